From an optimization exercise on the open Yosys and OpenROAD flow, aimed at small area and a short achievable clock period; shortcuts taken in it are not production practice.
Where RTL was checked, it was by simulation tests only, not by an equivalence proof against the original.
Order is by start time. A run may have started before the one above it ended, and the first run may already hold edits.
The series may have gaps, and a smaller design here may also do less where the tests do not look.
The RTL of runs 5 to 7, 10, 11, 16 and 17 was laid out without a check of its function.
The flow treats the clock pin as an ideal source, which a real chip does not have.
Power and IR drop assume default switching activity.

==> design.v <==
package xor128_prng_bank_pkg;
  localparam int unsigned WORD_W  = 32;
  localparam int unsigned STATE_W = 2;
  localparam logic [STATE_W-1:0] ST_SEEDING = 2'd0;
  localparam logic [STATE_W-1:0] ST_WARMUP  = 2'd1;
  localparam logic [STATE_W-1:0] ST_RUN     = 2'd2;
  localparam logic [WORD_W-1:0] DEF_SEED0 = 32'd123456789;
  localparam logic [WORD_W-1:0] DEF_SEED1 = 32'd362436069;
  localparam logic [WORD_W-1:0] DEF_SEED2 = 32'd521288629;
  localparam logic [WORD_W-1:0] DEF_SEED3 = 32'd88675123;
  typedef struct packed {
    logic [WORD_W-1:0] w;
    logic [WORD_W-1:0] z;
    logic [WORD_W-1:0] y;
    logic [WORD_W-1:0] x;
  } xs_state_t;
  function automatic logic [WORD_W-1:0] xs_next_word(input logic [WORD_W-1:0] x,
                                                     input logic [WORD_W-1:0] w);
    logic [WORD_W-1:0] t;
    t = x ^ (x << 11);
    xs_next_word = w ^ (w >> 19) ^ t ^ (t >> 8);
  endfunction
  function automatic xs_state_t xs_step(input xs_state_t s);
    xs_state_t n;
    n.x = s.y;
    n.y = s.z;
    n.z = s.w;
    n.w = xs_next_word(s.x, s.w);
    xs_step = n;
  endfunction
endpackage
module xor128_lane
(
  input  logic              clk,
  input  logic              rst_n,
  input  logic              load_en,
  input  logic [1:0]        load_slot,
  input  logic [31:0]       load_word,
  input  logic              step_en,
  output logic [31:0]       w_o
);
  xor128_prng_bank_pkg::xs_state_t st_q;
  xor128_prng_bank_pkg::xs_state_t st_d;
  always_comb begin : lane_next
    st_d = st_q;
    if (load_en) begin
      case (load_slot)
        2'd0:    st_d.x = load_word;
        2'd1:    st_d.y = load_word;
        2'd2:    st_d.z = load_word;
        default: st_d.w = load_word;
      endcase
    end else if (step_en) begin
      st_d = xor128_prng_bank_pkg::xs_step(st_q);
    end
  end
  always_ff @(posedge clk or negedge rst_n) begin : lane_reg
    if (!rst_n) begin
      st_q <= '0;
    end else begin
      st_q <= st_d;
    end
  end
  assign w_o = st_q.w;
endmodule
module xor128_prng_bank
#(
  parameter int unsigned SIZE   = 8,
  parameter int unsigned WARMUP = 16,
  parameter logic [31:0] SEED0  = xor128_prng_bank_pkg::DEF_SEED0,
  parameter logic [31:0] SEED1  = xor128_prng_bank_pkg::DEF_SEED1,
  parameter logic [31:0] SEED2  = xor128_prng_bank_pkg::DEF_SEED2,
  parameter logic [31:0] SEED3  = xor128_prng_bank_pkg::DEF_SEED3
) (
  input  logic                 iClk,
  input  logic                 iRst_n,
  input  logic                 iSeedValid,
  input  logic [127:0]         iSeed,
  output logic [SIZE*32-1:0]   oRand,
  output logic                 oValid,
  input  logic                 iReady,
  output logic                 oBusy
);
  localparam int unsigned CNT_W  = 9;
  localparam int unsigned LANE_W = CNT_W - 2;
  localparam logic [CNT_W-1:0] SEED_LAST = CNT_W'(4 * SIZE - 1);
  localparam logic [CNT_W-1:0] WARM_LAST = CNT_W'((WARMUP == 0) ? 0 : WARMUP - 1);
  localparam xor128_prng_bank_pkg::xs_state_t        SEED_DEF  = {SEED3, SEED2, SEED1, SEED0};
  logic [xor128_prng_bank_pkg::STATE_W-1:0] state_q, state_d;
  logic [CNT_W-1:0]   cnt_q, cnt_d;
  xor128_prng_bank_pkg::xs_state_t          chain_q, chain_d;
  logic               valid_q, valid_d;
  logic               busy_q, busy_d;
  xor128_prng_bank_pkg::xs_state_t          seed_c;
  logic [xor128_prng_bank_pkg::WORD_W-1:0]  new_word_c;
  logic               seed_wr_c;
  logic               lane_step_c;
  assign seed_c     = (iSeed == '0) ? SEED_DEF : xor128_prng_bank_pkg::xs_state_t'(iSeed);
  assign new_word_c = xor128_prng_bank_pkg::xs_next_word(chain_q.x, chain_q.w);
  always_comb begin : fsm_next
    state_d     = state_q;
    cnt_d       = cnt_q;
    chain_d     = chain_q;
    seed_wr_c   = 1'b0;
    lane_step_c = 1'b0;
    if (iSeedValid) begin
      state_d = xor128_prng_bank_pkg::ST_SEEDING;
      cnt_d   = '0;
      chain_d = seed_c;
    end else begin
      case (state_q)
        xor128_prng_bank_pkg::ST_SEEDING: begin
          seed_wr_c = 1'b1;
          chain_d   = xor128_prng_bank_pkg::xs_step(chain_q);
          if (cnt_q == SEED_LAST) begin
            cnt_d   = '0;
            state_d = (WARMUP == 0) ? xor128_prng_bank_pkg::ST_RUN : xor128_prng_bank_pkg::ST_WARMUP;
          end else begin
            cnt_d = cnt_q + CNT_W'(1);
          end
        end
        xor128_prng_bank_pkg::ST_WARMUP: begin
          lane_step_c = 1'b1;
          if (cnt_q == WARM_LAST) begin
            cnt_d   = '0;
            state_d = xor128_prng_bank_pkg::ST_RUN;
          end else begin
            cnt_d = cnt_q + CNT_W'(1);
          end
        end
        xor128_prng_bank_pkg::ST_RUN: begin
          lane_step_c = iReady;
        end
        default: begin
          state_d = xor128_prng_bank_pkg::ST_SEEDING;
          cnt_d   = '0;
          chain_d = SEED_DEF;
        end
      endcase
    end
    valid_d = (state_d == xor128_prng_bank_pkg::ST_RUN);
    busy_d  = ~valid_d;
  end
  always_ff @(posedge iClk or negedge iRst_n) begin : fsm_reg
    if (!iRst_n) begin
      state_q <= xor128_prng_bank_pkg::ST_SEEDING;
      cnt_q   <= '0;
      chain_q <= SEED_DEF;
      valid_q <= 1'b0;
      busy_q  <= 1'b1;
    end else begin
      state_q <= state_d;
      cnt_q   <= cnt_d;
      chain_q <= chain_d;
      valid_q <= valid_d;
      busy_q  <= busy_d;
    end
  end
  for (genvar k = 0; k < SIZE; k++) begin : g_lane
    logic [xor128_prng_bank_pkg::WORD_W-1:0] lane_w;
    logic              lane_load;
    assign lane_load = seed_wr_c && (cnt_q[CNT_W-1:2] == LANE_W'(k));
    xor128_lane u_lane (
      .clk       (iClk),
      .rst_n     (iRst_n),
      .load_en   (lane_load),
      .load_slot (cnt_q[1:0]),
      .load_word (new_word_c),
      .step_en   (lane_step_c),
      .w_o       (lane_w)
    );
    assign oRand[k*32 +: 32] = lane_w;
  end
  assign oValid = valid_q;
  assign oBusy  = busy_q;
endmodule
==> run.sh <==
#!/bin/bash
# synth_recipe.tcl (not shown) runs the flow's synth.tcl, then flattens the netlist and writes it again
# the make line also repeats each setting of config.mk as NAME=value (left out here)
make -C /OpenROAD-flow-scripts/flow DESIGN_CONFIG=/design/flow/config.mk WORK_HOME=/design/flow/orfs CLKGATE_MAP_FILE= SYNTH_SCRIPT=/design/flow/synth_recipe.tcl finish
==> config.mk <==
export PLATFORM = sky130hd
export DESIGN_NAME = xor128_prng_bank
export DESIGN_NICKNAME = xor128_prng_bank
export VERILOG_FILES = /design/flow/design.v
export SDC_FILE = /design/flow/constraint.sdc
export NUM_CORES = 4
export LEC_CHECK = 0
export CAP_MARGIN = 20
export CORE_AREA = 5 5 415 415
export DIE_AREA = 0 0 420 420
export SLEW_MARGIN = 20
==> constraint.sdc <==
create_clock -name core_clock -period 3.0 [get_ports {iClk}]
set_input_delay 0.6000 -clock core_clock [delete_from_list [all_inputs] [get_ports {iClk}]]
set_output_delay 0.6000 -clock core_clock [all_outputs]
set_load 0.01 [all_outputs]
==> flow_summary.yaml, run 1 <==
global_routing:
  first_global_vias: 51100
  grt_remaining_overflow: 0
  grt_antenna_before_repair: 8
  grt_pass1_wl_um: 356000
  grtUsageTotal_pct: 27.1
  grt_start_max_net_pins: 103
power:
  leakagePower_nw: 30.5
  power.density_cell_area_nw_per_um2: 887
  power.ir.vdd_worst_mv: 0.770
setup_path:
  worstPathArrival_ps: 3560
  rrSetupSlack_ps: 170
  critical_path.cell_chain: "inv_1 > ha_2 > or3b_2 > nor3_4 > nor2_1 > a32o_1 > a21oi_1"
  cp_required_ps: 3720
  critPathKind: "flip-flop to flip-flop"
  max_stage_delay_ps: 600
  worstSetupStartpointType: "flip-flop"
  timing.critical_path.slowest_stage_cell: "or3b_2"
  setup.worst_path.end_class: "flip-flop"
  max_fanout_on_critical_path: 12
die:
  die_area_um2: 176000
  core-area_um2: 167000
  effective_utilization_at_floorplan_pct: 36.4
  fp-row-count: 150
  io_pins: 390
  die_h_um: 420
  chipWidth_um: 420
min_path:
  timing.hold.worst.class: "primary input to asynchronous set/reset pin"
detailed_routing:
  routed-via-count: 53200
  route.detailed.wl_per_inst_um: 26.8
  post_drt_via_cell_ratio: 5.82
  drt_pass1_iterations: 8
  drt_wl_total_um: 244000
  final_antenna_net_count: 0
  drc_errors: 0
  first_iter_violations: 5557
timing:
  rsz0062_at_grt: "false"
  maxClockFrequency_mhz: 353
  totalNegativeSetupSlack_ps: 0
  worst-slew-pin-transition_ps: 1110
  fin_crit_ps: 2830
  slew_viol_final: 0
  relSlewSlack_pct: 26.1
  hold_viol: 0
  timing.clock.skew_ps: 34.2
  final.hold.worst_slack_ps: 374
  setup_viol: 0
  finalCritPeriodShare_pct: 94.5
yosys:
  dominantRegCellSynth: "dfrtp_1"
  ys_seq_elements: 1165
  synth_enable_flop_cells: 0
  synth-async-reset-ratio_pct: 100
  seq_area_frac_synth_pct: 48.1
  number_of_library_cell_types_mapped_by_synthesis: 72
  mappedNetlistArea_um2: 60800
  syn_inst: 6687
  postSynthAreaPerCell_um2: 9.09
  synth.yosys.warnings: 2
  synth_nets: 6828
clock_network:
  worst_skew_pair.late_latency_ps: 800
  clk_transition_reported_paths_ps: 60
  cts.root.buffer_cell: "clkbuf_16"
  clock_tree.buffer_depth: 3
  numClockSinks: 1165
  cts_tree: "built"
  htree_levels: 4
  numCtsBuffers: 135
status:
  status: "finished clean"
place:
  place_hpwl_um: 168000
  gp_congestion: 0.921
  placement.io_buffers: 389
cells_and_area:
  final_common_cell: "dfrtp_1"
  mostFrequentLayoutCells: "dfrtp_1 (1103), a21oi_1 (938), nor2_1 (767)"
  final_nets: 6952
  area_growth_syn_to_layout_pct: 19.3
  layout-drive-gt1-share_pct: 11.8
  fillerInstances: 15900
flow_run:
  cap_viol_max_count: 0
final timing paths:
path | start | cells past startpoint | endpoint
worst max-delay path | state_q[0]$_DFF_PN0_ | 7 | g_lane[3].u_lane.st_q[98]$_DFFE_PN0P_
worst min-delay path | iRst_n | 2 | chain_q[116]$_DFFE_PN0P_
worst max register to register | state_q[0]$_DFF_PN0_ | 7 | g_lane[3].u_lane.st_q[98]$_DFFE_PN0P_
worst min register to register | g_lane[0].u_lane.st_q[32]$_DFFE_PN0P_ | 2 | g_lane[0].u_lane.st_q[32]$_DFFE_PN0P_
max in group asynchronous | iRst_n | 3 | g_lane[2].u_lane.st_q[91]$_DFFE_PN0P_
min in group core_clock | iSeed[66] | 2 | chain_q[66]$_DFFE_PN1P_
cells by family after synthesis:
logic type / after synthesis / share of synthesized area, %
flip-flops: 1165 / 48.1
multiplexers: 58 / 0.971
XOR/XNOR: 695 / 10.4
AO/OA/AOI/OAI: 2139 / 20.8
adder cells (fa/ha/maj): 9 / 0.185
buffers and inverters: 797 / 6.72
AND/OR/NAND/NOR: 1824 / 12.9
synth_stat cells (all sizes together) (14+ instances only):
| cell type | n | share of area [%] |
|---|---|---|
| o21ai | 584 | 4.8 |
| nand2 | 701 | 4.3 |
| a31o | 16 | 0.23 |
| o22a | 46 | 0.66 |
| dfstp | 62 | 2.7 |
| o22ai | 149 | 1.5 |
| a21oi | 938 | 7.7 |
| a31oi | 30 | 0.31 |
| nor3 | 90 | 0.77 |
| nand3 | 36 | 0.30 |
| inv | 73 | 0.45 |
| a32o | 14 | 0.23 |
| nor2 | 769 | 4.8 |
| xor2 | 142 | 2.0 |
| a311oi | 20 | 0.29 |
| xnor2 | 537 | 7.7 |
| nor4 | 64 | 0.94 |
| a221oi | 17 | 0.24 |
| buf | 338 | 3.9 |
| a221o | 62 | 1.0 |
| o21a | 46 | 0.57 |
| o221a | 67 | 1.2 |
| a211oi | 86 | 1.1 |
| and3 | 68 | 0.70 |
| nor2b | 15 | 0.15 |
| mux2i | 50 | 0.82 |
| a22oi | 21 | 0.26 |
| nand4 | 36 | 0.43 |
| and2 | 16 | 0.16 |
| clkbuf | 385 | 2.4 |
| dfrtp | 1103 | 45 |
per-stage QoR:
step / util, % / instances / area (um2) / setup slack, ps / power, mW
6_report: 43.4 / 9130 / 72500 / 166 / 64.4
5_1_grt: 43.4 / 9126 / 72500 / 14.3 / 66.3
4_1_cts: 43.3 / 9122 / 72500 / 110 / 64.1
3_5_place_dp: 40.6 / 8874 / 67900 / 58.3 / 46.9
3_3_place_gp: 40.6 / 8873 / 67900 / 56.2 / 46.5
2_1_floorplan: - / 6687 / 60800 / 431 / 33.0
critical path, delay by kind of cell, from the launching register on:
family	cells	cell delay [ps]
fa+ha+maj	1	290
flops	1	410
buf+inv	1	100
simple gates	3	1470
compound gates	2	480
final cells by class:
cell class / count / area, um2 / share of cell area, %
antenna: 6 / 15.0 / 0.0207
sequential: 1165 / 29200 / 40.3
tap: 2204 / 2760 / 3.80
timing repair buffer: 710 / 7350 / 10.1
clock buffer: 198 / 4020 / 5.55
inverter: 74 / 278 / 0.383
multi-input combinational: 4725 / 28300 / 39.1
clock inverter: 48 / 549 / 0.757
state kept, by name, indices dropped and copies added, names as in the netlist:
name and cells:
g_lane.u_lane.st_q 1024, state_q 2, chain_q 128, cnt_q 9, busy_q 1, valid_q 1
metal layers:
metal | global-route usage [%] | routed length [um]
met1 | 35.7 | 97700
met2 | 41.1 | 109000
met4 | 16.2 | 16900
met5 | 0 | 41
met3 | 5.81 | 20800
power breakdown:
part	switching, mW	total (mW)	internal (mW)
Clock	7.05	17.2	10.1
Sequential	3.32	21.9	18.5
Combinational	16.3	25.3	9.00
repair_timing:
action                     in CTS  in global routing
setup endpoints to repair       0                 25
hold buffers                    2                  0
gates resized for setup         0                  2
setup buffers                   0                  2
hold endpoints to repair       46                  0
==> run 2: changes to the inputs <==
==> design.v (replaced) <==
package xor128_prng_bank_pkg;
  localparam int unsigned WORD_W  = 32;
  localparam logic [WORD_W-1:0] DEF_SEED0 = 32'd123456789;
  localparam logic [WORD_W-1:0] DEF_SEED1 = 32'd362436069;
  localparam logic [WORD_W-1:0] DEF_SEED2 = 32'd521288629;
  localparam logic [WORD_W-1:0] DEF_SEED3 = 32'd88675123;
  function automatic logic [WORD_W-1:0] xs_next_word(input logic [WORD_W-1:0] x,
                                                     input logic [WORD_W-1:0] w);
    logic [WORD_W-1:0] t;
    t = x ^ (x << 11);
    xs_next_word = w ^ (w >> 19) ^ t ^ (t >> 8);
  endfunction
endpackage
module xor128_lane
(
  input  logic              clk,
  input  logic              step_en,
  input  logic              seeding,
  input  logic [31:0]       shift_in,
  output logic [31:0]       x_o,
  output logic [31:0]       w_o
);
  logic [31:0] x_q, y_q, z_q, w_q;
  always_ff @(posedge clk) begin : lane_reg
    if (step_en) begin
      x_q <= y_q;
      y_q <= z_q;
      z_q <= w_q;
      w_q <= seeding ? shift_in : xor128_prng_bank_pkg::xs_next_word(x_q, w_q);
    end
  end
  assign x_o = x_q;
  assign w_o = w_q;
endmodule
module xor128_prng_bank
#(
  parameter int unsigned SIZE   = 8,
  parameter int unsigned WARMUP = 16,
  parameter logic [31:0] SEED0  = xor128_prng_bank_pkg::DEF_SEED0,
  parameter logic [31:0] SEED1  = xor128_prng_bank_pkg::DEF_SEED1,
  parameter logic [31:0] SEED2  = xor128_prng_bank_pkg::DEF_SEED2,
  parameter logic [31:0] SEED3  = xor128_prng_bank_pkg::DEF_SEED3
) (
  input  logic                 iClk,
  input  logic                 iRst_n,
  input  logic                 iSeedValid,
  input  logic [127:0]         iSeed,
  output logic [SIZE*32-1:0]   oRand,
  output logic                 oValid,
  input  logic                 iReady,
  output logic                 oBusy
);
  localparam int unsigned CNT_W    = 6;   
  localparam logic [CNT_W-1:0] SEED_END = CNT_W'(4 * SIZE);
  localparam logic [CNT_W-1:0] LAST_CNT = CNT_W'(4 * SIZE + WARMUP - 1);
  localparam logic [31:0] DEF_WORD0 = xor128_prng_bank_pkg::xs_next_word(SEED0, SEED3);
  localparam logic [127:0] DEF_STEP1 = {DEF_WORD0, SEED3, SEED2, SEED1};
  logic             run_q;     
  logic [CNT_W-1:0] cnt_q;     
  logic             dflt_q;    
  logic             seeding;
  logic             step_en;
  always_ff @(posedge iClk or negedge iRst_n) begin : fsm_reg
    if (!iRst_n) begin
      run_q  <= 1'b0;
      cnt_q  <= '0;
      dflt_q <= 1'b1;
    end else if (iSeedValid) begin
      run_q  <= 1'b0;
      cnt_q  <= '0;
      dflt_q <= (iSeed == '0);
    end else begin
      dflt_q <= 1'b0;
      if (!run_q) begin
        cnt_q <= cnt_q + CNT_W'(1);
        if (cnt_q == LAST_CNT) run_q <= 1'b1;
      end
    end
  end
  assign seeding = !run_q && (cnt_q < SEED_END);
  assign step_en = !run_q || iReady;
  logic [31:0] lx_q, ly_q, lz_q, lw_q;
  always_ff @(posedge iClk) begin : last_lane_reg
    if (iSeedValid) begin
      {lw_q, lz_q, ly_q, lx_q} <= iSeed;
    end else if (dflt_q) begin
      {lw_q, lz_q, ly_q, lx_q} <= DEF_STEP1;
    end else if (step_en) begin
      lx_q <= ly_q;
      ly_q <= lz_q;
      lz_q <= lw_q;
      lw_q <= xor128_prng_bank_pkg::xs_next_word(lx_q, lw_q);
    end
  end
  logic [31:0] chain_x [SIZE];
  assign chain_x[SIZE-1] = lx_q;
  assign oRand[(SIZE-1)*32 +: 32] = lw_q;
  for (genvar k = 0; k < SIZE - 1; k++) begin : g_lane
    logic [31:0] lane_w;
    xor128_lane u_lane (
      .clk      (iClk),
      .step_en  (step_en),
      .seeding  (seeding),
      .shift_in (chain_x[k+1]),
      .x_o      (chain_x[k]),
      .w_o      (lane_w)
    );
    assign oRand[k*32 +: 32] = lane_w;
  end
  assign oValid = run_q;
  assign oBusy  = !run_q;
endmodule
--- a/config.mk
+++ b/config.mk
@@ -6,6 +6,6 @@
 export NUM_CORES = 4
 export LEC_CHECK = 0
 export CAP_MARGIN = 20
-export CORE_AREA = 5 5 415 415
-export DIE_AREA = 0 0 420 420
+export CORE_MARGIN = 2
+export CORE_UTILIZATION = 50
 export SLEW_MARGIN = 20
==> run 2 against run 1 <==
  * Clock power down 27%
  * Count of clock-buffer cells in the layout shrank 49
  * Wire length is 59% lower
  * Critical path depth is 6 lower
  * Fmax increased by 8.9%
  * Cell count fell by 53%
  * Combinational power down 76%
  * Sequential cell count down 133
  * Setup slack gained 230 ps
  * Die area shrank 51%
  * Clock skew shrank 13 ps
==> flow_summary.yaml, run 2 <==
status:
  status: "finished clean"
global_routing:
  grt_pass1_wl_um: 148000
  grt_antenna_before_repair: 5
  grt_start_max_net_pins: 105
  first_global_vias: 23200
  grt_remaining_overflow: 0
  grtUsageTotal_pct: 23.1
detailed_routing:
  post_drt_via_cell_ratio: 5.28
  drc_errors: 0
  first_iter_violations: 1747
  final_antenna_net_count: 0
  route.detailed.wl_per_inst_um: 23.6
  drt_pass1_iterations: 6
  routed-via-count: 22400
  drt_wl_total_um: 100000
setup_path:
  worstPathBufferInverterCount: 1
  critical_path.cell_chain: "clkdlybuf4s50_1"
  top_delay_family_on_crit_path: "flip-flops"
  cp_required_ps: 2400
  worstSetupStartpointType: "flip-flop"
  setup.worst_path.end_class: "output port"
  timing.critical_path.slowest_stage_cell: "edfxtp_1"
  max_fanout_on_critical_path: 4
  max_stage_delay_ps: 690
  critPathKind: "flip-flop to output port"
  worstPathArrival_ps: 2000
yosys:
  synth_top_cells_by_area: "edfxtp_1 (73%), xnor2_1 (13%), xor2_1 (2.7%)"
  number_of_library_cell_types_mapped_by_synthesis: 33
  most_frequently_used_cell_type_in_the_post_synthesis_netlist: "edfxtp_1"
  ys_seq_elements: 1032
  synth_enable_flop_cells: 1024
  seq_area_frac_synth_pct: 73.8
  dominantRegCellSynth: "edfxtp_1"
  synth.yosys.warnings: 4
  synth-async-reset-ratio_pct: 0.775
  mappedNetlistArea_um2: 41900
  postSynthAreaPerCell_um2: 16.0
  synth_nets: 2753
  synth_area_leader_cell: "edfxtp_1"
  synthDominantCellAreaShare_pct: 73.3
  synth_commonest_cells: "edfxtp_1 (1024), xnor2_1 (602), nor2_1 (238), a21oi_1 (152), xor2_1 (130)"
  syn_inst: 2620
clock_network:
  htree_levels: 3
  worst_skew_pair.late_latency_ps: 660
  clock_tree.buffer_depth: 3
  numClockSinks: 1032
  postCtsSetupBuffers: 0
  clk_transition_reported_paths_ps: 60
  ctsHoldBuffers: 0
  cts_tree: "built"
  numCtsBuffers: 107
  post_cts_resized: 0
  cts.root.buffer_cell: "clkbuf_16"
die:
  effective_utilization_at_floorplan_pct: 50.4
  chipWidth_um: 294
  io_pins: 390
  die_h_um: 294
  die_area_um2: 86200
  fp-row-count: 106
  core-area_um2: 83300
power:
  power.ir.vdd_worst_mv: 0.568
  clock_power_share_pct: 32.9
  leakagePower_nw: 18.3
  net-switching-power_mw: 9.73
  cellInternalPower_mw: 28.4
  seq_power_share_pct: 51.0
  sw_frac_of_total_pct: 25.5
  power.combinational.fraction_pct: 16.1
  power.density_cell_area_nw_per_um2: 752
cells_and_area:
  final_common_cell: "edfxtp_1"
  area_growth_syn_to_layout_pct: 20.8
  mostFrequentLayoutCells: "edfxtp_1 (1024), xnor2_1 (602), clkdlybuf4s50_1 (388)"
  fillerInstances: 6339
  final_nets: 3218
  layout-drive-gt1-share_pct: 6.88
  register_area_um2: 31000
  final-instance-count-excl-fill: 4254
  multi_input_comb_area_um2: 10600
timing:
  layout_setup_ws_ps: 399
  relSlewSlack_pct: 39.2
  fin_crit_ps: 2600
  finalCritPeriodShare_pct: 86.7
  maxClockFrequency_mhz: 384
  rsz0062_at_grt: "false"
  timing.clock.skew_ps: 20.9
  worst-slew-pin-transition_ps: 909
  setup_viol: 0
  slew_viol_final: 0
  final.hold.worst_slack_ps: 276
  hold_viol: 0
place:
  place_ws_ps: 203
  place_hpwl_um: 70100
  placement.io_buffers: 389
  gp_congestion: 0.949
  placed_cells_incl_taps: 4056
flow_run:
  cap_viol_max_count: 0
min_path:
  timing.hold.worst.class: "primary input to asynchronous set/reset pin"
==> run 2: cell count changes after synthesis, sizes merged, moves of 488 or more <==
| cell | before | now |
|---|---|---|
| edfxtp | 0 | 1024 |
| o21ai | 584 | 96 |
| nand2 | 701 | 106 |
| nor2 | 769 | 238 |
| a21oi | 938 | 152 |
| dfrtp | 1103 | 7 |
==> run 2: power by group through the flow <==
stage	clock network (mW)	logic [mW]	registers (mW)
after floorplan	0	3.93	19.2
after global placement	0	6.08	19.7
after detailed placement	0	6.08	19.7
after CTS	12.8	6.18	19.5
after global routing	13.3	6.68	19.6
final	12.5	6.14	19.4
==> run 2: kinds of logic (layout without fill, tap and decap cells) <==
logic type      after synthesis  in the layout  synth area share [%]
xor+xnor                    744            744                  15.9
simple gates                414            414                  4.12
buf+inv                      88            637                  1.11
fa+ha+maj                     1              1                0.0298
flops                      1032           1032                  73.8
mux                          25             25                 0.668
other cells                   0              5                     0
compound gates              316            316                  4.35
==> run 2: layer usage <==
layer / share of wire (%) / GRT usage (%) / up-vias
met2: 48 / 37.3 / 582
met5: 0.013 / 0 / -
met1: 42 / 31.0 / 11300
li1: - / - / 10400
met4: 3.3 / 7.99 / 2
met3: 6.1 / 5.44 / 165
==> run 2: stage by stage <==
step | TNS, ps | power [mW] | area [um2] | util, %
2_1_floorplan | -4683260 | 23.2 | 42000 | -
3_3_place_gp | 0 | 25.8 | 47400 | 56.9
3_5_place_dp | 0 | 25.8 | 47400 | 56.9
4_1_cts | 0 | 38.5 | 50700 | 60.8
5_1_grt | 0 | 39.6 | 50700 | 60.8
6_report | 0 | 38.1 | 50700 | 60.8
==> run 2: final timing paths <==
kind	startpoint	to	slack [ps]	cells past startpoint
max	lw_q[29]$_DFFE_PP_	oRand[253]	400	1
max in group asynchronous	iRst_n	dflt_q$_DFF_PN1_	2370	1
min	iRst_n	cnt_q[1]$_DFFE_PN0P_	280	1
max reg2reg	run_q$_DFF_PN0_	g_lane[1].u_lane.w_q[25]$_DFFE_PP_	880	4
min reg2reg	g_lane[2].u_lane.z_q[31]$_DFFE_PP_	g_lane[2].u_lane.y_q[31]$_DFFE_PP_	400	0
min in group core_clock	iSeedValid	cnt_q[1]$_DFFE_PN0P_	360	2
==> run 2: cell type report <==
class                           count  area share (%)
Clock buffer                      149            5.75
Antenna cell                        5          0.0247
Tap cell                         1080            2.67
Inverter                            5          0.0370
Timing Repair Buffer              439            8.94
Sequential cell                  1032            61.1
Multi-Input combinational cell   1500            20.8
Clock inverter                     44           0.669
==> run 3: changes to the inputs <==
==> flow/run.sh (new file) <==
#!/bin/bash
# Standard ORFS layout, with plain buffers (instead of the resizer's default pick) on the ports.
set -euo pipefail
export BUFFER_PORTS_ARGS="-buffer_cell sky130_fd_sc_hd__buf_2"
bash standard.sh > standard_flow.log 2>&1
==> standard.sh (new file) <==
#!/bin/bash
# synth_recipe.tcl (not shown) runs the flow's synth.tcl, then flattens the netlist and writes it again
# the make line also repeats each setting of config.mk as NAME=value (left out here)
make -C /OpenROAD-flow-scripts/flow DESIGN_CONFIG=/design/flow/config.mk WORK_HOME=/design/flow/orfs CLKGATE_MAP_FILE= SYNTH_SCRIPT=/design/flow/synth_recipe.tcl "${@:-finish}"
--- a/config.mk
+++ b/config.mk
@@ -7,5 +7,5 @@
 export LEC_CHECK = 0
 export CAP_MARGIN = 20
 export CORE_MARGIN = 2
-export CORE_UTILIZATION = 50
+export CORE_UTILIZATION = 60
 export SLEW_MARGIN = 20
removed: run.sh
==> run 3 against run 2 <==
  * Sequential cell count did not move
  * Register-to-register slack barely moved
  * Design area fell by 4.1%
  * Count of clock-buffer cells in the layout fell by 30
  * Critical path depth rose by 1
  * Via count rose by 1.7%
  * Worst hold slack got worse by 53 ps
==> flow_summary.yaml, run 3 <==
detailed_routing:
  drt_pass1_iterations: 5
  final_antenna_net_count: 0
  drc_errors: 0
  routed-via-count: 22800
  post_drt_via_cell_ratio: 5.58
  first_iter_violations: 2399
  route.detailed.wl_per_inst_um: 23.8
  drt_wl_total_um: 97400
status:
  status: "finished clean"
clock_network:
  post_cts_resized: 0
  cts_tree: "built"
  htree_levels: 3
  worst_skew_pair.late_latency_ps: 660
  clock_tree.buffer_depth: 3
  postCtsSetupBuffers: 0
  numClockSinks: 1032
  cts.root.buffer_cell: "clkbuf_16"
  numCtsBuffers: 104
  clk_transition_reported_paths_ps: 60
yosys:
  synth_enable_flop_cells: 1024
  synth-async-reset-ratio_pct: 0.775
  mappedNetlistArea_um2: 41900
  postSynthAreaPerCell_um2: 16.0
  synth-xor-area-share_pct: 15.9
  synth_commonest_cells: "edfxtp_1 (1024), xnor2_1 (602), nor2_1 (238), a21oi_1 (152), xor2_1 (130)"
  synth_area_leader_cell: "edfxtp_1"
  number_of_library_cell_types_mapped_by_synthesis: 33
  synth_comb_area_leader: "XOR/XNOR gates"
  synth.yosys.warnings: 4
  ys_seq_elements: 1032
  synth_nets: 2753
  dominantRegCellSynth: "edfxtp_1"
  yosys.area_share.simple_pct: 4.12
  post_synth_mux_area_share_pct: 0.668
  synthesized_area_fraction_occupied_by_adder_cells_pct: 0.0298
  synth_top_cells_by_area: "edfxtp_1 (73%), xnor2_1 (13%), xor2_1 (2.7%)"
  share_of_the_synthesized_area_in_compound_gates_ao_oa_aoi_oai_pct: 4.35
  seq_area_frac_synth_pct: 73.8
  most_frequently_used_cell_type_in_the_post_synthesis_netlist: "edfxtp_1"
  syn_inst: 2620
  synthDominantCellAreaShare_pct: 73.3
setup_path:
  critical_path.cell_chain: "inv_1 > buf_2"
  max_fanout_on_critical_path: 11
  setup.worst_path.end_class: "output port"
  worst_r2r_startpoint: "run_q$_DFF_PN0_"
  timing.critical_path.from: "run_q$_DFF_PN0_"
  reg2reg_to: "g_lane[4].u_lane.w_q[9]$_DFFE_PP_"
  worstPathArrival_ps: 1580
  rrSetupSlack_ps: 880
  worst_r2r_path_depth: 5
  critPathKind: "flip-flop to output port"
  cp_required_ps: 2400
  max_stage_delay_ps: 630
  timing.critical_path.slowest_stage_cell: "dfrtp_1"
  worstSetupStartpointType: "flip-flop"
timing:
  relSlewSlack_pct: 45.0
  maxClockFrequency_mhz: 459
  timing.clock.skew_ps: 20.0
  final.hold.worst_slack_ps: 222
  rsz0062_at_grt: "false"
  finalCritPeriodShare_pct: 72.6
  setup_viol: 0
  worst-slew-pin-transition_ps: 822
  hold_viol: 0
  slew_viol_final: 0
  fin_crit_ps: 2180
  layout_setup_ws_ps: 823
cells_and_area:
  layout-drive-gt1-share_pct: 19.4
  final_common_cell: "edfxtp_1"
  final_nets: 3216
  final_core_util_pct: 70.5
  mostFrequentLayoutCells: "edfxtp_1 (1024), xnor2_1 (602), buf_2 (388)"
  final-instance-count-excl-fill: 4096
  area_growth_syn_to_layout_pct: 15.9
  fillerInstances: 4806
min_path:
  min_from: "iSeed[114]"
  timing.hold.worst.class: "primary input to flip-flop"
  endpoint_of_the_worst_hold_path: "dflt_q$_DFF_PN1_"
  timing.hold.worst_path_depth: 3
die:
  die_h_um: 268
  die_area_um2: 72000
  core-area_um2: 68900
  fp-row-count: 96
  io_pins: 390
  effective_utilization_at_floorplan_pct: 60.8
  chipWidth_um: 268
place:
  place_hpwl_um: 68700
  placement.io_buffers: 389
  gp_congestion: 0.953
  place_ws_ps: 814
  placed_cells_incl_taps: 3907
global_routing:
  grt_antenna_before_repair: 1
  grt_start_max_net_pins: 118
  first_global_vias: 22900
  grt_remaining_overflow: 0
  grt_pass1_wl_um: 143000
  grtUsageTotal_pct: 27.1
power:
  power.density_cell_area_nw_per_um2: 769
  design_power_total_mw: 37.4
  power.ir.vdd_worst_mv: 0.647
  leakagePower_nw: 18.4
flow_run:
  cap_viol_max_count: 0
## run 3: final cells by class
class | count | area (um2) | share of cell area, %
diodes | 2 | 5.00 | 0.0103
clock buffers | 119 | 2680 | 5.51
clock inverters | 67 | 549 | 1.13
inverters | 5 | 18.8 | 0.0386
multi-input cells | 1500 | 10600 | 21.7
flip-flops and latches | 1032 | 31000 | 63.7
well taps | 931 | 1160 | 2.40
repair buffers | 440 | 2670 | 5.50
## run 3: worst max-delay path: cells and delay by family (launching register included)
family | cells | cell delay (ps)
buffers and inverters | 2 | 290
flip-flops | 1 | 630
## run 3: per-stage QoR
| stage | cell area, um2 | TNS, ps |
|---|---|---|
| after floorplan | 42000 | -4683260 |
| after global placement | 45400 | 0 |
| after detailed placement | 45400 | 0 |
| after CTS | 48600 | 0 |
| after global routing | 48600 | 0 |
| final | 48600 | 0 |
## run 3: how the worst max path moves through the flow
stage,endpoint,slack (ps),depth (start not counted)
3_5_place_dp,lz_q[12]$_DFFE_PP_,810,4
3_3_place_gp,lw_q[10]$_DFFE_PP_,840,4
5_1_grt,g_lane[4].u_lane.w_q[9]$_DFFE_PP_,720,5
4_1_cts,oBusy,790,2
2_1_floorplan,lw_q[0]$_DFFE_PP_,-6300,2
6_report,oBusy,820,2
## run 3: logic make-up after synthesis
logic type / Yosys count
AOI/OAI and AO/OA: 316
xor gates and xnor gates: 744
DFF: 1032
muxes: 25
adders and majority gates: 1
and+or+nand+nor: 414
buffers and inverters: 88
## run 3: per-layer routing
metal / routed length [um] / vias up / track usage (%)
li1: - / 10400 / -
met1: 39900 / 11400 / 37.2
met2: 46400 / 790 / 42.4
met3: 7580 / 205 / 6.67
met4: 3470 / 0 / 9.95
met5: 0 / - / 0
## run 3: what timing repair did
action	4_1_cts	5_1_grt
endpoints found under the setup margin	0	0
hold endpoints to repair	7	0
hold buffers	1	0
## run 3: power by group
part           internal (mW)  switching [mW]
registers               17.8            1.54
clock network           6.99            5.38
logic                   2.90            2.69
==> run 4: changes to the inputs <==
--- a/config.mk
+++ b/config.mk
@@ -8,4 +8,5 @@
 export CAP_MARGIN = 20
 export CORE_MARGIN = 2
 export CORE_UTILIZATION = 60
+export SETUP_SLACK_MARGIN = 1.6
 export SLEW_MARGIN = 20
==> run 4 against run 3 <==
  * The flow now stops in 5_1_grt
  * Synthesized cell count is the same
  * Synthesized area stayed put
==> flow_summary.yaml, run 4 <==
status:
  status: "did not finish"
  haltStage: "5_1_grt"
  firstError: "[ERROR GRT-0232] Routing congestion too high. Check the congestion heatmap in the GUI."
global_routing:
  grtUsageTotal_pct: 83.8
  grt_start_max_net_pins: 92
  grt_remaining_overflow: 1067
yosys:
  synthDominantCellAreaShare_pct: 73.3
  synth_nets: 2753
  seq_area_frac_synth_pct: 73.8
  number_of_library_cell_types_mapped_by_synthesis: 33
  dominantRegCellSynth: "edfxtp_1"
  ys_seq_elements: 1032
  postSynthAreaPerCell_um2: 16.0
  synth_commonest_cells: "edfxtp_1 (1024), xnor2_1 (602), nor2_1 (238), a21oi_1 (152), xor2_1 (130)"
  synth_enable_flop_cells: 1024
  synth.yosys.warnings: 4
  most_frequently_used_cell_type_in_the_post_synthesis_netlist: "edfxtp_1"
  synth_top_cells_by_area: "edfxtp_1 (73%), xnor2_1 (13%), xor2_1 (2.7%)"
  synth_area_leader_cell: "edfxtp_1"
  synth-async-reset-ratio_pct: 0.775
  mappedNetlistArea_um2: 41900
  syn_inst: 2620
clock_network:
  cts.root.buffer_cell: "clkbuf_16"
  numCtsBuffers: 102
  clock_tree.buffer_depth: 3
  numClockSinks: 1032
  htree_levels: 3
die:
  io_pins: 390
  chipWidth_um: 268
  die_h_um: 268
  fp-row-count: 96
  effective_utilization_at_floorplan_pct: 60.8
place:
  placement.io_buffers: 389
  gp_congestion: 0.993
  place_hpwl_um: 67400
  placed_cells_incl_taps: 3898
timing:
  worstEndpointType: "sequential cell input"
  globalroute.repair_timing.worst_endpoint: "g_lane[0].u_lane.w_q[16]$_DFFE_PP_/D"
run 4: cell counts after synthesis:
No cell type changed its count.
run 4: timing repair:
action                                  in CTS
hold buffers                                 1
hold endpoints to repair                     7
setup buffers                              492
endpoints found under the setup margin    1629
pin swaps                                   90
resized for setup                          994
gates cloned                               206
run 4: worst max-delay path by stage:
stage	endpoint
after floorplan	lw_q[0]$_DFFE_PP_
after global placement	ly_q[1]$_DFFE_PP_
after detailed placement	lz_q[19]$_DFFE_PP_
after CTS	oRand[246]
run 4: power by group through the flow:
stage | sequential, mW | combinational, mW | clock [mW]
floorplan | 19.2 | 3.94 | 0
CTS | 19.2 | 7.49 | 13.1
detailed placement | 19.6 | 5.57 | 0
global placement | 19.6 | 5.52 | 0
run 4: stage by stage:
step / worst slack (ps) / setup TNS (ps) / area, um2
floorplan: -6300 / -4683260 / 42100
global placement: 763 / 0 / 45200
detailed placement: 749 / 0 / 45200
CTS: 981 / 0 / 61800
run 4: kinds of logic after synthesis:
logic type                 synth area share [%]
buffers and inverters                      1.11
muxes                                     0.668
xor gates and xnor gates                   15.9
adders and majority gates                0.0298
and+or+nand+nor                            4.12
DFF                                        73.8
AOI/OAI and AO/OA                          4.35
run 4: metal layers:
metal	GRT overflow	GRT usage (%)
met2	613	99.4
met5	1	36.6
met3	40	67.9
met4	380	92.9
met1	33	81.2
==> run 5: changes to the inputs <==
--- a/design.v
+++ b/design.v
@@ -21,13 +21,19 @@
   output logic [31:0]       w_o
 );
   logic [31:0] x_q, y_q, z_q, w_q;
+  logic [31:0] t, delta, w_d;
+  always_comb begin : lane_w_next
+    t     = x_q ^ (x_q << 11);
+    delta = (w_q >> 19) ^ t ^ (t >> 8);
+    w_d   = (w_q & {32{!seeding}}) ^ (seeding ? shift_in : (delta & {32{step_en}}));
+  end
   always_ff @(posedge clk) begin : lane_reg
     if (step_en) begin
       x_q <= y_q;
       y_q <= z_q;
       z_q <= w_q;
-      w_q <= seeding ? shift_in : xor128_prng_bank_pkg::xs_next_word(x_q, w_q);
     end
+    w_q <= w_d;
   end
   assign x_o = x_q;
   assign w_o = w_q;
@@ -55,42 +61,66 @@
   localparam logic [CNT_W-1:0] LAST_CNT = CNT_W'(4 * SIZE + WARMUP - 1);
   localparam logic [31:0] DEF_WORD0 = xor128_prng_bank_pkg::xs_next_word(SEED0, SEED3);
   localparam logic [127:0] DEF_STEP1 = {DEF_WORD0, SEED3, SEED2, SEED1};
-  logic             run_q;     
-  logic [CNT_W-1:0] cnt_q;     
-  logic             dflt_q;    
-  logic             seeding;
+  logic             run_q;       
+  logic             valid_q;     
+  logic             busy_q;      
+  logic [CNT_W-1:0] cnt_q;       
+  logic             seeding_q;   
+  logic             dflt_q;      
   logic             step_en;
   always_ff @(posedge iClk or negedge iRst_n) begin : fsm_reg
     if (!iRst_n) begin
-      run_q  <= 1'b0;
-      cnt_q  <= '0;
-      dflt_q <= 1'b1;
+      run_q     <= 1'b0;
+      valid_q   <= 1'b0;
+      busy_q    <= 1'b1;
+      cnt_q     <= '0;
+      seeding_q <= 1'b1;
+      dflt_q    <= 1'b1;
     end else if (iSeedValid) begin
-      run_q  <= 1'b0;
-      cnt_q  <= '0;
-      dflt_q <= (iSeed == '0);
+      run_q     <= 1'b0;
+      valid_q   <= 1'b0;
+      busy_q    <= 1'b1;
+      cnt_q     <= '0;
+      seeding_q <= 1'b1;
+      dflt_q    <= (iSeed == '0);
     end else begin
       dflt_q <= 1'b0;
       if (!run_q) begin
         cnt_q <= cnt_q + CNT_W'(1);
-        if (cnt_q == LAST_CNT) run_q <= 1'b1;
+        if (cnt_q == SEED_END - CNT_W'(1)) seeding_q <= 1'b0;
+        if (cnt_q == LAST_CNT) begin
+          run_q   <= 1'b1;
+          valid_q <= 1'b1;
+          busy_q  <= 1'b0;
+        end
       end
     end
   end
-  assign seeding = !run_q && (cnt_q < SEED_END);
   assign step_en = !run_q || iReady;
   logic [31:0] lx_q, ly_q, lz_q, lw_q;
   always_ff @(posedge iClk) begin : last_lane_reg
     if (iSeedValid) begin
-      {lw_q, lz_q, ly_q, lx_q} <= iSeed;
+      {lz_q, ly_q, lx_q} <= iSeed[95:0];
     end else if (dflt_q) begin
-      {lw_q, lz_q, ly_q, lx_q} <= DEF_STEP1;
+      {lz_q, ly_q, lx_q} <= DEF_STEP1[95:0];
     end else if (step_en) begin
       lx_q <= ly_q;
       ly_q <= lz_q;
       lz_q <= lw_q;
-      lw_q <= xor128_prng_bank_pkg::xs_next_word(lx_q, lw_q);
     end
+  end
+  logic [31:0] lt, ldelta, lw_d;
+  logic        lw_load;
+  always_comb begin : last_lane_w
+    lt      = lx_q ^ (lx_q << 11);
+    ldelta  = (lw_q >> 19) ^ lt ^ (lt >> 8);
+    lw_load = iSeedValid || dflt_q;
+    if (iSeedValid)  lw_d = iSeed[127:96];
+    else if (dflt_q) lw_d = DEF_STEP1[127:96];
+    else             lw_d = lw_q ^ (ldelta & {32{step_en}});
+  end
+  always_ff @(posedge iClk) begin : last_lane_w_reg
+    lw_q <= lw_d;
   end
   logic [31:0] chain_x [SIZE];
   assign chain_x[SIZE-1] = lx_q;
@@ -100,13 +130,13 @@
     xor128_lane u_lane (
       .clk      (iClk),
       .step_en  (step_en),
-      .seeding  (seeding),
+      .seeding  (seeding_q),
       .shift_in (chain_x[k+1]),
       .x_o      (chain_x[k]),
       .w_o      (lane_w)
     );
     assign oRand[k*32 +: 32] = lane_w;
   end
-  assign oValid = run_q;
-  assign oBusy  = !run_q;
+  assign oValid = valid_q;
+  assign oBusy  = busy_q;
 endmodule
--- a/config.mk
+++ b/config.mk
@@ -8,5 +8,4 @@
 export CAP_MARGIN = 20
 export CORE_MARGIN = 2
 export CORE_UTILIZATION = 60
-export SETUP_SLACK_MARGIN = 1.6
 export SLEW_MARGIN = 20
==> run 5 against run 4 <==
  * Synthesized cell count is 11% higher
  * Now clean on timing, DRC and antenna
  * Synthesized area is 1.7% lower
==> flow_summary.yaml, run 5 <==
status:
  status: "finished clean"
setup_path:
  max_fanout_on_critical_path: 73
  worstSetupStartpointType: "flip-flop"
  setup.worst_path.end_class: "flip-flop"
  max_stage_delay_ps: 460
  critical_path.cell_chain: "and2b_4 > buf_12 > buf_12 > nor2_1 > xor2_1 > mux2_2"
  timing.critical_path.slowest_stage_cell: "dfrtp_1"
  critPathKind: "flip-flop to flip-flop"
  cp_required_ps: 3540
  cpMostUsedCell: "buf_12"
  worstPathArrival_ps: 2630
detailed_routing:
  routed-via-count: 25300
  post_drt_via_cell_ratio: 5.94
  route.detailed.wl_per_inst_um: 24.1
  drt_pass1_iterations: 5
  drt_wl_total_um: 103000
  final_antenna_net_count: 0
  first_iter_violations: 2308
  drc_errors: 0
yosys:
  synthDominantCellAreaShare_pct: 55.9
  dominantRegCellSynth: "edfxtp_1"
  seq_area_frac_synth_pct: 69.1
  synth_enable_flop_cells: 768
  synth_nets: 3032
  most_frequently_used_cell_type_in_the_post_synthesis_netlist: "edfxtp_1"
  syn_inst: 2899
  synth_commonest_cells: "edfxtp_1 (768), xnor2_1 (369), dfxtp_1 (256), nand2_1 (217), nand3_1 (152)"
  ys_seq_elements: 1035
  postSynthAreaPerCell_um2: 14.2
  synth.yosys.warnings: 4
  synth-async-reset-ratio_pct: 1.06
  synth_area_leader_cell: "edfxtp_1"
  number_of_library_cell_types_mapped_by_synthesis: 48
  synth_top_cells_by_area: "edfxtp_1 (56%), dfxtp_1 (12%), xnor2_1 (7.8%)"
  mappedNetlistArea_um2: 41200
place:
  placement.cell_area_um2: 44200
  gp_congestion: 0.941
  place_hpwl_um: 71100
  placement.io_buffers: 389
  place_ws_ps: 610
cells_and_area:
  mostFrequentLayoutCells: "edfxtp_1 (768), buf_2 (388), xnor2_1 (369)"
  final_nets: 3417
  layout-drive-gt1-share_pct: 19.0
  area_growth_syn_to_layout_pct: 15.3
  final_common_cell: "edfxtp_1"
  antenna_cells_inserted: 0
  layout.cell_area.non_filler_um2: 47500
  final_core_util_pct: 69.5
timing:
  rsz0062_at_grt: "false"
  worst-slew-pin-transition_ps: 796
  hold_viol: 0
  fin_crit_ps: 2090
  layout_setup_ws_ps: 912
  timing.clock.skew_ps: 19.9
  finalCritPeriodShare_pct: 69.6
  slew_viol_final: 0
  maxClockFrequency_mhz: 479
  setup_viol: 0
  relSlewSlack_pct: 47.0
clock_network:
  cts_tree: "built"
  cts.root.buffer_cell: "clkbuf_16"
  worst_skew_pair.late_latency_ps: 660
  clk_transition_reported_paths_ps: 60
  clock_tree.buffer_depth: 3
  numClockSinks: 1035
  ctsHoldBuffers: 1
  numCtsBuffers: 104
  postCtsSetupBuffers: 0
  htree_levels: 3
  post_cts_resized: 0
power:
  leakagePower_nw: 18.7
  power.density_cell_area_nw_per_um2: 754
  design_power_total_mw: 35.8
  power.ir.vdd_worst_mv: 0.550
min_path:
  timing.hold.worst.class: "primary input to flip-flop"
global_routing:
  grt_antenna_before_repair: 1
  grt_start_max_net_pins: 173
  first_global_vias: 25100
  grt_pass1_wl_um: 154000
  grt_remaining_overflow: 0
  grtUsageTotal_pct: 28.8
flow_run:
  cap_viol_max_count: 0
die:
  core-area_um2: 68300
  die_h_um: 266
  chipWidth_um: 266
  fp-row-count: 96
  io_pins: 390
  die_area_um2: 70800
  effective_utilization_at_floorplan_pct: 60.3
[run 5: cell types whose count changed after synthesis, moves of 20 or more]
cell | before | now
edfxtp_1 | 1024 | 768
nand3_1 | 1 | 152
xnor2_1 | 602 | 369
clkbuf_1 | 35 | 105
dfxtp_1 | 0 | 256
o211ai_1 | 0 | 141
or4_1 | 1 | 142
inv_1 | 5 | 25
nand2_1 | 106 | 217
a21oi_1 | 152 | 15
nor2_1 | 238 | 138
mux2_2 | 24 | 57
[run 5: layout make-up]
cell class | count | area [um2]
clock buffers | 138 | 2840
fillers | 4862 | 20800
repair buffers | 422 | 2420
inverters | 27 | 135
flip-flops and latches | 1035 | 28500
multi-input cells | 1694 | 12100
clock inverters | 60 | 460
well taps | 882 | 1100
[run 5: critical path, delay by kind of cell, from the launching register on]
kind / cells / cell delay (ps)
buffers and inverters: 2 / 590
muxes: 1 / 270
xor gates and xnor gates: 1 / 150
and+or+nand+nor: 2 / 430
DFF: 1 / 460
[run 5: kinds of logic after synthesis]
kind of cell             Yosys count  synth area share (%)
AO/OA/AOI/OAI                    338                  5.71
adder cells (fa/ha/maj)            1                0.0303
AND/OR/NAND/NOR                  748                  9.25
multiplexers                      58                  1.58
buffers and inverters            170                  1.69
XOR/XNOR                         549                  12.7
flip-flops                      1035                  69.1
[run 5: per-stage QoR]
stage | setup TNS, ps | hold WS, ps | cells
5_1_grt | 0 | 143 | 4258
4_1_cts | 0 | 135 | 4258
3_3_place_gp | 0 | 400 | 4059
2_1_floorplan | -63710 | 304 | 2899
3_5_place_dp | 0 | 405 | 4059
6_report | 0 | 162 | 4258
[run 5: final timing paths]
| kind | startpoint | end | slack (ps) | cells past startpoint |
|---|---|---|---|---|
| worst max-delay path | run_q$_DFF_PN0_ | g_lane[5].u_lane.w_q[26]$_DFF_P_ | 910 | 6 |
| worst min-delay path | iSeed[98] | lw_q[2]$_DFF_P_ | 160 | 3 |
| worst max register to register | run_q$_DFF_PN0_ | g_lane[5].u_lane.w_q[26]$_DFF_P_ | 910 | 6 |
| worst min register to register | g_lane[5].u_lane.z_q[14]$_DFFE_PN_ | g_lane[5].u_lane.y_q[14]$_DFFE_PN_ | 400 | 0 |
| max in group asynchronous | iRst_n | seeding_q$_DFFE_PN1P_ | 2330 | 2 |
| min in group asynchronous | iRst_n | valid_q$_DFFE_PN0P_ | 380 | 2 |
[run 5: routing by layer]
metal,share of wire (%),vias up,global-route usage (%)
met5,0,-,0
met4,3.1,0,9.46
met3,6.8,185,5.70
met2,49,914,47.0
met1,41,12600,39.1
li1,-,11500,-
[run 5: power by group]
part           internal, mW  switching [mW]
registers              17.2            1.41
clock network          7.10            5.41
logic                  2.23            2.52
==> run 6: changes to the inputs <==
--- a/config.mk
+++ b/config.mk
@@ -8,4 +8,6 @@
 export CAP_MARGIN = 20
 export CORE_MARGIN = 2
 export CORE_UTILIZATION = 60
+export CTS_CLUSTER_DIAMETER = 100
+export CTS_CLUSTER_SIZE = 30
 export SLEW_MARGIN = 20
==> run 6 against run 5 <==
  * Sequential share of layout area rose by 2.7 points
  * Wire length fell by 1.5%
  * Non-clock buffer count did not move
  * Sequential power barely moved
  * Cell count fell by 2.9%
  * Still clean
  * Clock power fell by 44%
  * Design area fell by 4.3%
  * Count of clock-buffer cells in the layout fell by 66
  * Synthesized cell count did not move
  * Largest cell class unchanged
==> flow_summary.yaml, run 6 <==
yosys:
  dominantRegCellSynth: "edfxtp_1"
  most_frequently_used_cell_type_in_the_post_synthesis_netlist: "edfxtp_1"
  synth_comb_area_leader: "XOR/XNOR gates"
  synth_enable_flop_cells: 768
  ys_seq_elements: 1035
  synth_area_leader_cell: "edfxtp_1"
  synth_nets: 3032
  synth-async-reset-ratio_pct: 1.06
  synthDominantCellAreaShare_pct: 55.9
  seq_area_frac_synth_pct: 69.1
  synth_top_cells_by_area: "edfxtp_1 (56%), dfxtp_1 (12%), xnor2_1 (7.8%)"
  number_of_library_cell_types_mapped_by_synthesis: 48
  synth-xor-area-share_pct: 12.7
  synth.yosys.warnings: 4
  share_of_the_synthesized_area_in_compound_gates_ao_oa_aoi_oai_pct: 5.71
  syn_inst: 2899
  synthesized_area_fraction_occupied_by_adder_cells_pct: 0.0304
  post_synth_mux_area_share_pct: 1.58
  postSynthAreaPerCell_um2: 14.2
  mappedNetlistArea_um2: 41200
  yosys.area_share.simple_pct: 9.25
  synth_commonest_cells: "edfxtp_1 (768), xnor2_1 (369), dfxtp_1 (256), nand2_1 (217), nand3_1 (152)"
cells_and_area:
  multi_input_comb_area_um2: 12100
  final_core_util_pct: 66.5
  layout-drive-gt1-share_pct: 16.4
  antenna_cells_inserted: 0
  final_nets: 3354
  fillerInstances: 5069
  mostFrequentLayoutCells: "edfxtp_1 (768), buf_2 (388), xnor2_1 (369)"
  final_common_cell: "edfxtp_1"
  register_area_um2: 28500
  area_growth_syn_to_layout_pct: 10.3
die:
  core-area_um2: 68300
  fp-row-count: 96
  chipWidth_um: 266
  io_pins: 390
  effective_utilization_at_floorplan_pct: 60.3
  die_h_um: 266
  die_area_um2: 70800
clock_network:
  numClockSinks: 1035
  clk_transition_reported_paths_ps: 120
  htree_levels: 2
  clock_tree.buffer_depth: 3
  cts_tree: "built"
  worst_skew_pair.late_latency_ps: 620
  post_cts_resized: 0
  numCtsBuffers: 41
  cts.root.buffer_cell: "clkbuf_16"
timing:
  timing.clock.skew_ps: 35.2
  worst-slew-pin-transition_ps: 791
  setup_viol: 0
  final.hold.worst_slack_ps: 207
  rsz0062_at_grt: "false"
  hold_viol: 0
  slew_viol_final: 0
  finalCritPeriodShare_pct: 69.8
  relSlewSlack_pct: 47.3
  fin_crit_ps: 2090
  maxClockFrequency_mhz: 477
  totalNegativeSetupSlack_ps: 0
detailed_routing:
  drt_pass1_iterations: 5
  route.detailed.wl_per_inst_um: 24.4
  drt_wl_total_um: 101000
  post_drt_via_cell_ratio: 6.02
  routed-via-count: 24900
  final_antenna_net_count: 0
  drc_errors: 0
  first_iter_violations: 2363
min_path:
  min_from: "iSeed[98]"
  timing.hold.worst.class: "primary input to flip-flop"
  timing.hold.worst_path_depth: 3
  endpoint_of_the_worst_hold_path: "lw_q[2]$_DFF_P_"
power:
  leakagePower_nw: 17.7
  power.ir.vdd_worst_mv: 0.556
  power.density_cell_area_nw_per_um2: 667
place:
  placement.io_buffers: 389
  place_hpwl_um: 71100
  gp_congestion: 0.941
status:
  status: "finished clean"
global_routing:
  first_global_vias: 24300
  grtUsageTotal_pct: 28.2
  grt_pass1_wl_um: 150000
  grt_antenna_before_repair: 1
  grt_start_max_net_pins: 173
  grt_remaining_overflow: 0
setup_path:
  reg2reg_to: "g_lane[5].u_lane.w_q[24]$_DFF_P_"
  max_fanout_on_critical_path: 73
  setup.worst_path.end_class: "flip-flop"
  critPathKind: "flip-flop to flip-flop"
  worstPathArrival_ps: 2600
  worst_r2r_path_depth: 6
  worst_r2r_startpoint: "run_q$_DFF_PN0_"
  cp_required_ps: 3510
  rrSetupSlack_ps: 910
  worstSetupStartpointType: "flip-flop"
flow_run:
  cap_viol_max_count: 0
## run 6: repair_timing
item	4_1_cts	5_1_grt
setup buffers	0	0
endpoints found under the hold margin	8	0
hold buffers	1	0
endpoints found under the setup margin	0	0
## run 6: worst max path at each step
stage / start / to / slack (ps)
2_1_floorplan: iReady / lw_q[21]$_DFF_P_ / -170
3_3_place_gp: iReady / g_lane[5].u_lane.w_q[27]$_DFF_P_ / 640
3_5_place_dp: iReady / g_lane[0].u_lane.w_q[0]$_DFF_P_ / 610
4_1_cts: run_q$_DFF_PN0_ / g_lane[0].u_lane.w_q[0]$_DFF_P_ / 880
5_1_grt: run_q$_DFF_PN0_ / g_lane[0].u_lane.w_q[0]$_DFF_P_ / 760
6_report: run_q$_DFF_PN0_ / g_lane[5].u_lane.w_q[24]$_DFF_P_ / 910
## run 6: final cells by class
cell class / instances / area share [%]
clock inverters: 3 / 0.168
inverters: 27 / 0.297
clock buffers: 72 / 2.58
well taps: 882 / 2.43
repair buffers: 422 / 5.33
multi-input cells: 1694 / 26.6
flip-flops and latches: 1035 / 62.6
## run 6: worst max-delay path, cell delays in order (launching register included)
cell and delay [ps]:
dfrtp_1 480, and2b_4 340, buf_12 330, buf_12 270, nor2_1 90, xor2_1 150, mux2_2 260
## run 6: per-layer routing
layer / share of wire [%] / wire length (um) / GRT usage (%)
met5: 0 / 0 / 0
met4: 3.0 / 2990 / 8.24
met3: 6.4 / 6450 / 4.53
met2: 49 / 49700 / 46.6
met1: 41 / 41900 / 38.8
## run 6: stage by stage
stage          cells  power, mW  instance area (um2)  worst slack, ps
2_1_floorplan   2899       21.5                41300             -172
3_3_place_gp    4059       23.4                44200              645
3_5_place_dp    4059       23.6                44200              610
4_1_cts         4135       30.5                45500              879
5_1_grt         4135       31.5                45500              759
6_report        4135       30.3                45500              905
## run 6: logic make-up after synthesis
kind of cell | after synthesis
DFF | 1035
and+or+nand+nor | 748
xor gates and xnor gates | 549
AOI/OAI and AO/OA | 338
buffers and inverters | 170
muxes | 58
adders and majority gates | 1
## run 6: power breakdown
part,total (mW),internal (mW),switching [mW],leakage (nW)
registers,18.5,17.1,1.41,10.7
logic,4.74,2.23,2.51,6.37
clock network,7.05,2.76,4.29,0.589
total,30.3,22.1,8.21,17.7
==> run 7: changes to the inputs <==
--- a/config.mk
+++ b/config.mk
@@ -8,6 +8,5 @@
 export CAP_MARGIN = 20
 export CORE_MARGIN = 2
 export CORE_UTILIZATION = 60
-export CTS_CLUSTER_DIAMETER = 100
-export CTS_CLUSTER_SIZE = 30
+export SETUP_SLACK_MARGIN = 1.1
 export SLEW_MARGIN = 20
==> run 7 against run 6 <==
  * Still clean
  * Count of clock-buffer cells in the layout increased by 63
  * Wire length grew 5.9%
  * Worst hold slack got worse by 26 ps
  * Sequential cell count unchanged
  * Power up 21%
  * Sequential power about the same
  * Clock skew shrank 16 ps
  * Synthesized area unchanged
  * Sequential share of layout area down 3.5 points
==> flow_summary.yaml, run 7 <==
yosys:
  most_frequently_used_cell_type_in_the_post_synthesis_netlist: "edfxtp_1"
  synth_commonest_cells: "edfxtp_1 (768), xnor2_1 (369), dfxtp_1 (256), nand2_1 (217), nand3_1 (152)"
  share_of_the_synthesized_area_in_compound_gates_ao_oa_aoi_oai_pct: 5.71
  mappedNetlistArea_um2: 41200
  ys_seq_elements: 1035
  synth-xor-area-share_pct: 12.7
  dominantRegCellSynth: "edfxtp_1"
  synth_enable_flop_cells: 768
  syn_inst: 2899
  synth_comb_area_leader: "XOR/XNOR gates"
  synth_top_cells_by_area: "edfxtp_1 (56%), dfxtp_1 (12%), xnor2_1 (7.8%)"
  postSynthAreaPerCell_um2: 14.2
  synth-async-reset-ratio_pct: 1.06
  synth_area_leader_cell: "edfxtp_1"
  synthDominantCellAreaShare_pct: 55.9
  synthesized_area_fraction_occupied_by_adder_cells_pct: 0.0304
  post_synth_mux_area_share_pct: 1.58
  seq_area_frac_synth_pct: 69.1
  yosys.area_share.simple_pct: 9.25
  number_of_library_cell_types_mapped_by_synthesis: 48
  synth_nets: 3032
  synth.yosys.warnings: 4
setup_path:
  top_delay_family_on_crit_path: "flip-flops"
  worstPathArrival_ps: 1290
  worstSetupStartpointType: "flip-flop"
  critical_path.cell_chain: "buf_6"
  max_stage_delay_ps: 550
  timing.critical_path.slowest_stage_cell: "dfstp_2"
  setup.worst_path.end_class: "output port"
  critPathKind: "flip-flop to output port"
  worstPathBufferInverterCount: 1
  cp_required_ps: 2400
  max_fanout_on_critical_path: 2
clock_network:
  htree_levels: 3
  worst_skew_pair.late_latency_ps: 650
  clk_transition_reported_paths_ps: 60
  clock_tree.buffer_depth: 3
  numClockSinks: 1035
  cts_tree: "built"
  numCtsBuffers: 103
  cts.root.buffer_cell: "clkbuf_16"
detailed_routing:
  drt_pass1_iterations: 5
  drt_wl_total_um: 107000
  post_drt_via_cell_ratio: 6.00
  final_antenna_net_count: 0
  routed-via-count: 25600
  drc_errors: 0
  first_iter_violations: 2367
  route.detailed.wl_per_inst_um: 25.1
flow_run:
  cap_viol_max_count: 0
power:
  design_power_total_mw: 36.9
  power.density_cell_area_nw_per_um2: 762
  leakagePower_nw: 19.0
  power.ir.vdd_worst_mv: 0.528
place:
  gp_congestion: 0.944
  place_hpwl_um: 71900
  placement.io_buffers: 389
die:
  core-area_um2: 68300
  fp-row-count: 96
  effective_utilization_at_floorplan_pct: 60.3
  chipWidth_um: 266
  io_pins: 390
  die_h_um: 266
  die_area_um2: 70800
timing:
  rsz0062_at_grt: "true"
  relSlewSlack_pct: 47.6
  maxClockFrequency_mhz: 528
  setup_viol: 0
  worst-slew-pin-transition_ps: 785
  totalNegativeSetupSlack_ps: 0
  finalCritPeriodShare_pct: 63.1
  timing.clock.skew_ps: 19.3
  slew_viol_final: 0
  fin_crit_ps: 1890
  hold_viol: 0
cells_and_area:
  final_nets: 3431
  layout-drive-gt1-share_pct: 22.4
  mostFrequentLayoutCells: "edfxtp_1 (768), buf_2 (379), xnor2_1 (366)"
  final_common_cell: "edfxtp_1"
  area_growth_syn_to_layout_pct: 17.3
min_path:
  timing.hold.worst.class: "primary input to flip-flop"
global_routing:
  grt_antenna_before_repair: 1
  grtUsageTotal_pct: 29.9
  first_global_vias: 25600
  grt_remaining_overflow: 0
  grt_pass1_wl_um: 158000
  grt_start_max_net_pins: 169
status:
  status: "finished clean"
==> run 7: cell counts after synthesis <==
No cell type changed its count.
==> run 7: layout make-up <==
| type | instances | area (um2) |
|---|---|---|
| inverter | 27 | 140 |
| sequential | 1035 | 28600 |
| fill | 4680 | 20000 |
| multi-input combinational | 1695 | 12100 |
| timing repair buffer | 436 | 2840 |
| clock buffer | 135 | 2820 |
| tap | 882 | 1100 |
| clock inverter | 58 | 724 |
| antenna | 2 | 5.00 |
==> run 7: worst paths after layout <==
| check | end | start | slack, ps | cells after the start |
|---|---|---|---|---|
| min reg2reg | g_lane[1].u_lane.y_q[17]$_DFFE_PN_ | g_lane[1].u_lane.z_q[17]$_DFFE_PN_ | 400 | 0 |
| max reg2reg | g_lane[5].u_lane.w_q[16]$_DFF_P_ | run_q$_DFF_PN0_ | 1120 | 6 |
| min in group asynchronous | cnt_q[0]$_DFFE_PN0P_ | iRst_n | 370 | 2 |
| min | lw_q[2]$_DFF_P_ | iSeed[98] | 180 | 3 |
| max in group asynchronous | seeding_q$_DFFE_PN1P_ | iRst_n | 2350 | 2 |
| max | oBusy | busy_q$_DFFE_PN1P_ | 1110 | 1 |
==> run 7: kinds of logic after synthesis <==
| group | Yosys count |
|---|---|
| flip-flops | 1035 |
| AND/OR/NAND/NOR | 748 |
| XOR/XNOR | 549 |
| AO/OA/AOI/OAI | 338 |
| buffers and inverters | 170 |
| multiplexers | 58 |
| adder cells (fa/ha/maj) | 1 |
==> run 7: power by group <==
| part | switching [mW] | internal (mW) | total [mW] |
|---|---|---|---|
| logic | 2.55 | 2.24 | 4.79 |
| registers | 1.44 | 17.2 | 18.6 |
| clock network | 5.42 | 8.00 | 13.4 |
==> run 7: through the flow <==
stage	util (%)	setup slack, ps	cell area, um2	hold WS [ps]	cells
5_1_grt	70.7	1060	48300	181	4269
4_1_cts	70.5	1070	48200	155	4264
3_5_place_dp	64.7	504	44200	405	4057
6_report	70.7	1110	48300	181	4270
3_3_place_gp	64.7	546	44200	400	4057
2_1_floorplan	-	-172	41300	304	2899
==> run 7: timing repair <==
item                                    in CTS  in global routing
pin swaps                                    0                  0
resized for setup                           73                 46
hold endpoints to repair                     8                  0
hold buffers                                 1                  0
endpoints found under the setup margin     861                 64
setup buffers                                5                  2
cloned                                       8                  2
==> run 7: metal layers <==
| layer | up-vias | global-route usage, % | routed length (um) |
|---|---|---|---|
| met5 | - | 0 | 0 |
| met4 | 0 | 9.81 | 3270 |
| met3 | 174 | 5.37 | 7430 |
| met2 | 962 | 49.5 | 52800 |
| met1 | 12900 | 40.4 | 43600 |
| li1 | 11600 | - | - |
==> run 8: changes to the inputs <==
--- a/design.v
+++ b/design.v
@@ -65,38 +65,53 @@
   logic             valid_q;     
   logic             busy_q;      
   logic [CNT_W-1:0] cnt_q;       
-  logic             seeding_q;   
   logic             dflt_q;      
-  logic             step_en;
+  logic             seed_end;    
+  logic             warm_end;    
+  assign seed_end = !run_q && (cnt_q == SEED_END - CNT_W'(1));
+  assign warm_end = !run_q && (cnt_q == LAST_CNT);
   always_ff @(posedge iClk or negedge iRst_n) begin : fsm_reg
     if (!iRst_n) begin
-      run_q     <= 1'b0;
-      valid_q   <= 1'b0;
-      busy_q    <= 1'b1;
-      cnt_q     <= '0;
-      seeding_q <= 1'b1;
-      dflt_q    <= 1'b1;
+      run_q   <= 1'b0;
+      valid_q <= 1'b0;
+      busy_q  <= 1'b1;
+      cnt_q   <= '0;
+      dflt_q  <= 1'b1;
     end else if (iSeedValid) begin
-      run_q     <= 1'b0;
-      valid_q   <= 1'b0;
-      busy_q    <= 1'b1;
-      cnt_q     <= '0;
-      seeding_q <= 1'b1;
-      dflt_q    <= (iSeed == '0);
+      run_q   <= 1'b0;
+      valid_q <= 1'b0;
+      busy_q  <= 1'b1;
+      cnt_q   <= '0;
+      dflt_q  <= (iSeed == '0);
     end else begin
       dflt_q <= 1'b0;
-      if (!run_q) begin
-        cnt_q <= cnt_q + CNT_W'(1);
-        if (cnt_q == SEED_END - CNT_W'(1)) seeding_q <= 1'b0;
-        if (cnt_q == LAST_CNT) begin
-          run_q   <= 1'b1;
-          valid_q <= 1'b1;
-          busy_q  <= 1'b0;
-        end
+      if (!run_q) cnt_q <= cnt_q + CNT_W'(1);
+      if (warm_end) begin
+        run_q   <= 1'b1;
+        valid_q <= 1'b1;
+        busy_q  <= 1'b0;
       end
     end
   end
-  assign step_en = !run_q || iReady;
+  logic [SIZE-1:0] lane_run_q;
+  logic [SIZE-1:0] lane_seeding_q;
+  logic [SIZE-1:0] lane_step_en;
+  for (genvar k = 0; k < SIZE; k++) begin : g_phase
+    always_ff @(posedge iClk or negedge iRst_n) begin : phase_reg
+      if (!iRst_n) begin
+        lane_run_q[k]     <= 1'b0;
+        lane_seeding_q[k] <= 1'b1;
+      end else begin
+        lane_run_q[k]     <= lane_run_q[k] ^ (lane_run_q[k] ? iSeedValid
+                                                            : (warm_end && !iSeedValid));
+        lane_seeding_q[k] <= lane_seeding_q[k] ^ (lane_seeding_q[k] ? (seed_end && !iSeedValid)
+                                                                    : iSeedValid);
+      end
+    end
+    assign lane_step_en[k] = !lane_run_q[k] || iReady;
+  end
+  logic step_en;
+  assign step_en = lane_step_en[SIZE-1];
   logic [31:0] lx_q, ly_q, lz_q, lw_q;
   always_ff @(posedge iClk) begin : last_lane_reg
     if (iSeedValid) begin
@@ -129,8 +144,8 @@
     logic [31:0] lane_w;
     xor128_lane u_lane (
       .clk      (iClk),
-      .step_en  (step_en),
-      .seeding  (seeding_q),
+      .step_en  (lane_step_en[k]),
+      .seeding  (lane_seeding_q[k]),
       .shift_in (chain_x[k+1]),
       .x_o      (chain_x[k]),
       .w_o      (lane_w)
==> flow/run.sh (replaced) <==
#!/bin/bash
set -euo pipefail
export BUFFER_PORTS_ARGS="-buffer_cell sky130_fd_sc_hd__buf_2"
export POST_CTS_TCL="$(pwd)/flow/post_cts.tcl"
bash standard.sh > standard_flow.log 2>&1
==> flow/post_cts.tcl (new file) <==
set block [ord::get_db_block]
set clk_net [[$block findBTerm iClk] getNet]
set port_loads [$clk_net getITerms]
if { [llength $port_loads] == 1 } {
  set root [[lindex $port_loads 0] getInst]
  set master [[$root getMaster] getName]
  set out_net [[$root findITerm X] getNet]
  set sinks {}
  foreach it [$out_net getITerms] {
    if { [$it isInputSignal] } { lappend sinks $it }
  }
  set all_bufs 1
  foreach it $sinks {
    if { ![string match "sky130_fd_sc_hd__clkbuf_*" [[[$it getInst] getMaster] getName]] } {
      set all_bufs 0
    }
  }
  puts "post_cts: root [$root getName] ($master) drives [llength $sinks] pins, all buffers: $all_bufs"
  if { [string match "sky130_fd_sc_hd__clkbuf_*" $master] && [llength $sinks] <= 4 && $all_bufs
       && [llength [$out_net getBTerms]] == 0 } {
    foreach it $sinks {
      $it disconnect
      $it connect $clk_net
    }
    odb::dbInst_destroy $root
    odb::dbNet_destroy $out_net
    puts "post_cts: removed root clock buffer"
    estimate_parasitics -placement
    report_clock_skew
  }
}
--- a/config.mk
+++ b/config.mk
@@ -8,5 +8,6 @@
 export CAP_MARGIN = 20
 export CORE_MARGIN = 2
 export CORE_UTILIZATION = 60
-export SETUP_SLACK_MARGIN = 1.1
+export CTS_CLUSTER_DIAMETER = 100
+export CTS_CLUSTER_SIZE = 25
 export SLEW_MARGIN = 20
==> run 8 against run 7 <==
  * Via count is 1.4% lower
  * Sequential power about the same
  * Setup slack got worse by 56 ps
  * Synthesized cell count rose by 4.2%
  * Critical path depth grew 1
  * Core utilization down 3.1 points
  * Global-route usage down 1.6 points
  * First-iteration DRC count fell by 1.4%
  * Wire length decreased by 3.8%
  * Design area down 3.5%
  * Cell count up 1.8%
  * Power is 16% lower
  * Critical path type is now flip-flop to flip-flop
  * Largest cell class unchanged
==> flow_summary.yaml, run 8 <==
status:
  status: "finished clean"
cells_and_area:
  layout.cell_area.non_filler_um2: 46600
  final-instance-count-excl-fill: 4347
  final_nets: 3510
  layout-drive-gt1-share_pct: 17.1
  antenna_cells_inserted: 0
  mostFrequentLayoutCells: "edfxtp_1 (768), buf_2 (388), xnor2_1 (356)"
  final_common_cell: "edfxtp_1"
  final_core_util_pct: 67.7
  area_growth_syn_to_layout_pct: 11.2
power:
  sw_frac_of_total_pct: 26.6
  net-switching-power_mw: 8.27
  power.ir.vdd_worst_mv: 0.671
  power.combinational.fraction_pct: 15.8
  design_power_total_mw: 31.0
  seq_power_share_pct: 60.4
  clock_power_share_pct: 23.9
  power.density_cell_area_nw_per_um2: 666
  leakagePower_nw: 18.3
  cellInternalPower_mw: 22.8
die:
  io_pins: 390
  die_h_um: 268
  chipWidth_um: 268
  core-area_um2: 68900
  effective_utilization_at_floorplan_pct: 60.9
  die_area_um2: 72100
  fp-row-count: 96
timing:
  maxClockFrequency_mhz: 513
  worst-slew-pin-transition_ps: 1030
  rsz0062_at_grt: "false"
  final.hold.worst_slack_ps: 408
  totalNegativeSetupSlack_ps: 0
  fin_crit_ps: 1950
  setup_viol: 0
  relSlewSlack_pct: 31.5
  finalCritPeriodShare_pct: 65.0
  hold_viol: 0
  layout_setup_ws_ps: 1050
  timing.clock.skew_ps: 26.4
  slew_viol_final: 0
yosys:
  seq_area_frac_synth_pct: 68.6
  syn_inst: 3021
  mappedNetlistArea_um2: 42000
  number_of_library_cell_types_mapped_by_synthesis: 46
  synth_area_leader_cell: "edfxtp_1"
  synth.yosys.warnings: 4
  synth_nets: 3154
  synthDominantCellAreaShare_pct: 55.0
  synth-async-reset-ratio_pct: 2.29
  postSynthAreaPerCell_um2: 13.9
  most_frequently_used_cell_type_in_the_post_synthesis_netlist: "edfxtp_1"
  synth_enable_flop_cells: 768
  ys_seq_elements: 1048
  synth_commonest_cells: "edfxtp_1 (768), xnor2_1 (356), dfxtp_1 (256), o21ai_0 (196), nor2_1 (186)"
  dominantRegCellSynth: "edfxtp_1"
  synth_top_cells_by_area: "edfxtp_1 (55%), dfxtp_1 (12%), xnor2_1 (7.4%)"
flow_run:
  cap_viol_max_count: 0
detailed_routing:
  drt_wl_total_um: 103000
  route.detailed.wl_per_inst_um: 23.7
  post_drt_via_cell_ratio: 5.81
  routed-via-count: 25300
  drt_pass1_iterations: 5
  drc_errors: 0
  first_iter_violations: 2335
  final_antenna_net_count: 0
setup_path:
  cp_required_ps: 3120
  setup.worst_path.end_class: "flip-flop"
  worst_r2r_path_depth: 2
  reg2reg_to: "lz_q[23]$_DFFE_PP_"
  critPathKind: "flip-flop to flip-flop"
  worstSetupStartpointType: "flip-flop"
  worstPathArrival_ps: 2070
  rrSetupSlack_ps: 1050
  worst_r2r_startpoint: "dflt_q$_DFF_PN1_"
  max_fanout_on_critical_path: 28
place:
  place_hpwl_um: 73800
  placed_cells_incl_taps: 4259
  placement.io_buffers: 389
  place_ws_ps: 646
  gp_congestion: 0.967
  placement.cell_area_um2: 45300
min_path:
  min_from: "g_lane[6].u_lane.y_q[21]$_DFFE_PN_"
  endpoint_of_the_worst_hold_path: "g_lane[6].u_lane.x_q[21]$_DFFE_PN_"
  timing.hold.worst_path_depth: 0
  timing.hold.worst.class: "flip-flop to flip-flop"
global_routing:
  grt_remaining_overflow: 0
  grt_pass1_wl_um: 153000
  grt_antenna_before_repair: 0
  first_global_vias: 24900
  grt_start_max_net_pins: 99
  grtUsageTotal_pct: 28.3
clock_network:
  clk_transition_reported_paths_ps: 110
  worst_skew_pair.late_latency_ps: 450
  cts_tree: "built"
  numClockSinks: 1048
[run 8: changes by cell type in the layout (fill, tap and decap cells not counted), sizes merged, moves of 44 or more]
cell,before,now
nor2,138,186
nand3,152,106
nor2b,8,83
clkbuf,140,86
o21ai,86,196
o211ai,141,27
nand2,217,170
or4,142,98
[run 8: worst max-delay path, stage by stage (launching register included)]
cell and delay (ps):
dfstp_2 740, or2_2 570, o21ai_0 320
[run 8: layer usage]
metal / vias to the layer above / wire, um / track usage, %
met5: - / 0 / 0
met4: 0 / 3540 / 8.78
met3: 162 / 6120 / 4.83
met2: 742 / 50700 / 47.6
met1: 12700 / 42600 / 37.8
li1: 11600 / - / -
[run 8: power groups by stage]
| stage | clock (mW) | combinational (mW) | sequential [mW] |
|---|---|---|---|
| 6_report | 7.41 | 4.90 | 18.7 |
| 2_1_floorplan | 0 | 3.19 | 18.6 |
| 3_5_place_dp | 0 | 4.84 | 19.1 |
| 3_3_place_gp | 0 | 4.74 | 19.0 |
| 5_1_grt | 8.04 | 5.35 | 18.9 |
[run 8: layout make-up]
type / instances / area, um2
sequential: 1048 / 28800
inverter: 49 / 210
timing repair buffer: 444 / 2580
tap: 931 / 1160
multi-input combinational: 1788 / 12500
clock buffer: 86 / 1350
clock inverter: 1 / 20.0
fill: 5079 / 22300
[run 8: cells by family after synthesis]
logic type | after synthesis | synth area share, %
xor+xnor | 554 | 12.7
flops | 1048 | 68.6
compound gates | 385 | 5.64
mux | 63 | 1.69
simple gates | 785 | 9.62
fa+ha+maj | 1 | 0.0298
buf+inv | 185 | 1.69
[run 8: worst max-delay path by stage]
stage,start,endpoint,slack (ps),depth (start not counted)
detailed placement,iReady,g_lane[5].u_lane.w_q[11]$_DFF_P_,650,5
global route,iReady,lw_q[2]$_DFF_P_,950,6
finish,dflt_q$_DFF_PN1_,lz_q[23]$_DFFE_PP_,1050,2
global placement,iReady,lw_q[11]$_DFF_P_,680,6
floorplan,iReady,g_lane[6].u_lane.w_q[12]$_DFF_P_,10,6
==> run 9: changes to the inputs <==
--- a/config.mk
+++ b/config.mk
@@ -10,4 +10,5 @@
 export CORE_UTILIZATION = 60
 export CTS_CLUSTER_DIAMETER = 100
 export CTS_CLUSTER_SIZE = 25
+export SETUP_SLACK_MARGIN = 1.3
 export SLEW_MARGIN = 20
==> run 9 against run 8 <==
  * Still clean
  * Via count increased by 5.9%
  * Global-route usage increased by 2.0 points
  * Die area unchanged
  * Fmax increased by 12%
  * Sequential cell count unchanged
  * Critical path depth increased by 3
  * Synthesized area unchanged
  * Critical path type unchanged
  * Critical endpoint is now lw_q[11]$_DFF_P_
  * Largest cell class unchanged
  * Highest routed layer unchanged
==> flow_summary.yaml, run 9 <==
place:
  placement.io_buffers: 389
  placed_cells_incl_taps: 4261
  place_ws_ps: 496
  gp_congestion: 0.965
  place_hpwl_um: 73900
cells_and_area:
  final_common_cell: "edfxtp_1"
  mostFrequentLayoutCells: "edfxtp_1 (768), xnor2_1 (340), buf_4 (312)"
  area_growth_syn_to_layout_pct: 22.6
  final-instance-count-excl-fill: 4643
  layout-drive-gt1-share_pct: 31.4
  final_nets: 3806
  antenna_cells_inserted: 0
power:
  leakagePower_nw: 20.3
  power.ir.vdd_worst_mv: 0.595
  design_power_total_mw: 32.6
  power.density_cell_area_nw_per_um2: 634
yosys:
  postSynthAreaPerCell_um2: 13.9
  dominantRegCellSynth: "edfxtp_1"
  mappedNetlistArea_um2: 42000
  synth-async-reset-ratio_pct: 2.29
  number_of_library_cell_types_mapped_by_synthesis: 46
  synth_commonest_cells: "edfxtp_1 (768), xnor2_1 (356), dfxtp_1 (256), o21ai_0 (196), nor2_1 (186)"
  ys_seq_elements: 1048
  synth_area_leader_cell: "edfxtp_1"
  synth_top_cells_by_area: "edfxtp_1 (55%), dfxtp_1 (12%), xnor2_1 (7.4%)"
  syn_inst: 3021
  synth_enable_flop_cells: 768
  synthDominantCellAreaShare_pct: 55.0
  synth_nets: 3154
  most_frequently_used_cell_type_in_the_post_synthesis_netlist: "edfxtp_1"
  seq_area_frac_synth_pct: 68.6
  synth.yosys.warnings: 4
timing:
  finalCritPeriodShare_pct: 58.2
  timing.clock.skew_ps: 23.8
  layout_setup_ws_ps: 1260
  hold_viol: 0
  rsz0062_at_grt: "true"
  fin_crit_ps: 1740
  slew_viol_final: 0
  maxClockFrequency_mhz: 573
  worst-slew-pin-transition_ps: 918
  final.hold.worst_slack_ps: 387
  totalNegativeSetupSlack_ps: 0
  setup_viol: 0
  relSlewSlack_pct: 38.8
setup_path:
  max_fanout_on_critical_path: 28
  setup.worst_path.end_class: "flip-flop"
  worstPathArrival_ps: 2070
  cp_required_ps: 3330
  worstSetupStartpointType: "flip-flop"
  critPathKind: "flip-flop to flip-flop"
detailed_routing:
  route.detailed.wl_per_inst_um: 24.2
  first_iter_violations: 2466
  drc_errors: 0
  final_antenna_net_count: 0
  post_drt_via_cell_ratio: 5.76
  drt_wl_total_um: 112000
  routed-via-count: 26800
  drt_pass1_iterations: 5
global_routing:
  grt_start_max_net_pins: 99
  grt_antenna_before_repair: 1
  grt_pass1_wl_um: 163000
  grt_remaining_overflow: 0
  first_global_vias: 26500
  grtUsageTotal_pct: 30.3
die:
  die_area_um2: 72100
  die_h_um: 268
  effective_utilization_at_floorplan_pct: 60.9
  core-area_um2: 68900
  fp-row-count: 96
  chipWidth_um: 268
  io_pins: 390
flow_run:
  cap_viol_max_count: 0
clock_network:
  numClockSinks: 1048
  cts_tree: "built"
  worst_skew_pair.late_latency_ps: 450
  clk_transition_reported_paths_ps: 110
min_path:
  timing.hold.worst.class: "primary input to flip-flop"
status:
  status: "finished clean"
[run 9: cell count changes in the layout (fill, tap and decap cells not counted), moves of 115 or more]
cell     before  now
buf_4        37  312
buf_6         1  263
buf_2       388  131
dfxtp_1     256    0
dfxtp_2       0  141
dfxtp_4       0  115
[run 9: routing by layer]
| layer | track usage (%) | vias up | share of wire, % |
|---|---|---|---|
| li1 | - | 12200 | - |
| met1 | 39.6 | 13500 | 40 |
| met2 | 52.1 | 844 | 50 |
| met3 | 4.68 | 185 | 5.9 |
| met4 | 9.98 | 0 | 3.7 |
| met5 | 0 | - | 0 |
[run 9: stage by stage]
stage	area [um2]	util [%]
2_1_floorplan	42100	-
3_3_place_gp	45300	65.7
3_5_place_dp	45300	65.7
5_1_grt	51400	74.6
6_report	51400	74.6
[run 9: final timing paths]
| check | depth (start not counted) | end | slack [ps] | start |
|---|---|---|---|---|
| max in group asynchronous | 2 | valid_q$_DFFE_PN0P_ | 1820 | iRst_n |
| min in group asynchronous | 2 | cnt_q[3]$_DFFE_PN0P_ | 730 | iRst_n |
| max | 5 | lw_q[11]$_DFF_P_ | 1260 | dflt_q$_DFF_PN1_ |
| min | 3 | lw_q[5]$_DFF_P_ | 390 | iSeed[101] |
| max reg2reg | 5 | lw_q[11]$_DFF_P_ | 1260 | dflt_q$_DFF_PN1_ |
| min reg2reg | 0 | g_lane[1].u_lane.y_q[21]$_DFFE_PN_ | 410 | g_lane[1].u_lane.z_q[21]$_DFFE_PN_ |
[run 9: cell type report]
class | instances | area [um2]
Clock buffer | 84 | 1340
Tap cell | 931 | 1160
Clock inverter | 4 | 53.8
Inverter | 49 | 225
Timing Repair inverter | 4 | 30.0
Sequential cell | 1048 | 29400
Multi-Input combinational cell | 1791 | 12700
Timing Repair Buffer | 732 | 6460
Fill cell | 4546 | 17500
[run 9: cells by family after synthesis]
kind of cell    after synthesis  share of synthesized area [%]
compound gates              385                           5.64
buf+inv                     185                           1.69
simple gates                785                           9.62
mux                          63                           1.69
flops                      1048                           68.6
xor+xnor                    554                           12.7
fa+ha+maj                     1                         0.0298
[run 9: report_power, final]
part / internal (mW) / leakage, nW / total [mW] / switching (mW)
Sequential: 17.4 / 10.9 / 18.7 / 1.30
Combinational: 3.40 / 8.73 / 6.43 / 3.03
Clock: 3.10 / 0.662 / 7.47 / 4.37
[run 9: worst max-delay path: stages, from the launching register on]
cell and delay [ps]:
dfstp_4 760, nor2_4 120, buf_4 180, clkbuf_16 210, a32oi_1 230, nand3b_1 110
==> run 10: changes to the inputs <==
--- a/design.v
+++ b/design.v
@@ -72,25 +72,29 @@
   assign warm_end = !run_q && (cnt_q == LAST_CNT);
   always_ff @(posedge iClk or negedge iRst_n) begin : fsm_reg
     if (!iRst_n) begin
-      run_q   <= 1'b0;
-      valid_q <= 1'b0;
-      busy_q  <= 1'b1;
-      cnt_q   <= '0;
-      dflt_q  <= 1'b1;
+      run_q  <= 1'b0;
+      busy_q <= 1'b1;
+      cnt_q  <= '0;
+      dflt_q <= 1'b1;
     end else if (iSeedValid) begin
-      run_q   <= 1'b0;
-      valid_q <= 1'b0;
-      busy_q  <= 1'b1;
-      cnt_q   <= '0;
-      dflt_q  <= (iSeed == '0);
+      run_q  <= 1'b0;
+      busy_q <= 1'b1;
+      cnt_q  <= '0;
+      dflt_q <= (iSeed == '0);
     end else begin
       dflt_q <= 1'b0;
       if (!run_q) cnt_q <= cnt_q + CNT_W'(1);
       if (warm_end) begin
-        run_q   <= 1'b1;
-        valid_q <= 1'b1;
-        busy_q  <= 1'b0;
+        run_q  <= 1'b1;
+        busy_q <= 1'b0;
       end
+    end
+  end
+  always_ff @(posedge iClk or negedge iRst_n) begin : valid_reg
+    if (!iRst_n) begin
+      valid_q <= 1'b0;
+    end else begin
+      valid_q <= valid_q ^ (valid_q ? iSeedValid : (warm_end && !iSeedValid));
     end
   end
   logic [SIZE-1:0] lane_run_q;
==> flow/run.sh (replaced) <==
#!/bin/bash
set -euo pipefail
export BUFFER_PORTS_ARGS="-buffer_cell sky130_fd_sc_hd__buf_2"
export POST_CTS_TCL="$(pwd)/flow/post_cts.tcl"
export FLOW_POST_CTS_MARGIN=1.5
bash standard.sh > standard_flow.log 2>&1
--- a/flow/post_cts.tcl
+++ b/flow/post_cts.tcl
@@ -29,3 +29,13 @@
     report_clock_skew
   }
 }
+
+if { [info exists ::env(FLOW_POST_CTS_MARGIN)] } {
+  report_worst_slack
+  repair_timing -setup -setup_margin $::env(FLOW_POST_CTS_MARGIN) -repair_tns 100 -verbose
+  detailed_placement
+  check_placement -verbose
+  estimate_parasitics -placement
+  report_worst_slack
+  report_design_area
+}
--- a/config.mk
+++ b/config.mk
@@ -10,5 +10,4 @@
 export CORE_UTILIZATION = 60
 export CTS_CLUSTER_DIAMETER = 100
 export CTS_CLUSTER_SIZE = 25
-export SETUP_SLACK_MARGIN = 1.3
 export SLEW_MARGIN = 20
==> run 10 against run 9 <==
  * Sequential cell count up 1
  * Via count up 3.3%
  * Highest routed layer unchanged
  * Count of clock-buffer cells in the layout is 2 higher
==> flow_summary.yaml, run 10 <==
clock_network:
  worst_skew_pair.late_latency_ps: 450
  clk_transition_reported_paths_ps: 100
  numClockSinks: 1049
  cts_tree: "built"
yosys:
  most_frequently_used_cell_type_in_the_post_synthesis_netlist: "edfxtp_1"
  synth_area_leader_cell: "edfxtp_1"
  share_of_the_synthesized_area_in_compound_gates_ao_oa_aoi_oai_pct: 5.52
  synth_enable_flop_cells: 768
  synth-xor-area-share_pct: 12.7
  synth_commonest_cells: "edfxtp_1 (768), xnor2_1 (356), dfxtp_1 (256), nor2_1 (205), o21ai_0 (196)"
  post_synth_mux_area_share_pct: 1.69
  ys_seq_elements: 1049
  mappedNetlistArea_um2: 42000
  syn_inst: 3026
  synthDominantCellAreaShare_pct: 54.9
  synth_comb_area_leader: "XOR/XNOR gates"
  synth_top_cells_by_area: "edfxtp_1 (55%), dfxtp_1 (12%), xnor2_1 (7.4%)"
  synth_nets: 3159
  synthesized_area_fraction_occupied_by_adder_cells_pct: 0.0298
  dominantRegCellSynth: "edfxtp_1"
  seq_area_frac_synth_pct: 68.6
  yosys.area_share.simple_pct: 9.81
  number_of_library_cell_types_mapped_by_synthesis: 48
  postSynthAreaPerCell_um2: 13.9
  synth-async-reset-ratio_pct: 2.38
  synth.yosys.warnings: 4
timing:
  setup_viol: 0
  fin_crit_ps: 1720
  hold_viol: 0
  totalNegativeSetupSlack_ps: 0
  worst-slew-pin-transition_ps: 675
  slew_viol_final: 0
  timing.clock.skew_ps: 29.7
  rsz0062_at_grt: "false"
  maxClockFrequency_mhz: 582
  relSlewSlack_pct: 55.0
  final.hold.worst_slack_ps: 375
  finalCritPeriodShare_pct: 57.3
setup_path:
  reg2reg_to: "lw_q[0]$_DFF_P_"
  critPathKind: "flip-flop to flip-flop"
  worstPathArrival_ps: 2110
  cp_required_ps: 3390
  worst_r2r_path_depth: 5
  setup.worst_path.end_class: "flip-flop"
  rrSetupSlack_ps: 1280
  max_fanout_on_critical_path: 5
  worst_r2r_startpoint: "lx_q[8]$_DFFE_PP_"
  worstSetupStartpointType: "flip-flop"
cells_and_area:
  layout-drive-gt1-share_pct: 36.1
  antenna_cells_inserted: 0
  final_nets: 3931
  layout.cell_area.non_filler_um2: 53500
  final-instance-count-excl-fill: 4776
  mostFrequentLayoutCells: "edfxtp_1 (768), buf_4 (389), buf_6 (292)"
  final_common_cell: "edfxtp_1"
  multi_input_comb_area_um2: 13500
  fillerInstances: 4397
  area_growth_syn_to_layout_pct: 27.5
  register_area_um2: 29400
min_path:
  min_from: "iSeed[104]"
  timing.hold.worst_path_depth: 3
  endpoint_of_the_worst_hold_path: "lw_q[8]$_DFF_P_"
  timing.hold.worst.class: "primary input to flip-flop"
detailed_routing:
  routed-via-count: 27600
  first_iter_violations: 2707
  drt_pass1_iterations: 5
  route.detailed.wl_per_inst_um: 24.1
  post_drt_via_cell_ratio: 5.79
  drc_errors: 0
  drt_wl_total_um: 115000
  final_antenna_net_count: 0
place:
  gp_congestion: 0.906
  placement.io_buffers: 389
  placed_cells_incl_taps: 4272
  place_hpwl_um: 72800
  placement.cell_area_um2: 45300
global_routing:
  first_global_vias: 27600
  grt_pass1_wl_um: 170000
  grt_antenna_before_repair: 0
  grt_remaining_overflow: 0
  grt_start_max_net_pins: 71
  grtUsageTotal_pct: 31.6
power:
  power.ir.vdd_worst_mv: 0.567
  power.density_cell_area_nw_per_um2: 622
  design_power_total_mw: 33.3
  leakagePower_nw: 21.5
die:
  chipWidth_um: 269
  core-area_um2: 69700
  die_area_um2: 72100
  io_pins: 390
  effective_utilization_at_floorplan_pct: 60.3
  die_h_um: 269
  fp-row-count: 97
status:
  status: "finished clean"
flow_run:
  cap_viol_max_count: 0
## run 10: worst max-delay path by stage
stage / slack (ps) / cells past startpoint / end / from
after global routing: 1180 / 5 / g_lane[6].u_lane.w_q[12]$_DFF_P_ / g_lane[6].u_lane.seeding$_DFF_PN1_
final: 1280 / 5 / lw_q[0]$_DFF_P_ / lx_q[8]$_DFFE_PP_
after global placement: 670 / 6 / g_lane[6].u_lane.w_q[12]$_DFF_P_ / iReady
after detailed placement: 570 / 6 / g_lane[6].u_lane.w_q[12]$_DFF_P_ / iReady
after floorplan: 10 / 6 / g_lane[6].u_lane.w_q[12]$_DFF_P_ / iReady
## run 10: kinds of logic after synthesis
group / after synthesis
muxes: 63
xor gates and xnor gates: 554
buffers and inverters: 179
DFF: 1049
and+or+nand+nor: 804
AOI/OAI and AO/OA: 376
adders and majority gates: 1
## run 10: critical path, stage by stage (launching register included)
cell	delay, ps
edfxtp_1	380
buf_4	200
xnor2_1	310
xnor2_1	220
nor4b_1	380
a211o_1	160
## run 10: through the flow
step / util, % / setup slack, ps
5_1_grt: 76.9 / 1180
2_1_floorplan: - / 10.7
6_report: 76.9 / 1280
3_5_place_dp: 65.0 / 571
3_3_place_gp: 65.0 / 675
## run 10: power breakdown
| group | internal (mW) | switching (mW) | leakage, nW | total (mW) |
|---|---|---|---|---|
| Combinational | 3.79 | 3.26 | 9.88 | 7.05 |
| Sequential | 17.4 | 1.30 | 11.0 | 18.7 |
| Clock | 3.15 | 4.39 | 0.663 | 7.54 |
| Total | 24.4 | 8.95 | 21.5 | 33.3 |
## run 10: final cells by class
type / instances / area share (%)
sequential: 1049 / 55.0
multi-input combinational: 1800 / 25.2
timing repair buffer: 853 / 14.5
clock buffer: 86 / 2.57
tap: 940 / 2.20
inverter: 42 / 0.379
timing repair inverter: 5 / 0.0608
clock inverter: 1 / 0.0374
## run 10: metal layers
metal	GRT usage [%]	share of wire [%]
met1	42.8	40
met4	12.1	4.2
met2	52.3	49
met3	4.57	7.1
met5	0	0
==> run 11: changes to the inputs <==
==> flow/run.sh (replaced) <==
#!/bin/bash
set -euo pipefail
export BUFFER_PORTS_ARGS="-buffer_cell sky130_fd_sc_hd__buf_2"
export POST_CTS_TCL="$(pwd)/flow/post_cts.tcl"
export FLOW_POST_CTS_MARGIN=1.35
bash standard.sh > standard_flow.log 2>&1
==> run 11 against run 10 <==
  * Synthesized cell count stayed put
  * Fmax decreased by 2.0%
  * Via count shrank 7.7%
  * Setup slack worse by 35 ps
  * Non-clock buffer count is 372 lower
  * Global-route usage shrank 3.6 points
  * Core utilization is 8.8 points lower
  * Critical endpoint is now g_lane[6].u_lane.w_q[12]$_DFF_P_
==> flow_summary.yaml, run 11 <==
cells_and_area:
  multi_input_comb_area_um2: 12700
  fillerInstances: 5131
  layout.cell_area.non_filler_um2: 47400
  register_area_um2: 29000
  final_nets: 3554
  final_common_cell: "edfxtp_1"
  area_growth_syn_to_layout_pct: 13.0
  final-instance-count-excl-fill: 4400
  final_core_util_pct: 68.1
  mostFrequentLayoutCells: "edfxtp_1 (768), buf_2 (377), xnor2_1 (342)"
  layout-drive-gt1-share_pct: 21.6
timing:
  worst-slew-pin-transition_ps: 1000
  timing.clock.skew_ps: 33.4
  setup_viol: 0
  slew_viol_final: 0
  rsz0062_at_grt: "false"
  fin_crit_ps: 1750
  totalNegativeSetupSlack_ps: 0
  hold_viol: 0
  finalCritPeriodShare_pct: 58.5
  final.hold.worst_slack_ps: 394
  layout_setup_ws_ps: 1250
  maxClockFrequency_mhz: 570
  relSlewSlack_pct: 33.2
die:
  die_h_um: 269
  effective_utilization_at_floorplan_pct: 60.3
  chipWidth_um: 269
  core-area_um2: 69700
  die_area_um2: 72100
  fp-row-count: 97
  io_pins: 390
status:
  status: "finished clean"
setup_path:
  cp_required_ps: 3310
  critPathKind: "flip-flop to flip-flop"
  worstSetupStartpointType: "flip-flop"
  max_fanout_on_critical_path: 45
  setup.worst_path.end_class: "flip-flop"
  worstPathArrival_ps: 2060
global_routing:
  grtUsageTotal_pct: 28.1
  grt_pass1_wl_um: 152000
  first_global_vias: 24900
  grt_antenna_before_repair: 1
  grt_remaining_overflow: 0
  grt_start_max_net_pins: 102
flow_run:
  cap_viol_max_count: 0
clock_network:
  clk_transition_reported_paths_ps: 100
  worst_skew_pair.late_latency_ps: 450
  numClockSinks: 1049
  cts_tree: "built"
detailed_routing:
  first_iter_violations: 2498
  route.detailed.wl_per_inst_um: 23.3
  drc_errors: 0
  drt_wl_total_um: 103000
  final_antenna_net_count: 0
  post_drt_via_cell_ratio: 5.80
  routed-via-count: 25500
  drt_pass1_iterations: 6
yosys:
  synth_top_cells_by_area: "edfxtp_1 (55%), dfxtp_1 (12%), xnor2_1 (7.4%)"
  seq_area_frac_synth_pct: 68.6
  synth.yosys.warnings: 4
  mappedNetlistArea_um2: 42000
  synth_enable_flop_cells: 768
  postSynthAreaPerCell_um2: 13.9
  synth_commonest_cells: "edfxtp_1 (768), xnor2_1 (356), dfxtp_1 (256), nor2_1 (205), o21ai_0 (196)"
  ys_seq_elements: 1049
  synthDominantCellAreaShare_pct: 54.9
  synth_nets: 3159
  synth-async-reset-ratio_pct: 2.38
  dominantRegCellSynth: "edfxtp_1"
  most_frequently_used_cell_type_in_the_post_synthesis_netlist: "edfxtp_1"
  synth_area_leader_cell: "edfxtp_1"
  number_of_library_cell_types_mapped_by_synthesis: 48
  syn_inst: 3026
place:
  placement.cell_area_um2: 45300
  placement.io_buffers: 389
  placed_cells_incl_taps: 4272
  place_ws_ps: 571
  gp_congestion: 0.906
  place_hpwl_um: 72800
power:
  power.ir.vdd_worst_mv: 0.564
  power.density_cell_area_nw_per_um2: 659
  leakagePower_nw: 18.7
  design_power_total_mw: 31.3
min_path:
  timing.hold.worst.class: "primary input to flip-flop"
-- run 11: area by class of cell --
class / count / area share [%]
inverter: 42 / 0.388
timing repair buffer: 481 / 6.30
clock inverter: 1 / 0.0422
timing repair inverter: 1 / 0.0105
tap: 940 / 2.48
sequential: 1049 / 61.1
antenna: 1 / 0.00527
clock buffer: 86 / 2.90
multi-input combinational: 1799 / 26.8
-- run 11: critical path, cell delays in order (launching register included) --
cell and delay, ps:
dfstp_2 550, buf_4 370, nor2_1 140, nand2b_1 100
a21oi_1 60, a2111oi_0 390
-- run 11: worst paths after layout --
kind	start	end	slack, ps	cells past startpoint
worst max-delay path	g_lane[6].u_lane.seeding$_DFF_PN1_	g_lane[6].u_lane.w_q[12]$_DFF_P_	1250	5
worst min-delay path	iSeed[98]	lw_q[2]$_DFF_P_	390	3
worst max register to register	g_lane[6].u_lane.seeding$_DFF_PN1_	g_lane[6].u_lane.w_q[12]$_DFF_P_	1250	5
max in group asynchronous	iRst_n	run_q$_DFFE_PN0P_	1850	2
worst min register to register	g_lane[6].u_lane.y_q[24]$_DFFE_PN_	g_lane[6].u_lane.x_q[24]$_DFFE_PN_	420	0
min in group asynchronous	iRst_n	lane_run_q[0]$_DFF_PN0_	730	2
-- run 11: logic make-up (layout without fill, tap and decap cells) --
| logic type | count (synthesis) | after routing | synth area share, % |
|---|---|---|---|
| adders and majority gates | 1 | 1 | 0.0298 |
| other | 0 | 1 | 0 |
| xor gates and xnor gates | 554 | 554 | 12.7 |
| DFF | 1049 | 1049 | 68.6 |
| muxes | 63 | 63 | 1.69 |
| buffers and inverters | 179 | 611 | 1.63 |
| AOI/OAI and AO/OA | 376 | 376 | 5.52 |
| and+or+nand+nor | 804 | 805 | 9.81 |
-- run 11: power by group --
| group | internal (mW) | switching [mW] |
|---|---|---|
| logic | 2.44 | 2.56 |
| clock network | 3.15 | 4.34 |
| registers | 17.4 | 1.41 |
| total | 23.0 | 8.31 |
-- run 11: layer usage --
metal | track usage [%] | part of all wire (%) | vias to the layer above
met5 | 0 | 0 | -
met4 | 10.3 | 4.0 | 0
met3 | 3.42 | 5.4 | 173
met2 | 46.2 | 49 | 773
met1 | 38.8 | 42 | 12800
li1 | - | - | 11700
==> run 12: changes to the inputs <==
--- a/design.v
+++ b/design.v
@@ -63,31 +63,25 @@
   localparam logic [127:0] DEF_STEP1 = {DEF_WORD0, SEED3, SEED2, SEED1};
   logic             run_q;       
   logic             valid_q;     
-  logic             busy_q;      
   logic [CNT_W-1:0] cnt_q;       
-  logic             dflt_q;      
+  logic             own_seed_q;  
   logic             seed_end;    
   logic             warm_end;    
   assign seed_end = !run_q && (cnt_q == SEED_END - CNT_W'(1));
   assign warm_end = !run_q && (cnt_q == LAST_CNT);
   always_ff @(posedge iClk or negedge iRst_n) begin : fsm_reg
     if (!iRst_n) begin
-      run_q  <= 1'b0;
-      busy_q <= 1'b1;
-      cnt_q  <= '0;
-      dflt_q <= 1'b1;
+      run_q      <= 1'b0;
+      cnt_q      <= '0;
+      own_seed_q <= 1'b0;
     end else if (iSeedValid) begin
-      run_q  <= 1'b0;
-      busy_q <= 1'b1;
-      cnt_q  <= '0;
-      dflt_q <= (iSeed == '0);
+      run_q      <= 1'b0;
+      cnt_q      <= '0;
+      own_seed_q <= (iSeed != '0);
     end else begin
-      dflt_q <= 1'b0;
+      own_seed_q <= 1'b1;
       if (!run_q) cnt_q <= cnt_q + CNT_W'(1);
-      if (warm_end) begin
-        run_q  <= 1'b1;
-        busy_q <= 1'b0;
-      end
+      if (warm_end) run_q <= 1'b1;
     end
   end
   always_ff @(posedge iClk or negedge iRst_n) begin : valid_reg
@@ -98,18 +92,18 @@
     end
   end
   logic [SIZE-1:0] lane_run_q;
-  logic [SIZE-1:0] lane_seeding_q;
+  logic [SIZE-1:0] lane_seeded_q;    
   logic [SIZE-1:0] lane_step_en;
   for (genvar k = 0; k < SIZE; k++) begin : g_phase
     always_ff @(posedge iClk or negedge iRst_n) begin : phase_reg
       if (!iRst_n) begin
         lane_run_q[k]     <= 1'b0;
-        lane_seeding_q[k] <= 1'b1;
+        lane_seeded_q[k]  <= 1'b0;
       end else begin
         lane_run_q[k]     <= lane_run_q[k] ^ (lane_run_q[k] ? iSeedValid
                                                             : (warm_end && !iSeedValid));
-        lane_seeding_q[k] <= lane_seeding_q[k] ^ (lane_seeding_q[k] ? (seed_end && !iSeedValid)
-                                                                    : iSeedValid);
+        lane_seeded_q[k]  <= lane_seeded_q[k] ^ (lane_seeded_q[k] ? iSeedValid
+                                                                  : (seed_end && !iSeedValid));
       end
     end
     assign lane_step_en[k] = !lane_run_q[k] || iReady;
@@ -120,7 +114,7 @@
   always_ff @(posedge iClk) begin : last_lane_reg
     if (iSeedValid) begin
       {lz_q, ly_q, lx_q} <= iSeed[95:0];
-    end else if (dflt_q) begin
+    end else if (!own_seed_q) begin
       {lz_q, ly_q, lx_q} <= DEF_STEP1[95:0];
     end else if (step_en) begin
       lx_q <= ly_q;
@@ -129,13 +123,11 @@
     end
   end
   logic [31:0] lt, ldelta, lw_d;
-  logic        lw_load;
   always_comb begin : last_lane_w
     lt      = lx_q ^ (lx_q << 11);
     ldelta  = (lw_q >> 19) ^ lt ^ (lt >> 8);
-    lw_load = iSeedValid || dflt_q;
     if (iSeedValid)  lw_d = iSeed[127:96];
-    else if (dflt_q) lw_d = DEF_STEP1[127:96];
+    else if (!own_seed_q) lw_d = DEF_STEP1[127:96];
     else             lw_d = lw_q ^ (ldelta & {32{step_en}});
   end
   always_ff @(posedge iClk) begin : last_lane_w_reg
@@ -149,7 +141,7 @@
     xor128_lane u_lane (
       .clk      (iClk),
       .step_en  (lane_step_en[k]),
-      .seeding  (lane_seeding_q[k]),
+      .seeding  (!lane_seeded_q[k]),
       .shift_in (chain_x[k+1]),
       .x_o      (chain_x[k]),
       .w_o      (lane_w)
@@ -157,5 +149,5 @@
     assign oRand[k*32 +: 32] = lane_w;
   end
   assign oValid = valid_q;
-  assign oBusy  = busy_q;
+  assign oBusy  = !valid_q;
 endmodule
==> flow/run.sh (replaced) <==
#!/bin/bash
set -euo pipefail
export BUFFER_PORTS_ARGS="-buffer_cell sky130_fd_sc_hd__buf_2"
export POST_CTS_TCL="$(pwd)/flow/post_cts.tcl"
export FLOW_POST_CTS_MARGIN=1.45
bash standard.sh > standard_flow.log 2>&1
==> run 12 against run 11 <==
  * Combinational power up 35%
  * Synthesized area down 1.9%
  * Setup slack better by 90 ps
  * Fmax up 5.4%
  * Design area up 4.8%
  * Sequential power about the same
  * Critical path type unchanged
  * Critical endpoint is now g_lane[4].u_lane.w_q[11]$_DFF_P_
  * Largest cell class unchanged
  * Largest power group unchanged
  * Highest routed layer unchanged
==> flow_summary.yaml, run 12 <==
cells_and_area:
  final_nets: 3762
  layout-drive-gt1-share_pct: 29.6
  register_area_um2: 29400
  fillerInstances: 4566
  mostFrequentLayoutCells: "edfxtp_1 (768), xnor2_1 (379), nor2_1 (345)"
  final_common_cell: "edfxtp_1"
  layout.cell_area.non_filler_um2: 49700
  multi_input_comb_area_um2: 12000
  area_growth_syn_to_layout_pct: 20.7
die:
  effective_utilization_at_floorplan_pct: 60.4
  chipWidth_um: 266
  fp-row-count: 96
  core-area_um2: 68200
  die_area_um2: 70800
  die_h_um: 266
  io_pins: 390
yosys:
  dominantRegCellSynth: "edfxtp_1"
  most_frequently_used_cell_type_in_the_post_synthesis_netlist: "edfxtp_1"
  ys_seq_elements: 1048
  synth_enable_flop_cells: 768
  seq_area_frac_synth_pct: 69.9
  synth_nets: 3131
  synth.yosys.warnings: 4
  synthDominantCellAreaShare_pct: 56.0
  synth_commonest_cells: "edfxtp_1 (768), xnor2_1 (414), nor2_1 (346), dfxtp_1 (256), o21ai_0 (163)"
  synth_top_cells_by_area: "edfxtp_1 (56%), dfxtp_1 (12%), xnor2_1 (8.8%)"
  synth-async-reset-ratio_pct: 2.29
  mappedNetlistArea_um2: 41200
  postSynthAreaPerCell_um2: 13.7
  syn_inst: 2998
  synth_area_leader_cell: "edfxtp_1"
  number_of_library_cell_types_mapped_by_synthesis: 44
place:
  placement.io_buffers: 389
  gp_congestion: 0.979
  place_hpwl_um: 71100
  placement.cell_area_um2: 44400
power:
  power.density_cell_area_nw_per_um2: 660
  design_power_total_mw: 32.8
  power.ir.vdd_worst_mv: 0.497
  leakagePower_nw: 19.2
setup_path:
  top_delay_family_on_crit_path: "XOR/XNOR gates"
  worst_r2r_path_depth: 4
  worst_r2r_startpoint: "g_lane[4].u_lane.x_q[8]$_DFFE_PN_"
  timing.critical_path.slowest_stage_cell: "edfxtp_1"
  rrSetupSlack_ps: 1340
  critical_path.cell_chain: "xnor2_2 > xor3_1 > or3_1 > a31oi_1"
  worstPathArrival_ps: 2040
  timing.critical_path.from: "g_lane[4].u_lane.x_q[8]$_DFFE_PN_"
  setup.worst_path.end_class: "flip-flop"
  cp_required_ps: 3370
  reg2reg_to: "g_lane[4].u_lane.w_q[11]$_DFF_P_"
  max_stage_delay_ps: 480
  worstSetupStartpointType: "flip-flop"
  critPathKind: "flip-flop to flip-flop"
  worstPathBufferInverterCount: 0
  max_fanout_on_critical_path: 2
global_routing:
  grt_antenna_before_repair: 2
  first_global_vias: 26100
  grtUsageTotal_pct: 29.6
  grt_pass1_wl_um: 158000
  grt_start_max_net_pins: 97
  grt_remaining_overflow: 0
detailed_routing:
  final_antenna_net_count: 0
  first_iter_violations: 2616
  drc_errors: 0
  drt_pass1_iterations: 6
  post_drt_via_cell_ratio: 5.82
  drt_wl_total_um: 106000
  routed-via-count: 26500
  route.detailed.wl_per_inst_um: 23.3
min_path:
  min_from: "iSeed[99]"
  endpoint_of_the_worst_hold_path: "lw_q[3]$_DFF_P_"
  timing.hold.worst.class: "primary input to flip-flop"
  timing.hold.worst_path_depth: 3
timing:
  timing.clock.skew_ps: 15.8
  totalNegativeSetupSlack_ps: 0
  finalCritPeriodShare_pct: 55.5
  setup_viol: 0
  slew_viol_final: 0
  maxClockFrequency_mhz: 601
  hold_viol: 0
  rsz0062_at_grt: "false"
  relSlewSlack_pct: 50.5
  worst-slew-pin-transition_ps: 743
  fin_crit_ps: 1660
clock_network:
  numClockSinks: 1048
  clk_transition_reported_paths_ps: 110
  cts_tree: "built"
  worst_skew_pair.late_latency_ps: 450
status:
  status: "finished clean"
flow_run:
  cap_viol_max_count: 0
[run 12: cell types whose count changed after synthesis, moves of 56 or more]
cell / change
xnor2_1: +58
a31oi_1: +95
nand2_1: -134
xor2_1: -56
a21oi_1: +126
nand3_1: -90
mux2_2: -62
or4_1: -92
nor2_1: +141
or3_1: +95
nor2b_1: -68
[run 12: worst max path at each step]
stage                                       end  depth (start not counted)
5_1_grt         g_lane[5].u_lane.w_q[6]$_DFF_P_                          4
3_3_place_gp   g_lane[1].u_lane.w_q[22]$_DFF_P_                          6
3_5_place_dp   g_lane[1].u_lane.w_q[22]$_DFF_P_                          6
6_report       g_lane[4].u_lane.w_q[11]$_DFF_P_                          4
2_1_floorplan  g_lane[6].u_lane.w_q[22]$_DFF_P_                          4
[run 12: stage by stage]
| step | utilization (%) | cells | setup WS (ps) | hold WS (ps) |
|---|---|---|---|---|
| floorplan | - | 2998 | 28.6 | 304 |
| global placement | 65.0 | 4184 | 732 | 400 |
| detailed placement | 65.0 | 4184 | 658 | 405 |
| global route | 72.9 | 4552 | 1260 | 381 |
| finish | 72.9 | 4552 | 1340 | 377 |
[run 12: cell type report]
type	instances	share of cell area, %
clock buffers	86	2.70
clock inverters	1	0.0403
repair buffers	710	11.0
multi-input cells	1735	24.1
repair inverters	2	0.0201
flip-flops and latches	1048	59.1
well taps	882	2.22
diodes	2	0.0101
inverters	86	0.702
[run 12: cell families after synthesis]
group | share of synthesized area [%]
flip-flops | 69.9
AND/OR/NAND/NOR | 7.51
XOR/XNOR | 12.8
AO/OA/AOI/OAI | 7.72
buffers and inverters | 1.99
multiplexers | 0.0243
adder cells (fa/ha/maj) | 0.0304
[run 12: power by group]
part / total, mW / switching [mW] / internal [mW] / leakage [nW]
logic: 6.75 / 3.29 / 3.45 / 7.97
registers: 18.6 / 1.21 / 17.4 / 10.6
clock network: 7.41 / 4.33 / 3.08 / 0.646
total: 32.8 / 8.83 / 24.0 / 19.2
[run 12: worst min-delay path, delay by kind of cell]
kind / cells / cell delay (ps)
AOI/OAI and AO/OA: 1 / 40
buffers and inverters: 2 / 160
[run 12: routing by layer]
layer / part of all wire, % / wire [um] / vias to the layer above / track usage, %
met5: 0 / 0 / - / 0
met4: 2.7 / 2880 / 0 / 7.73
li1: - / - / 12100 / -
met2: 50 / 52500 / 961 / 50.1
met3: 6.8 / 7230 / 165 / 4.14
met1: 41 / 43400 / 13300 / 40.7
==> run 13: changes to the inputs <==
==> flow/run.sh (replaced) <==
#!/bin/bash
set -euo pipefail
export BUFFER_PORTS_ARGS="-buffer_cell sky130_fd_sc_hd__buf_2"
export POST_CTS_TCL="$(pwd)/flow/post_cts.tcl"
export FLOW_POST_CTS_MARGIN=1.35
bash standard.sh > standard_flow.log 2>&1
==> run 13 against run 12 <==
  * Still clean
  * Combinational power decreased by about 20%
  * Cell count is 5.6% lower
  * Sequential share of layout area rose by 3.6 points
  * Wire length down 5.9%
  * Largest cell class unchanged
  * Highest routed layer is now met5
==> flow_summary.yaml, run 13 <==
global_routing:
  grtUsageTotal_pct: 27.7
  grt_antenna_before_repair: 3
  grt_pass1_wl_um: 148000
  first_global_vias: 24400
  grt_start_max_net_pins: 97
  grt_remaining_overflow: 0
die:
  io_pins: 390
  die_h_um: 266
  chipWidth_um: 266
  core-area_um2: 68200
  die_area_um2: 70800
  effective_utilization_at_floorplan_pct: 60.4
  fp-row-count: 96
yosys:
  synth_area_leader_cell: "edfxtp_1"
  synth_top_cells_by_area: "edfxtp_1 (56%), dfxtp_1 (12%), xnor2_1 (8.8%)"
  seq_area_frac_synth_pct: 69.9
  mappedNetlistArea_um2: 41200
  synth.yosys.warnings: 4
  synthDominantCellAreaShare_pct: 56.0
  postSynthAreaPerCell_um2: 13.7
  syn_inst: 2998
  most_frequently_used_cell_type_in_the_post_synthesis_netlist: "edfxtp_1"
  synth_commonest_cells: "edfxtp_1 (768), xnor2_1 (414), nor2_1 (346), dfxtp_1 (256), o21ai_0 (163)"
  synth_nets: 3131
  ys_seq_elements: 1048
  number_of_library_cell_types_mapped_by_synthesis: 44
  dominantRegCellSynth: "edfxtp_1"
  synth_enable_flop_cells: 768
  synth-async-reset-ratio_pct: 2.29
cells_and_area:
  area_growth_syn_to_layout_pct: 12.2
  final_common_cell: "edfxtp_1"
  fillerInstances: 4973
  layout-drive-gt1-share_pct: 19.2
  register_area_um2: 29000
  mostFrequentLayoutCells: "edfxtp_1 (768), xnor2_1 (403), buf_2 (378)"
  final_nets: 3506
  multi_input_comb_area_um2: 11700
status:
  status: "finished clean"
timing:
  final.hold.worst_slack_ps: 378
  timing.clock.skew_ps: 13.9
  fin_crit_ps: 1760
  rsz0062_at_grt: "false"
  slew_viol_final: 0
  hold_viol: 0
  finalCritPeriodShare_pct: 58.7
  layout_setup_ws_ps: 1240
  relSlewSlack_pct: 40.1
  maxClockFrequency_mhz: 568
  setup_viol: 0
  worst-slew-pin-transition_ps: 899
  totalNegativeSetupSlack_ps: 0
place:
  gp_congestion: 0.979
  placement.io_buffers: 389
  place_hpwl_um: 71100
  place_ws_ps: 658
detailed_routing:
  drt_pass1_iterations: 5
  route.detailed.wl_per_inst_um: 23.2
  first_iter_violations: 2474
  routed-via-count: 25200
  drc_errors: 0
  final_antenna_net_count: 0
  post_drt_via_cell_ratio: 5.85
  drt_wl_total_um: 99800
clock_network:
  cts_tree: "built"
  numClockSinks: 1048
  worst_skew_pair.late_latency_ps: 440
  clk_transition_reported_paths_ps: 110
setup_path:
  critPathKind: "flip-flop to flip-flop"
  worstPathArrival_ps: 2140
  worstSetupStartpointType: "flip-flop"
  setup.worst_path.end_class: "flip-flop"
  max_fanout_on_critical_path: 3
  cp_required_ps: 3370
power:
  power.ir.vdd_worst_mv: 0.474
  leakagePower_nw: 17.5
  power.density_cell_area_nw_per_um2: 683
  design_power_total_mw: 31.6
flow_run:
  cap_viol_max_count: 0
min_path:
  timing.hold.worst.class: "primary input to flip-flop"
[run 13: changes by cell type in the layout (fill, tap and decap cells not counted), sizes merged]
cell | before | now
buf | 708 | 447
clkbuf | 87 | 92
diode | 2 | 3
[run 13: cells by family after synthesis]
logic type / Yosys count / share of synthesized area (%)
xor+xnor: 553 / 12.8
fa+ha+maj: 1 / 0.0304
simple gates: 643 / 7.51
flops: 1048 / 69.9
compound gates: 537 / 7.72
buf+inv: 215 / 1.99
mux: 1 / 0.0243
[run 13: area by class of cell]
class / instances / share of cell area (%)
Antenna cell: 3 / 0.0163
Timing Repair inverter: 2 / 0.0217
Sequential cell: 1048 / 62.7
Inverter: 86 / 0.756
Timing Repair Buffer: 454 / 5.77
Tap cell: 882 / 2.39
Multi-Input combinational cell: 1735 / 25.4
Clock inverter: 1 / 0.0433
Clock buffer: 86 / 2.91
[run 13: final timing paths]
check                                              startpoint                            endpoint  slack [ps]  cells after the start
setup reg to reg           g_lane[4].u_lane.x_q[19]$_DFFE_PN_    g_lane[4].u_lane.w_q[11]$_DFF_P_        1240                      4
hold reg to reg            g_lane[1].u_lane.y_q[19]$_DFFE_PN_  g_lane[1].u_lane.x_q[19]$_DFFE_PN_         420                      0
setup / recovery           g_lane[4].u_lane.x_q[19]$_DFFE_PN_    g_lane[4].u_lane.w_q[11]$_DFF_P_        1240                      4
max in group asynchronous                              iRst_n          lane_seeded_q[1]$_DFF_PN0_        1690                      2
min in group asynchronous                              iRst_n                own_seed_q$_DFF_PN0_         750                      2
hold / removal                                      iSeed[98]                     lw_q[2]$_DFF_P_         380                      3
[run 13: per-stage QoR]
step | utilization, % | std cells | cell area (um2)
after floorplan | - | 2998 | 41200
after global placement | 65.0 | 4184 | 44400
after detailed placement | 65.0 | 4184 | 44400
after global routing | 67.7 | 4296 | 46200
final | 67.7 | 4297 | 46200
[run 13: where the power goes]
group / total (mW) / switching [mW] / internal [mW]
clock network: 7.39 / 4.31 / 3.08
logic: 5.43 / 2.79 / 2.63
registers: 18.7 / 1.37 / 17.4
[run 13: layer usage]
metal	GRT usage, %	routed length [um]	up-vias
met2	47.0	49700	845
met3	3.33	6240	132
met4	6.16	2190	2
li1	-	-	11500
met5	0	11	-
met1	38.8	41600	12600
[run 13: worst max-delay path, stage by stage, from the launching register on]
cell	delay, ps
edfxtp_1	510
xnor2_2	300
xor3_1	400
or3_1	320
a31oi_1	170
==> run 14: changes to the inputs <==
==> flow/run.sh (replaced) <==
#!/bin/bash
set -euo pipefail
export BUFFER_PORTS_ARGS="-buffer_cell sky130_fd_sc_hd__buf_2"
export POST_CTS_TCL="$(pwd)/flow/post_cts.tcl"
export FLOW_POST_CTS_MARGIN=1.4
bash standard.sh > standard_flow.log 2>&1
--- a/config.mk
+++ b/config.mk
@@ -7,7 +7,7 @@
 export LEC_CHECK = 0
 export CAP_MARGIN = 20
 export CORE_MARGIN = 2
-export CORE_UTILIZATION = 60
+export CORE_UTILIZATION = 70
 export CTS_CLUSTER_DIAMETER = 100
 export CTS_CLUSTER_SIZE = 25
 export SLEW_MARGIN = 20
==> run 14 against run 13 <==
  * Non-clock buffer count grew 34
  * Still clean on timing, DRC and antenna
  * Global-route usage grew 5.6 points
  * Clock skew grew 12 ps
  * Synthesized cell count is the same
==> flow_summary.yaml, run 14 <==
yosys:
  seq_area_frac_synth_pct: 69.9
  dominantRegCellSynth: "edfxtp_1"
  synth_commonest_cells: "edfxtp_1 (768), xnor2_1 (414), nor2_1 (346), dfxtp_1 (256), o21ai_0 (163)"
  syn_inst: 2998
  synthDominantCellAreaShare_pct: 56.0
  synth-async-reset-ratio_pct: 2.29
  synth_area_leader_cell: "edfxtp_1"
  synth.yosys.warnings: 4
  synth_nets: 3131
  most_frequently_used_cell_type_in_the_post_synthesis_netlist: "edfxtp_1"
  postSynthAreaPerCell_um2: 13.7
  synth_top_cells_by_area: "edfxtp_1 (56%), dfxtp_1 (12%), xnor2_1 (8.8%)"
  ys_seq_elements: 1048
  synth_enable_flop_cells: 768
  mappedNetlistArea_um2: 41200
  number_of_library_cell_types_mapped_by_synthesis: 44
die:
  effective_utilization_at_floorplan_pct: 71.1
  die_h_um: 247
  fp-row-count: 88
  core-area_um2: 57900
  chipWidth_um: 247
  die_area_um2: 60800
  io_pins: 390
timing:
  hold_viol: 0
  setup_viol: 0
  relSlewSlack_pct: 44.3
  fin_crit_ps: 1780
  maxClockFrequency_mhz: 561
  finalCritPeriodShare_pct: 59.4
  slew_viol_final: 0
  totalNegativeSetupSlack_ps: 0
  rsz0062_at_grt: "false"
  timing.clock.skew_ps: 26.1
  worst-slew-pin-transition_ps: 836
cells_and_area:
  area_growth_syn_to_layout_pct: 13.6
  final_core_util_pct: 80.8
  mostFrequentLayoutCells: "edfxtp_1 (768), xnor2_1 (396), nor2_1 (346)"
  final_common_cell: "edfxtp_1"
  layout-drive-gt1-share_pct: 23.1
  final_nets: 3542
detailed_routing:
  drc_errors: 0
  routed-via-count: 26100
  route.detailed.wl_per_inst_um: 24.3
  post_drt_via_cell_ratio: 6.19
  final_antenna_net_count: 0
  drt_wl_total_um: 102000
  drt_pass1_iterations: 6
  first_iter_violations: 2872
setup_path:
  worst_r2r_startpoint: "g_lane[4].u_lane.x_q[19]$_DFFE_PN_"
  max_fanout_on_critical_path: 3
  worstPathArrival_ps: 2160
  setup.worst_path.end_class: "flip-flop"
  rrSetupSlack_ps: 1220
  worstSetupStartpointType: "flip-flop"
  critPathKind: "flip-flop to flip-flop"
  timing.critical_path.from: "g_lane[4].u_lane.x_q[19]$_DFFE_PN_"
  cp_required_ps: 3370
power:
  power.ir.vdd_worst_mv: 0.774
  seq_power_share_pct: 58.7
  clock_power_share_pct: 23.4
  power.combinational.fraction_pct: 17.9
  leakagePower_nw: 17.8
  power.density_cell_area_nw_per_um2: 684
  cellInternalPower_mw: 23.3
  sw_frac_of_total_pct: 27.2
  design_power_total_mw: 32.0
  net-switching-power_mw: 8.70
min_path:
  timing.hold.worst.class: "primary input to asynchronous set/reset pin"
global_routing:
  use_met3_pct: 5.42
  first_global_vias: 25700
  met2_usage_pct: 55.5
  grt_start_max_net_pins: 97
  grt_antenna_before_repair: 3
  grt_pass1_wl_um: 151000
  grtUsageTotal_pct: 33.3
  grt_remaining_overflow: 0
  gr-max-usage-layer: "met2"
  groute.layer.met1.usage_pct: 45.2
place:
  place_hpwl_um: 70700
  gp_congestion: 0.970
  placement.io_buffers: 389
flow_run:
  cap_viol_max_count: 0
status:
  status: "finished clean"
clock_network:
  clk_transition_reported_paths_ps: 100
  cts_tree: "built"
  worst_skew_pair.late_latency_ps: 450
  numClockSinks: 1048
## run 14: changes by cell type in the layout (fill, tap and decap cells not counted), moves of 5 or more
cell      delta
clkbuf_4     -6
buf_12       -7
dfxtp_4     +53
dfxtp_1     -86
xor2_1       -5
buf_6        +7
buf_4       +76
dfxtp_2     +33
xnor2_1      -7
xnor2_2      +7
buf_2       -39
xor2_2       +5
## run 14: per-layer routing
layer	share of wire [%]	vias to the layer above	wire, um
met2	50	1280	50700
met1	38	13000	39200
met5	0.013	-	13
met4	3.6	2	3660
li1	-	11600	-
met3	8.6	218	8830
## run 14: path summary, 6_finish.rpt
check                      cells past startpoint                           endpoint
max                                            4   g_lane[4].u_lane.w_q[11]$_DFF_P_
min                                            1         lane_seeded_q[0]$_DFF_PN0_
max reg2reg                                    4   g_lane[4].u_lane.w_q[11]$_DFF_P_
min reg2reg                                    0  g_lane[0].u_lane.y_q[6]$_DFFE_PN_
max in group asynchronous                      1         lane_seeded_q[6]$_DFF_PN0_
min in group core_clock                        0  g_lane[0].u_lane.y_q[6]$_DFFE_PN_
## run 14: kinds of logic after synthesis
family | count (synthesis) | synth area share, %
simple gates | 643 | 7.51
compound gates | 537 | 7.72
mux | 1 | 0.0243
xor+xnor | 553 | 12.8
flops | 1048 | 69.9
buf+inv | 215 | 1.99
fa+ha+maj | 1 | 0.0304
## run 14: through the flow
step / area, um2 / cells / worst slack (ps) / hold WS, ps
after floorplan: 41200 / 2998 / 28.6 / 304
after global placement: 44100 / 4067 / 685 / 400
after detailed placement: 44100 / 4067 / 652 / 405
after global routing: 46800 / 4215 / 1170 / 223
final: 46800 / 4216 / 1220 / 174
## run 14: critical path: stages, from the launching register on
cell and delay [ps]:
edfxtp_1 480, xnor2_2 310, xor3_1 420, or3_1 330, a31oi_1 180
## run 14: power by group through the flow
stage / Sequential [mW] / Combinational, mW / Clock, mW
2_1_floorplan: 18.7 / 3.54 / 0
3_3_place_gp: 18.9 / 5.08 / 0
3_5_place_dp: 19.0 / 5.29 / 0
5_1_grt: 19.0 / 6.20 / 7.98
6_report: 18.8 / 5.73 / 7.49
## run 14: area by class of cell
class / instances / area [um2]
antenna: 2 / 5.00
clock buffer: 84 / 1360
timing repair buffer: 488 / 3010
tap: 765 / 957
multi-input combinational: 1736 / 11800
sequential: 1048 / 29200
clock inverter: 5 / 75.1
fill: 3208 / 11100
inverter: 86 / 349
timing repair inverter: 2 / 10.0
==> run 15: changes to the inputs <==
--- a/config.mk
+++ b/config.mk
@@ -7,7 +7,7 @@
 export LEC_CHECK = 0
 export CAP_MARGIN = 20
 export CORE_MARGIN = 2
-export CORE_UTILIZATION = 70
-export CTS_CLUSTER_DIAMETER = 100
-export CTS_CLUSTER_SIZE = 25
+export CORE_UTILIZATION = 60
+export CTS_CLUSTER_DIAMETER = 80
+export CTS_CLUSTER_SIZE = 20
 export SLEW_MARGIN = 20
==> run 15 against run 14 <==
  * Still clean
  * Worst hold slack gained 220 ps
  * Synthesized area unchanged
  * Power is 1.9% higher
  * Setup slack gained 42 ps
  * Register-to-register slack gained 40 ps
  * Sequential power about the same
  * Clock skew grew 1.7 ps
  * Count of clock-buffer cells in the layout up 20
  * Sequential cell count is the same
  * Critical path type unchanged
  * Largest cell class unchanged
  * Highest routed layer unchanged
==> flow_summary.yaml, run 15 <==
status:
  status: "finished clean"
detailed_routing:
  drc_errors: 0
  routed-via-count: 25500
  final_antenna_net_count: 0
  drt_wl_total_um: 102000
  first_iter_violations: 2612
  route.detailed.wl_per_inst_um: 23.2
  drt_pass1_iterations: 6
  post_drt_via_cell_ratio: 5.82
power:
  net-switching-power_mw: 8.71
  leakagePower_nw: 18.1
  sw_frac_of_total_pct: 26.7
  power.combinational.fraction_pct: 17.8
  power.ir.vdd_worst_mv: 0.519
  clock_power_share_pct: 24.8
  seq_power_share_pct: 57.4
  power.density_cell_area_nw_per_um2: 685
  cellInternalPower_mw: 23.9
setup_path:
  setup.worst_path.end_class: "flip-flop"
  worstPathArrival_ps: 2130
  cpMostUsedCell: "xnor2_1"
  max_stage_delay_ps: 520
  worstPathBufferInverterCount: 0
  worstSetupStartpointType: "flip-flop"
  timing.critical_path.from: "g_lane[4].u_lane.x_q[11]$_DFFE_PN_"
  max_fanout_on_critical_path: 3
  critPathKind: "flip-flop to flip-flop"
  critical_path.cell_chain: "xnor2_1 > xnor2_1 > or3_1 > a31oi_1"
  worst_r2r_startpoint: "g_lane[4].u_lane.x_q[11]$_DFFE_PN_"
  rrSetupSlack_ps: 1260
  timing.critical_path.slowest_stage_cell: "edfxtp_1"
  top_delay_family_on_crit_path: "XOR/XNOR gates"
  cp_required_ps: 3390
flow_run:
  cap_viol_max_count: 0
global_routing:
  grt_start_max_net_pins: 97
  grt_remaining_overflow: 0
  grtUsageTotal_pct: 28.5
  grt_pass1_wl_um: 152000
  first_global_vias: 24900
  grt_antenna_before_repair: 4
yosys:
  most_frequently_used_cell_type_in_the_post_synthesis_netlist: "edfxtp_1"
  synthDominantCellAreaShare_pct: 56.0
  synth_comb_area_leader: "XOR/XNOR gates"
  synth_commonest_cells: "edfxtp_1 (768), xnor2_1 (414), nor2_1 (346), dfxtp_1 (256), o21ai_0 (163)"
  synth.yosys.warnings: 4
  synthesized_area_fraction_occupied_by_adder_cells_pct: 0.0304
  dominantRegCellSynth: "edfxtp_1"
  postSynthAreaPerCell_um2: 13.7
  number_of_library_cell_types_mapped_by_synthesis: 44
  synth-async-reset-ratio_pct: 2.29
  mappedNetlistArea_um2: 41200
  synth_enable_flop_cells: 768
  synth_top_cells_by_area: "edfxtp_1 (56%), dfxtp_1 (12%), xnor2_1 (8.8%)"
  synth-xor-area-share_pct: 12.8
  share_of_the_synthesized_area_in_compound_gates_ao_oa_aoi_oai_pct: 7.72
  post_synth_mux_area_share_pct: 0.0243
  synth_nets: 3131
  ys_seq_elements: 1048
  syn_inst: 2998
  seq_area_frac_synth_pct: 69.9
  synth_area_leader_cell: "edfxtp_1"
  yosys.area_share.simple_pct: 7.51
timing:
  slew_viol_final: 0
  layout_setup_ws_ps: 1260
  timing.clock.skew_ps: 27.8
  totalNegativeSetupSlack_ps: 0
  fin_crit_ps: 1740
  worst-slew-pin-transition_ps: 890
  hold_viol: 0
  rsz0062_at_grt: "false"
  finalCritPeriodShare_pct: 58.0
  relSlewSlack_pct: 40.6
  maxClockFrequency_mhz: 574
  setup_viol: 0
cells_and_area:
  area_growth_syn_to_layout_pct: 15.6
  layout-drive-gt1-share_pct: 24.5
  mostFrequentLayoutCells: "edfxtp_1 (768), xnor2_1 (394), nor2_1 (346)"
  fillerInstances: 4774
  final-instance-count-excl-fill: 4385
  final_common_cell: "edfxtp_1"
  final_nets: 3586
die:
  effective_utilization_at_floorplan_pct: 60.4
  core-area_um2: 68200
  die_area_um2: 70800
  chipWidth_um: 266
  die_h_um: 266
  fp-row-count: 96
  io_pins: 390
min_path:
  min_from: "iSeed[96]"
  timing.hold.worst.class: "primary input to flip-flop"
place:
  gp_congestion: 0.979
  place_ws_ps: 658
  placed_cells_incl_taps: 4184
  placement.io_buffers: 389
  place_hpwl_um: 71100
clock_network:
  clk_transition_reported_paths_ps: 100
  numClockSinks: 1048
  cts_tree: "built"
  worst_skew_pair.late_latency_ps: 460
## run 15: cell counts after synthesis
Identical to the previous run, type by type.
## run 15: metal layers
| metal | wire, um | track usage [%] |
|---|---|---|
| met5 | 13 | 0 |
| met2 | 50200 | 47.2 |
| met3 | 6660 | 4.21 |
| met4 | 2830 | 7.49 |
| met1 | 42200 | 39.8 |
## run 15: final timing paths
check / end / depth (start not counted)
min reg2reg: g_lane[0].u_lane.y_q[0]$_DFFE_PN_ / 0
min in group asynchronous: own_seed_q$_DFF_PN0_ / 2
min: lw_q[0]$_DFF_P_ / 3
max: g_lane[4].u_lane.w_q[14]$_DFF_P_ / 4
max in group asynchronous: lane_seeded_q[6]$_DFF_PN0_ / 2
max reg2reg: g_lane[4].u_lane.w_q[14]$_DFF_P_ / 4
## run 15: logic make-up after synthesis
family | count (synthesis)
flip-flops | 1048
AND/OR/NAND/NOR | 643
XOR/XNOR | 553
AO/OA/AOI/OAI | 537
buffers and inverters | 215
multiplexers | 1
adder cells (fa/ha/maj) | 1
## run 15: layout make-up
type / count / area, um2 / area share [%]
timing repair inverter: 2 / 10.0 / 0.0210
inverter: 86 / 349 / 0.733
sequential: 1048 / 29300 / 61.5
multi-input combinational: 1735 / 11800 / 24.9
antenna: 2 / 5.00 / 0.0105
timing repair buffer: 523 / 3390 / 7.13
clock buffer: 104 / 1610 / 3.39
tap: 882 / 1100 / 2.32
clock inverter: 3 / 31.3 / 0.0657
## run 15: worst register-to-register path: stages, from the launching register on
cell,delay [ps]
edfxtp_1,520
xnor2_1,460
xnor2_1,190
or3_1,330
a31oi_1,180
## run 15: power by group through the flow
stage / clock, mW / sequential [mW] / combinational (mW)
floorplan: 0 / 18.7 / 3.54
global placement: 0 / 19.0 / 5.18
detailed placement: 0 / 19.0 / 5.29
global route: 8.74 / 18.9 / 6.32
finish: 8.09 / 18.7 / 5.81
## run 15: stage by stage
stage          total power [mW]  util, %  hold WS, ps  cell area (um2)
2_1_floorplan              22.2        -          304            41200
3_3_place_gp               24.1     65.0          400            44400
3_5_place_dp               24.3     65.0          405            44400
5_1_grt                    34.0     69.8          386            47600
6_report                   32.6     69.8          393            47600
==> run 16: changes to the inputs <==
--- a/design.v
+++ b/design.v
@@ -15,27 +15,24 @@
 (
   input  logic              clk,
   input  logic              step_en,
-  input  logic              seeding,
+  input  logic              load,
   input  logic [31:0]       shift_in,
-  output logic [31:0]       x_o,
   output logic [31:0]       w_o
 );
-  logic [31:0] x_q, y_q, z_q, w_q;
-  logic [31:0] t, delta, w_d;
+  logic [31:0] t_q, y_q, z_q, w_q;
+  logic [31:0] delta, w_d;
   always_comb begin : lane_w_next
-    t     = x_q ^ (x_q << 11);
-    delta = (w_q >> 19) ^ t ^ (t >> 8);
-    w_d   = (w_q & {32{!seeding}}) ^ (seeding ? shift_in : (delta & {32{step_en}}));
+    delta = (w_q >> 19) ^ t_q ^ (t_q >> 8);
+    w_d   = (w_q & {32{!load}}) ^ (load ? shift_in : (delta & {32{step_en}}));
   end
   always_ff @(posedge clk) begin : lane_reg
     if (step_en) begin
-      x_q <= y_q;
+      t_q <= y_q ^ (y_q << 11);
       y_q <= z_q;
       z_q <= w_q;
     end
     w_q <= w_d;
   end
-  assign x_o = x_q;
   assign w_o = w_q;
 endmodule
 module xor128_prng_bank
@@ -60,7 +57,7 @@
   localparam logic [CNT_W-1:0] SEED_END = CNT_W'(4 * SIZE);
   localparam logic [CNT_W-1:0] LAST_CNT = CNT_W'(4 * SIZE + WARMUP - 1);
   localparam logic [31:0] DEF_WORD0 = xor128_prng_bank_pkg::xs_next_word(SEED0, SEED3);
-  localparam logic [127:0] DEF_STEP1 = {DEF_WORD0, SEED3, SEED2, SEED1};
+  localparam logic [31:0] DEF_T1    = SEED1 ^ (SEED1 << 11);
   logic             run_q;       
   logic             valid_q;     
   logic [CNT_W-1:0] cnt_q;       
@@ -91,61 +88,82 @@
       valid_q <= valid_q ^ (valid_q ? iSeedValid : (warm_end && !iSeedValid));
     end
   end
-  logic [SIZE-1:0] lane_run_q;
-  logic [SIZE-1:0] lane_seeded_q;    
-  logic [SIZE-1:0] lane_step_en;
-  for (genvar k = 0; k < SIZE; k++) begin : g_phase
-    always_ff @(posedge iClk or negedge iRst_n) begin : phase_reg
-      if (!iRst_n) begin
-        lane_run_q[k]     <= 1'b0;
-        lane_seeded_q[k]  <= 1'b0;
-      end else begin
-        lane_run_q[k]     <= lane_run_q[k] ^ (lane_run_q[k] ? iSeedValid
-                                                            : (warm_end && !iSeedValid));
-        lane_seeded_q[k]  <= lane_seeded_q[k] ^ (lane_seeded_q[k] ? iSeedValid
-                                                                  : (seed_end && !iSeedValid));
-      end
+  logic        l_run_q;    
+  logic        l_step_en;
+  logic [31:0] lt_q, ly_q, lz_q, lw_q;
+  always_ff @(posedge iClk or negedge iRst_n) begin : last_phase_reg
+    if (!iRst_n) begin
+      l_run_q <= 1'b0;
+    end else begin
+      l_run_q <= l_run_q ^ (l_run_q ? iSeedValid : (warm_end && !iSeedValid));
     end
-    assign lane_step_en[k] = !lane_run_q[k] || iReady;
   end
-  logic step_en;
-  assign step_en = lane_step_en[SIZE-1];
-  logic [31:0] lx_q, ly_q, lz_q, lw_q;
+  assign l_step_en = !l_run_q || iReady;
   always_ff @(posedge iClk) begin : last_lane_reg
     if (iSeedValid) begin
-      {lz_q, ly_q, lx_q} <= iSeed[95:0];
+      lt_q <= iSeed[31:0] ^ (iSeed[31:0] << 11);
+      {lz_q, ly_q} <= iSeed[95:32];
     end else if (!own_seed_q) begin
-      {lz_q, ly_q, lx_q} <= DEF_STEP1[95:0];
-    end else if (step_en) begin
-      lx_q <= ly_q;
+      lt_q <= DEF_T1;
+      {lz_q, ly_q} <= {SEED3, SEED2};
+    end else if (l_step_en) begin
+      lt_q <= ly_q ^ (ly_q << 11);
       ly_q <= lz_q;
       lz_q <= lw_q;
     end
   end
-  logic [31:0] lt, ldelta, lw_d;
+  logic [31:0] ldelta, lw_d;
   always_comb begin : last_lane_w
-    lt      = lx_q ^ (lx_q << 11);
-    ldelta  = (lw_q >> 19) ^ lt ^ (lt >> 8);
-    if (iSeedValid)  lw_d = iSeed[127:96];
-    else if (!own_seed_q) lw_d = DEF_STEP1[127:96];
-    else             lw_d = lw_q ^ (ldelta & {32{step_en}});
+    ldelta = (lw_q >> 19) ^ lt_q ^ (lt_q >> 8);
+    if (iSeedValid)       lw_d = iSeed[127:96];
+    else if (!own_seed_q) lw_d = DEF_WORD0;
+    else                  lw_d = lw_q ^ (ldelta & {32{l_step_en}});
   end
   always_ff @(posedge iClk) begin : last_lane_w_reg
     lw_q <= lw_d;
   end
-  logic [31:0] chain_x [SIZE];
-  assign chain_x[SIZE-1] = lx_q;
+  logic [31:0] chain_w [SIZE];
+  assign chain_w[SIZE-1] = lw_q;
   assign oRand[(SIZE-1)*32 +: 32] = lw_q;
   for (genvar k = 0; k < SIZE - 1; k++) begin : g_lane
+    localparam logic [CNT_W-1:0] LOAD_LAST = CNT_W'(4 * k + 3 + (SIZE - 1 - k));
+    logic run_q_k;
+    logic loaded_q;
+    logic held_q;
+    logic step_en;
     logic [31:0] lane_w;
+    always_ff @(posedge iClk or negedge iRst_n) begin : phase_reg
+      if (!iRst_n) begin
+        loaded_q <= 1'b0;
+        held_q   <= 1'b0;
+      end else if (iSeedValid) begin
+        loaded_q <= 1'b0;
+        held_q   <= 1'b0;
+      end else begin
+        if (!run_q && cnt_q == LOAD_LAST) begin
+          loaded_q <= 1'b1;
+          held_q   <= 1'b1;
+        end
+        if (seed_end) held_q <= 1'b0;
+        if (warm_end) held_q <= 1'b1;
+      end
+    end
+    always_ff @(posedge iClk or negedge iRst_n) begin : run_reg
+      if (!iRst_n) begin
+        run_q_k <= 1'b0;
+      end else begin
+        run_q_k <= run_q_k ^ (run_q_k ? iSeedValid : (warm_end && !iSeedValid));
+      end
+    end
+    assign step_en = !held_q || (run_q_k && iReady);
     xor128_lane u_lane (
       .clk      (iClk),
-      .step_en  (lane_step_en[k]),
-      .seeding  (!lane_seeded_q[k]),
-      .shift_in (chain_x[k+1]),
-      .x_o      (chain_x[k]),
+      .step_en  (step_en),
+      .load     (!loaded_q),
+      .shift_in (chain_w[k+1]),
       .w_o      (lane_w)
     );
+    assign chain_w[k] = lane_w;
     assign oRand[k*32 +: 32] = lane_w;
   end
   assign oValid = valid_q;
==> flow/run.sh (replaced) <==
#!/bin/bash
set -euo pipefail
export BUFFER_PORTS_ARGS="-buffer_cell sky130_fd_sc_hd__buf_2"
export POST_CTS_TCL="$(pwd)/flow/post_cts.tcl"
export FLOW_POST_CTS_MARGIN=1.35
bash standard.sh > standard_flow.log 2>&1
--- a/config.mk
+++ b/config.mk
@@ -8,6 +8,6 @@
 export CAP_MARGIN = 20
 export CORE_MARGIN = 2
 export CORE_UTILIZATION = 60
-export CTS_CLUSTER_DIAMETER = 80
-export CTS_CLUSTER_SIZE = 20
+export CTS_CLUSTER_DIAMETER = 100
+export CTS_CLUSTER_SIZE = 25
 export SLEW_MARGIN = 20
==> run 16 against run 15 <==
  * Clock skew down 4.8 ps
  * Wire length down 1.5%
  * Sequential share of layout area up 1.5 points
  * Fmax down 4.7%
  * Design area down 1.8%
  * Global-route usage down 0.60 points
  * Sequential cell count up 7
  * Synthesized cell count down 5.3%
  * Setup slack worse by 86 ps
==> flow_summary.yaml, run 16 <==
cells_and_area:
  final-instance-count-excl-fill: 4162
  layout-drive-gt1-share_pct: 23.2
  mostFrequentLayoutCells: "edfxtp_1 (768), nor2_1 (465), buf_2 (378)"
  final_core_util_pct: 68.3
  final_nets: 3376
  fillerInstances: 4852
  final_common_cell: "edfxtp_1"
  area_growth_syn_to_layout_pct: 12.8
yosys:
  synthDominantCellAreaShare_pct: 55.6
  synth_area_leader_cell: "edfxtp_1"
  mappedNetlistArea_um2: 41500
  ys_seq_elements: 1055
  synth_nets: 2975
  number_of_library_cell_types_mapped_by_synthesis: 45
  synth_top_cells_by_area: "edfxtp_1 (56%), dfxtp_1 (12%), xnor2_1 (6.9%)"
  most_frequently_used_cell_type_in_the_post_synthesis_netlist: "edfxtp_1"
  dominantRegCellSynth: "edfxtp_1"
  synth_commonest_cells: "edfxtp_1 (768), nor2_1 (465), xnor2_1 (326), dfxtp_1 (256), a21oi_1 (224)"
  synth-async-reset-ratio_pct: 2.94
  postSynthAreaPerCell_um2: 14.6
  synth.yosys.warnings: 4
  synth_enable_flop_cells: 768
  syn_inst: 2839
  seq_area_frac_synth_pct: 69.8
timing:
  totalNegativeSetupSlack_ps: 0
  final.hold.worst_slack_ps: 244
  hold_viol: 0
  maxClockFrequency_mhz: 547
  fin_crit_ps: 1830
  worst-slew-pin-transition_ps: 950
  finalCritPeriodShare_pct: 60.9
  slew_viol_final: 0
  setup_viol: 0
  rsz0062_at_grt: "false"
  timing.clock.skew_ps: 23.0
  relSlewSlack_pct: 36.7
setup_path:
  setup.worst_path.end_class: "flip-flop"
  max_fanout_on_critical_path: 41
  worstSetupStartpointType: "flip-flop"
  cp_required_ps: 3220
  critPathKind: "flip-flop to flip-flop"
  worstPathArrival_ps: 2050
power:
  power.combinational.fraction_pct: 28.1
  leakagePower_nw: 18.8
  design_power_total_mw: 46.6
  cellInternalPower_mw: 32.2
  power.ir.vdd_worst_mv: 0.685
  seq_power_share_pct: 55.9
  clock_power_share_pct: 16.0
  net-switching-power_mw: 14.4
  power.density_cell_area_nw_per_um2: 995
  sw_frac_of_total_pct: 30.9
detailed_routing:
  drc_errors: 0
  drt_pass1_iterations: 5
  post_drt_via_cell_ratio: 5.65
  routed-via-count: 23500
  first_iter_violations: 2347
  final_antenna_net_count: 0
  drt_wl_total_um: 100000
  route.detailed.wl_per_inst_um: 24.1
die:
  chipWidth_um: 267
  die_area_um2: 71300
  core-area_um2: 68500
  die_h_um: 267
  effective_utilization_at_floorplan_pct: 60.6
  io_pins: 390
  fp-row-count: 96
global_routing:
  grt_antenna_before_repair: 5
  grt_remaining_overflow: 0
  grt_start_max_net_pins: 105
  grtUsageTotal_pct: 27.9
  grt_pass1_wl_um: 147000
  first_global_vias: 23200
place:
  placement.io_buffers: 389
  gp_congestion: 0.949
  placed_cells_incl_taps: 4067
  place_hpwl_um: 71500
status:
  status: "finished clean"
clock_network:
  numClockSinks: 1055
  worst_skew_pair.late_latency_ps: 450
  clk_transition_reported_paths_ps: 110
  cts_tree: "built"
min_path:
  timing.hold.worst.class: "primary input to asynchronous set/reset pin"
flow_run:
  cap_viol_max_count: 0
## run 16: cell count changes after synthesis, moves of 77 or more
cell | previous run | this run
inv_1 | 86 | 6
nand2_1 | 35 | 116
xnor2_1 | 414 | 326
xnor3_1 | 26 | 103
a31oi_1 | 145 | 8
a21oi_1 | 141 | 224
xor2_1 | 107 | 213
or3_1 | 152 | 0
nor2_1 | 346 | 465
o21ai_0 | 163 | 24
## run 16: area by class of cell
| type | instances | area (um2) | area share, % |
|---|---|---|---|
| sequential | 1055 | 29500 | 63.0 |
| multi-input combinational | 1667 | 12000 | 25.8 |
| timing repair buffer | 456 | 2720 | 5.82 |
| clock buffer | 83 | 1330 | 2.85 |
| tap | 882 | 1100 | 2.36 |
| inverter | 13 | 68.8 | 0.147 |
| clock inverter | 3 | 45.0 | 0.0963 |
| antenna | 3 | 7.51 | 0.0160 |
## run 16: path summary, 6_finish.rpt
check | start | to | slack (ps) | cells past startpoint
worst max-delay path | own_seed_q$_DFF_PN0_ | lt_q[22]$_DFFE_PP_ | 1170 | 4
worst min-delay path | iRst_n | own_seed_q$_DFF_PN0_ | 240 | 1
worst max register to register | own_seed_q$_DFF_PN0_ | lt_q[22]$_DFFE_PP_ | 1170 | 4
worst min register to register | g_lane[4].u_lane.z_q[28]$_DFFE_PN_ | g_lane[4].u_lane.y_q[28]$_DFFE_PN_ | 420 | 0
max in group asynchronous | iRst_n | g_lane[6].loaded_q$_DFFE_PN0P_ | 2160 | 1
min in group core_clock | iSeed[98] | lw_q[2]$_DFF_P_ | 390 | 3
## run 16: power by group through the flow
stage	clock network (mW)	registers (mW)	logic, mW
floorplan	0	24.8	9.49
global placement	0	25.8	12.6
detailed placement	0	26.0	12.9
global route	8.03	26.5	14.4
finish	7.44	26.0	13.1
## run 16: per-stage QoR
step / instance area [um2] / setup WS [ps]
after floorplan: 41500 / 264
after global placement: 44700 / 864
after detailed placement: 44700 / 831
after global routing: 46800 / 1230
final: 46800 / 1170
## run 16: kinds of logic (layout without fill, tap and decap cells)
group | Yosys count | in the layout | share of synthesized area, %
DFF | 1055 | 1055 | 69.8
and+or+nand+nor | 648 | 648 | 6.31
xor gates and xnor gates | 642 | 642 | 17.0
AOI/OAI and AO/OA | 372 | 372 | 5.53
buffers and inverters | 117 | 555 | 1.23
adders and majority gates | 4 | 4 | 0.121
muxes | 1 | 1 | 0.0241
other | 0 | 3 | 0
## run 16: critical path, stage by stage (launching register included)
cell and delay [ps]:
dfrtp_1 480, clkbuf_8 380, nand2_1 150, buf_12 200, o22ai_1 350
## run 16: routing by layer
layer  GRT usage (%)  wire length, um  vias up
li1                -                -    10800
met1            39.3            41900    11800
met2            45.8            48900      791
met3            3.99             6850      151
met4            7.58             2690        2
met5               0               12        -
==> run 17: changes to the inputs <==
==> flow/run.sh (replaced) <==
#!/bin/bash
set -euo pipefail
export BUFFER_PORTS_ARGS="-buffer_cell sky130_fd_sc_hd__buf_2"
export POST_CTS_TCL="$(pwd)/flow/post_cts.tcl"
export FLOW_POST_CTS_MARGIN=1.45
bash standard.sh > standard_flow.log 2>&1
==> run 17 against run 16 <==
  * Highest routed layer unchanged
  * First-iteration DRC count fell by 0.34%
  * Wire length is 10% higher
  * Global-route usage up 2.9 points
  * Count of clock-buffer cells in the layout did not move
  * Synthesized cell count stayed put
  * Largest cell class unchanged
  * Sequential cell count unchanged
  * Sequential power decreased by 3%
  * Clock skew shrank 5.1 ps
  * Power rose by 6.7%
  * Design area increased by 7.4%
==> flow_summary.yaml, run 17 <==
power:
  power.ir.vdd_worst_mv: 0.682
  seq_power_share_pct: 50.8
  net-switching-power_mw: 15.4
  clock_power_share_pct: 15.0
  sw_frac_of_total_pct: 30.9
  design_power_total_mw: 49.7
  power.density_cell_area_nw_per_um2: 989
  leakagePower_nw: 20.5
  power.combinational.fraction_pct: 34.1
  cellInternalPower_mw: 34.3
yosys:
  synthDominantCellAreaShare_pct: 55.6
  mappedNetlistArea_um2: 41500
  synth_commonest_cells: "edfxtp_1 (768), nor2_1 (465), xnor2_1 (326), dfxtp_1 (256), a21oi_1 (224)"
  most_frequently_used_cell_type_in_the_post_synthesis_netlist: "edfxtp_1"
  postSynthAreaPerCell_um2: 14.6
  number_of_library_cell_types_mapped_by_synthesis: 45
  syn_inst: 2839
  synth.yosys.warnings: 4
  dominantRegCellSynth: "edfxtp_1"
  synth_top_cells_by_area: "edfxtp_1 (56%), dfxtp_1 (12%), xnor2_1 (6.9%)"
  synth_nets: 2975
  ys_seq_elements: 1055
  seq_area_frac_synth_pct: 69.8
  synth-async-reset-ratio_pct: 2.94
  synth_area_leader_cell: "edfxtp_1"
  synth_enable_flop_cells: 768
die:
  fp-row-count: 96
  effective_utilization_at_floorplan_pct: 60.6
  chipWidth_um: 267
  io_pins: 390
  die_h_um: 267
  core-area_um2: 68500
  die_area_um2: 71300
detailed_routing:
  post_drt_via_cell_ratio: 5.70
  drc_errors: 0
  route.detailed.wl_per_inst_um: 25.0
  drt_wl_total_um: 110000
  drt_pass1_iterations: 5
  routed-via-count: 25200
  first_iter_violations: 2339
  final_antenna_net_count: 0
setup_path:
  rrSetupSlack_ps: 1400
  setup.worst_path.end_class: "output port"
  worstSetupStartpointType: "flip-flop"
  cp_required_ps: 2400
  worst_r2r_path_depth: 4
  critPathKind: "flip-flop to output port"
  reg2reg_to: "lt_q[11]$_DFFE_PP_"
  max_fanout_on_critical_path: 3
  worstPathArrival_ps: 1100
  worst_r2r_startpoint: "own_seed_q$_DFF_PN0_"
place:
  gp_congestion: 0.949
  placement.io_buffers: 389
  place_hpwl_um: 71500
  placed_cells_incl_taps: 4067
  placement.cell_area_um2: 44700
  place_ws_ps: 831
global_routing:
  first_global_vias: 24900
  grt_remaining_overflow: 0
  grt_start_max_net_pins: 85
  grt_pass1_wl_um: 160000
  grtUsageTotal_pct: 30.8
  grt_antenna_before_repair: 6
timing:
  fin_crit_ps: 1700
  rsz0062_at_grt: "false"
  layout_setup_ws_ps: 1300
  worst-slew-pin-transition_ps: 875
  setup_viol: 0
  relSlewSlack_pct: 41.7
  slew_viol_final: 0
  maxClockFrequency_mhz: 587
  finalCritPeriodShare_pct: 56.8
  hold_viol: 0
  totalNegativeSetupSlack_ps: 0
  timing.clock.skew_ps: 17.9
  final.hold.worst_slack_ps: 231
status:
  status: "finished clean"
cells_and_area:
  final_core_util_pct: 73.4
  layout.cell_area.non_filler_um2: 50300
  area_growth_syn_to_layout_pct: 21.1
  fillerInstances: 4488
  final_common_cell: "edfxtp_1"
  final_nets: 3633
  layout-drive-gt1-share_pct: 30.1
  final-instance-count-excl-fill: 4417
  mostFrequentLayoutCells: "edfxtp_1 (768), nor2_1 (465), xnor2_1 (326)"
min_path:
  timing.hold.worst.class: "primary input to asynchronous set/reset pin"
clock_network:
  clk_transition_reported_paths_ps: 110
  worst_skew_pair.late_latency_ps: 450
  numClockSinks: 1055
  cts_tree: "built"
flow_run:
  cap_viol_max_count: 0
==> run 17: cell counts after synthesis <==
Identical to the previous run, type by type.
==> run 17: cells by family after synthesis <==
family,Yosys count,share of synthesized area [%]
muxes,1,0.0241
buffers and inverters,117,1.23
adders and majority gates,4,0.121
DFF,1055,69.8
AOI/OAI and AO/OA,372,5.53
xor gates and xnor gates,642,17.0
and+or+nand+nor,648,6.31
==> run 17: power by group through the flow <==
| stage | Combinational, mW | Clock, mW | Sequential, mW |
|---|---|---|---|
| 2_1_floorplan | 9.49 | 0 | 24.8 |
| 3_3_place_gp | 12.6 | 0 | 25.8 |
| 3_5_place_dp | 12.9 | 0 | 26.0 |
| 5_1_grt | 18.3 | 8.03 | 25.7 |
| 6_report | 17.0 | 7.48 | 25.2 |
==> run 17: area by class of cell <==
class | instances | area [um2] | area share [%]
antenna | 1 | 2.50 | 0.00498
clock buffer | 83 | 1330 | 2.65
clock inverter | 3 | 45.0 | 0.0896
inverter | 13 | 105 | 0.209
multi-input combinational | 1667 | 12100 | 24.0
sequential | 1055 | 29800 | 59.4
tap | 882 | 1100 | 2.20
timing repair buffer | 713 | 5750 | 11.4
==> run 17: worst max path at each step <==
| stage | start | to | slack, ps | cells past startpoint |
|---|---|---|---|---|
| 2_1_floorplan | iSeedValid | lt_q[0]$_DFFE_PP_ | 260 | 4 |
| 3_3_place_gp | iReady | g_lane[5].u_lane.z_q[7]$_DFFE_PN_ | 860 | 4 |
| 3_5_place_dp | iReady | g_lane[5].u_lane.z_q[18]$_DFFE_PN_ | 830 | 4 |
| 5_1_grt | valid_q$_DFF_PN0_ | oBusy | 1240 | 2 |
| 6_report | valid_q$_DFF_PN0_ | oBusy | 1300 | 2 |
==> run 17: critical path, cell delays in order, from the launching register on <==
cell and delay (ps):
dfrtp_2 480, inv_1 60, buf_2 120
==> run 17: metal layers <==
| metal | global-route usage, % | vias up | routed length (um) |
|---|---|---|---|
| li1 | - | 11300 | - |
| met2 | 51.0 | 918 | 54100 |
| met1 | 41.4 | 12700 | 44100 |
| met5 | 0 | - | 51 |
| met3 | 5.31 | 217 | 7780 |
| met4 | 11.1 | 8 | 4310 |
==> run 18: changes to the inputs <==
==> design.v: back to that of run 12 <==
==> flow/run.sh (replaced) <==
#!/bin/bash
# Standard ORFS layout with these changes:
#  - plain buffers (instead of the resizer's default pick) on the ports;
#  - then it repairs setup timing towards a slack margin of FLOW_POST_CTS_MARGIN;
#  - the repair after global routing aims for FLOW_GRT_MARGIN (flow/pre_grt.tcl).
set -euo pipefail
export BUFFER_PORTS_ARGS="-buffer_cell sky130_fd_sc_hd__buf_2"
export POST_CTS_TCL="$(pwd)/flow/post_cts.tcl"
export PRE_GLOBAL_ROUTE_TCL="$(pwd)/flow/pre_grt.tcl"
export FLOW_POST_CTS_MARGIN=1.42
export FLOW_GRT_MARGIN=1.42
bash standard.sh > standard_flow.log 2>&1
==> flow/pre_grt.tcl (new file) <==
# Runs before global routing (PRE_GLOBAL_ROUTE_TCL): the timing repair that
# follows global routing aims for the slack margin in FLOW_GRT_MARGIN (ns),
# now with global-route parasitics.
if { [info exists ::env(FLOW_GRT_MARGIN)] } {
  set ::env(SETUP_SLACK_MARGIN) $::env(FLOW_GRT_MARGIN)
}
==> run 18 against run 17 <==
  * Still clean
  * Design area is 0.40% lower
  * Die area fell by 0.71%
  * Fmax is 3.1% higher
  * Cell count up 3.0%
  * Worst hold slack better by 150 ps
  * Synthesized area decreased by 0.73%
  * Largest cell class unchanged
  * Largest power group unchanged
  * Highest routed layer is now met4
==> flow_summary.yaml, run 18 <==
status:
  status: "finished clean"
detailed_routing:
  routed-via-count: 26500
  route.detailed.wl_per_inst_um: 23.3
  drt_wl_total_um: 106000
  final_antenna_net_count: 0
  drc_errors: 0
  post_drt_via_cell_ratio: 5.82
  first_iter_violations: 2702
  drt_pass1_iterations: 7
power:
  net-switching-power_mw: 8.85
  design_power_total_mw: 32.8
  sw_frac_of_total_pct: 27.0
  power.combinational.fraction_pct: 20.6
  cellInternalPower_mw: 24.0
  clock_power_share_pct: 22.5
  power.density_cell_area_nw_per_um2: 656
  seq_power_share_pct: 57.0
  power.ir.vdd_worst_mv: 0.473
  leakagePower_nw: 19.5
global_routing:
  grtUsageTotal_pct: 28.9
  first_global_vias: 25300
  grt_start_max_net_pins: 97
  grt_antenna_before_repair: 3
  grt_pass1_wl_um: 154000
  grt_remaining_overflow: 0
setup_path:
  setup.worst_path.end_class: "flip-flop"
  max_fanout_on_critical_path: 2
  worstPathArrival_ps: 2030
  cp_required_ps: 3370
  critPathKind: "flip-flop to flip-flop"
  worstSetupStartpointType: "flip-flop"
timing:
  setup_viol: 0
  hold_viol: 0
  timing.clock.skew_ps: 14.6
  maxClockFrequency_mhz: 605
  slew_viol_final: 0
  rsz0062_at_grt: "true"
  worst-slew-pin-transition_ps: 726
  totalNegativeSetupSlack_ps: 0
  fin_crit_ps: 1650
  finalCritPeriodShare_pct: 55.1
  relSlewSlack_pct: 51.6
die:
  effective_utilization_at_floorplan_pct: 60.4
  io_pins: 390
  fp-row-count: 96
  die_area_um2: 70800
  die_h_um: 266
  core-area_um2: 68200
  chipWidth_um: 266
clock_network:
  cts_tree: "built"
  numClockSinks: 1048
  worst_skew_pair.late_latency_ps: 440
  clk_transition_reported_paths_ps: 110
cells_and_area:
  mostFrequentLayoutCells: "edfxtp_1 (768), nor2_1 (346), buf_4 (337)"
  final_common_cell: "edfxtp_1"
  layout-drive-gt1-share_pct: 31.5
  final_nets: 3761
  area_growth_syn_to_layout_pct: 21.5
yosys:
  synth_top_cells_by_area: "edfxtp_1 (56%), dfxtp_1 (12%), xnor2_1 (8.8%)"
  postSynthAreaPerCell_um2: 13.7
  most_frequently_used_cell_type_in_the_post_synthesis_netlist: "edfxtp_1"
  synth-async-reset-ratio_pct: 2.29
  ys_seq_elements: 1048
  syn_inst: 2998
  synth_enable_flop_cells: 768
  synth.yosys.warnings: 4
  synth_nets: 3131
  mappedNetlistArea_um2: 41200
  synth_area_leader_cell: "edfxtp_1"
  seq_area_frac_synth_pct: 69.9
  synth_commonest_cells: "edfxtp_1 (768), xnor2_1 (414), nor2_1 (346), dfxtp_1 (256), o21ai_0 (163)"
  synthDominantCellAreaShare_pct: 56.0
  dominantRegCellSynth: "edfxtp_1"
  number_of_library_cell_types_mapped_by_synthesis: 44
place:
  placement.io_buffers: 389
  place_hpwl_um: 71100
  gp_congestion: 0.979
flow_run:
  cap_viol_max_count: 0
min_path:
  timing.hold.worst.class: "primary input to flip-flop"
-- run 18: cells by family (layout without fill, tap and decap cells) --
family / Yosys count / in the layout / synth area share [%]
AO/OA/AOI/OAI: 537 / 537 / 7.72
XOR/XNOR: 553 / 553 / 12.8
adder cells (fa/ha/maj): 1 / 1 / 0.0304
buffers and inverters: 215 / 883 / 1.99
flip-flops: 1048 / 1048 / 69.9
multiplexers: 1 / 1 / 0.0243
other: 0 / 2 / 0
AND/OR/NAND/NOR: 643 / 644 / 7.51
-- run 18: critical path, stage by stage, from the launching register on --
cell      delay [ps]
edfxtp_1         490
xnor2_2          280
xor3_1           310
or3_1            330
a31oi_1          170
-- run 18: power groups by stage --
stage	Clock, mW	Combinational [mW]	Sequential [mW]
after global routing	7.98	7.28	18.9
after detailed placement	0	5.29	19.0
after global placement	0	5.18	19.0
final	7.38	6.75	18.7
after floorplan	0	3.54	18.7
-- run 18: routing by layer --
| metal | global-route usage [%] | share of wire (%) | vias to the layer above |
|---|---|---|---|
| met2 | 48.8 | 50 | 1001 |
| met1 | 40.3 | 41 | 13300 |
| li1 | - | - | 12000 |
| met4 | 6.71 | 2.4 | 0 |
| met5 | 0 | 0 | - |
| met3 | 3.98 | 6.9 | 154 |
-- run 18: final timing paths --
path / start / to / slack (ps) / depth (start not counted)
worst max-delay path: g_lane[4].u_lane.x_q[8]$_DFFE_PN_ / g_lane[4].u_lane.w_q[11]$_DFF_P_ / 1350 / 4
worst min-delay path: iSeed[98] / lw_q[2]$_DFF_P_ / 380 / 3
worst max register to register: g_lane[4].u_lane.x_q[8]$_DFFE_PN_ / g_lane[4].u_lane.w_q[11]$_DFF_P_ / 1350 / 4
worst min register to register: g_lane[2].u_lane.y_q[6]$_DFFE_PN_ / g_lane[2].u_lane.x_q[6]$_DFFE_PN_ / 420 / 0
max in group asynchronous: iRst_n / lane_seeded_q[2]$_DFF_PN0_ / 1690 / 2
min in group asynchronous: iRst_n / own_seed_q$_DFF_PN0_ / 750 / 2
-- run 18: area by class of cell --
type / instances / area [um2]
fill: 4486 / 18200
multi-input combinational: 1736 / 12600
inverter: 86 / 349
tap: 882 / 1100
clock inverter: 1 / 20.0
timing repair inverter: 2 / 12.5
timing repair buffer: 708 / 5200
clock buffer: 86 / 1340
antenna: 2 / 5.00
sequential: 1048 / 29400
-- run 18: metrics by stage --
stage,setup WS [ps],hold slack [ps],util (%),instances,area (um2)
after floorplan,28.6,304,-,2998,41200
after global placement,732,400,65.0,4184,44400
after detailed placement,658,405,65.0,4184,44400
after global routing,1280,379,73.4,4551,50100
final,1350,382,73.4,4551,50100
==> run 19: changes to the inputs <==
--- a/flow/run.sh
+++ b/flow/run.sh
@@ -7,6 +7,6 @@
 export BUFFER_PORTS_ARGS="-buffer_cell sky130_fd_sc_hd__buf_2"
 export POST_CTS_TCL="$(pwd)/flow/post_cts.tcl"
 export PRE_GLOBAL_ROUTE_TCL="$(pwd)/flow/pre_grt.tcl"
-export FLOW_POST_CTS_MARGIN=1.42
-export FLOW_GRT_MARGIN=1.42
+export FLOW_POST_CTS_MARGIN=1.35
+export FLOW_GRT_MARGIN=1.35
 bash standard.sh > standard_flow.log 2>&1
==> run 19 against run 18 <==
  * Sequential power hardly changed
  * Power down 3.1%
  * Synthesized cell count unchanged
  * Cell count is 4.2% lower
  * Core utilization fell by 4.3 points
  * Global-route usage decreased by 1.2 points
  * First-iteration DRC count fell by 9.8%
  * Register-to-register slack got worse by 70 ps
  * Worst hold slack about the same
==> flow_summary.yaml, run 19 <==
timing:
  worst-slew-pin-transition_ps: 734
  setup_viol: 0
  slew_viol_final: 0
  timing.clock.skew_ps: 13.9
  rsz0062_at_grt: "true"
  finalCritPeriodShare_pct: 57.5
  layout_setup_ws_ps: 1270
  hold_viol: 0
  fin_crit_ps: 1730
  maxClockFrequency_mhz: 579
  relSlewSlack_pct: 51.1
  totalNegativeSetupSlack_ps: 0
setup_path:
  worst_r2r_path_depth: 4
  max_fanout_on_critical_path: 2
  worstPathArrival_ps: 2100
  reg2reg_to: "g_lane[4].u_lane.w_q[11]$_DFF_P_"
  cp_required_ps: 3370
  rrSetupSlack_ps: 1270
  setup.worst_path.end_class: "flip-flop"
  critPathKind: "flip-flop to flip-flop"
  worstSetupStartpointType: "flip-flop"
  worst_r2r_startpoint: "g_lane[4].u_lane.x_q[8]$_DFFE_PN_"
die:
  chipWidth_um: 266
  fp-row-count: 96
  io_pins: 390
  die_area_um2: 70800
  effective_utilization_at_floorplan_pct: 60.4
  die_h_um: 266
  core-area_um2: 68200
detailed_routing:
  routed.top_layer: "met5"
  first_iter_violations: 2437
  drt_wl_total_um: 101000
  drt_pass1_iterations: 6
  route.detailed.wl_per_inst_um: 23.1
  detailroute.wirelength.met3_um: 6000
  final_antenna_net_count: 0
  detailroute.wirelength.met2_um: 50400
  routed-via-count: 25500
  routedLengthMet1_um: 42200
  drc_errors: 0
  post_drt_via_cell_ratio: 5.84
yosys:
  synth-async-reset-ratio_pct: 2.29
  ys_seq_elements: 1048
  synth_enable_flop_cells: 768
  mappedNetlistArea_um2: 41200
  seq_area_frac_synth_pct: 69.9
  number_of_library_cell_types_mapped_by_synthesis: 44
  synth_area_leader_cell: "edfxtp_1"
  syn_inst: 2998
  synth_nets: 3131
  synthDominantCellAreaShare_pct: 56.0
  synth.yosys.warnings: 4
  synth_commonest_cells: "edfxtp_1 (768), xnor2_1 (414), nor2_1 (346), dfxtp_1 (256), o21ai_0 (163)"
  postSynthAreaPerCell_um2: 13.7
  synth_top_cells_by_area: "edfxtp_1 (56%), dfxtp_1 (12%), xnor2_1 (8.8%)"
  most_frequently_used_cell_type_in_the_post_synthesis_netlist: "edfxtp_1"
  dominantRegCellSynth: "edfxtp_1"
clock_network:
  numClockSinks: 1048
  clk_transition_reported_paths_ps: 110
  cts_tree: "built"
  worst_skew_pair.late_latency_ps: 450
min_path:
  min_from: "iSeed[98]"
  endpoint_of_the_worst_hold_path: "lw_q[2]$_DFF_P_"
  timing.hold.worst.class: "primary input to flip-flop"
  timing.hold.worst_path_depth: 3
power:
  power.ir.vdd_worst_mv: 0.474
  leakagePower_nw: 18.0
  power.density_cell_area_nw_per_um2: 674
global_routing:
  first_global_vias: 24400
  grtUsageTotal_pct: 27.7
  grt_pass1_wl_um: 148000
  grt_remaining_overflow: 0
  grt_start_max_net_pins: 97
  grt_antenna_before_repair: 3
place:
  placement.io_buffers: 389
  placement.cell_area_um2: 44400
  place_hpwl_um: 71100
  gp_congestion: 0.979
  place_ws_ps: 658
cells_and_area:
  fillerInstances: 4857
  layout-drive-gt1-share_pct: 23.1
  layout.cell_area.non_filler_um2: 47100
  area_growth_syn_to_layout_pct: 14.5
  final_common_cell: "edfxtp_1"
  final_nets: 3569
  mostFrequentLayoutCells: "edfxtp_1 (768), xnor2_1 (379), buf_2 (371)"
status:
  status: "finished clean"
flow_run:
  cap_viol_max_count: 0
==> run 19: worst max path at each step <==
stage	to	start	depth (start not counted)	slack [ps]
after floorplan	g_lane[6].u_lane.w_q[22]$_DFF_P_	iReady	4	30
after global placement	g_lane[1].u_lane.w_q[22]$_DFF_P_	iReady	6	730
after detailed placement	g_lane[1].u_lane.w_q[22]$_DFF_P_	iReady	6	660
after global routing	g_lane[4].u_lane.w_q[11]$_DFF_P_	g_lane[4].u_lane.x_q[8]$_DFFE_PN_	4	1240
final	g_lane[4].u_lane.w_q[11]$_DFF_P_	g_lane[4].u_lane.x_q[8]$_DFFE_PN_	4	1270
==> run 19: power by group <==
group	switching [mW]	internal, mW
combinational	2.86	2.77
clock	4.31	3.08
sequential	1.37	17.4
total	8.54	23.2
==> run 19: cell type report <==
| class | instances | area (um2) | area share, % |
|---|---|---|---|
| clock buffer | 86 | 1340 | 2.85 |
| tap | 882 | 1100 | 2.34 |
| timing repair buffer | 516 | 3210 | 6.82 |
| sequential | 1048 | 29100 | 61.7 |
| clock inverter | 1 | 20.0 | 0.0425 |
| multi-input combinational | 1736 | 12000 | 25.5 |
| inverter | 86 | 349 | 0.740 |
| antenna | 3 | 7.51 | 0.0159 |
| timing repair inverter | 2 | 12.5 | 0.0265 |
==> run 19: per-stage QoR <==
step	cells	hold WS [ps]	util [%]	power [mW]
after floorplan	2998	304	-	22.2
after global placement	4184	400	65.0	24.1
after detailed placement	4184	405	65.0	24.3
after global routing	4359	388	69.1	33.1
final	4360	382	69.1	31.8
==> run 19: layer usage <==
metal / GRT usage, % / vias up
met1: 38.8 / 12800
met3: 3.33 / 131
li1: - / 11700
met4: 6.16 / 2
met2: 47.0 / 883
met5: 0 / -
==> run 19: logic make-up (layout without fill, tap and decap cells) <==
| family | after synthesis | count (layout) | share of synthesized area (%) |
|---|---|---|---|
| flops | 1048 | 1048 | 69.9 |
| simple gates | 643 | 644 | 7.51 |
| xor+xnor | 553 | 553 | 12.8 |
| compound gates | 537 | 537 | 7.72 |
| buf+inv | 215 | 691 | 1.99 |
| fa+ha+maj | 1 | 1 | 0.0304 |
| mux | 1 | 1 | 0.0243 |
| other cells | 0 | 3 | 0 |
==> run 19: worst max-delay path, cell delays in order (launching register included) <==
cell and delay [ps]:
edfxtp_1 470, xnor2_2 270, xor3_1 410, or3_1 330, a31oi_1 180
==> run 20: changes to the inputs <==
--- a/design.v
+++ b/design.v
@@ -15,27 +15,24 @@
 (
   input  logic              clk,
   input  logic              step_en,
-  input  logic              seeding,
+  input  logic              load,
   input  logic [31:0]       shift_in,
-  output logic [31:0]       x_o,
   output logic [31:0]       w_o
 );
-  logic [31:0] x_q, y_q, z_q, w_q;
-  logic [31:0] t, delta, w_d;
+  logic [31:0] t_q, y_q, z_q, w_q;
+  logic [31:0] delta, w_d;
   always_comb begin : lane_w_next
-    t     = x_q ^ (x_q << 11);
-    delta = (w_q >> 19) ^ t ^ (t >> 8);
-    w_d   = (w_q & {32{!seeding}}) ^ (seeding ? shift_in : (delta & {32{step_en}}));
+    delta = (w_q >> 19) ^ t_q ^ (t_q >> 8);
+    w_d   = (w_q & {32{!load}}) ^ (load ? shift_in : (delta & {32{step_en}}));
   end
   always_ff @(posedge clk) begin : lane_reg
     if (step_en) begin
-      x_q <= y_q;
+      t_q <= y_q ^ (y_q << 11);
       y_q <= z_q;
       z_q <= w_q;
     end
     w_q <= w_d;
   end
-  assign x_o = x_q;
   assign w_o = w_q;
 endmodule
 module xor128_prng_bank
@@ -60,7 +57,6 @@
   localparam logic [CNT_W-1:0] SEED_END = CNT_W'(4 * SIZE);
   localparam logic [CNT_W-1:0] LAST_CNT = CNT_W'(4 * SIZE + WARMUP - 1);
   localparam logic [31:0] DEF_WORD0 = xor128_prng_bank_pkg::xs_next_word(SEED0, SEED3);
-  localparam logic [127:0] DEF_STEP1 = {DEF_WORD0, SEED3, SEED2, SEED1};
   logic             run_q;       
   logic             valid_q;     
   logic [CNT_W-1:0] cnt_q;       
@@ -91,32 +87,23 @@
       valid_q <= valid_q ^ (valid_q ? iSeedValid : (warm_end && !iSeedValid));
     end
   end
-  logic [SIZE-1:0] lane_run_q;
-  logic [SIZE-1:0] lane_seeded_q;    
-  logic [SIZE-1:0] lane_step_en;
-  for (genvar k = 0; k < SIZE; k++) begin : g_phase
-    always_ff @(posedge iClk or negedge iRst_n) begin : phase_reg
-      if (!iRst_n) begin
-        lane_run_q[k]     <= 1'b0;
-        lane_seeded_q[k]  <= 1'b0;
-      end else begin
-        lane_run_q[k]     <= lane_run_q[k] ^ (lane_run_q[k] ? iSeedValid
-                                                            : (warm_end && !iSeedValid));
-        lane_seeded_q[k]  <= lane_seeded_q[k] ^ (lane_seeded_q[k] ? iSeedValid
-                                                                  : (seed_end && !iSeedValid));
-      end
+  logic        l_run_q;    
+  logic        l_step_en;
+  logic [31:0] lx_q, ly_q, lz_q, lw_q;
+  always_ff @(posedge iClk or negedge iRst_n) begin : last_phase_reg
+    if (!iRst_n) begin
+      l_run_q <= 1'b0;
+    end else begin
+      l_run_q <= l_run_q ^ (l_run_q ? iSeedValid : (warm_end && !iSeedValid));
     end
-    assign lane_step_en[k] = !lane_run_q[k] || iReady;
   end
-  logic step_en;
-  assign step_en = lane_step_en[SIZE-1];
-  logic [31:0] lx_q, ly_q, lz_q, lw_q;
+  assign l_step_en = !l_run_q || iReady;
   always_ff @(posedge iClk) begin : last_lane_reg
     if (iSeedValid) begin
       {lz_q, ly_q, lx_q} <= iSeed[95:0];
     end else if (!own_seed_q) begin
-      {lz_q, ly_q, lx_q} <= DEF_STEP1[95:0];
-    end else if (step_en) begin
+      {lz_q, ly_q, lx_q} <= {SEED3, SEED2, SEED1};
+    end else if (l_step_en) begin
       lx_q <= ly_q;
       ly_q <= lz_q;
       lz_q <= lw_q;
@@ -124,28 +111,57 @@
   end
   logic [31:0] lt, ldelta, lw_d;
   always_comb begin : last_lane_w
-    lt      = lx_q ^ (lx_q << 11);
-    ldelta  = (lw_q >> 19) ^ lt ^ (lt >> 8);
-    if (iSeedValid)  lw_d = iSeed[127:96];
-    else if (!own_seed_q) lw_d = DEF_STEP1[127:96];
-    else             lw_d = lw_q ^ (ldelta & {32{step_en}});
+    lt     = lx_q ^ (lx_q << 11);
+    ldelta = (lw_q >> 19) ^ lt ^ (lt >> 8);
+    if (iSeedValid)       lw_d = iSeed[127:96];
+    else if (!own_seed_q) lw_d = DEF_WORD0;
+    else                  lw_d = lw_q ^ (ldelta & {32{l_step_en}});
   end
   always_ff @(posedge iClk) begin : last_lane_w_reg
     lw_q <= lw_d;
   end
-  logic [31:0] chain_x [SIZE];
-  assign chain_x[SIZE-1] = lx_q;
+  logic [31:0] chain_w [SIZE];
+  assign chain_w[SIZE-1] = lw_q;
   assign oRand[(SIZE-1)*32 +: 32] = lw_q;
   for (genvar k = 0; k < SIZE - 1; k++) begin : g_lane
+    localparam logic [CNT_W-1:0] LOAD_LAST = CNT_W'(4 * k + 3 + (SIZE - 1 - k));
+    logic run_q_k;
+    logic loaded_q;
+    logic held_q;
+    logic step_en;
     logic [31:0] lane_w;
+    always_ff @(posedge iClk or negedge iRst_n) begin : phase_reg
+      if (!iRst_n) begin
+        loaded_q <= 1'b0;
+        held_q   <= 1'b0;
+      end else if (iSeedValid) begin
+        loaded_q <= 1'b0;
+        held_q   <= 1'b0;
+      end else begin
+        if (!run_q && cnt_q == LOAD_LAST) begin
+          loaded_q <= 1'b1;
+          held_q   <= 1'b1;
+        end
+        if (seed_end) held_q <= 1'b0;
+        if (warm_end) held_q <= 1'b1;
+      end
+    end
+    always_ff @(posedge iClk or negedge iRst_n) begin : run_reg
+      if (!iRst_n) begin
+        run_q_k <= 1'b0;
+      end else begin
+        run_q_k <= run_q_k ^ (run_q_k ? iSeedValid : (warm_end && !iSeedValid));
+      end
+    end
+    assign step_en = !held_q || (run_q_k && iReady);
     xor128_lane u_lane (
       .clk      (iClk),
-      .step_en  (lane_step_en[k]),
-      .seeding  (!lane_seeded_q[k]),
-      .shift_in (chain_x[k+1]),
-      .x_o      (chain_x[k]),
+      .step_en  (step_en),
+      .load     (!loaded_q),
+      .shift_in (chain_w[k+1]),
       .w_o      (lane_w)
     );
+    assign chain_w[k] = lane_w;
     assign oRand[k*32 +: 32] = lane_w;
   end
   assign oValid = valid_q;
==> flow/run.sh (replaced) <==
#!/bin/bash
set -euo pipefail
export BUFFER_PORTS_ARGS="-buffer_cell sky130_fd_sc_hd__buf_2"
export POST_CTS_TCL="$(pwd)/flow/post_cts.tcl"
export FLOW_POST_CTS_MARGIN=1.35
bash standard.sh > standard_flow.log 2>&1
removed: flow/pre_grt.tcl
==> run 20 against run 19 <==
  * Non-clock buffer count is 38 lower
  * Register-to-register slack worse by 20 ps
  * Die area grew 0.30%
  * Synthesized area is 0.31% higher
  * Combinational power grew 120%
  * Critical path type unchanged
  * Critical endpoint is now g_lane[5].held_q$_DFFE_PN0P_
==> flow_summary.yaml, run 20 <==
global_routing:
  grt_start_max_net_pins: 83
  grt_remaining_overflow: 0
  grt_antenna_before_repair: 2
  grtUsageTotal_pct: 27.5
  grt_pass1_wl_um: 145000
  first_global_vias: 23500
yosys:
  most_frequently_used_cell_type_in_the_post_synthesis_netlist: "edfxtp_1"
  dominantRegCellSynth: "edfxtp_1"
  syn_inst: 2819
  number_of_library_cell_types_mapped_by_synthesis: 48
  synthesized_area_fraction_occupied_by_adder_cells_pct: 0.121
  seq_area_frac_synth_pct: 70.1
  synth.yosys.warnings: 4
  synth_comb_area_leader: "XOR/XNOR gates"
  synthDominantCellAreaShare_pct: 55.8
  synth_top_cells_by_area: "edfxtp_1 (56%), dfxtp_1 (12%), xnor2_1 (6.4%)"
  share_of_the_synthesized_area_in_compound_gates_ao_oa_aoi_oai_pct: 6.02
  mappedNetlistArea_um2: 41300
  synth_area_leader_cell: "edfxtp_1"
  post_synth_mux_area_share_pct: 0.0242
  synth_commonest_cells: "edfxtp_1 (768), nor2_1 (446), xnor2_1 (302), dfxtp_1 (256), a21oi_1 (233)"
  synth-async-reset-ratio_pct: 2.94
  synth_enable_flop_cells: 768
  ys_seq_elements: 1055
  postSynthAreaPerCell_um2: 14.7
  synth-xor-area-share_pct: 16.1
  yosys.area_share.simple_pct: 6.39
  synth_nets: 2955
setup_path:
  timing.critical_path.slowest_stage_cell: "a31oi_2"
  setup.worst_path.end_class: "flip-flop"
  worstPathBufferInverterCount: 0
  max_fanout_on_critical_path: 7
  worstSetupStartpointType: "flip-flop"
  top_delay_family_on_crit_path: "compound AO/OA/AOI/OAI gates"
  critPathKind: "flip-flop to flip-flop"
  cp_required_ps: 3390
  max_stage_delay_ps: 470
  worstPathArrival_ps: 2130
  critical_path.cell_chain: "ha_1 > nand3_1 > nor2_1 > a31oi_2 > o31a_1"
place:
  placed_cells_incl_taps: 4052
  placement.io_buffers: 389
  gp_congestion: 0.932
  place_hpwl_um: 69800
  placement.cell_area_um2: 44700
  place_ws_ps: 707
detailed_routing:
  route.detailed.wl_per_inst_um: 23.7
  drt_wl_total_um: 98500
  first_iter_violations: 2335
  drt_pass1_iterations: 5
  drc_errors: 0
  routed-via-count: 23700
  post_drt_via_cell_ratio: 5.69
  final_antenna_net_count: 0
timing:
  rsz0062_at_grt: "false"
  layout_setup_ws_ps: 1260
  fin_crit_ps: 1740
  hold_viol: 0
  maxClockFrequency_mhz: 574
  finalCritPeriodShare_pct: 58.1
  relSlewSlack_pct: 39.5
  worst-slew-pin-transition_ps: 907
  setup_viol: 0
  slew_viol_final: 0
  totalNegativeSetupSlack_ps: 0
  timing.clock.skew_ps: 24.5
die:
  die_h_um: 266
  fp-row-count: 96
  chipWidth_um: 266
  effective_utilization_at_floorplan_pct: 60.4
  io_pins: 390
  core-area_um2: 68300
  die_area_um2: 71000
clock_network:
  cts_tree: "built"
  numClockSinks: 1055
  worst_skew_pair.late_latency_ps: 450
  clk_transition_reported_paths_ps: 110
min_path:
  timing.hold.worst.class: "primary input to asynchronous set/reset pin"
cells_and_area:
  area_growth_syn_to_layout_pct: 13.3
  final-instance-count-excl-fill: 4163
  layout.cell_area.non_filler_um2: 46800
  mostFrequentLayoutCells: "edfxtp_1 (768), nor2_1 (446), buf_2 (379)"
  layout-drive-gt1-share_pct: 23.9
  final_nets: 3376
  final_core_util_pct: 68.5
  final_common_cell: "edfxtp_1"
flow_run:
  cap_viol_max_count: 0
power:
  power.ir.vdd_worst_mv: 0.619
  power.density_cell_area_nw_per_um2: 962
  leakagePower_nw: 18.8
status:
  status: "finished clean"
[run 20: changes by cell type in the layout (fill, tap and decap cells not counted), sizes merged, moves of 64 or more]
cell and change:
xor2 +106, a31oi -144, nor2 +100, o21ai -147
or3 -152, xnor3 +68, a21oi +92, xnor2 -112
inv -64
[run 20: area by class of cell]
class	count	area (um2)
flip-flops and latches	1055	29500
multi-input cells	1641	11900
fillers	4885	21500
repair buffers	478	2860
clock buffers	86	1340
inverters	17	78.8
well taps	882	1100
diodes	1	2.50
clock inverters	3	66.3
[run 20: final timing paths]
path                                                    startpoint                            endpoint  slack, ps  cells past startpoint
worst max register to register                cnt_q[0]$_DFFE_PN0P_        g_lane[5].held_q$_DFFE_PN0P_       1260                      5
worst min register to register  g_lane[5].u_lane.z_q[20]$_DFFE_PN_  g_lane[5].u_lane.y_q[20]$_DFFE_PN_        400                      0
min in group core_clock                                 iSeed[105]                     lw_q[9]$_DFF_P_        390                      3
max in group asynchronous                                   iRst_n                own_seed_q$_DFF_PN0_       2150                      1
worst max-delay path                          cnt_q[0]$_DFFE_PN0P_        g_lane[5].held_q$_DFFE_PN0P_       1260                      5
worst min-delay path                                        iRst_n                own_seed_q$_DFF_PN0_        240                      1
[run 20: report_power, final]
part           internal (mW)  leakage (nW)  switching, mW
combinational           7.02          7.43           5.43
clock                   3.11         0.664           4.38
sequential              21.2          10.8           3.90
[run 20: through the flow]
step	total power, mW	hold slack (ps)
after global routing	47.4	297
final	45.0	239
after floorplan	33.1	304
after detailed placement	37.3	405
after global placement	37.0	401
[run 20: cells by family after synthesis]
| kind of cell | count (synthesis) |
|---|---|
| flip-flops | 1055 |
| XOR/XNOR | 610 |
| AO/OA/AOI/OAI | 390 |
| adder cells (fa/ha/maj) | 4 |
| AND/OR/NAND/NOR | 636 |
| buffers and inverters | 123 |
| multiplexers | 1 |
[run 20: routing by layer]
metal / up-vias / track usage [%] / wire [um]
met2: 814 / 45.1 / 47800
met1: 11900 / 39.2 / 41600
met4: 2 / 6.60 / 2380
met3: 137 / 4.20 / 6680
li1: 10900 / - / -
met5: - / 0 / 13
==> run 21: changes to the inputs <==
==> flow/run.sh (replaced) <==
#!/bin/bash
# Standard ORFS layout with these changes:
#  - plain buffers (instead of the resizer's default pick) on the ports;
#  - then it repairs setup timing towards a slack margin of FLOW_POST_CTS_MARGIN;
#  - the repair after global routing aims for FLOW_GRT_MARGIN (flow/pre_grt.tcl).
set -euo pipefail
export BUFFER_PORTS_ARGS="-buffer_cell sky130_fd_sc_hd__buf_2"
export POST_CTS_TCL="$(pwd)/flow/post_cts.tcl"
export PRE_GLOBAL_ROUTE_TCL="$(pwd)/flow/pre_grt.tcl"
export FLOW_POST_CTS_MARGIN=1.35
export FLOW_GRT_MARGIN=1.45
bash standard.sh > standard_flow.log 2>&1
==> flow/pre_grt.tcl (new file) <==
# Runs before global routing (PRE_GLOBAL_ROUTE_TCL): the timing repair that
# follows global routing aims for the slack margin in FLOW_GRT_MARGIN (ns),
# now with global-route parasitics.
if { [info exists ::env(FLOW_GRT_MARGIN)] } {
  set ::env(SETUP_SLACK_MARGIN) $::env(FLOW_GRT_MARGIN)
}
==> run 21 against run 20 <==
  * Count of clock-buffer cells in the layout is the same
  * Synthesized cell count is the same
  * Clock skew grew 1.0 ps
  * Critical endpoint is now oBusy
==> flow_summary.yaml, run 21 <==
status:
  status: "finished clean"
yosys:
  synth.yosys.warnings: 4
  seq_area_frac_synth_pct: 70.1
  synth_enable_flop_cells: 768
  most_frequently_used_cell_type_in_the_post_synthesis_netlist: "edfxtp_1"
  dominantRegCellSynth: "edfxtp_1"
  synthDominantCellAreaShare_pct: 55.8
  synth_area_leader_cell: "edfxtp_1"
  synth_nets: 2955
  ys_seq_elements: 1055
  number_of_library_cell_types_mapped_by_synthesis: 48
  postSynthAreaPerCell_um2: 14.7
  synth_top_cells_by_area: "edfxtp_1 (56%), dfxtp_1 (12%), xnor2_1 (6.4%)"
  syn_inst: 2819
  synth-async-reset-ratio_pct: 2.94
  synth_commonest_cells: "edfxtp_1 (768), nor2_1 (446), xnor2_1 (302), dfxtp_1 (256), a21oi_1 (233)"
  mappedNetlistArea_um2: 41300
detailed_routing:
  route.detailed.wl_per_inst_um: 23.2
  post_drt_via_cell_ratio: 5.60
  drt_wl_total_um: 105000
  drt_pass1_iterations: 7
  final_antenna_net_count: 0
  drc_errors: 0
  first_iter_violations: 2280
  routed-via-count: 25300
place:
  place_hpwl_um: 69800
  placement.io_buffers: 389
  gp_congestion: 0.932
timing:
  hold_viol: 0
  rsz0062_at_grt: "true"
  relSlewSlack_pct: 42.1
  finalCritPeriodShare_pct: 56.6
  worst-slew-pin-transition_ps: 869
  fin_crit_ps: 1700
  setup_viol: 0
  maxClockFrequency_mhz: 589
  slew_viol_final: 0
  timing.clock.skew_ps: 25.6
  totalNegativeSetupSlack_ps: 0
cells_and_area:
  multi_input_comb_area_um2: 12200
  layout-drive-gt1-share_pct: 33.1
  final_common_cell: "edfxtp_1"
  mostFrequentLayoutCells: "edfxtp_1 (768), nor2_1 (445), buf_4 (391)"
  fillerInstances: 4231
  final_nets: 3723
  final_core_util_pct: 76.1
  register_area_um2: 29900
  area_growth_syn_to_layout_pct: 25.9
setup_path:
  setup.worst_path.end_class: "output port"
  max_stage_delay_ps: 460
  worst_r2r_path_depth: 4
  worstPathArrival_ps: 1100
  timing.critical_path.depth: 2
  worstPathBufferInverterCount: 2
  critPathKind: "flip-flop to output port"
  worstSetupStartpointType: "flip-flop"
  timing.critical_path.slowest_stage_cell: "dfrtp_2"
  critical_path.cell_chain: "inv_1 > buf_2"
  top_delay_family_on_crit_path: "flip-flops"
  cp_required_ps: 2400
  max_fanout_on_critical_path: 3
clock_network:
  clk_transition_reported_paths_ps: 100
  numClockSinks: 1055
  worst_skew_pair.late_latency_ps: 450
  cts_tree: "built"
die:
  effective_utilization_at_floorplan_pct: 60.4
  chipWidth_um: 266
  die_h_um: 266
  die_area_um2: 71000
  fp-row-count: 96
  io_pins: 390
  core-area_um2: 68300
global_routing:
  first_global_vias: 23500
  grt_remaining_overflow: 0
  grt_antenna_before_repair: 2
  grtUsageTotal_pct: 27.5
  grt_pass1_wl_um: 145000
  grt_start_max_net_pins: 83
min_path:
  timing.hold.worst.class: "primary input to asynchronous set/reset pin"
power:
  leakagePower_nw: 21.4
  power.density_cell_area_nw_per_um2: 932
  power.ir.vdd_worst_mv: 0.721
flow_run:
  cap_viol_max_count: 0
==> run 21: per-stage QoR <==
stage	power [mW]	cell area (um2)	instances	hold WS [ps]	setup slack, ps
5_1_grt	50.9	52000	4510	298	1290
3_5_place_dp	37.3	44700	4052	405	707
6_report	48.5	52000	4510	246	1300
3_3_place_gp	37.0	44700	4052	401	788
2_1_floorplan	33.1	41300	2819	304	260
==> run 21: per-layer routing <==
metal | vias to the layer above | part of all wire, % | track usage, %
met4 | 2 | 2.5 | 6.60
met5 | - | 0.012 | 0
met2 | 843 | 49 | 45.1
met1 | 12700 | 42 | 39.2
li1 | 11600 | - | -
met3 | 154 | 6.4 | 4.20
==> run 21: report_power, final <==
group / internal (mW) / leakage (nW) / switching (mW)
clock: 3.11 / 0.664 / 4.40
combinational: 9.47 / 9.90 / 6.61
sequential: 21.4 / 10.8 / 3.51
==> run 21: kinds of logic after synthesis <==
logic type	Yosys count	share of synthesized area, %
flip-flops	1055	70.1
AND/OR/NAND/NOR	636	6.39
XOR/XNOR	610	16.1
AO/OA/AOI/OAI	390	6.02
buffers and inverters	123	1.24
adder cells (fa/ha/maj)	4	0.121
multiplexers	1	0.0242
==> run 21: final timing paths <==
check                                              startpoint                                  to  slack (ps)
max in group asynchronous                              iRst_n      g_lane[0].loaded_q$_DFFE_PN0P_        2100
min reg2reg                g_lane[5].u_lane.z_q[20]$_DFFE_PN_  g_lane[5].u_lane.y_q[20]$_DFFE_PN_         400
min                                                    iRst_n                   valid_q$_DFF_PN0_         250
max                                         valid_q$_DFF_PN0_                               oBusy        1300
max reg2reg                                lx_q[18]$_DFFE_PP_                    lw_q[10]$_DFF_P_        1430
min in group core_clock                            iSeed[105]                     lw_q[9]$_DFF_P_         390
==> run 21: cell type report <==
type / instances / share of cell area [%]
Tap cell: 882 / 2.12
Timing Repair Buffer: 822 / 14.0
Clock buffer: 86 / 2.58
Timing Repair inverter: 3 / 0.0289
Clock inverter: 3 / 0.128
Multi-Input combinational cell: 1641 / 23.5
Inverter: 17 / 0.214
Antenna cell: 1 / 0.00481
Sequential cell: 1055 / 57.5
==> run 22: changes to the inputs <==
--- a/flow/run.sh
+++ b/flow/run.sh
@@ -7,6 +7,6 @@
 export BUFFER_PORTS_ARGS="-buffer_cell sky130_fd_sc_hd__buf_2"
 export POST_CTS_TCL="$(pwd)/flow/post_cts.tcl"
 export PRE_GLOBAL_ROUTE_TCL="$(pwd)/flow/pre_grt.tcl"
-export FLOW_POST_CTS_MARGIN=1.35
-export FLOW_GRT_MARGIN=1.45
+export FLOW_POST_CTS_MARGIN=1.42
+export FLOW_GRT_MARGIN=1.42
 bash standard.sh > standard_flow.log 2>&1
==> run 22 against run 21 <==
  * Via count decreased by 0.70%
  * Sequential cell count is the same
  * Design area decreased by 3.7%
  * Worst hold slack got worse by 0.82 ps
  * Fmax grew 0.95%
  * Synthesized area did not move
  * Largest cell class unchanged
  * Still clean
  * Clock skew up 0.79 ps
==> flow_summary.yaml, run 22 <==
setup_path:
  worstPathArrival_ps: 1080
  setup.worst_path.end_class: "output port"
  timing.critical_path.slowest_stage_cell: "dfrtp_2"
  critical_path.cell_chain: "inv_1 > buf_2"
  top_delay_family_on_crit_path: "flip-flops"
  max_stage_delay_ps: 460
  max_fanout_on_critical_path: 3
  worstPathBufferInverterCount: 2
  worstSetupStartpointType: "flip-flop"
  cp_required_ps: 2400
  critPathKind: "flip-flop to output port"
place:
  placement.io_buffers: 389
  placement.cell_area_um2: 44700
  gp_congestion: 0.932
  place_hpwl_um: 69800
yosys:
  number_of_library_cell_types_mapped_by_synthesis: 48
  postSynthAreaPerCell_um2: 14.7
  syn_inst: 2819
  synth_nets: 2955
  seq_area_frac_synth_pct: 70.1
  synth_area_leader_cell: "edfxtp_1"
  dominantRegCellSynth: "edfxtp_1"
  synth.yosys.warnings: 4
  synth-async-reset-ratio_pct: 2.94
  mappedNetlistArea_um2: 41300
  ys_seq_elements: 1055
  synth_top_cells_by_area: "edfxtp_1 (56%), dfxtp_1 (12%), xnor2_1 (6.4%)"
  most_frequently_used_cell_type_in_the_post_synthesis_netlist: "edfxtp_1"
  synthDominantCellAreaShare_pct: 55.8
  synth_enable_flop_cells: 768
  synth_commonest_cells: "edfxtp_1 (768), nor2_1 (446), xnor2_1 (302), dfxtp_1 (256), a21oi_1 (233)"
clock_network:
  cts_tree: "built"
  worst_skew_pair.late_latency_ps: 450
  clk_transition_reported_paths_ps: 100
  numClockSinks: 1055
global_routing:
  grt_pass1_wl_um: 155000
  grt_antenna_before_repair: 2
  first_global_vias: 24800
  grtUsageTotal_pct: 29.6
  grt_remaining_overflow: 0
  grt_start_max_net_pins: 83
power:
  seq_power_share_pct: 51.5
  power.combinational.fraction_pct: 32.7
  power.ir.vdd_worst_mv: 0.689
  leakagePower_nw: 20.5
  power.density_cell_area_nw_per_um2: 946
  net-switching-power_mw: 14.4
  clock_power_share_pct: 15.8
  cellInternalPower_mw: 33.0
  sw_frac_of_total_pct: 30.4
die:
  fp-row-count: 96
  die_h_um: 266
  effective_utilization_at_floorplan_pct: 60.4
  core-area_um2: 68300
  chipWidth_um: 266
  die_area_um2: 71000
  io_pins: 390
timing:
  finalCritPeriodShare_pct: 56.1
  maxClockFrequency_mhz: 595
  worst-slew-pin-transition_ps: 867
  relSlewSlack_pct: 42.2
  setup_viol: 0
  totalNegativeSetupSlack_ps: 0
  fin_crit_ps: 1680
  rsz0062_at_grt: "true"
  slew_viol_final: 0
  hold_viol: 0
  timing.clock.skew_ps: 26.4
detailed_routing:
  final_antenna_net_count: 0
  drt_pass1_iterations: 5
  post_drt_via_cell_ratio: 5.67
  route.detailed.wl_per_inst_um: 24.2
  drt_wl_total_um: 107000
  first_iter_violations: 2414
  drc_errors: 0
  routed-via-count: 25100
cells_and_area:
  layout.cell_area.non_filler_um2: 50100
  fillerInstances: 4532
  layout-drive-gt1-share_pct: 30.9
  final_nets: 3632
  area_growth_syn_to_layout_pct: 21.3
  final_common_cell: "edfxtp_1"
  mostFrequentLayoutCells: "edfxtp_1 (768), nor2_1 (445), buf_4 (336)"
min_path:
  timing.hold.worst.class: "primary input to asynchronous set/reset pin"
status:
  status: "finished clean"
flow_run:
  cap_viol_max_count: 0
[run 22: cell types whose count changed in the layout (fill, tap and decap cells not counted), moves of 2 or more]
cell       before  now
buf_16          6    3
clkbuf_16      56   51
xnor2_4         2    0
buf_6         256  108
xnor2_2        26   16
dfxtp_2        23   33
dfxtp_4       233  223
buf_4         391  336
buf_12         16   14
bufinv_8        2    0
buf_2         142  264
xnor2_1       275  287
[run 22: power groups by stage]
stage	Sequential [mW]	Combinational [mW]	Clock, mW
detailed placement	25.2	12.1	0
global route	24.9	16.9	8.11
global placement	25.0	11.9	0
finish	24.4	15.5	7.48
floorplan	24.1	9.03	0
[run 22: cell type report]
type	count	area, um2	area share (%)
Antenna cell	1	2.50	0.00499
Clock buffer	86	1340	2.68
Clock inverter	3	66.3	0.132
Inverter	17	93.8	0.187
Multi-Input combinational cell	1641	12100	24.1
Sequential cell	1055	29900	59.6
Tap cell	882	1100	2.20
Timing Repair Buffer	732	5560	11.1
Timing Repair inverter	2	10.0	0.0200
[run 22: final timing paths]
| path | to | startpoint | cells after the start | slack [ps] |
|---|---|---|---|---|
| min reg2reg | g_lane[5].u_lane.y_q[20]$_DFFE_PN_ | g_lane[5].u_lane.z_q[20]$_DFFE_PN_ | 0 | 400 |
| min | own_seed_q$_DFF_PN0_ | iRst_n | 1 | 250 |
| min in group core_clock | lw_q[9]$_DFF_P_ | iSeed[105] | 3 | 380 |
| max reg2reg | lw_q[11]$_DFF_P_ | own_seed_q$_DFF_PN0_ | 5 | 1390 |
| max | oBusy | valid_q$_DFF_PN0_ | 2 | 1320 |
| max in group asynchronous | g_lane[4].loaded_q$_DFFE_PN0P_ | iRst_n | 1 | 2100 |
[run 22: logic make-up (layout without fill, tap and decap cells)]
family / after synthesis / in the layout / share of synthesized area, %
simple gates: 636 / 636 / 6.39
fa+ha+maj: 4 / 4 / 0.121
mux: 1 / 1 / 0.0242
other cells: 0 / 1 / 0
xor+xnor: 610 / 610 / 16.1
buf+inv: 123 / 840 / 1.24
compound gates: 390 / 390 / 6.02
flops: 1055 / 1055 / 70.1
[run 22: through the flow]
| stage | total power, mW | std cells | setup WS [ps] | hold slack, ps | util [%] |
|---|---|---|---|---|---|
| 6_report | 47.4 | 4419 | 1320 | 246 | 73.3 |
| 5_1_grt | 49.8 | 4419 | 1290 | 297 | 73.3 |
| 3_5_place_dp | 37.3 | 4052 | 707 | 405 | 65.4 |
| 3_3_place_gp | 37.0 | 4052 | 788 | 401 | 65.4 |
| 2_1_floorplan | 33.1 | 2819 | 260 | 304 | - |
[run 22: layer usage]
metal / GRT usage [%] / wire, um / part of all wire [%] / up-vias
met5: 0 / 13 / 0.012 / -
met4: 7.85 / 2850 / 2.7 / 2
met3: 4.76 / 7400 / 6.9 / 155
met2: 49.6 / 53000 / 50 / 832
met1: 40.8 / 43700 / 41 / 12700
li1: - / - / - / 11400
==> run 23: changes to the inputs <==
--- a/flow/run.sh
+++ b/flow/run.sh
@@ -7,6 +7,6 @@
 export BUFFER_PORTS_ARGS="-buffer_cell sky130_fd_sc_hd__buf_2"
 export POST_CTS_TCL="$(pwd)/flow/post_cts.tcl"
 export PRE_GLOBAL_ROUTE_TCL="$(pwd)/flow/pre_grt.tcl"
-export FLOW_POST_CTS_MARGIN=1.42
-export FLOW_GRT_MARGIN=1.42
+export FLOW_POST_CTS_MARGIN=1.3
+export FLOW_GRT_MARGIN=1.38
 bash standard.sh > standard_flow.log 2>&1
==> run 23 against run 22 <==
  * Sequential power grew 2%
  * Design area shrank 2.9%
  * Critical path depth is the same
  * Combinational power shrank 12%
  * Sequential share of layout area grew 1.6 points
  * Critical path type unchanged
  * Critical endpoint unchanged
  * Largest power group unchanged
==> flow_summary.yaml, run 23 <==
status:
  status: "finished clean"
place:
  gp_congestion: 0.932
  placement.cell_area_um2: 44700
  placement.io_buffers: 389
  place_hpwl_um: 69800
  placed_cells_incl_taps: 4052
yosys:
  synthDominantCellAreaShare_pct: 55.8
  syn_inst: 2819
  synth_enable_flop_cells: 768
  dominantRegCellSynth: "edfxtp_1"
  synth_nets: 2955
  synth-async-reset-ratio_pct: 2.94
  most_frequently_used_cell_type_in_the_post_synthesis_netlist: "edfxtp_1"
  postSynthAreaPerCell_um2: 14.7
  ys_seq_elements: 1055
  synth.yosys.warnings: 4
  seq_area_frac_synth_pct: 70.1
  synth_top_cells_by_area: "edfxtp_1 (56%), dfxtp_1 (12%), xnor2_1 (6.4%)"
  synth_area_leader_cell: "edfxtp_1"
  mappedNetlistArea_um2: 41300
  number_of_library_cell_types_mapped_by_synthesis: 48
  synth_commonest_cells: "edfxtp_1 (768), nor2_1 (446), xnor2_1 (302), dfxtp_1 (256), a21oi_1 (233)"
cells_and_area:
  layout.cell_area.non_filler_um2: 48600
  register_area_um2: 29800
  final_common_cell: "edfxtp_1"
  multi_input_comb_area_um2: 12000
  area_growth_syn_to_layout_pct: 17.7
  layout-drive-gt1-share_pct: 28.4
  fillerInstances: 4716
  mostFrequentLayoutCells: "edfxtp_1 (768), nor2_1 (445), buf_2 (338)"
  final_nets: 3523
  final-instance-count-excl-fill: 4310
  final_core_util_pct: 71.2
timing:
  timing.clock.skew_ps: 27.2
  finalCritPeriodShare_pct: 56.2
  totalNegativeSetupSlack_ps: 0
  rsz0062_at_grt: "true"
  setup_viol: 0
  final.hold.worst_slack_ps: 245
  hold_viol: 0
  slew_viol_final: 0
  fin_crit_ps: 1680
  relSlewSlack_pct: 42.3
  maxClockFrequency_mhz: 594
  worst-slew-pin-transition_ps: 865
setup_path:
  timing.critical_path.slowest_stage_cell: "dfrtp_2"
  critPathKind: "flip-flop to output port"
  setup.worst_path.end_class: "output port"
  rrSetupSlack_ps: 1330
  worstPathArrival_ps: 1080
  critical_path.cell_chain: "inv_1 > buf_2"
  cp_required_ps: 2400
  max_stage_delay_ps: 460
  max_fanout_on_critical_path: 3
  worstSetupStartpointType: "flip-flop"
detailed_routing:
  routed-via-count: 24200
  first_iter_violations: 2272
  route.detailed.wl_per_inst_um: 23.1
  drt_pass1_iterations: 5
  post_drt_via_cell_ratio: 5.62
  final_antenna_net_count: 0
  drc_errors: 0
  drt_wl_total_um: 99700
min_path:
  timing.hold.worst.class: "primary input to asynchronous set/reset pin"
die:
  core-area_um2: 68300
  chipWidth_um: 266
  fp-row-count: 96
  die_h_um: 266
  effective_utilization_at_floorplan_pct: 60.4
  die_area_um2: 71000
  io_pins: 390
power:
  clock_power_share_pct: 16.2
  seq_power_share_pct: 54.3
  sw_frac_of_total_pct: 30.1
  power.combinational.fraction_pct: 29.5
  net-switching-power_mw: 13.9
  cellInternalPower_mw: 32.2
  power.density_cell_area_nw_per_um2: 947
  power.ir.vdd_worst_mv: 0.651
  leakagePower_nw: 19.7
global_routing:
  grtUsageTotal_pct: 27.2
  grt_start_max_net_pins: 83
  grt_pass1_wl_um: 144000
  first_global_vias: 23300
  grt_remaining_overflow: 0
  grt_antenna_before_repair: 2
clock_network:
  cts_tree: "built"
  clk_transition_reported_paths_ps: 100
  numClockSinks: 1055
  worst_skew_pair.late_latency_ps: 450
flow_run:
  cap_viol_max_count: 0
-- run 23: cells by family after synthesis --
kind of cell | Yosys count | synth area share, %
AOI/OAI and AO/OA | 390 | 6.02
buffers and inverters | 123 | 1.24
xor gates and xnor gates | 610 | 16.1
muxes | 1 | 0.0242
adders and majority gates | 4 | 0.121
and+or+nand+nor | 636 | 6.39
DFF | 1055 | 70.1
-- run 23: worst max-delay path, delay by kind of cell, from the launching register on --
| family | cells | cell delay [ps] |
|---|---|---|
| buffers and inverters | 2 | 180 |
| DFF | 1 | 460 |
-- run 23: power by group through the flow --
stage                     combinational, mW  clock, mW  sequential, mW
after global placement                 11.9          0            25.0
final                                  13.6       7.48            25.0
after detailed placement               12.1          0            25.2
after floorplan                        9.03          0            24.1
after global routing                   14.9       8.11            25.5
-- run 23: final timing paths --
kind,from,endpoint,depth (start not counted)
setup / recovery,valid_q$_DFF_PN0_,oBusy,2
hold / removal,iRst_n,own_seed_q$_DFF_PN0_,1
setup reg to reg,own_seed_q$_DFF_PN0_,lw_q[11]$_DFF_P_,5
hold reg to reg,g_lane[5].u_lane.z_q[20]$_DFFE_PN_,g_lane[5].u_lane.y_q[20]$_DFFE_PN_,0
max in group asynchronous,iRst_n,g_lane[3].loaded_q$_DFFE_PN0P_,1
min in group core_clock,iSeed[105],lw_q[9]$_DFF_P_,3
-- run 23: metal layers --
layer | wire, um | global-route usage [%]
met1 | 42600 | 38.8
met2 | 48800 | 44.6
met3 | 6410 | 4.22
met4 | 1910 | 6.18
met5 | 11 | 0
-- run 23: final cells by class --
class	count	share of cell area (%)
multi-input combinational	1641	24.7
clock inverter	3	0.136
inverter	17	0.188
sequential	1055	61.3
tap	882	2.27
timing repair buffer	625	8.67
clock buffer	86	2.76
antenna	1	0.00515
-- run 23: through the flow --
stage                     power (mW)  worst slack, ps
final                           46.0             1320
after global placement          37.0              788
after global routing            48.5             1280
after detailed placement        37.3              707
after floorplan                 33.1              260
==> run 24: changes to the inputs <==
--- a/flow/run.sh
+++ b/flow/run.sh
@@ -7,6 +7,6 @@
 export BUFFER_PORTS_ARGS="-buffer_cell sky130_fd_sc_hd__buf_2"
 export POST_CTS_TCL="$(pwd)/flow/post_cts.tcl"
 export PRE_GLOBAL_ROUTE_TCL="$(pwd)/flow/pre_grt.tcl"
-export FLOW_POST_CTS_MARGIN=1.3
-export FLOW_GRT_MARGIN=1.38
+export FLOW_POST_CTS_MARGIN=1.35
+export FLOW_GRT_MARGIN=1.35
 bash standard.sh > standard_flow.log 2>&1
==> run 24 against run 23 <==
  * Die area stayed put
  * Critical path depth stayed put
  * Register-to-register slack better by 20 ps
  * Core utilization is 1.9 points lower
  * Count of clock-buffer cells in the layout stayed put
  * Sequential cell count stayed put
  * Clock skew is 3.5 ps lower
  * Via count is 1.7% lower
  * Sequential power hardly changed
  * Sequential share of layout area is 1.3 points higher
  * Largest cell class unchanged
  * Largest power group unchanged
==> flow_summary.yaml, run 24 <==
clock_network:
  worst_skew_pair.late_latency_ps: 450
  cts_tree: "built"
  clk_transition_reported_paths_ps: 110
  numClockSinks: 1055
status:
  status: "finished clean"
global_routing:
  grt_remaining_overflow: 0
  grt_start_max_net_pins: 83
  grt_antenna_before_repair: 2
  grt_pass1_wl_um: 145000
  grtUsageTotal_pct: 27.5
  first_global_vias: 23500
yosys:
  synth_area_leader_cell: "edfxtp_1"
  syn_inst: 2819
  synth.yosys.warnings: 4
  synth_top_cells_by_area: "edfxtp_1 (56%), dfxtp_1 (12%), xnor2_1 (6.4%)"
  seq_area_frac_synth_pct: 70.1
  postSynthAreaPerCell_um2: 14.7
  dominantRegCellSynth: "edfxtp_1"
  synth_enable_flop_cells: 768
  synth-async-reset-ratio_pct: 2.94
  mappedNetlistArea_um2: 41300
  synthDominantCellAreaShare_pct: 55.8
  synth_nets: 2955
  most_frequently_used_cell_type_in_the_post_synthesis_netlist: "edfxtp_1"
  number_of_library_cell_types_mapped_by_synthesis: 48
  synth_commonest_cells: "edfxtp_1 (768), nor2_1 (446), xnor2_1 (302), dfxtp_1 (256), a21oi_1 (233)"
  ys_seq_elements: 1055
detailed_routing:
  post_drt_via_cell_ratio: 5.68
  final_antenna_net_count: 0
  routed-via-count: 23800
  first_iter_violations: 2349
  routedLengthMet1_um: 42500
  drc_errors: 0
  route.detailed.wl_per_inst_um: 23.7
  detailroute.wirelength.met3_um: 6260
  drt_pass1_iterations: 6
  routed.top_layer: "met5"
  detailroute.wirelength.met2_um: 48200
  drt_wl_total_um: 99300
timing:
  worst-slew-pin-transition_ps: 847
  relSlewSlack_pct: 43.5
  setup_viol: 0
  maxClockFrequency_mhz: 594
  totalNegativeSetupSlack_ps: 0
  fin_crit_ps: 1680
  slew_viol_final: 0
  final.hold.worst_slack_ps: 240
  finalCritPeriodShare_pct: 56.1
  hold_viol: 0
  timing.clock.skew_ps: 23.6
  rsz0062_at_grt: "true"
die:
  fp-row-count: 96
  chipWidth_um: 266
  core-area_um2: 68300
  die_h_um: 266
  die_area_um2: 71000
  io_pins: 390
  effective_utilization_at_floorplan_pct: 60.4
cells_and_area:
  fillerInstances: 4832
  final_nets: 3401
  layout.cell_area.non_filler_um2: 47300
  layout-drive-gt1-share_pct: 25.2
  final_common_cell: "edfxtp_1"
  area_growth_syn_to_layout_pct: 14.6
  mostFrequentLayoutCells: "edfxtp_1 (768), nor2_1 (445), buf_2 (370)"
flow_run:
  cap_viol_max_count: 0
setup_path:
  reg2reg_to: "lx_q[3]$_DFFE_PP_"
  worst_r2r_path_depth: 3
  critPathKind: "flip-flop to output port"
  worstPathArrival_ps: 1080
  timing.critical_path.slowest_stage_cell: "dfrtp_2"
  max_fanout_on_critical_path: 3
  setup.worst_path.end_class: "output port"
  worstSetupStartpointType: "flip-flop"
  critical_path.cell_chain: "inv_1 > buf_2"
  rrSetupSlack_ps: 1350
  max_stage_delay_ps: 460
  cp_required_ps: 2400
  worst_r2r_startpoint: "own_seed_q$_DFF_PN0_"
power:
  power.ir.vdd_worst_mv: 0.633
  power.density_cell_area_nw_per_um2: 955
  clock_power_share_pct: 16.5
  net-switching-power_mw: 13.7
  sw_frac_of_total_pct: 30.4
  seq_power_share_pct: 55.5
  cellInternalPower_mw: 31.5
  leakagePower_nw: 19.1
  power.combinational.fraction_pct: 28.0
  design_power_total_mw: 45.2
min_path:
  timing.hold.worst.class: "primary input to asynchronous set/reset pin"
place:
  placement.cell_area_um2: 44700
  gp_congestion: 0.932
  place_hpwl_um: 69800
  placement.io_buffers: 389
-- run 24: cell counts after synthesis --
No cell type changed its count.
-- run 24: cell type report --
| cell class | count | area (um2) | share of cell area (%) |
|---|---|---|---|
| Antenna cell | 1 | 2.50 | 0.00529 |
| Clock buffer | 86 | 1340 | 2.84 |
| Clock inverter | 3 | 66.3 | 0.140 |
| Inverter | 17 | 88.8 | 0.188 |
| Multi-Input combinational cell | 1641 | 12000 | 25.3 |
| Sequential cell | 1055 | 29600 | 62.5 |
| Tap cell | 882 | 1100 | 2.33 |
| Timing Repair Buffer | 503 | 3160 | 6.67 |
-- run 24: metal layers --
layer	global-route usage, %	vias up
met2	45.1	749
met3	4.20	122
li1	-	10900
met1	39.2	12000
met4	6.60	2
met5	0	-
-- run 24: power groups by stage --
stage               Clock [mW]  Combinational (mW)  Sequential (mW)
floorplan                    0                9.03             24.1
global route              8.10                13.9             25.6
global placement             0                11.9             25.0
finish                    7.48                12.6             25.1
detailed placement           0                12.1             25.2
-- run 24: how the worst max path moves through the flow --
stage / start / endpoint / slack [ps] / cells after the start
floorplan: iSeedValid / lx_q[0]$_DFFE_PP_ / 260 / 5
global placement: iReady / g_lane[5].u_lane.w_q[28]$_DFF_P_ / 790 / 7
detailed placement: iReady / g_lane[5].u_lane.w_q[31]$_DFF_P_ / 710 / 7
global route: valid_q$_DFF_PN0_ / oBusy / 1290 / 2
finish: valid_q$_DFF_PN0_ / oBusy / 1320 / 2
-- run 24: metrics by stage --
stage / util [%] / setup slack (ps) / instances
after detailed placement: 65.4 / 707 / 4052
after global routing: 69.3 / 1290 / 4188
final: 69.3 / 1320 / 4188
after global placement: 65.4 / 788 / 4052
after floorplan: - / 260 / 2819
-- run 24: worst max-delay path, delay by kind of cell, from the launching register on --
| family | cells | cell delay (ps) |
|---|---|---|
| buffers and inverters | 2 | 180 |
| DFF | 1 | 460 |
-- run 24: logic make-up (layout without fill, tap and decap cells) --
group	count (synthesis)	after routing	synth area share, %
AO/OA/AOI/OAI	390	390	6.02
XOR/XNOR	610	610	16.1
adder cells (fa/ha/maj)	4	4	0.121
buffers and inverters	123	609	1.24
flip-flops	1055	1055	70.1
multiplexers	1	1	0.0242
other	0	1	0
AND/OR/NAND/NOR	636	636	6.39
==> run 25: changes to the inputs <==
--- a/config.mk
+++ b/config.mk
@@ -7,7 +7,7 @@
 export LEC_CHECK = 0
 export CAP_MARGIN = 20
 export CORE_MARGIN = 2
-export CORE_UTILIZATION = 60
+export CORE_UTILIZATION = 55
 export CTS_CLUSTER_DIAMETER = 100
 export CTS_CLUSTER_SIZE = 25
 export SLEW_MARGIN = 20
==> run 25 against run 24 <==
  * Count of clock-buffer cells in the layout is the same
  * Worst hold slack worse by 9.7 ps
  * Clock skew up 7.5 ps
  * Sequential share of layout area grew 0.12 points
  * Clock power rose by 0.8%
  * Largest cell class unchanged
==> flow_summary.yaml, run 25 <==
power:
  leakagePower_nw: 18.9
  power.density_cell_area_nw_per_um2: 957
  power.ir.vdd_worst_mv: 0.607
  design_power_total_mw: 45.2
timing:
  slew_viol_final: 0
  worst-slew-pin-transition_ps: 883
  layout_setup_ws_ps: 1330
  setup_viol: 0
  maxClockFrequency_mhz: 599
  fin_crit_ps: 1670
  relSlewSlack_pct: 41.1
  hold_viol: 0
  finalCritPeriodShare_pct: 55.7
  final.hold.worst_slack_ps: 230
  rsz0062_at_grt: "true"
  totalNegativeSetupSlack_ps: 0
  timing.clock.skew_ps: 31.2
setup_path:
  cp_required_ps: 2400
  worstSetupStartpointType: "flip-flop"
  critical_path.cell_chain: "buf_2"
  setup.worst_path.end_class: "output port"
  max_fanout_on_critical_path: 5
  critPathKind: "flip-flop to output port"
  worstPathBufferInverterCount: 1
  max_stage_delay_ps: 470
  timing.critical_path.slowest_stage_cell: "dfxtp_4"
  top_delay_family_on_crit_path: "flip-flops"
  worstPathArrival_ps: 1070
global_routing:
  grt_pass1_wl_um: 148000
  first_global_vias: 23400
  grtUsageTotal_pct: 25.5
  grt_start_max_net_pins: 71
  grt_antenna_before_repair: 3
  grt_remaining_overflow: 0
die:
  fp-row-count: 100
  core-area_um2: 74400
  io_pins: 390
  chipWidth_um: 278
  die_h_um: 278
  die_area_um2: 77300
  effective_utilization_at_floorplan_pct: 55.5
place:
  place_hpwl_um: 71800
  gp_congestion: 0.900
  place_ws_ps: 662
  placement.io_buffers: 389
yosys:
  synth.yosys.warnings: 4
  synth_commonest_cells: "edfxtp_1 (768), nor2_1 (446), xnor2_1 (302), dfxtp_1 (256), a21oi_1 (233)"
  synth_area_leader_cell: "edfxtp_1"
  dominantRegCellSynth: "edfxtp_1"
  seq_area_frac_synth_pct: 70.1
  synth_nets: 2955
  synth_top_cells_by_area: "edfxtp_1 (56%), dfxtp_1 (12%), xnor2_1 (6.4%)"
  synthDominantCellAreaShare_pct: 55.8
  syn_inst: 2819
  postSynthAreaPerCell_um2: 14.7
  synth-async-reset-ratio_pct: 2.94
  synth_enable_flop_cells: 768
  number_of_library_cell_types_mapped_by_synthesis: 48
  ys_seq_elements: 1055
  mappedNetlistArea_um2: 41300
  most_frequently_used_cell_type_in_the_post_synthesis_netlist: "edfxtp_1"
cells_and_area:
  fillerInstances: 5656
  layout-drive-gt1-share_pct: 24.9
  mostFrequentLayoutCells: "edfxtp_1 (768), nor2_1 (446), buf_2 (365)"
  final_common_cell: "edfxtp_1"
  antenna_cells_inserted: 0
  final_nets: 3384
  area_growth_syn_to_layout_pct: 14.4
clock_network:
  numClockSinks: 1055
  worst_skew_pair.late_latency_ps: 450
  cts_tree: "built"
  clk_transition_reported_paths_ps: 100
detailed_routing:
  drt_pass1_iterations: 5
  route.detailed.wl_per_inst_um: 23.6
  routed-via-count: 23500
  drc_errors: 0
  post_drt_via_cell_ratio: 5.52
  first_iter_violations: 1955
  drt_wl_total_um: 100000
  final_antenna_net_count: 0
min_path:
  timing.hold.worst.class: "primary input to asynchronous set/reset pin"
flow_run:
  cap_viol_max_count: 0
status:
  status: "finished clean"
-- run 25: changes by cell type in the layout (fill, tap and decap cells not counted), sizes merged --
cell / delta
buf: -17
bufinv: +1
clkbuf: -1
clkinv: -2
diode: -1
inv: +1
-- run 25: kinds of logic after synthesis --
logic type      count (synthesis)  synth area share (%)
flops                        1055                  70.1
simple gates                  636                  6.39
xor+xnor                      610                  16.1
compound gates                390                  6.02
buf+inv                       123                  1.24
fa+ha+maj                       4                 0.121
mux                             1                0.0242
-- run 25: routing by layer --
layer  up-vias  track usage [%]  share of wire, %
met2       658             42.8                49
met3       116             4.33               6.1
met4         6             5.09               1.9
li1      10900                -                 -
met1     11900             35.4                43
met5         -                0             0.039
-- run 25: final timing paths --
path,slack [ps],depth (start not counted),from,endpoint
max,1330,1,lw_q[28]$_DFF_P_,oRand[252]
min,230,1,iRst_n,g_lane[5].run_q_k$_DFF_PN0_
max reg2reg,1380,4,lx_q[20]$_DFFE_PP_,lw_q[23]$_DFF_P_
min reg2reg,410,0,g_lane[1].u_lane.z_q[23]$_DFFE_PN_,g_lane[1].u_lane.y_q[23]$_DFFE_PN_
max in group asynchronous,2140,1,iRst_n,g_lane[1].loaded_q$_DFFE_PN0P_
min in group core_clock,380,3,iSeed[98],lw_q[2]$_DFF_P_
-- run 25: stage by stage --
stage,instances,instance area (um2),util (%)
2_1_floorplan,2819,41300,-
3_3_place_gp,4146,44800,60.2
3_5_place_dp,4146,44800,60.2
5_1_grt,4256,47200,63.5
6_report,4256,47200,63.5
-- run 25: where the power goes --
| part | internal (mW) | switching [mW] |
|---|---|---|
| registers | 21.2 | 3.88 |
| clock network | 3.16 | 4.38 |
| logic | 7.11 | 5.45 |
| total | 31.5 | 13.7 |
-- run 25: area by class of cell --
class	count	area [um2]	area share [%]
tap	969	1210	2.57
clock inverter	2	36.3	0.0768
clock buffer	86	1380	2.91
sequential	1055	29600	62.6
timing repair inverter	1	5.00	0.0106
timing repair buffer	485	2970	6.29
multi-input combinational	1641	12000	25.3
inverter	17	103	0.217

-- separate check: timing with driven ports --
The flow's constraints put no driver on any port. The routed layouts listed below were extracted and timed again, unchanged, in two steps. Step 1: set_driving_cell puts a clkbuf_16 on iClk and a buf_2 on each other input, an assumption about the parent block. Step 2 adds t to the input delays and takes it off the output delays; t is the mean of the earliest and latest rising clock arrival at the registers after step 1. Input paths then give back, and output paths get back, about the clock's delay inside the block. Slacks: ideal / step 1 / step 2; pairs: ideal / step 1.
run	shift t [ns]	setup WS [ns]	worst slew at a driven data input, ns
run 1	0.861	0.166 / 0.166 / -0.524	0.18
run 2	0.725	0.399 / 0.326 / 0.115	0.10
run 3	0.720	0.823 / 0.754 / 0.753	0.06
run 5	0.722	0.912 / 0.906 / 0.578	0.04
run 6	0.669	0.905 / 0.905 / 0.602	0.04
run 7	0.712	1.106 / 1.040 / 0.677	0.09
run 8	0.566	1.051 / 1.051 / 0.598	0.05
run 9	0.565	1.255 / 1.156 / 0.804	0.04
run 10	0.567	1.281 / 1.153 / 0.919	0.06
run 11	0.563	1.246 / 1.155 / 0.794	0.06
run 12	0.569	1.335 / 1.239 / 0.938	0.08
run 13	0.567	1.239 / 1.205 / 0.883	0.08
run 14	0.565	1.217 / 1.187 / 0.793	0.10
run 15	0.574	1.259 / 1.259 / 0.863	0.08
run 16	0.568	1.173 / 1.165 / 0.825	0.11
run 17	0.570	1.296 / 1.164 / 0.890	0.12
run 18	0.566	1.347 / 1.266 / 1.039	0.08
run 19	0.565	1.274 / 1.240 / 0.938	0.08
run 20	0.566	1.257 / 1.175 / 0.886	0.09
run 21	0.569	1.302 / 1.175 / 0.962	0.09
run 22	0.570	1.318 / 1.190 / 0.933	0.09
run 23	0.569	1.315 / 1.186 / 0.886	0.09
run 24	0.569	1.316 / 1.188 / 0.877	0.09
run 25	0.565	1.330 / 1.198 / 0.905	0.09
Met with ideal ports but missed after step 2: setup timing in run 1. The setup slack of run 1, which loses most, moves by 0.000 ns with the drivers and by -0.690 ns with both steps.
